Source: an optimization exercise on an open RTL-to-GDS flow (aim: small area, a short achievable clock period and few clock cycles per item). Production flows keep margins and buffers that such runs may drop.
Where RTL was checked, it was by simulation tests only, not by an equivalence proof against the original.
Order is by start time. A run may have started before the one above it ended, and the first run may already hold edits.
The series may have gaps, and a smaller design here may also do less where the tests do not look.
Only the layout flow was run in runs 5 to 8, 14, 16, 17, 19, 20, 22 and 26; the RTL was not checked for function there.
Power is estimated from default activity; no workload was simulated.

==> flow/design.v <==
package bat_pkg;
   localparam int TABLE_ENTRIES = 16;
   localparam int ADDR_W        = 32;
   localparam int COUNT_OUT_W   = 5;
   localparam int CNT_W         = $clog2(TABLE_ENTRIES + 1);
   typedef enum logic [1:0] {
      OP_CHECK  = 2'd0,
      OP_SET    = 2'd1,
      OP_DELETE = 2'd2,
      OP_CLEAR  = 2'd3
   } op_type;
   typedef struct packed {
      logic load;    
      logic exec;    
   } bat_cmd_type;
endpackage
module bat_ctrl (
   input  logic        clock,
   input  logic        reset,
   input  logic        req_valid,
   output logic        req_ready,
   output logic        rsp_valid,
   input  logic        rsp_ready,
   output bat_pkg::bat_cmd_type cmd
);
   typedef enum logic [1:0] {
      ST_IDLE = 2'b01,
      ST_EXEC = 2'b10
   } state_type;
   state_type state_ff, state_in;
   logic      rsp_valid_ff, rsp_valid_in;
   logic      out_free;
   assign out_free  = !rsp_valid_ff || rsp_ready;
   assign req_ready = (state_ff == ST_IDLE);
   assign rsp_valid = rsp_valid_ff;
   always_comb begin
      cmd.load     = 1'b0;
      cmd.exec     = 1'b0;
      state_in     = state_ff;
      rsp_valid_in = rsp_valid_ff && !rsp_ready;
      unique case (state_ff)
         ST_IDLE: begin
            if (req_valid) begin
               cmd.load = 1'b1;
               state_in = ST_EXEC;
            end
         end
         ST_EXEC: begin
            if (out_free) begin
               cmd.exec     = 1'b1;
               rsp_valid_in = 1'b1;
               state_in     = ST_IDLE;
            end
         end
         default: begin
            state_in = ST_IDLE;
         end
      endcase
   end
   always_ff @(posedge clock) begin
      if (reset) begin
         state_ff     <= ST_IDLE;
         rsp_valid_ff <= 1'b0;
      end else begin
         state_ff     <= state_in;
         rsp_valid_ff <= rsp_valid_in;
      end
   end
endmodule
module bat_datapath (
   input  logic                   clock,
   input  logic                   reset,
   input  bat_pkg::bat_cmd_type            cmd,
   input  logic [1:0]             req_operation,
   input  logic [bat_pkg::ADDR_W-1:0]      req_address,
   output logic                   rsp_success,
   output logic [bat_pkg::COUNT_OUT_W-1:0] rsp_entry_count
);
   localparam logic [bat_pkg::TABLE_ENTRIES-1:0] ALL_ONES = {bat_pkg::TABLE_ENTRIES{1'b1}};
   logic [bat_pkg::ADDR_W-1:0]        addr_ff [bat_pkg::TABLE_ENTRIES];
   logic [bat_pkg::ADDR_W-1:0]        addr_in [bat_pkg::TABLE_ENTRIES];
   logic [bat_pkg::TABLE_ENTRIES-1:0] en_ff, en_in;
   logic [bat_pkg::CNT_W-1:0]         count_ff, count_in;
   bat_pkg::op_type                   op_ff;
   logic [bat_pkg::ADDR_W-1:0]        key_ff;
   logic                     success_ff, success_in;
   logic [bat_pkg::COUNT_OUT_W-1:0]   rsp_count_ff;
   logic [bat_pkg::TABLE_ENTRIES-1:0] match;
   logic [bat_pkg::TABLE_ENTRIES-1:0] shift;
   logic                     hit;
   logic                     not_full;
   always_comb begin
      for (int i = 0; i < bat_pkg::TABLE_ENTRIES; i++) begin
         match[i] = en_ff[i] && (addr_ff[i] == key_ff);
      end
   end
   always_comb begin
      for (int i = 0; i < bat_pkg::TABLE_ENTRIES; i++) begin
         shift[i] = |(match & (ALL_ONES >> (bat_pkg::TABLE_ENTRIES - 1 - i)));
      end
   end
   assign hit      = |match;
   assign not_full = (count_ff < bat_pkg::CNT_W'(bat_pkg::TABLE_ENTRIES));
   always_comb begin
      en_in      = en_ff;
      count_in   = count_ff;
      success_in = 1'b0;
      for (int i = 0; i < bat_pkg::TABLE_ENTRIES; i++) begin
         addr_in[i] = addr_ff[i];
      end
      unique case (op_ff)
         bat_pkg::OP_CHECK: begin
            success_in = hit;
         end
         bat_pkg::OP_SET: begin
            success_in = hit || not_full;
            if (!hit && not_full) begin
               for (int i = 0; i < bat_pkg::TABLE_ENTRIES; i++) begin
                  if (count_ff == bat_pkg::CNT_W'(i)) begin
                     addr_in[i] = key_ff;
                     en_in[i]   = 1'b1;
                  end
               end
               count_in = count_ff + bat_pkg::CNT_W'(1);
            end
         end
         bat_pkg::OP_DELETE: begin
            success_in = hit;
            if (hit) begin
               for (int i = 0; i < bat_pkg::TABLE_ENTRIES - 1; i++) begin
                  if (shift[i]) begin
                     addr_in[i] = addr_ff[i + 1];
                     en_in[i]   = en_ff[i + 1];
                  end
               end
               if (shift[bat_pkg::TABLE_ENTRIES-1]) begin
                  en_in[bat_pkg::TABLE_ENTRIES-1] = 1'b0;
               end
               count_in = count_ff - bat_pkg::CNT_W'(1);
            end
         end
         bat_pkg::OP_CLEAR: begin
            success_in = 1'b1;
            en_in      = '0;
            count_in   = '0;
         end
         default: begin
            success_in = 1'b0;
         end
      endcase
   end
   always_ff @(posedge clock) begin
      if (reset) begin
         en_ff    <= '0;
         count_ff <= '0;
      end else if (cmd.exec) begin
         en_ff    <= en_in;
         count_ff <= count_in;
      end
   end
   always_ff @(posedge clock) begin
      if (cmd.exec) begin
         for (int i = 0; i < bat_pkg::TABLE_ENTRIES; i++) begin
            addr_ff[i] <= addr_in[i];
         end
         success_ff   <= success_in;
         rsp_count_ff <= bat_pkg::COUNT_OUT_W'(count_in);
      end
      if (cmd.load) begin
         op_ff  <= bat_pkg::op_type'(req_operation);
         key_ff <= req_address;
      end
   end
   assign rsp_success     = success_ff;
   assign rsp_entry_count = rsp_count_ff;
endmodule
module breakpoint_address_table_unit (
   input  logic                   clock,
   input  logic                   reset,
   input  logic                   req_valid,
   output logic                   req_ready,
   input  logic [1:0]             req_operation,
   input  logic [bat_pkg::ADDR_W-1:0]      req_address,
   output logic                   rsp_valid,
   input  logic                   rsp_ready,
   output logic                   rsp_success,
   output logic [bat_pkg::COUNT_OUT_W-1:0] rsp_entry_count
);
   bat_pkg::bat_cmd_type cmd;
   bat_ctrl u_ctrl (
      .clock     (clock),
      .reset     (reset),
      .req_valid (req_valid),
      .req_ready (req_ready),
      .rsp_valid (rsp_valid),
      .rsp_ready (rsp_ready),
      .cmd       (cmd)
   );
   bat_datapath u_datapath (
      .clock           (clock),
      .reset           (reset),
      .cmd             (cmd),
      .req_operation   (req_operation),
      .req_address     (req_address),
      .rsp_success     (rsp_success),
      .rsp_entry_count (rsp_entry_count)
   );
endmodule
==> flow/run.sh <==
#!/bin/bash
# synth_recipe.tcl (not shown) runs the flow's synth.tcl, then flattens the netlist and writes it again
# the make line also repeats each setting of config.mk as NAME=value (left out here)
make -C /OpenROAD-flow-scripts/flow DESIGN_CONFIG=/design/flow/config.mk WORK_HOME=/design/flow/orfs CLKGATE_MAP_FILE= SYNTH_SCRIPT=/design/flow/synth_recipe.tcl finish
==> flow/config.mk <==
export PLATFORM = sky130hd
export DESIGN_NAME = breakpoint_address_table_unit
export DESIGN_NICKNAME = breakpoint_address_table_unit
export VERILOG_FILES = /design/flow/design.v
export SDC_FILE = /design/flow/constraint.sdc
export NUM_CORES = 4
export LEC_CHECK = 0
export CAP_MARGIN = 20
export CORE_MARGIN = 2
export CORE_UTILIZATION = 40
export SLEW_MARGIN = 20
==> flow/constraint.sdc <==
create_clock -name core_clock -period 6.0 [get_ports {clock}]
set_input_delay 1.2000 -clock core_clock [delete_from_list [all_inputs] [get_ports {clock}]]
set_output_delay 1.2000 -clock core_clock [all_outputs]
set_load 0.01 [all_outputs]
==> flow_summary_export.csv, run 1 <==
group,metric,value,unit
route,wl,121,mm
logic_synthesis,synth_edf_count,552,
clock_network,h-tree-depth,3,
clock_network,clkTransAtPathRegs,0.06,ns
critical_path,cp_common_cell,"buf_4",
critical_path,worstPathArrival,5.75,ns
logic_synthesis,synth_area_leaders,"edfxtp_1, nand2_1, xor2_1, xnor2_1, nor4_1",
logic_synthesis,yosysSeqAreaShare,0.561,
floorplanning,die_h,280,um
logic_synthesis,yosys_most_used_dff,"edfxtp_1",
logic_synthesis,synth_seq_cells,576,
floorplanning,core_area,0.0756,mm^2
route,drc_errors,0,
route,dr.pass1.iters,5,
floorplanning,dieArea,0.0782,mm^2
layout,layoutNonFillerInstCount,3976,
route,num_vias,23700,
critical_path,cp-start-kind,"flop",
global_route,grt_pass1_wl,170,mm
layout,antenna_cells,0,
critical_path,crit_path_cell_trace,"buf_4 -> buf_4 -> xor2_1 -> nor4_1 -> nand3_1 -> nor4_1 -> or4_4 -> a311o_1 -> nor3_4 -> or3_1 -> buf_4 -> a211oi_4 -> buf_4",
global_route,track_usage,0.306,
logic_synthesis,syn_nets,2959,
critical_path,slowest_stage,"edfxtp_1",
placement,dp.cells,3859,
logic_synthesis,syn_area_per_cell,10.4,um^2
clock_network,postCtsSetupBuffers,0,
status,status,"complete, no violations",
critical_path,cp_max_fo,32,
logic_synthesis,synth_top_area_frac,0.545,
layout,ff_latch_area,0.0171,mm^2
timing,slew_headroom,0.106,
critical_path,cp_num_buf_inv,4,
logic_synthesis,yosys_warnings,4,
critical_path,crit_type,"flop to flop",
timing,finalCritPeriodShare,0.916,
layout,filler_cell_count,7137,
timing,whs,0.509,ns
floorplanning,io_pins,46,
logic_synthesis,synth_common_cells,"nand2_1, edfxtp_1, xor2_1",
timing,rsz0062_at_grt,"no",
timing,finalMaxSlewViolations,0,
critical_path,crit_required,6.25,ns
clock_network,root_buffer,"clkbuf_16",
clock_network,cts_repair_resize_count,0,
layout,drive_gt1_frac,0.0767,
pwr,peakVddDrop,0.166,mV
layout,syn_to_final_growth,12.5,%
global_route,grt_max_degree,230,
placement,hpwl,85.4,mm
logic_synthesis,synth_top_cell_by_area,"edfxtp_1",
floorplanning,dieWidth,280,um
timing,setup_tns,0,ns
clock_network,postCtsHoldBufs,0,
timing,finalHoldViolCount,0,
logic_synthesis,async_flop_share,0,
clock_network,clk_latency,0.61,ns
route,drt_iter0_drc,3109,
timing,fmax,182,MHz
timing,setup_violations,0,
floorplanning,fp-row-count,101,
timing,min_period,5.50,ns
layout,nNetsFinal,3001,
placement,gp_congestion,0.997,
global_route,first_global_vias,23000,
timing,clock_skew,0.0254,ns
clock_network,cts_tree,"built",
route,ant_nets,0,
logic_synthesis,syn_area,0.0304,mm^2
global_route,overflow,0,
logic_synthesis,post_synth_inst_count,2910,
global_route,antenna_found_initial,1,
flow_run,maxCapViolations,0,
pwr,p_leak,12.4,nW
floorplanning,initial_core_util,0.402,
critical_path,critPathMaxStageDelay,1.06,ns
logic_synthesis,ys_types,71,
clock_network,cts.sink_count,576,
hold_path,holdCritPathClass,"flop to flop",
clock_network,clock_path_buffers,3,
placement,port_buffers,45,
layout,multi_input_area,0.0124,mm^2
route,wl_per_cell,30.5,um
pwr,fin_total_pwr,0.00987,W
route,viasPerCell,5.95,
clock_network,cts_buffers,68,
critical_path,cp-end-kind,"flop",
logic_synthesis,synth_most_common_cell,"nand2_1",
pwr,powerDensity,289,mW/mm^2
layout,utilization,0.453,
timing,worst_slew_pin_slew,1.34,ns
critical_path,critPathTopFamily,"simple AND/OR/NAND/NOR gates",
[final cells by class]
class / instances / area share
repair buffers: 144 / 0.0366
well taps: 978 / 0.0358
clock inverters: 37 / 0.0123
inverters: 25 / 0.00274
flip-flops and latches: 576 / 0.499
multi-input cells: 2137 / 0.362
clock buffers: 79 / 0.0516
[cell usage in the layout (no fill, tap or decap), types with 13 or more instances in the layout]
cell / synthesis / layout
dfxtp_1: 24 / 24
nor4_1: 138 / 138
nand4_1: 94 / 94
clkinv_1: 2 / 15
or4_1: 13 / 13
clkdlybuf4s50_1: 0 / 45
nand2_1: 1052 / 1046
inv_1: 22 / 22
nand4b_1: 21 / 21
edfxtp_1: 552 / 552
nor3_1: 33 / 33
nand3_1: 36 / 36
nor2_1: 24 / 24
xnor2_1: 205 / 205
buf_4: 51 / 94
xor2_1: 294 / 294
clkbuf_16: 0 / 69
o21ai_0: 32 / 32
a21oi_1: 14 / 13
nand2b_1: 28 / 28
[sequential cells by signal (all words and copies together) (netlist names)]
name and flops:
u_ctrl.state_ff 2, u_datapath.addr_ff 512, u_datapath.en_ff 16, u_datapath.rsp_count_ff 5, u_datapath.op_ff 2, u_ctrl.rsp_valid_ff 1, u_datapath.key_ff 32, u_datapath.success_ff 1
u_datapath.count_ff 5
[worst register-to-register path, cell delays in order, from the launching register on]
cell	delay, ns
edfxtp_1	1.06
buf_4	0.34
buf_4	0.16
xor2_1	0.09
nor4_1	0.21
nand3_1	0.13
nor4_1	0.65
or4_4	0.33
a311o_1	0.43
nor3_4	0.15
or3_1	0.56
buf_4	0.32
a211oi_4	0.28
buf_4	0.42
[metrics by stage]
step | cell area (um^2) | setup WS, ns
3_3_place_gp | 32000 | 0.832
6_report | 34200 | 0.502
5_1_grt | 34200 | 0.322
2_1_floorplan | 30400 | 1.39
3_5_place_dp | 32000 | 0.665
4_1_cts | 34200 | 0.626
[final timing paths]
check | start | cells after the start | slack [ns] | endpoint
hold / removal | u_ctrl.rsp_valid_ff | 2 | 0.51 | u_ctrl.rsp_valid_ff
setup reg to reg | u_datapath.key_ff[11] | 13 | 0.50 | u_datapath.addr_ff[7][6]
setup / recovery | u_datapath.key_ff[11] | 13 | 0.50 | u_datapath.addr_ff[7][6]
hold reg to reg | u_ctrl.rsp_valid_ff | 2 | 0.51 | u_ctrl.rsp_valid_ff
[logic make-up after synthesis]
group / share of synthesized area
fa+ha+maj: 0.00453
mux: 0.00366
xor+xnor: 0.144
simple gates: 0.224
flops: 0.561
compound gates: 0.0294
buf+inv: 0.0342
[where the power goes]
| part | leakage, nW | switching (W) | internal [W] |
|---|---|---|---|
| Sequential | 5.19 | 0.0000728 | 0.00448 |
| Combinational | 6.11 | 0.000801 | 0.000304 |
| Clock | 1.06 | 0.00172 | 0.00249 |
| Total | 12.4 | 0.00259 | 0.00728 |
[per-layer routing]
| metal | global-route usage | up-vias | routed length (um) |
|---|---|---|---|
| li1 | - | 10200 | - |
| met1 | 0.437 | 11800 | 52500 |
| met2 | 0.455 | 1478 | 51900 |
| met3 | 0.0545 | 251 | 11000 |
| met4 | 0.136 | 0 | 5840 |
| met5 | 0 | - | 0 |
Testbench counts, summed over its fixed seeds: cycles 12,004, items 6,000.
==> run 2: changes to the inputs <==
==> flow/design.v (replaced) <==
package bat_pkg;
   localparam int TABLE_ENTRIES = 16;
   localparam int ADDR_W        = 32;
   localparam int COUNT_OUT_W   = 5;
   localparam int CNT_W         = $clog2(TABLE_ENTRIES + 1);
   typedef enum logic [1:0] {
      OP_CHECK  = 2'd0,
      OP_SET    = 2'd1,
      OP_DELETE = 2'd2,
      OP_CLEAR  = 2'd3
   } op_type;
endpackage
module bat_ctrl (
   input  logic        clock,
   input  logic        reset,
   input  logic        req_valid,
   output logic        req_ready,
   output logic        req_fire,
   input  logic        res_valid,    
   input  logic        res_success,
   input  logic [bat_pkg::COUNT_OUT_W-1:0] res_count,
   output logic        rsp_valid,
   input  logic        rsp_ready,
   output logic        rsp_success,
   output logic [bat_pkg::COUNT_OUT_W-1:0] rsp_entry_count
);
   localparam int RW = bat_pkg::COUNT_OUT_W + 1;
   logic [2:0]    qv_ff;             
   logic [RW-1:0] q_ff [3];
   logic [RW-1:0] res;
   logic          pop;
   assign res = {res_success, res_count};
   assign pop = qv_ff[0] && rsp_ready;
   assign req_ready = !qv_ff[2] && !(qv_ff[1] && res_valid);
   assign req_fire  = req_valid && req_ready;
   assign rsp_valid       = qv_ff[0];
   assign rsp_success     = q_ff[0][RW-1];
   assign rsp_entry_count = q_ff[0][RW-2:0];
   logic [2:0]    qv_sh, qv_push;
   logic [RW-1:0] q_sh [3];
   always_comb begin
      qv_sh   = pop ? {1'b0, qv_ff[2:1]} : qv_ff;
      q_sh[0] = pop ? q_ff[1] : q_ff[0];
      q_sh[1] = pop ? q_ff[2] : q_ff[1];
      q_sh[2] = q_ff[2];
      qv_push = {3{res_valid}} & ~qv_sh & {qv_sh[1:0], 1'b1};
   end
   always_ff @(posedge clock) begin
      if (reset) begin
         qv_ff <= '0;
      end else begin
         qv_ff <= qv_sh | qv_push;
      end
   end
   always_ff @(posedge clock) begin
      for (int k = 0; k < 3; k++) begin
         q_ff[k] <= qv_sh[k] ? q_sh[k] : res;
      end
   end
endmodule
module bat_datapath (
   input  logic                            clock,
   input  logic                            reset,
   input  logic                            req_fire,
   input  logic [1:0]                      req_operation,
   input  logic [bat_pkg::ADDR_W-1:0]      req_address,
   output logic                            res_valid,
   output logic                            res_success,
   output logic [bat_pkg::COUNT_OUT_W-1:0] res_count
);
   localparam int N = bat_pkg::TABLE_ENTRIES;
   logic [bat_pkg::ADDR_W-1:0] addr_ff [N];
   logic [N-1:0]               valid_ff;
   logic [bat_pkg::CNT_W-1:0]  count_ff;
   logic                       v_ff;
   logic [1:0]                 op_ff;
   logic [bat_pkg::ADDR_W-1:0] key_ff;
   logic [N-1:0]               eq_ff;      
   logic                       fwd_ff;     
   logic [N-1:0]               ins_ff;     
   logic [N-1:0] eq_in;
   logic         fwd_in;
   logic [N-1:0] match, alloc, free_below;
   logic         hit, full, is_chk, is_set, is_del, is_clr, claim, drop;
   logic [N-1:0] valid_in;
   logic [bat_pkg::CNT_W-1:0] count_in;
   always_comb begin
      for (int i = 0; i < N; i++) begin
         eq_in[i] = (addr_ff[i] == req_address);
      end
      fwd_in = (key_ff == req_address);
   end
   always_ff @(posedge clock) begin
      if (reset) v_ff <= 1'b0;
      else       v_ff <= req_fire;
      op_ff  <= req_operation;
      key_ff <= req_address;
      eq_ff  <= eq_in;
      fwd_ff <= fwd_in;
   end
   always_comb begin
      is_chk = v_ff && (op_ff == bat_pkg::OP_CHECK);
      is_set = v_ff && (op_ff == bat_pkg::OP_SET);
      is_del = v_ff && (op_ff == bat_pkg::OP_DELETE);
      is_clr = v_ff && (op_ff == bat_pkg::OP_CLEAR);
      for (int i = 0; i < N; i++) begin
         match[i] = valid_ff[i] && (ins_ff[i] ? fwd_ff : eq_ff[i]);
      end
      hit  = |match;
      full = count_ff[bat_pkg::CNT_W-1];
      free_below[0] = 1'b0;
      for (int i = 1; i < N; i++) begin
         free_below[i] = free_below[i-1] || !valid_ff[i-1];
      end
      alloc = ~valid_ff & ~free_below;
      claim = is_set && !hit && !full;
      drop  = is_del && hit;
      for (int i = 0; i < N; i++) begin
         valid_in[i] = !is_clr && ((valid_ff[i] && !(is_del && match[i])) || (claim && alloc[i]));
      end
      if (is_clr)     count_in = '0;
      else if (claim) count_in = count_ff + bat_pkg::CNT_W'(1);
      else if (drop)  count_in = count_ff - bat_pkg::CNT_W'(1);
      else            count_in = count_ff;
      res_success = hit || is_clr || (is_set && !full);
   end
   assign res_valid = v_ff;
   assign res_count = bat_pkg::COUNT_OUT_W'(count_in);
   always_ff @(posedge clock) begin
      if (reset) begin
         valid_ff <= '0;
         count_ff <= '0;
      end else begin
         valid_ff <= valid_in;
         count_ff <= count_in;
      end
      ins_ff <= claim ? alloc : '0;
      for (int i = 0; i < N; i++) begin
         if (alloc[i]) addr_ff[i] <= key_ff;
      end
   end
endmodule
module breakpoint_address_table_unit (
   input  logic                   clock,
   input  logic                   reset,
   input  logic                   req_valid,
   output logic                   req_ready,
   input  logic [1:0]             req_operation,
   input  logic [bat_pkg::ADDR_W-1:0]      req_address,
   output logic                   rsp_valid,
   input  logic                   rsp_ready,
   output logic                   rsp_success,
   output logic [bat_pkg::COUNT_OUT_W-1:0] rsp_entry_count
);
   logic                            req_fire;
   logic                            res_valid;
   logic                            res_success;
   logic [bat_pkg::COUNT_OUT_W-1:0] res_count;
   bat_ctrl u_ctrl (
      .clock           (clock),
      .reset           (reset),
      .req_valid       (req_valid),
      .req_ready       (req_ready),
      .req_fire        (req_fire),
      .res_valid       (res_valid),
      .res_success     (res_success),
      .res_count       (res_count),
      .rsp_valid       (rsp_valid),
      .rsp_ready       (rsp_ready),
      .rsp_success     (rsp_success),
      .rsp_entry_count (rsp_entry_count)
   );
   bat_datapath u_datapath (
      .clock         (clock),
      .reset         (reset),
      .req_fire      (req_fire),
      .req_operation (req_operation),
      .req_address   (req_address),
      .res_valid     (res_valid),
      .res_success   (res_success),
      .res_count     (res_count)
   );
endmodule
==> run 2 against run 1 <==
Still clean. Clock skew is 0.0029 ns lower. Power decreased by 4.4%. Design area is 13% lower. Register-to-register slack better by 2.1 ns. Non-clock buffer count fell by 15. Clock power down 1%. Maximum frequency increased by 61%. Largest cell class unchanged. Highest routed layer is now met5.
==> flow_summary_export.csv, run 2 <==
group,metric,value,unit
status,status,"complete, no violations",
clock_network,clock_path_buffers,3,
timing,fmax,293,MHz
hold_path,min_path_cells,2,
logic_synthesis,syn_nets,1710,
global_route,first_global_vias,14400,
layout,layoutNonFillerInstCount,2692,
layout,filler_cell_count,5427,
layout,stdcell_area,0.0297,mm^2
logic_synthesis,synth_top_cell_by_area,"edfxtp_1",
layout,nNetsFinal,1829,
global_route,grt_max_degree,36,
floorplanning,initial_core_util,0.404,
flow_run,maxCapViolations,0,
logic_synthesis,syn_area,0.0254,mm^2
placement,hpwl,47.6,mm
clock_network,cts_repair_resize_count,0,
logic_synthesis,synth_top_area_frac,0.626,
route,ant_nets,0,
logic_synthesis,synth_most_common_cell,"xor2_1",
critical_path,worstPathArrival,3.95,ns
critical_path,cp-start-kind,"input port",
clock_network,postCtsSetupBuffers,0,
logic_synthesis,synth_edf_count,530,
timing,setup_tns,0,ns
critical_path,r2r_end,"u_datapath.addr_ff[12][9]",
global_route,grt_pass1_wl,108,mm
global_route,antenna_found_initial,3,
route,dr.pass1.iters,7,
clock_network,clk_latency,0.61,ns
logic_synthesis,synthAdderAreaFrac,0.000985,
route,num_vias,14500,
placement,port_buffers,45,
clock_network,root_buffer,"clkbuf_16",
clock_network,clkTransAtPathRegs,0.06,ns
clock_network,cts_tree,"built",
layout,drive_gt1_frac,0.123,
critical_path,crit_type,"input port to flop",
logic_synthesis,async_flop_share,0,
clock_network,cts.sink_count,622,
timing,slew_headroom,0.220,
floorplanning,dieArea,0.0656,mm^2
floorplanning,die_h,256,um
logic_synthesis,synth_common_cells,"xor2_1, edfxtp_1, nor4_1",
timing,min_period,3.41,ns
timing,rsz0062_at_grt,"no",
timing,clock_skew,0.0225,ns
layout,largest-register,"u_datapath.addr_ff",
clock_network,cts_buffers,69,
timing,worst_slew_pin_slew,1.17,ns
layout,top_regs,"u_datapath.addr_ff x512, u_datapath.key_ff x32, u_ctrl.q_ff x18",
critical_path,crit_path_start,"req_address[29]",
floorplanning,fp-row-count,92,
critical_path,reg2reg_slack,2.60,ns
logic_synthesis,synth-compound-area-share,0.0147,
logic_synthesis,synth_area_leaders,"edfxtp_1, xor2_1, dfxtp_1, nor4_1, clkbuf_1",
clock_network,postCtsHoldBufs,0,
pwr,power.internal,0.00733,W
critical_path,cp_max_fo,12,
critical_path,cp-end-kind,"flop",
layout,syn_to_final_growth,16.8,%
critical_path,reg2reg_depth,5,
logic_synthesis,synth_comb_area_leader,"XOR/XNOR gates",
pwr,powerDensity,318,mW/mm^2
timing,setup_violations,0,
logic_synthesis,synthMuxAreaShare,0.0102,
layout,largest_reg_flops,512,
pwr,seq_power_share,0.503,
timing,finalMaxSlewViolations,0,
logic_synthesis,yosysSeqAreaShare,0.699,
pwr,comb_power_share,0.055,
critical_path,crit_required,6.54,ns
pwr,p_leak,10.3,nW
floorplanning,core_area,0.0630,mm^2
route,wl_per_cell,28.2,um
logic_synthesis,synth-xor-area-share,0.188,
pwr,peakVddDrop,0.228,mV
route,drc_errors,0,
timing,finalHoldViolCount,0,
timing,finalCritPeriodShare,0.569,
hold_path,holdCritPathClass,"flop to flop",
route,wl,76.0,mm
logic_synthesis,post_synth_inst_count,1670,
logic_synthesis,ys_types,49,
placement,dp.cells,2559,
pwr,p_sw_frac,0.224,
pwr,power.switching,0.00211,W
critical_path,setup.worst_path.end,"u_datapath.eq_ff[12]",
logic_synthesis,yosys_most_used_dff,"edfxtp_1",
placement,gp_congestion,0.846,
placement,place_area,0.0274,mm^2
logic_synthesis,yosys_warnings,5,
layout,mostFrequentLayoutCell,"xor2_1",
global_route,overflow,0,
global_route,track_usage,0.233,
floorplanning,dieWidth,256,um
floorplanning,io_pins,46,
route,viasPerCell,5.39,
layout,final_cell_mix,"xor2_1, edfxtp_1, nor4_1",
logic_synthesis,synth-simple-area-share,0.0734,
critical_path,r2r-start,"u_datapath.valid_ff[1]",
route,drt_iter0_drc,1728,
clock_network,h-tree-depth,3,
logic_synthesis,synth_seq_cells,622,
pwr,clockPowerShare,0.442,
logic_synthesis,syn_area_per_cell,15.2,um^2
[run 2: cell count changes after synthesis, sizes merged, moves of 21 or more]
cell	before	now
nand2b	28	3
xor2	294	545
nand4b	21	0
nand3	36	10
nand2	1052	38
buf	77	9
nand4	94	42
xnor2	205	0
dfxtp	24	92
clkbuf	95	72
edfxtp	552	530
[run 2: area by class of cell]
| type | instances | area [um^2] | area share |
|---|---|---|---|
| diodes | 2 | 5.00 | 0.000169 |
| well taps | 846 | 1060 | 0.0356 |
| clock inverters | 32 | 288 | 0.00969 |
| flip-flops and latches | 622 | 17800 | 0.598 |
| multi-input cells | 957 | 7400 | 0.249 |
| clock buffers | 94 | 1930 | 0.0651 |
| inverters | 10 | 37.5 | 0.00126 |
| repair buffers | 129 | 1220 | 0.0410 |
[run 2: kinds of logic after synthesis]
kind of cell | count (synthesis)
AO/OA/AOI/OAI | 56
XOR/XNOR | 545
adder cells (fa/ha/maj) | 2
buffers and inverters | 91
flip-flops | 622
multiplexers | 23
AND/OR/NAND/NOR | 331
[run 2: power groups by stage]
stage	Combinational, W	Sequential [W]	Clock [W]
global placement	0.000521	0.00484	0
CTS	0.000524	0.00475	0.00423
detailed placement	0.000522	0.00484	0
global route	0.000549	0.00475	0.00441
finish	0.000522	0.00475	0.00417
floorplan	0.000242	0.00486	0
[run 2: critical path: stages]
cell,delay [ns]
clkdlybuf4s50_1,0.90
buf_4,0.43
xor2_1,0.11
nor4_1,0.93
nand4_1,0.21
nor2_1,0.15
[run 2: per-stage QoR]
stage,total power (W),setup slack [ns],utilization,hold slack [ns]
CTS,0.00950,2.63,0.470,0.505
global placement,0.00536,1.94,0.433,0.480
floorplan,0.00510,1.85,-,0.464
global route,0.00971,2.46,0.472,0.550
finish,0.00944,2.59,0.472,0.505
detailed placement,0.00536,2.02,0.434,0.493
[run 2: metal layers]
| layer | vias up | routed length [um] | track usage | part of all wire |
|---|---|---|---|---|
| met3 | 122 | 5350 | 0.0350 | 0.070 |
| li1 | 6321 | - | - | - |
| met5 | - | 14 | 0 | 0.00018 |
| met1 | 7468 | 31900 | 0.317 | 0.42 |
| met4 | 2 | 2460 | 0.0830 | 0.032 |
| met2 | 600 | 36300 | 0.380 | 0.48 |
[run 2: worst min path at each step]
stage,startpoint,to,slack (ns)
after CTS,u_datapath.valid_ff[15],u_datapath.valid_ff[15],0.51
final,u_datapath.valid_ff[15],u_datapath.valid_ff[15],0.50
after global placement,u_datapath.valid_ff[15],u_datapath.valid_ff[15],0.48
after detailed placement,u_datapath.valid_ff[15],u_datapath.valid_ff[15],0.49
after floorplan,u_datapath.valid_ff[15],u_datapath.valid_ff[15],0.46
after global routing,u_ctrl.q_ff[2][0],u_ctrl.q_ff[1][0],0.55
Testbench counts for the RTL of run 2, summed over its fixed seeds: cycles 6,008, items 6,000.
==> run 3: changes to the inputs <==
--- a/flow/config.mk
+++ b/flow/config.mk
@@ -10,2 +10,3 @@
 export CORE_UTILIZATION = 40
+export SETUP_SLACK_MARGIN = 3.5
 export SLEW_MARGIN = 20
==> run 3 against run 2 <==
Global-route usage fell by 0.15 points. Non-clock buffer count rose by 57. Critical path depth did not move. Synthesized area did not move. Critical endpoint is now u_datapath.eq_ff[11]. Worst hold slack got worse by 0.051 ns. Clock skew rose by 0.0046 ns. Power fell by 3.2%. Sequential power barely moved. Combinational power rose by 8.4%. Still clean.
==> flow_summary_export.csv, run 3 <==
group,metric,value,unit
status,status,"complete, no violations",
timing,finalCritPeriodShare,0.423,
floorplanning,fp-row-count,92,
timing,rsz0062_at_grt,"yes",
logic_synthesis,synth_most_common_cell,"xor2_1",
clock_network,root_buffer,"clkbuf_16",
timing,setup_tns,0,ns
critical_path,setup.worst_path.end,"u_datapath.eq_ff[11]",
pwr,powerDensity,299,mW/mm^2
timing,setup_violations,0,
critical_path,reg2reg_depth,6,
floorplanning,initial_core_util,0.404,
layout,largest-register,"u_datapath.addr_ff",
clock_network,clk_latency,0.63,ns
timing,slew_headroom,0.272,
flow_run,maxCapViolations,0,
logic_synthesis,synth_edf_count,530,
critical_path,reg2reg_slack,3.61,ns
timing,setup_ws,3.46,ns
clock_network,postCtsHoldBufs,0,
layout,nNetsFinal,1880,
layout,top_regs,"u_datapath.addr_ff x512, u_datapath.key_ff x32, u_ctrl.q_ff x18",
critical_path,cp_num_buf_inv,2,
global_route,met3_usage,0.0435,
placement,dp_slack,1.97,ns
clock_network,h-tree-depth,2,
clock_network,cts_tree,"built",
hold_path,holdCritPathClass,"flop to flop",
global_route,first_global_vias,14200,
critical_path,cp-end-kind,"flop",
logic_synthesis,ys_types,49,
layout,filler_cell_count,5373,
floorplanning,io_pins,46,
critical_path,critPathMaxStageDelay,0.45,ns
timing,worst_slew_pin_slew,1.09,ns
route,wl_per_cell,28.0,um
logic_synthesis,synth_top_area_frac,0.626,
timing,fmax,394,MHz
pwr,p_leak,10.6,nW
logic_synthesis,synth_common_cells,"xor2_1, edfxtp_1, nor4_1",
logic_synthesis,post_synth_inst_count,1670,
floorplanning,dieArea,0.0656,mm^2
route,dr.pass1.iters,5,
global_route,grt_max_degree,36,
global_route,use_met2,0.378,
logic_synthesis,synth_seq_cells,622,
route,viasPerCell,5.36,
layout,utilization,0.485,
placement,gp_congestion,0.858,
clock_network,cts_buffers,61,
logic_synthesis,yosys_warnings,5,
critical_path,cp_num_cells,6,
critical_path,slowest_stage,"clkdlybuf4s50_1",
floorplanning,core_area,0.0630,mm^2
critical_path,cp_max_fo,15,
timing,min_period,2.54,ns
critical_path,crit_required,6.54,ns
critical_path,crit_path_cell_trace,"clkdlybuf4s50_1 -> buf_12 -> xor2_1 -> nor4_2 -> nand4_1 -> nor2_1",
floorplanning,die_h,256,um
layout,drive_gt1_frac,0.184,
global_route,top_usage_layer,"met2",
critical_path,crit_type,"input port to flop",
timing,finalHoldViolCount,0,
route,ant_nets,0,
logic_synthesis,syn_nets,1710,
clock_network,clkTransAtPathRegs,0.06,ns
floorplanning,dieWidth,256,um
layout,final_cell_mix,"xor2_1, edfxtp_1, nor4_1",
logic_synthesis,yosysSeqAreaShare,0.699,
route,drc_errors,0,
timing,clock_skew,0.0271,ns
layout,syn_to_final_growth,20.1,%
global_route,antenna_found_initial,2,
logic_synthesis,yosys_most_used_dff,"edfxtp_1",
timing,finalMaxSlewViolations,0,
critical_path,r2r-start,"u_datapath.fwd_ff",
layout,largest_reg_flops,512,
placement,port_buffers,45,
route,drt_iter0_drc,1419,
critical_path,crit_path_start,"req_address[17]",
critical_path,worstPathArrival,3.08,ns
global_route,use_met1,0.306,
global_route,grt_pass1_wl,107,mm
critical_path,critPathTopFamily,"simple AND/OR/NAND/NOR gates",
critical_path,cp-start-kind,"input port",
pwr,peakVddDrop,0.257,mV
route,wl,76.6,mm
critical_path,r2r_end,"u_ctrl.q_ff[0][3]",
logic_synthesis,syn_area_per_cell,15.2,um^2
logic_synthesis,syn_area,0.0254,mm^2
logic_synthesis,async_flop_share,0,
clock_network,cts.sink_count,622,
route,num_vias,14700,
logic_synthesis,synth_top_cell_by_area,"edfxtp_1",
clock_network,clock_path_buffers,3,
global_route,overflow,0,
layout,mostFrequentLayoutCell,"xor2_1",
global_route,track_usage,0.231,
placement,hpwl,47.5,mm
logic_synthesis,synth_area_leaders,"edfxtp_1, xor2_1, dfxtp_1, nor4_1, clkbuf_1",
-- run 3: changes by cell type in the layout (fill, tap and decap cells not counted), sizes merged, moves of 3 or more --
cell	previous run	this run
clkdlybuf4s15	0	15
clkdlybuf4s50	44	16
inv	14	10
buf	85	146
clkinvlp	2	5
-- run 3: worst min-delay path by stage --
stage / start / end / slack [ns] / cells after the start
2_1_floorplan: u_datapath.valid_ff[15] / u_datapath.valid_ff[15] / 0.46 / 2
3_3_place_gp: u_datapath.key_ff[23] / u_datapath.addr_ff[7][23] / 0.44 / 0
3_5_place_dp: u_datapath.key_ff[23] / u_datapath.addr_ff[7][23] / 0.45 / 0
4_1_cts: u_datapath.key_ff[23] / u_datapath.addr_ff[7][23] / 0.45 / 0
5_1_grt: u_datapath.key_ff[23] / u_datapath.addr_ff[7][23] / 0.49 / 0
6_report: u_datapath.key_ff[23] / u_datapath.addr_ff[7][23] / 0.45 / 0
-- run 3: power by group --
group / switching, W / total [W] / internal, W
clock: 0.00164 / 0.00382 / 0.00218
combinational: 0.000374 / 0.000566 / 0.000192
sequential: 0.0000299 / 0.00475 / 0.00472
-- run 3: cell type report --
type                       instances  area (um^2)  area share
sequential                       622        17800       0.582
timing repair buffer             186         1960      0.0641
antenna                            1         2.50   0.0000820
clock buffer                      86         1730      0.0568
clock inverter                    29          262     0.00857
inverter                          10         37.5     0.00123
tap                              846         1060      0.0347
multi-input combinational        959         7690       0.252
-- run 3: layer usage --
layer / routed length (um) / share of wire
met1: 31500 / 0.41
met2: 37000 / 0.48
met3: 5490 / 0.072
met4: 2690 / 0.035
met5: 0 / 0
-- run 3: kinds of logic (layout without fill, tap and decap cells) --
logic type | after synthesis | after routing | synth area share
DFF | 622 | 622 | 0.699
xor gates and xnor gates | 545 | 545 | 0.188
and+or+nand+nor | 331 | 333 | 0.0734
buffers and inverters | 91 | 311 | 0.0142
AOI/OAI and AO/OA | 56 | 56 | 0.0147
muxes | 23 | 23 | 0.0102
adders and majority gates | 2 | 2 | 0.000984
other | 0 | 1 | 0
-- run 3: what timing repair did --
action,CTS,global route
resized for setup,134,49
setup buffers,21,41
pin swaps,15,13
gates cloned,2,0
endpoints found under the setup margin,225,150
-- run 3: through the flow --
step | hold WS [ns] | power, W | instances | area [um^2]
after floorplan | 0.464 | 0.00510 | 1670 | 25500
after global placement | 0.439 | 0.00535 | 2549 | 27200
after detailed placement | 0.450 | 0.00535 | 2556 | 27400
after CTS | 0.450 | 0.00914 | 2694 | 29900
after global routing | 0.490 | 0.00937 | 2738 | 30500
final | 0.454 | 0.00913 | 2739 | 30500
-- run 3: worst reg2reg max path: stages (launching register included) --
cell and delay [ns]:
dfxtp_2 0.43, mux2_2 0.35, a22oi_2 0.23, and4_2 0.34, a31oi_1 0.13, or3_1 0.40, a32o_1 0.27
==> run 4: changes to the inputs <==
--- a/flow/config.mk
+++ b/flow/config.mk
@@ -7,2 +7,3 @@
 export LEC_CHECK = 0
+export ABC_CLOCK_PERIOD_IN_PS = 2000
 export CAP_MARGIN = 20
@@ -10,3 +11,3 @@
 export CORE_UTILIZATION = 40
-export SETUP_SLACK_MARGIN = 3.5
+export SETUP_SLACK_MARGIN = 4.0
 export SLEW_MARGIN = 20
==> run 4 against run 3 <==
Die area unchanged. Sequential share of layout area fell by 6.2 points. Still clean on timing, DRC and antenna. Clock-buffer cell count increased by 11. Critical path type is now flop to output port. Via count is 8.1% higher. Largest power group unchanged.
==> flow_summary_export.csv, run 4 <==
group,metric,value,unit
status,status,"complete, no violations",
critical_path,cp-end-kind,"output port",
critical_path,cp_max_fo,2,
route,drt_iter0_drc,1910,
timing,min_period,2.44,ns
logic_synthesis,post_synth_inst_count,1670,
timing,clock_skew,0.0237,ns
flow_run,maxCapViolations,0,
floorplanning,core_area,0.0630,mm^2
route,wl,86.4,mm
placement,dp.cells,2561,
floorplanning,fp-row-count,92,
clock_network,clkTransAtPathRegs,0.06,ns
clock_network,cts_buffers,68,
clock_network,clock_path_buffers,3,
timing,worst_slew_pin_slew,1.14,ns
logic_synthesis,ys_types,49,
clock_network,clk_latency,0.62,ns
floorplanning,dieArea,0.0656,mm^2
route,dr.pass1.iters,5,
layout,top_regs,"u_datapath.addr_ff x512, u_datapath.key_ff x32, u_ctrl.q_ff x18",
logic_synthesis,synth_area_leaders,"edfxtp_1, xor2_1, dfxtp_1, nor4_1, clkbuf_1",
layout,drive_gt1_frac,0.320,
placement,hpwl,49.6,mm
critical_path,reg2reg_slack,3.69,ns
logic_synthesis,synth_top_area_frac,0.626,
floorplanning,die_h,256,um
route,ant_nets,0,
hold_path,hold_end,"u_datapath.addr_ff[10][3]",
route,drc_errors,0,
layout,final_cell_mix,"edfxtp_1, xor2_1, buf_4",
timing,whs,0.426,ns
critical_path,reg2reg_depth,8,
timing,finalCritPeriodShare,0.406,
global_route,grt_max_degree,36,
critical_path,crit_type,"flop to output port",
clock_network,cts_tree,"built",
timing,setup_violations,0,
logic_synthesis,yosys_warnings,5,
critical_path,worstPathArrival,1.24,ns
global_route,grt_pass1_wl,118,mm
layout,layoutNonFillerInstCount,2886,
clock_network,h-tree-depth,3,
logic_synthesis,synth_seq_cells,622,
global_route,track_usage,0.256,
placement,port_buffers,45,
critical_path,r2r-start,"u_datapath.fwd_ff",
logic_synthesis,synth_top_cell_by_area,"edfxtp_1",
critical_path,r2r_end,"u_ctrl.q_ff[1][4]",
hold_path,min_path_cells,0,
clock_network,cts.sink_count,622,
layout,mostFrequentLayoutCell,"edfxtp_1",
logic_synthesis,synth_most_common_cell,"xor2_1",
critical_path,cp-start-kind,"flop",
logic_synthesis,syn_area_per_cell,15.2,um^2
floorplanning,initial_core_util,0.404,
timing,fmax,410,MHz
logic_synthesis,synth_edf_count,530,
pwr,fin_total_pwr,0.00956,W
layout,largest-register,"u_datapath.addr_ff",
route,viasPerCell,5.50,
layout,nNetsFinal,2025,
logic_synthesis,yosys_most_used_dff,"edfxtp_1",
pwr,powerDensity,280,mW/mm^2
logic_synthesis,async_flop_share,0,
placement,gp_congestion,0.851,
clock_network,root_buffer,"clkbuf_16",
floorplanning,io_pins,46,
timing,rsz0062_at_grt,"yes",
floorplanning,dieWidth,256,um
route,num_vias,15900,
timing,setup_tns,0,ns
layout,largest_reg_flops,512,
hold_path,min_from,"u_datapath.key_ff[3]",
logic_synthesis,syn_area,0.0254,mm^2
global_route,first_global_vias,15300,
timing,slew_headroom,0.240,
pwr,p_leak,12.1,nW
layout,syn_to_final_growth,34.6,%
logic_synthesis,yosysSeqAreaShare,0.699,
global_route,antenna_found_initial,2,
hold_path,holdCritPathClass,"flop to flop",
logic_synthesis,syn_nets,1710,
logic_synthesis,synth_common_cells,"xor2_1, edfxtp_1, nor4_1",
pwr,peakVddDrop,0.211,mV
route,wl_per_cell,29.9,um
global_route,overflow,0,
critical_path,crit_required,4.80,ns
timing,finalMaxSlewViolations,0,
timing,finalHoldViolCount,0,
run 4: cell counts after synthesis:
Identical to the previous run, type by type.
run 4: worst max-delay path by stage:
stage / cells after the start / slack [ns] / endpoint / startpoint
after floorplan: 7 / 3.42 / u_datapath.addr_ff[11][0] / u_datapath.valid_ff[0]
after global placement: 6 / 1.70 / u_datapath.eq_ff[15] / req_address[10]
after detailed placement: 6 / 1.83 / u_datapath.eq_ff[4] / req_address[19]
after CTS: 2 / 3.55 / req_ready / u_ctrl.qv_ff[1]
after global routing: 2 / 3.52 / req_ready / u_ctrl.qv_ff[1]
final: 2 / 3.56 / req_ready / u_ctrl.qv_ff[1]
run 4: repair_timing:
action	CTS	global route
pin swaps	120	83
resized for setup	579	148
endpoints found under the setup margin	466	228
cloned	21	6
setup buffers	119	53
hold buffers	0	0
run 4: per-stage QoR:
| stage | worst slack [ns] | cell area (um^2) | utilization |
|---|---|---|---|
| 4_1_cts | 3.55 | 32900 | 0.522 |
| 3_3_place_gp | 1.70 | 27300 | 0.434 |
| 3_5_place_dp | 1.83 | 27400 | 0.436 |
| 2_1_floorplan | 3.42 | 26800 | - |
| 6_report | 3.56 | 34200 | 0.543 |
| 5_1_grt | 3.52 | 34200 | 0.543 |
run 4: layer usage:
layer  global-route usage  vias to the layer above  wire [um]
met4                0.115                        0       3830
met3               0.0466                      164       6710
li1                     -                     6714          -
met1                0.339                     8237      34200
met5                    0                        -          0
met2                0.412                      749      41600
run 4: where the power goes:
part,internal [W],switching [W],leakage [nW]
sequential,0.00472,0.0000325,5.63
clock,0.00236,0.00172,1.05
combinational,0.000295,0.000441,5.41
total,0.00737,0.00219,12.1
run 4: area by class of cell:
class	instances	area [um^2]
inverter	10	50.0
multi-input combinational	960	8950
timing repair buffer	323	4210
clock buffer	97	1910
sequential	622	17800
antenna	1	2.50
clock inverter	27	226
tap	846	1060
fill	4916	28800
run 4: critical path: stages, from the launching register on:
cell,delay [ns]
dfxtp_4,0.34
a21oi_2,0.14
buf_2,0.15
run 4: cell families after synthesis:
group / after synthesis / synth area share
XOR/XNOR: 545 / 0.188
flip-flops: 622 / 0.699
adder cells (fa/ha/maj): 2 / 0.000984
multiplexers: 23 / 0.0102
buffers and inverters: 91 / 0.0142
AO/OA/AOI/OAI: 56 / 0.0147
AND/OR/NAND/NOR: 331 / 0.0734
==> run 5: changes to the inputs <==
--- a/flow/design.v
+++ b/flow/design.v
@@ -33,4 +33,6 @@
    assign pop = qv_ff[0] && rsp_ready;
-   assign req_ready = !qv_ff[2] && !(qv_ff[1] && res_valid);
-   assign req_fire  = req_valid && req_ready;
+   logic          ready_ff;
+   logic [2:0]    qv_in;
+   assign req_ready = ready_ff;
+   assign req_fire  = req_valid && ready_ff;
    assign rsp_valid       = qv_ff[0];
@@ -47,7 +49,10 @@
    end
+   assign qv_in = qv_sh | qv_push;
    always_ff @(posedge clock) begin
       if (reset) begin
-         qv_ff <= '0;
+         qv_ff    <= '0;
+         ready_ff <= 1'b1;
       end else begin
-         qv_ff <= qv_sh | qv_push;
+         qv_ff    <= qv_in;
+         ready_ff <= !qv_in[2] && !(qv_in[1] && req_fire);
       end
--- a/flow/config.mk
+++ b/flow/config.mk
@@ -7,7 +7,7 @@
 export LEC_CHECK = 0
-export ABC_CLOCK_PERIOD_IN_PS = 2000
 export CAP_MARGIN = 20
 export CORE_MARGIN = 2
-export CORE_UTILIZATION = 40
-export SETUP_SLACK_MARGIN = 4.0
+export CORE_UTILIZATION = 65
+export CTS_BUF_LIST = sky130_fd_sc_hd__clkbuf_4 sky130_fd_sc_hd__clkbuf_8
+export SETUP_SLACK_MARGIN = 3.7
 export SLEW_MARGIN = 20
==> run 5 against run 4 <==
Still clean. Maximum frequency up 2.6%. Worst hold slack better by 0.045 ns. Synthesized area down 0.40%. Via count down 3.5%. Design area down 12%. Power down 5.7%. Global-route usage up 11 points. Combinational power down 21%. Sequential power about the same. Sequential share of layout area up 7.1 points.
==> flow_summary_export.csv, run 5 <==
group,metric,value,unit
status,status,"complete, no violations",
route,num_vias,15300,
pwr,comb_power_share,0.064,
logic_synthesis,synthAdderAreaFrac,0.000989,
placement,port_buffers,45,
layout,drive_gt1_frac,0.230,
critical_path,cp_max_fo,1,
logic_synthesis,syn_nets,1680,
pwr,power.internal,0.00697,W
clock_network,clock_path_buffers,3,
logic_synthesis,post_synth_inst_count,1640,
logic_synthesis,yosys_most_used_dff,"edfxtp_1",
clock_network,cts_buffers,97,
timing,slew_headroom,0.238,
layout,final_cell_mix,"xor2_1, edfxtp_1, clkbuf_8",
layout,layoutNonFillerInstCount,2447,
pwr,p_leak,10.7,nW
critical_path,critPathTopFamily,"flip-flops",
floorplanning,core_area,0.0386,mm^2
route,wl,75.0,mm
logic_synthesis,ys_types,44,
critical_path,r2r-start,"u_datapath.fwd_ff",
global_route,track_usage,0.371,
clock_network,clkTransAtPathRegs,0.06,ns
layout,filler_cell_count,2347,
pwr,seq_power_share,0.528,
timing,clock_skew,0.0233,ns
floorplanning,dieWidth,201,um
logic_synthesis,synth-xor-area-share,0.189,
hold_path,min_from,"u_ctrl.ready_ff",
route,ant_nets,0,
logic_synthesis,async_flop_share,0,
floorplanning,fp-row-count,72,
route,drt_iter0_drc,1998,
placement,hpwl,43.9,mm
critical_path,cp-start-kind,"flop",
hold_path,holdCritPathClass,"flop to flop",
logic_synthesis,syn_area_per_cell,15.4,um^2
route,drc_errors,0,
timing,worst_slew_pin_slew,1.14,ns
route,wl_per_cell,30.7,um
floorplanning,dieArea,0.0405,mm^2
global_route,antenna_found_initial,6,
floorplanning,die_h,201,um
logic_synthesis,yosys_warnings,5,
logic_synthesis,synth-compound-area-share,0.0167,
timing,rsz0062_at_grt,"yes",
global_route,grt_max_degree,36,
logic_synthesis,synthMuxAreaShare,0.00870,
logic_synthesis,syn_area,0.0253,mm^2
logic_synthesis,yosysSeqAreaShare,0.702,
critical_path,cp_num_buf_inv,1,
clock_network,cts.sink_count,623,
layout,mostFrequentLayoutCell,"xor2_1",
critical_path,cp-end-kind,"output port",
pwr,p_sw_frac,0.227,
logic_synthesis,synth_top_area_frac,0.629,
clock_network,h-tree-depth,3,
critical_path,crit_required,4.80,ns
critical_path,critPathMaxStageDelay,0.37,ns
timing,setup_tns,0,ns
global_route,overflow,0,
logic_synthesis,synth_top_cell_by_area,"edfxtp_1",
timing,finalMaxSlewViolations,0,
pwr,clockPowerShare,0.408,
clock_network,root_buffer,"clkbuf_8",
global_route,first_global_vias,14900,
layout,multi_input_area,0.00772,mm^2
logic_synthesis,synth_seq_cells,623,
timing,finalHoldViolCount,0,
logic_synthesis,synth-simple-area-share,0.0689,
clock_network,postCtsHoldBufs,0,
logic_synthesis,synth_most_common_cell,"xor2_1",
logic_synthesis,synth_edf_count,530,
logic_synthesis,synth_common_cells,"xor2_1, edfxtp_1, nor4_1",
pwr,powerDensity,300,mW/mm^2
critical_path,slowest_stage,"edfxtp_1",
timing,min_period,2.38,ns
critical_path,crit_type,"flop to output port",
pwr,power.switching,0.00205,W
critical_path,worstPathArrival,1.18,ns
clock_network,clk_latency,0.67,ns
layout,nNetsFinal,1888,
route,dr.pass1.iters,6,
timing,fmax,421,MHz
floorplanning,initial_core_util,0.656,
critical_path,crit_path_cell_trace,"buf_2",
layout,largest-register,"u_datapath.addr_ff",
flow_run,maxCapViolations,0,
timing,setup_violations,0,
placement,gp_congestion,0.883,
logic_synthesis,synth_area_leaders,"edfxtp_1, xor2_1, dfxtp_1, nor4_1, clkbuf_1",
layout,largest_reg_flops,512,
global_route,grt_pass1_wl,105,mm
timing,finalCritPeriodShare,0.396,
logic_synthesis,synth_comb_area_leader,"XOR/XNOR gates",
placement,dp.cells,2194,
clock_network,cts_tree,"built",
critical_path,crit_path_start,"u_ctrl.q_ff[0][3]",
layout,top_regs,"u_datapath.addr_ff x512, u_datapath.key_ff x32, u_ctrl.q_ff x18",
floorplanning,io_pins,46,
route,viasPerCell,6.26,
layout,ff_latch_area,0.0178,mm^2
layout,syn_to_final_growth,18.9,%
timing,whs,0.471,ns
pwr,peakVddDrop,0.233,mV
==> run 5: cell types whose count changed after synthesis, sizes merged, moves of 3 or more <==
cell,before,now
a21boi,1,6
nand2,38,25
o21ai,13,8
inv,10,7
and3,6,9
nor2,52,46
and2,7,3
o21a,5,10
a22oi,4,8
a21oi,16,13
nand4,42,37
mux2i,6,1
==> run 5: cell type report <==
cell class / count / area share
Sequential cell: 623 / 0.591
Timing Repair Buffer: 183 / 0.0620
Antenna cell: 1 / 0.0000832
Tap cell: 518 / 0.0215
Multi-Input combinational cell: 936 / 0.257
Inverter: 7 / 0.000873
Clock buffer: 161 / 0.0635
Clock inverter: 18 / 0.00408
==> run 5: repair_timing <==
item,CTS,global route
endpoints found under the hold margin,0,0
setup buffers,38,23
gates cloned,6,2
pin swaps,26,21
setup endpoints to repair,345,280
resized for setup,226,46
==> run 5: path summary, 6_finish.rpt <==
path | to | slack, ns | cells past startpoint
worst max-delay path | rsp_entry_count[3] | 3.62 | 1
worst min-delay path | u_ctrl.ready_ff | 0.47 | 1
worst max register to register | u_ctrl.q_ff[0][3] | 3.73 | 6
worst min register to register | u_ctrl.ready_ff | 0.47 | 1
==> run 5: routing by layer <==
layer | track usage | vias to the layer above | routed length [um]
li1 | - | 6417 | -
met1 | 0.518 | 7694 | 27800
met2 | 0.559 | 1008 | 34100
met3 | 0.106 | 184 | 9940
met4 | 0.144 | 4 | 3160
met5 | 0 | - | 23
==> run 5: cells by family after synthesis <==
kind of cell,after synthesis
mux,19
xor+xnor,545
compound gates,61
buf+inv,85
simple gates,305
fa+ha+maj,2
flops,623
==> run 5: power groups by stage <==
stage,logic (W),registers (W),clock network (W)
6_report,0.000579,0.00476,0.00368
5_1_grt,0.000599,0.00476,0.00389
4_1_cts,0.000543,0.00476,0.00370
3_5_place_dp,0.000494,0.00485,0
3_3_place_gp,0.000486,0.00485,0
2_1_floorplan,0.000252,0.00486,0
==> run 5: worst register-to-register path, stage by stage, from the launching register on <==
cell	delay [ns]
dfxtp_4	0.41
mux2_2	0.31
a22oi_1	0.24
and4_4	0.31
a21oi_1	0.11
or3_4	0.36
a32o_1	0.27
==> run 5: stage by stage <==
stage | cell area, um^2 | utilization | power, W | setup slack, ns
after floorplan | 25600 | - | 0.00511 | 3.40
after CTS | 29600 | 0.768 | 0.00900 | 3.57
after detailed placement | 26800 | 0.694 | 0.00534 | 1.85
after global placement | 26700 | 0.693 | 0.00533 | 1.87
after global routing | 30100 | 0.780 | 0.00925 | 3.56
final | 30100 | 0.780 | 0.00902 | 3.62
==> run 6: changes to the inputs <==
--- a/flow/config.mk
+++ b/flow/config.mk
@@ -9,4 +9,3 @@
 export CORE_MARGIN = 2
-export CORE_UTILIZATION = 65
-export CTS_BUF_LIST = sky130_fd_sc_hd__clkbuf_4 sky130_fd_sc_hd__clkbuf_8
+export CORE_UTILIZATION = 40
 export SETUP_SLACK_MARGIN = 3.7
==> run 6 against run 5 <==
Largest cell class unchanged. Still clean on timing, DRC and antenna. Register-to-register slack improved by 0.02 ns. Maximum frequency is 0.79% lower. Global-route usage is 13 points lower. Core utilization is 28 points lower. Setup slack got worse by 0.019 ns. Worst hold slack worse by 0.028 ns. Largest power group unchanged.
==> flow_summary_export.csv, run 6 <==
group,metric,value,unit
route,wl,81.5,mm
layout,layoutNonFillerInstCount,2778,
critical_path,cp-start-kind,"input port",
critical_path,crit_path_start,"req_address[8]",
global_route,top_usage_layer,"met2",
layout,mostFrequentLayoutCell,"xor2_1",
layout,largest_reg_flops,512,
logic_synthesis,synth_area_leaders,"edfxtp_1, xor2_1, dfxtp_1, nor4_1, clkbuf_1",
logic_synthesis,synth_comb_area_leader,"XOR/XNOR gates",
route,viasPerCell,5.48,
logic_synthesis,synth-simple-area-share,0.0689,
logic_synthesis,yosys_most_used_dff,"edfxtp_1",
route,dr.pass1.iters,5,
layout,nNetsFinal,1917,
critical_path,setup.worst_path.end,"u_datapath.eq_ff[15]",
placement,port_buffers,45,
global_route,overflow,0,
logic_synthesis,synth_top_area_frac,0.629,
floorplanning,die_h,256,um
critical_path,cp_num_cells,7,
critical_path,critPathTopFamily,"simple AND/OR/NAND/NOR gates",
logic_synthesis,syn_area,0.0253,mm^2
logic_synthesis,synth_seq_cells,623,
route,wl_per_cell,29.3,um
pwr,p_leak,11.1,nW
timing,slew_headroom,0.256,
logic_synthesis,synthMuxAreaShare,0.00870,
global_route,antenna_found_initial,4,
floorplanning,dieArea,0.0653,mm^2
critical_path,cp_common_cell,"buf_12",
global_route,met3_usage,0.0599,
floorplanning,fp-row-count,92,
global_route,grt_pass1_wl,111,mm
clock_network,clock_path_buffers,3,
logic_synthesis,post_synth_inst_count,1640,
timing,fmax,418,MHz
route,num_vias,15200,
floorplanning,initial_core_util,0.403,
route,drc_errors,0,
timing,finalHoldViolCount,0,
critical_path,crit_path_cell_trace,"buf_16 -> buf_12 -> buf_12 -> xor2_4 -> nor4_4 -> nand4_1 -> nor2_1",
critical_path,slowest_stage,"nand4_1",
critical_path,r2r-start,"u_datapath.fwd_ff",
critical_path,reg2reg_slack,3.75,ns
timing,clock_skew,0.0257,ns
clock_network,cts_buffers,66,
logic_synthesis,synth_top_cell_by_area,"edfxtp_1",
global_route,track_usage,0.245,
clock_network,clkTransAtPathRegs,0.06,ns
logic_synthesis,synth_common_cells,"xor2_1, edfxtp_1, nor4_1",
clock_network,cts.sink_count,623,
layout,largest-register,"u_datapath.addr_ff",
timing,whs,0.443,ns
logic_synthesis,syn_nets,1680,
floorplanning,dieWidth,256,um
hold_path,holdCritPathClass,"flop to flop",
layout,top_regs,"u_datapath.addr_ff x512, u_datapath.key_ff x32, u_ctrl.q_ff x18",
logic_synthesis,synth-compound-area-share,0.0167,
placement,gp_congestion,0.837,
timing,setup_violations,0,
layout,drive_gt1_frac,0.236,
floorplanning,core_area,0.0629,mm^2
logic_synthesis,synthAdderAreaFrac,0.000989,
logic_synthesis,ys_types,44,
critical_path,cp_max_fo,3,
logic_synthesis,async_flop_share,0,
logic_synthesis,synth_edf_count,530,
critical_path,cp_num_buf_inv,3,
clock_network,postCtsHoldBufs,0,
logic_synthesis,synth-xor-area-share,0.189,
global_route,use_met1,0.324,
timing,worst_slew_pin_slew,1.11,ns
clock_network,h-tree-depth,3,
timing,setup_tns,0,ns
floorplanning,io_pins,46,
critical_path,worstPathArrival,2.92,ns
timing,min_period,2.39,ns
pwr,powerDensity,301,mW/mm^2
critical_path,reg2reg_depth,6,
pwr,peakVddDrop,0.166,mV
logic_synthesis,syn_area_per_cell,15.4,um^2
critical_path,critPathMaxStageDelay,0.59,ns
timing,rsz0062_at_grt,"yes",
route,drt_iter0_drc,1884,
critical_path,crit_required,6.52,ns
flow_run,maxCapViolations,0,
global_route,first_global_vias,14700,
placement,dp.cells,2535,
layout,final_cell_mix,"xor2_1, edfxtp_1, buf_4",
status,status,"complete, no violations",
global_route,use_met2,0.389,
clock_network,cts_tree,"built",
critical_path,r2r_end,"u_ctrl.q_ff[0][3]",
clock_network,root_buffer,"clkbuf_16",
clock_network,clk_latency,0.61,ns
critical_path,cp-end-kind,"flop",
logic_synthesis,yosys_warnings,5,
logic_synthesis,synth_most_common_cell,"xor2_1",
route,ant_nets,0,
timing,finalCritPeriodShare,0.399,
placement,hpwl,47.2,mm
global_route,grt_max_degree,37,
critical_path,crit_type,"input port to flop",
timing,finalMaxSlewViolations,0,
layout,syn_to_final_growth,25.2,%
logic_synthesis,yosysSeqAreaShare,0.702,
==> run 6: cell counts after synthesis <==
Identical to the previous run, type by type.
==> run 6: repair_timing <==
item                                    4_1_cts  5_1_grt
pin swaps                                    55       44
setup buffers                                93       17
gates cloned                                  4        6
gates resized for setup                     270       83
endpoints found under the setup margin      361      322
==> run 6: through the flow <==
stage	setup slack [ns]	utilization	total power (W)	area (um^2)
floorplan	3.40	-	0.00511	25600
global placement	1.71	0.432	0.00536	27200
detailed placement	1.70	0.435	0.00536	27400
CTS	3.64	0.497	0.00955	31200
global route	3.55	0.504	0.00978	31700
finish	3.61	0.504	0.00953	31700
==> run 6: cell type report <==
type / count / area (um^2)
Multi-Input combinational cell: 936 / 7940
Inverter: 7 / 26.3
Tap cell: 846 / 1060
Clock inverter: 20 / 185
Antenna cell: 2 / 5.00
Clock buffer: 101 / 1990
Timing Repair Buffer: 243 / 2690
Sequential cell: 623 / 17800
Fill cell: 5306 / 31200
==> run 6: worst min-delay path by stage <==
stage | startpoint | end | slack [ns] | cells after the start
4_1_cts | u_ctrl.ready_ff | u_datapath.v_ff | 0.44 | 2
5_1_grt | u_ctrl.ready_ff | u_datapath.v_ff | 0.47 | 2
3_3_place_gp | u_ctrl.ready_ff | u_datapath.v_ff | 0.43 | 2
3_5_place_dp | u_ctrl.ready_ff | u_datapath.v_ff | 0.45 | 2
2_1_floorplan | u_datapath.valid_ff[15] | u_datapath.valid_ff[15] | 0.46 | 2
6_report | u_ctrl.ready_ff | u_datapath.v_ff | 0.44 | 2
==> run 6: cell families (layout without fill, tap and decap cells) <==
family                     after synthesis  count (layout)
and+or+nand+nor                        305             309
buffers and inverters                   85             371
muxes                                   19              19
DFF                                    623             623
adders and majority gates                2               2
AOI/OAI and AO/OA                       61              61
xor gates and xnor gates               545             545
other                                    0               2
==> run 6: tightest hold or removal path, stage by stage (launching register included) <==
cell	delay [ns]
dfxtp_2	0.32
nand2_1	0.05
nor2_1	0.03
==> run 6: metal layers <==
metal  vias up  part of all wire
met5         -                 0
met4         0             0.037
met3       139              0.10
met2       807              0.47
met1      7792              0.39
li1       6480                 -
==> run 6: power breakdown <==
part | leakage, nW | total [W] | internal, W | switching [W]
Combinational | 4.44 | 0.000660 | 0.000245 | 0.000414
Clock | 1.06 | 0.00412 | 0.00243 | 0.00169
Sequential | 5.63 | 0.00476 | 0.00473 | 0.0000277
==> run 7: changes to the inputs <==
--- a/flow/design.v
+++ b/flow/design.v
@@ -18,3 +18,2 @@
    output logic        req_fire,
-   input  logic        res_valid,    
    input  logic        res_success,
@@ -27,6 +26,8 @@
    localparam int RW = bat_pkg::COUNT_OUT_W + 1;
-   logic [2:0]    qv_ff;             
-   logic [RW-1:0] q_ff [3];
+   logic [1:0]    qv_ff;             
+   logic [RW-1:0] q_ff [2];
    logic [RW-1:0] res;
    logic          pop;
+   logic [1:0]    qv_sh, qv_push;
+   logic [RW-1:0] q_sh [2];
    assign res = {res_success, res_count};
@@ -34,3 +35,3 @@
    logic          ready_ff;
-   logic [2:0]    qv_in;
+   logic [1:0]    qv_in;
    assign req_ready = ready_ff;
@@ -40,10 +41,7 @@
    assign rsp_entry_count = q_ff[0][RW-2:0];
-   logic [2:0]    qv_sh, qv_push;
-   logic [RW-1:0] q_sh [3];
    always_comb begin
-      qv_sh   = pop ? {1'b0, qv_ff[2:1]} : qv_ff;
+      qv_sh   = pop ? {1'b0, qv_ff[1]} : qv_ff;
       q_sh[0] = pop ? q_ff[1] : q_ff[0];
-      q_sh[1] = pop ? q_ff[2] : q_ff[1];
-      q_sh[2] = q_ff[2];
-      qv_push = {3{res_valid}} & ~qv_sh & {qv_sh[1:0], 1'b1};
+      q_sh[1] = q_ff[1];
+      qv_push = {2{req_fire}} & ~qv_sh & {qv_sh[0], 1'b1};
    end
@@ -56,3 +54,3 @@
          qv_ff    <= qv_in;
-         ready_ff <= !qv_in[2] && !(qv_in[1] && req_fire);
+         ready_ff <= !qv_in[1];
       end
@@ -60,3 +58,3 @@
    always_ff @(posedge clock) begin
-      for (int k = 0; k < 3; k++) begin
+      for (int k = 0; k < 2; k++) begin
          q_ff[k] <= qv_sh[k] ? q_sh[k] : res;
@@ -71,3 +69,2 @@
    input  logic [bat_pkg::ADDR_W-1:0]      req_address,
-   output logic                            res_valid,
    output logic                            res_success,
@@ -79,12 +76,4 @@
    logic [bat_pkg::CNT_W-1:0]  count_ff;
-   logic                       v_ff;
-   logic [1:0]                 op_ff;
-   logic [bat_pkg::ADDR_W-1:0] key_ff;
-   logic [N-1:0]               eq_ff;      
-   logic                       fwd_ff;     
-   logic [N-1:0]               ins_ff;     
-   logic [N-1:0] eq_in;
-   logic         fwd_in;
    logic [N-1:0] match, alloc, free_below;
-   logic         hit, full, is_chk, is_set, is_del, is_clr, claim, drop;
+   logic         hit, full, is_set, is_del, is_clr, claim, drop;
    logic [N-1:0] valid_in;
@@ -92,22 +81,7 @@
    always_comb begin
+      is_set = req_fire && (req_operation == bat_pkg::OP_SET);
+      is_del = req_fire && (req_operation == bat_pkg::OP_DELETE);
+      is_clr = req_fire && (req_operation == bat_pkg::OP_CLEAR);
       for (int i = 0; i < N; i++) begin
-         eq_in[i] = (addr_ff[i] == req_address);
-      end
-      fwd_in = (key_ff == req_address);
-   end
-   always_ff @(posedge clock) begin
-      if (reset) v_ff <= 1'b0;
-      else       v_ff <= req_fire;
-      op_ff  <= req_operation;
-      key_ff <= req_address;
-      eq_ff  <= eq_in;
-      fwd_ff <= fwd_in;
-   end
-   always_comb begin
-      is_chk = v_ff && (op_ff == bat_pkg::OP_CHECK);
-      is_set = v_ff && (op_ff == bat_pkg::OP_SET);
-      is_del = v_ff && (op_ff == bat_pkg::OP_DELETE);
-      is_clr = v_ff && (op_ff == bat_pkg::OP_CLEAR);
-      for (int i = 0; i < N; i++) begin
-         match[i] = valid_ff[i] && (ins_ff[i] ? fwd_ff : eq_ff[i]);
+         match[i] = valid_ff[i] && (addr_ff[i] == req_address);
       end
@@ -129,5 +103,5 @@
       else            count_in = count_ff;
-      res_success = hit || is_clr || (is_set && !full);
+      res_success = hit || (req_operation == bat_pkg::OP_CLEAR)
+                        || ((req_operation == bat_pkg::OP_SET) && !full);
    end
-   assign res_valid = v_ff;
    assign res_count = bat_pkg::COUNT_OUT_W'(count_in);
@@ -141,5 +115,4 @@
       end
-      ins_ff <= claim ? alloc : '0;
       for (int i = 0; i < N; i++) begin
-         if (alloc[i]) addr_ff[i] <= key_ff;
+         if (alloc[i]) addr_ff[i] <= req_address;
       end
@@ -160,3 +133,2 @@
    logic                            req_fire;
-   logic                            res_valid;
    logic                            res_success;
@@ -169,3 +141,2 @@
       .req_fire        (req_fire),
-      .res_valid       (res_valid),
       .res_success     (res_success),
@@ -183,3 +154,2 @@
       .req_address   (req_address),
-      .res_valid     (res_valid),
       .res_success   (res_success),
==> run 7 against run 6 <==
Still clean on timing, DRC and antenna. First-iteration DRC count down 30%. Global-route usage down 4.0 points. Clock skew up 0.0071 ns. Sequential power down 11%. Critical path depth up 6. Worst hold slack better by 0.078 ns. Non-clock buffer count down 46. Core utilization up 0.053 points. Largest power group unchanged. Highest routed layer unchanged.
==> flow_summary_export.csv, run 7 <==
group,metric,value,unit
layout,syn_to_final_growth,25.0,%
logic_synthesis,syn_area_per_cell,15.6,um^2
route,drc_errors,0,
hold_path,hold_end,"u_ctrl.q_ff[0][2]",
floorplanning,io_pins,46,
logic_synthesis,synth_most_common_cell,"edfxtp_1",
floorplanning,core_area,0.0577,mm^2
critical_path,crit_type,"input port to flop",
placement,hpwl,36.9,mm
route,viasPerCell,5.29,
global_route,track_usage,0.205,
clock_network,root_buffer,"clkbuf_16",
placement,port_buffers,45,
logic_synthesis,synth_common_cells,"edfxtp_1, xor2_1, xnor2_1",
timing,fmax,308,MHz
placement,gp_congestion,0.811,
hold_path,min_path_cells,2,
global_route,grt_pass1_wl,89.0,mm
clock_network,clk_latency,0.62,ns
timing,rsz0062_at_grt,"yes",
logic_synthesis,post_synth_inst_count,1496,
floorplanning,dieArea,0.0602,mm^2
route,drt_iter0_drc,1311,
critical_path,r2r_end,"u_datapath.count_ff[4]",
pwr,p_leak,9.72,nW
flow_run,maxCapViolations,0,
clock_network,cts_buffers,55,
clock_network,cts_tree,"built",
pwr,powerDensity,284,mW/mm^2
critical_path,crit_required,6.51,ns
global_route,overflow,0,
clock_network,cts.sink_count,548,
layout,mostFrequentLayoutCell,"edfxtp_1",
logic_synthesis,synth_area_leaders,"edfxtp_1, xor2_1, xnor2_1, nor4_1, dfxtp_1",
route,wl,63.9,mm
floorplanning,dieWidth,245,um
critical_path,r2r-start,"u_datapath.valid_ff[13]",
logic_synthesis,yosysSeqAreaShare,0.696,
timing,worst_slew_pin_slew,0.923,ns
layout,final_cell_mix,"edfxtp_1, xor2_1, xnor2_1",
global_route,first_global_vias,12600,
route,dr.pass1.iters,5,
layout,nNetsFinal,1728,
hold_path,holdCritPathClass,"flop to flop",
critical_path,reg2reg_depth,8,
route,num_vias,13200,
layout,largest_reg_flops,512,
timing,clock_skew,0.0329,ns
floorplanning,initial_core_util,0.404,
global_route,antenna_found_initial,2,
hold_path,min_from,"u_ctrl.q_ff[1][2]",
route,wl_per_cell,25.6,um
route,ant_nets,0,
status,status,"complete, no violations",
critical_path,worstPathArrival,3.76,ns
logic_synthesis,synth_top_area_frac,0.675,
timing,finalHoldViolCount,0,
clock_network,clkTransAtPathRegs,0.06,ns
critical_path,cp-start-kind,"input port",
timing,setup_violations,0,
logic_synthesis,syn_nets,1536,
timing,min_period,3.25,ns
logic_synthesis,yosys_warnings,5,
logic_synthesis,synth_seq_cells,548,
timing,finalCritPeriodShare,0.541,
layout,largest-register,"u_datapath.addr_ff",
logic_synthesis,ys_types,45,
floorplanning,fp-row-count,88,
critical_path,cp-end-kind,"flop",
layout,drive_gt1_frac,0.245,
logic_synthesis,async_flop_share,0,
pwr,fin_total_pwr,0.00826,W
logic_synthesis,synth_edf_count,524,
timing,setup_tns,0,ns
clock_network,clock_path_buffers,3,
clock_network,h-tree-depth,2,
layout,top_regs,"u_datapath.addr_ff x512, u_datapath.valid_ff x16, u_ctrl.q_ff x12",
critical_path,reg2reg_slack,3.21,ns
timing,finalMaxSlewViolations,0,
logic_synthesis,yosys_most_used_dff,"edfxtp_1",
timing,slew_headroom,0.384,
layout,filler_cell_count,4792,
floorplanning,die_h,245,um
pwr,peakVddDrop,0.277,mV
critical_path,cp_max_fo,8,
logic_synthesis,synth_top_cell_by_area,"edfxtp_1",
logic_synthesis,syn_area,0.0233,mm^2
global_route,grt_max_degree,34,
==> run 7: cell types whose count changed after synthesis, sizes merged, moves of 6 or more <==
cell	previous run	this run
a22oi	8	0
buf	7	65
clkbuf	71	4
dfxtp	93	24
edfxtp	530	524
mux2	18	1
nand3	12	31
nand4	37	50
nor2	46	40
nor3	18	37
nor4	137	85
o21a	10	2
xnor2	1	151
xor2	544	359
==> run 7: critical path, stage by stage <==
cell     delay (ns)
buf_16         0.15
buf_16         0.16
buf_4          0.18
xor2_2         0.18
nor4_2         0.35
nand3_1        0.18
nor3_4         0.36
nor4b_4        0.11
and4_4         0.22
and4_4         0.18
o21a_1         0.20
buf_4          0.14
nor3_1         0.15
==> run 7: routing by layer <==
| layer | vias to the layer above | GRT usage | part of all wire |
|---|---|---|---|
| li1 | 5862 | - | - |
| met5 | - | 0 | 0 |
| met2 | 452 | 0.327 | 0.48 |
| met4 | 0 | 0.0526 | 0.020 |
| met3 | 73 | 0.0321 | 0.065 |
| met1 | 6841 | 0.292 | 0.44 |
==> run 7: final cells by class <==
type	count	area (um^2)	share of cell area
diodes	2	5.00	0.000172
multi-input cells	876	7570	0.260
well taps	765	957	0.0329
clock inverters	29	297	0.0102
clock buffers	72	1470	0.0505
inverters	10	37.5	0.00129
repair buffers	197	2560	0.0878
flip-flops and latches	548	16200	0.557
==> run 7: power by group <==
part	switching (W)	internal, W
Combinational	0.000360	0.000246
Sequential	0.0000125	0.00422
Clock	0.00144	0.00198
Total	0.00182	0.00644
==> run 7: cell families after synthesis <==
group / Yosys count / synth area share
buffers and inverters: 79 / 0.0224
adder cells (fa/ha/maj): 2 / 0.00107
XOR/XNOR: 510 / 0.192
multiplexers: 4 / 0.00177
AND/OR/NAND/NOR: 314 / 0.0768
AO/OA/AOI/OAI: 39 / 0.0106
flip-flops: 548 / 0.696
==> run 7: timing repair <==
action,in CTS,in global routing
resized for setup,240,118
gates cloned,7,8
pin swaps,34,55
endpoints found under the setup margin,265,183
hold buffers,0,0
endpoints found under the hold margin,0,0
setup buffers,44,41
==> run 7: worst max path at each step <==
| stage | startpoint | end | slack, ns | depth (start not counted) |
|---|---|---|---|---|
| floorplan | req_address[21] | u_ctrl.q_ff[0][4] | 2.61 | 11 |
| global placement | req_address[4] | u_ctrl.q_ff[0][0] | 1.34 | 10 |
| detailed placement | req_address[4] | u_ctrl.q_ff[0][0] | 1.36 | 10 |
| CTS | req_address[29] | u_ctrl.q_ff[0][4] | 2.72 | 11 |
| global route | req_address[28] | u_ctrl.q_ff[0][4] | 2.73 | 12 |
| finish | req_address[28] | u_datapath.count_ff[4] | 2.75 | 13 |
==> run 7: through the flow <==
stage	utilization	instances	setup WS, ns	cell area, um^2	hold slack (ns)
2_1_floorplan	-	1496	2.61	24000	0.475
3_3_place_gp	0.429	2296	1.34	24800	0.513
3_5_place_dp	0.429	2296	1.36	24800	0.510
4_1_cts	0.484	2448	2.72	27900	0.527
5_1_grt	0.505	2497	2.73	29100	0.550
6_report	0.505	2499	2.75	29100	0.521
==> run 8: changes to the inputs <==
--- a/flow/config.mk
+++ b/flow/config.mk
@@ -9,3 +9,4 @@
 export CORE_MARGIN = 2
-export CORE_UTILIZATION = 40
+export CORE_UTILIZATION = 65
+export CTS_BUF_LIST = sky130_fd_sc_hd__clkbuf_4 sky130_fd_sc_hd__clkbuf_8
 export SETUP_SLACK_MARGIN = 3.7
==> run 8 against run 7 <==
Still clean. Register-to-register slack got worse by 0.07 ns. Non-clock buffer count is 9 lower. Setup slack got worse by 0.024 ns. First-iteration DRC count up 11%. Die area fell by 38%. Design area shrank 3.1%. Largest cell class unchanged. Largest power group unchanged.
==> flow_summary_export.csv, run 8 <==
group,metric,value,unit
critical_path,slowest_stage,"or4_4",
layout,nNetsFinal,1749,
clock_network,postCtsHoldBufs,0,
clock_network,root_buffer,"clkbuf_8",
logic_synthesis,synth_common_cells,"edfxtp_1, xor2_1, xnor2_1",
layout,largest_reg_flops,512,
route,viasPerCell,6.10,
timing,setup_tns,0,ns
route,drt_iter0_drc,1461,
layout,filler_cell_count,1980,
critical_path,cp_max_fo,5,
route,wl_per_cell,28.0,um
layout,layoutNonFillerInstCount,2240,
clock_network,cts.sink_count,548,
floorplanning,fp-row-count,69,
clock_network,clkTransAtPathRegs,0.06,ns
logic_synthesis,synth_top_area_frac,0.675,
clock_network,cts_buffers,86,
timing,finalCritPeriodShare,0.545,
timing,min_period,3.27,ns
logic_synthesis,yosys_warnings,5,
route,drc_errors,0,
critical_path,cp-start-kind,"input port",
timing,fmax,306,MHz
route,num_vias,13700,
critical_path,reg2reg_slack,3.14,ns
floorplanning,initial_core_util,0.657,
logic_synthesis,async_flop_share,0,
placement,hpwl,34.2,mm
route,wl,62.8,mm
logic_synthesis,synth_most_common_cell,"edfxtp_1",
layout,top_regs,"u_datapath.addr_ff x512, u_datapath.valid_ff x16, u_ctrl.q_ff x12",
timing,finalMaxSlewViolations,0,
timing,finalHoldViolCount,0,
floorplanning,core_area,0.0355,mm^2
layout,mostFrequentLayoutCell,"edfxtp_1",
logic_synthesis,synth_area_leaders,"edfxtp_1, xor2_1, xnor2_1, nor4_1, dfxtp_1",
critical_path,crit_type,"input port to flop",
route,dr.pass1.iters,5,
status,status,"complete, no violations",
layout,largest-register,"u_datapath.addr_ff",
logic_synthesis,syn_area_per_cell,15.6,um^2
placement,port_buffers,45,
placement,gp_congestion,0.872,
logic_synthesis,syn_area,0.0233,mm^2
pwr,powerDensity,281,mW/mm^2
global_route,first_global_vias,13600,
critical_path,cp_num_buf_inv,2,
critical_path,critPathMaxStageDelay,0.53,ns
global_route,grt_max_degree,35,
clock_network,h-tree-depth,3,
critical_path,critPathTopFamily,"simple AND/OR/NAND/NOR gates",
global_route,antenna_found_initial,0,
global_route,track_usage,0.331,
layout,drive_gt1_frac,0.260,
logic_synthesis,yosys_most_used_dff,"edfxtp_1",
pwr,fin_total_pwr,0.00793,W
critical_path,cp-end-kind,"flop",
logic_synthesis,synth_seq_cells,548,
timing,rsz0062_at_grt,"yes",
logic_synthesis,post_synth_inst_count,1496,
critical_path,crit_path_cell_trace,"buf_16 -> buf_12 -> xor2_2 -> nor4_2 -> nand4_1 -> or4_4 -> and4_4 -> and4_4 -> and2_4 -> o21a_1 -> o31ai_1",
layout,syn_to_final_growth,21.0,%
layout,final_cell_mix,"edfxtp_1, xor2_1, xnor2_1",
floorplanning,dieArea,0.0374,mm^2
placement,dp_slack,1.42,ns
floorplanning,dieWidth,193,um
clock_network,clk_latency,0.65,ns
logic_synthesis,synth_top_cell_by_area,"edfxtp_1",
timing,setup_ws,2.73,ns
pwr,peakVddDrop,0.223,mV
placement,dp.cells,1993,
critical_path,worstPathArrival,3.72,ns
flow_run,maxCapViolations,0,
timing,setup_violations,0,
layout,utilization,0.795,
floorplanning,die_h,193,um
global_route,grt_pass1_wl,89.1,mm
timing,clock_skew,0.0302,ns
route,ant_nets,0,
pwr,p_leak,9.67,nW
global_route,overflow,0,
critical_path,cp_common_cell,"and4_4",
logic_synthesis,syn_nets,1536,
floorplanning,io_pins,46,
logic_synthesis,yosysSeqAreaShare,0.696,
timing,slew_headroom,0.426,
logic_synthesis,synth_edf_count,524,
clock_network,clock_path_buffers,3,
layout,antenna_cells,0,
critical_path,crit_required,6.44,ns
logic_synthesis,ys_types,45,
hold_path,holdCritPathClass,"flop to flop",
clock_network,cts_tree,"built",
timing,worst_slew_pin_slew,0.858,ns
==> run 8: cell count changes in the layout (fill, tap and decap cells not counted), sizes merged, moves of 2 or more <==
cell	delta
clkinvlp	+4
clkinv	+5
buf	-9
clkbuf	+51
diode	-2
bufinv	-5
bufbuf	+3
==> run 8: power by group <==
| part | total [W] | internal [W] | switching, W |
|---|---|---|---|
| logic | 0.000585 | 0.000231 | 0.000354 |
| registers | 0.00423 | 0.00422 | 0.0000133 |
| clock network | 0.00311 | 0.00166 | 0.00146 |
| total | 0.00793 | 0.00611 | 0.00182 |
==> run 8: through the flow <==
stage                     hold slack [ns]  area, um^2
after floorplan                     0.475       24000
after CTS                           0.530       27700
after global placement              0.511       24400
after detailed placement            0.519       24400
after global routing                0.558       28200
final                               0.529       28200
==> run 8: metal layers <==
metal,wire [um],share of wire,GRT usage,vias up
li1,-,-,-,5918
met1,25300,0.40,0.466,6876
met2,29300,0.47,0.514,739
met3,5970,0.095,0.0680,125
met4,2210,0.035,0.131,0
met5,0,0,0,-
==> run 8: cell type report <==
type | count | area [um^2] | share of cell area
timing repair buffer | 188 | 2300 | 0.0815
sequential | 548 | 16200 | 0.575
clock buffer | 126 | 1510 | 0.0535
clock inverter | 32 | 173 | 0.00612
multi-input combinational | 875 | 7390 | 0.262
tap | 461 | 577 | 0.0204
inverter | 10 | 37.5 | 0.00133
==> run 8: path summary, 6_finish.rpt <==
kind | start | end | depth (start not counted)
worst max-delay path | req_address[12] | u_ctrl.q_ff[0][2] | 11
worst min-delay path | u_ctrl.q_ff[1][1] | u_ctrl.q_ff[0][1] | 2
worst max register to register | u_datapath.addr_ff[13][7] | u_ctrl.q_ff[0][2] | 9
worst min register to register | u_ctrl.q_ff[1][1] | u_ctrl.q_ff[0][1] | 2
==> run 8: worst min-delay path: stages (launching register included) <==
cell and delay (ns):
edfxtp_1 0.32, nand2_1 0.05, o21ai_1 0.06
==> run 8: repair_timing <==
action	CTS	global route
cloned	12	3
resized for setup	236	78
setup buffers	62	12
hold endpoints to repair	0	0
pin swaps	35	34
endpoints found under the setup margin	307	123
==> run 8: cells by family after synthesis <==
group / count (synthesis) / share of synthesized area
compound gates: 39 / 0.0106
xor+xnor: 510 / 0.192
fa+ha+maj: 2 / 0.00107
buf+inv: 79 / 0.0224
flops: 548 / 0.696
mux: 4 / 0.00177
simple gates: 314 / 0.0768
==> run 9: changes to the inputs <==
--- a/flow/design.v
+++ b/flow/design.v
@@ -18,2 +18,3 @@
    output logic        req_fire,
+   input  logic        res_valid,    
    input  logic        res_success,
@@ -26,8 +27,6 @@
    localparam int RW = bat_pkg::COUNT_OUT_W + 1;
-   logic [1:0]    qv_ff;             
-   logic [RW-1:0] q_ff [2];
+   logic [2:0]    qv_ff;             
+   logic [RW-1:0] q_ff [3];
    logic [RW-1:0] res;
    logic          pop;
-   logic [1:0]    qv_sh, qv_push;
-   logic [RW-1:0] q_sh [2];
    assign res = {res_success, res_count};
@@ -35,3 +34,3 @@
    logic          ready_ff;
-   logic [1:0]    qv_in;
+   logic [2:0]    qv_in;
    assign req_ready = ready_ff;
@@ -41,7 +40,10 @@
    assign rsp_entry_count = q_ff[0][RW-2:0];
+   logic [2:0]    qv_sh, qv_push;
+   logic [RW-1:0] q_sh [3];
    always_comb begin
-      qv_sh   = pop ? {1'b0, qv_ff[1]} : qv_ff;
+      qv_sh   = pop ? {1'b0, qv_ff[2:1]} : qv_ff;
       q_sh[0] = pop ? q_ff[1] : q_ff[0];
-      q_sh[1] = q_ff[1];
-      qv_push = {2{req_fire}} & ~qv_sh & {qv_sh[0], 1'b1};
+      q_sh[1] = pop ? q_ff[2] : q_ff[1];
+      q_sh[2] = q_ff[2];
+      qv_push = {3{res_valid}} & ~qv_sh & {qv_sh[1:0], 1'b1};
    end
@@ -54,3 +56,3 @@
          qv_ff    <= qv_in;
-         ready_ff <= !qv_in[1];
+         ready_ff <= !qv_in[2] && !(qv_in[1] && req_fire);
       end
@@ -58,3 +60,3 @@
    always_ff @(posedge clock) begin
-      for (int k = 0; k < 2; k++) begin
+      for (int k = 0; k < 3; k++) begin
          q_ff[k] <= qv_sh[k] ? q_sh[k] : res;
@@ -69,2 +71,3 @@
    input  logic [bat_pkg::ADDR_W-1:0]      req_address,
+   output logic                            res_valid,
    output logic                            res_success,
@@ -76,4 +79,10 @@
    logic [bat_pkg::CNT_W-1:0]  count_ff;
+   logic                       v_ff;
+   logic [1:0]                 op_ff;
+   logic [bat_pkg::ADDR_W-1:0] key_ff;
+   logic [N-1:0]               eq_ff;      
+   logic [N-1:0] eq_in;
+   logic         fwd;
    logic [N-1:0] match, alloc, free_below;
-   logic         hit, full, is_set, is_del, is_clr, claim, drop;
+   logic         hit, full, is_chk, is_set, is_del, is_clr, claim, drop;
    logic [N-1:0] valid_in;
@@ -81,7 +90,21 @@
    always_comb begin
-      is_set = req_fire && (req_operation == bat_pkg::OP_SET);
-      is_del = req_fire && (req_operation == bat_pkg::OP_DELETE);
-      is_clr = req_fire && (req_operation == bat_pkg::OP_CLEAR);
+      fwd = (key_ff == req_address);
       for (int i = 0; i < N; i++) begin
-         match[i] = valid_ff[i] && (addr_ff[i] == req_address);
+         eq_in[i] = alloc[i] ? fwd : (addr_ff[i] == req_address);
+      end
+   end
+   always_ff @(posedge clock) begin
+      if (reset) v_ff <= 1'b0;
+      else       v_ff <= req_fire;
+      op_ff  <= req_operation;
+      key_ff <= req_address;
+      eq_ff  <= eq_in;
+   end
+   always_comb begin
+      is_chk = v_ff && (op_ff == bat_pkg::OP_CHECK);
+      is_set = v_ff && (op_ff == bat_pkg::OP_SET);
+      is_del = v_ff && (op_ff == bat_pkg::OP_DELETE);
+      is_clr = v_ff && (op_ff == bat_pkg::OP_CLEAR);
+      for (int i = 0; i < N; i++) begin
+         match[i] = valid_ff[i] && eq_ff[i];
       end
@@ -103,5 +126,5 @@
       else            count_in = count_ff;
-      res_success = hit || (req_operation == bat_pkg::OP_CLEAR)
-                        || ((req_operation == bat_pkg::OP_SET) && !full);
+      res_success = hit || is_clr || (is_set && !full);
    end
+   assign res_valid = v_ff;
    assign res_count = bat_pkg::COUNT_OUT_W'(count_in);
@@ -116,3 +139,3 @@
       for (int i = 0; i < N; i++) begin
-         if (alloc[i]) addr_ff[i] <= req_address;
+         if (alloc[i]) addr_ff[i] <= key_ff;
       end
@@ -133,2 +156,3 @@
    logic                            req_fire;
+   logic                            res_valid;
    logic                            res_success;
@@ -141,2 +165,3 @@
       .req_fire        (req_fire),
+      .res_valid       (res_valid),
       .res_success     (res_success),
@@ -154,2 +179,3 @@
       .req_address   (req_address),
+      .res_valid     (res_valid),
       .res_success   (res_success),
==> run 9 against run 8 <==
Critical path type unchanged. Critical endpoint is now u_datapath.eq_ff[14]. Die area is 6.2% higher. Power is 12% higher. Register-to-register slack improved by 0.61 ns. Still clean.
==> flow_summary_export.csv, run 9 <==
group,metric,value,unit
logic_synthesis,synth_top_area_frac,0.642,
timing,setup_violations,0,
pwr,p_leak,9.79,nW
global_route,grt_max_degree,35,
timing,setup_tns,0,ns
timing,whs,0.423,ns
clock_network,cts_tree,"built",
critical_path,cp-end-kind,"flop",
logic_synthesis,synth_area_leaders,"edfxtp_1, xnor2_1, dfxtp_1, nand4_1, xor2_1",
clock_network,cts_buffers,94,
layout,top_regs,"u_datapath.addr_ff x512, u_datapath.key_ff x32, u_ctrl.q_ff x18",
global_route,antenna_found_initial,1,
layout,multi_input_area,0.00772,mm^2
route,ant_nets,0,
critical_path,worstPathArrival,3.07,ns
critical_path,crit_type,"input port to flop",
floorplanning,io_pins,46,
hold_path,holdCritPathClass,"flop to flop",
layout,ff_latch_area,0.0175,mm^2
logic_synthesis,synth_common_cells,"edfxtp_1, xnor2_1, nand4_1",
route,num_vias,15300,
clock_network,clk_latency,0.67,ns
timing,clock_skew,0.0303,ns
layout,largest-register,"u_datapath.addr_ff",
logic_synthesis,syn_area_per_cell,15.5,um^2
route,drc_errors,0,
clock_network,root_buffer,"clkbuf_8",
logic_synthesis,async_flop_share,0,
pwr,powerDensity,296,mW/mm^2
global_route,grt_pass1_wl,107,mm
placement,gp_congestion,0.915,
floorplanning,dieArea,0.0397,mm^2
floorplanning,core_area,0.0376,mm^2
route,wl_per_cell,31.9,um
layout,nNetsFinal,1885,
layout,antenna_cells,0,
status,status,"complete, no violations",
logic_synthesis,synth_top_cell_by_area,"edfxtp_1",
logic_synthesis,synth_seq_cells,606,
logic_synthesis,post_synth_inst_count,1599,
timing,fmax,404,MHz
logic_synthesis,ys_types,40,
timing,slew_headroom,0.341,
timing,rsz0062_at_grt,"yes",
layout,largest_reg_flops,512,
global_route,first_global_vias,14600,
logic_synthesis,yosys_warnings,5,
critical_path,cp_max_fo,5,
layout,mostFrequentLayoutCell,"edfxtp_1",
pwr,peakVddDrop,0.303,mV
timing,finalCritPeriodShare,0.413,
critical_path,crit_required,6.60,ns
clock_network,clkTransAtPathRegs,0.06,ns
route,drt_iter0_drc,2175,
route,dr.pass1.iters,5,
route,viasPerCell,6.29,
logic_synthesis,syn_nets,1639,
floorplanning,initial_core_util,0.660,
floorplanning,fp-row-count,71,
layout,filler_cell_count,2114,
route,wl,77.5,mm
flow_run,maxCapViolations,0,
logic_synthesis,synth_edf_count,530,
timing,worst_slew_pin_slew,0.988,ns
placement,hpwl,46.0,mm
critical_path,cp-start-kind,"input port",
logic_synthesis,syn_area,0.0248,mm^2
placement,port_buffers,45,
layout,stdcell_area,0.0301,mm^2
global_route,track_usage,0.401,
layout,syn_to_final_growth,21.3,%
timing,finalMaxSlewViolations,0,
layout,utilization,0.800,
layout,drive_gt1_frac,0.254,
logic_synthesis,yosysSeqAreaShare,0.703,
floorplanning,dieWidth,199,um
layout,final_cell_mix,"edfxtp_1, xnor2_1, buf_4",
clock_network,h-tree-depth,3,
logic_synthesis,synth_most_common_cell,"edfxtp_1",
floorplanning,die_h,199,um
global_route,overflow,0,
placement,place_area,0.0265,mm^2
timing,finalHoldViolCount,0,
timing,min_period,2.48,ns
clock_network,clock_path_buffers,3,
clock_network,cts.sink_count,606,
logic_synthesis,yosys_most_used_dff,"edfxtp_1",
==> run 9: changes by cell type in the layout (fill, tap and decap cells not counted), moves of 39 or more <==
cell,change
nand4_1,+79
buf_4,+43
nor4_1,-39
nand2_1,+45
dfxtp_1,+45
xor2_1,-293
xnor2_1,+305
==> run 9: logic make-up (layout without fill, tap and decap cells) <==
family | count (synthesis) | count (layout) | share of synthesized area
adders and majority gates | 2 | 2 | 0.00101
DFF | 606 | 606 | 0.703
xor gates and xnor gates | 548 | 548 | 0.194
and+or+nand+nor | 297 | 297 | 0.0665
muxes | 20 | 20 | 0.00828
buffers and inverters | 79 | 401 | 0.0138
AOI/OAI and AO/OA | 47 | 47 | 0.0131
==> run 9: critical path: stages <==
cell	delay, ns
buf_6	0.09
buf_12	0.13
bufbuf_16	0.28
xnor2_1	0.46
nand4_1	0.37
nor4_2	0.31
nand2_1	0.10
mux2i_1	0.12
==> run 9: stage by stage <==
step	total power, W	cells	worst slack (ns)
final	0.00889	2432	3.52
after global routing	0.00910	2432	3.57
after CTS	0.00885	2405	3.58
after detailed placement	0.00529	2168	1.59
after global placement	0.00529	2167	1.71
after floorplan	0.00506	1599	2.96
==> run 9: metal layers <==
metal	vias up	track usage	share of wire
met2	1111	0.605	0.45
li1	6335	-	-
met5	-	0	0.00017
met3	218	0.0878	0.12
met4	2	0.222	0.059
met1	7632	0.549	0.37
==> run 9: final timing paths <==
kind | start | end | slack (ns) | cells past startpoint
setup / recovery | req_address[7] | u_datapath.eq_ff[14] | 3.52 | 8
hold / removal | u_datapath.key_ff[5] | u_datapath.addr_ff[7][5] | 0.42 | 0
setup reg to reg | u_datapath.key_ff[28] | u_datapath.eq_ff[15] | 3.75 | 6
hold reg to reg | u_datapath.key_ff[5] | u_datapath.addr_ff[7][5] | 0.42 | 0
==> run 9: power by group <==
group	total (W)	switching, W	internal [W]	leakage [nW]
combinational	0.000683	0.000407	0.000276	3.24
sequential	0.00465	0.0000334	0.00462	5.50
clock	0.00356	0.00158	0.00198	1.05
total	0.00889	0.00202	0.00687	9.79
==> run 9: cell type report <==
type,instances,share of cell area
inverter,5,0.000624
clock inverter,11,0.00187
sequential,606,0.580
clock buffer,161,0.0631
timing repair buffer,224,0.0760
multi-input combinational,914,0.257
tap,511,0.0213
==> run 9: repair_timing <==
action | in CTS | in global routing
setup endpoints to repair | 323 | 233
hold buffers | 0 | 0
setup buffers | 61 | 27
pin swaps | 26 | 26
gates resized for setup | 263 | 81
cloned | 4 | 0
Testbench counts for the RTL of run 9, summed over its fixed seeds: cycles 6,008, items 6,000.
==> run 10: changes to the inputs <==
--- a/flow/config.mk
+++ b/flow/config.mk
@@ -10,3 +10,5 @@
 export CORE_UTILIZATION = 65
-export CTS_BUF_LIST = sky130_fd_sc_hd__clkbuf_4 sky130_fd_sc_hd__clkbuf_8
+export CTS_BUF_LIST = sky130_fd_sc_hd__clkbuf_8 sky130_fd_sc_hd__clkbuf_16
+export CTS_CLUSTER_DIAMETER = 60
+export CTS_CLUSTER_SIZE = 18
 export SETUP_SLACK_MARGIN = 3.7
==> run 10 against run 9 <==
Synthesized area did not move. Power decreased by 6.7%. Critical path depth is the same. Worst hold slack improved by 0.011 ns. Routed wire length is 1.0% lower. Largest cell class unchanged. Highest routed layer unchanged.
==> flow_summary_export.csv, run 10 <==
group,metric,value,unit
route,drt_iter0_drc,2373,
clock_network,cts.sink_count,606,
global_route,antenna_found_initial,1,
route,viasPerCell,6.38,
placement,dp.cells,2168,
critical_path,crit_type,"input port to flop",
critical_path,worstPathArrival,2.92,ns
timing,setup_violations,0,
critical_path,crit_path_start,"req_address[15]",
layout,top_regs,"u_datapath.addr_ff x512, u_datapath.key_ff x32, u_ctrl.q_ff x18",
critical_path,crit_required,6.49,ns
timing,slew_headroom,0.292,
clock_network,clock_path_buffers,3,
pwr,power.internal,0.00643,W
timing,finalMaxSlewViolations,0,
status,status,"complete, no violations",
pwr,peakVddDrop,0.288,mV
layout,antenna_cells,0,
global_route,grt_pass1_wl,106,mm
logic_synthesis,synth_top_area_frac,0.642,
timing,setup_tns,0,ns
logic_synthesis,synth_top_cell_by_area,"edfxtp_1",
logic_synthesis,yosys_most_used_dff,"edfxtp_1",
logic_synthesis,synth_area_leaders,"edfxtp_1, xnor2_1, dfxtp_1, nand4_1, xor2_1",
floorplanning,core_area,0.0376,mm^2
pwr,comb_power_share,0.085,
layout,syn_to_final_growth,20.3,%
global_route,grt_max_degree,35,
global_route,overflow,0,
logic_synthesis,synth_seq_cells,606,
critical_path,cp_common_cell,"nand4_1",
pwr,powerDensity,278,mW/mm^2
clock_network,cts_tree,"built",
layout,mostFrequentLayoutCell,"edfxtp_1",
floorplanning,io_pins,46,
route,wl,76.7,mm
layout,final_cell_mix,"edfxtp_1, xnor2_1, buf_4",
logic_synthesis,synth_common_cells,"edfxtp_1, xnor2_1, nand4_1",
route,dr.pass1.iters,5,
logic_synthesis,syn_area_per_cell,15.5,um^2
placement,port_buffers,45,
logic_synthesis,synth_most_common_cell,"edfxtp_1",
timing,fmax,413,MHz
critical_path,slowest_stage,"or4_4",
layout,largest_reg_flops,512,
timing,min_period,2.42,ns
layout,layoutNonFillerInstCount,2352,
timing,finalHoldViolCount,0,
clock_network,clk_latency,0.60,ns
flow_run,maxCapViolations,0,
critical_path,critPathMaxStageDelay,0.61,ns
layout,largest-register,"u_datapath.addr_ff",
logic_synthesis,syn_area,0.0248,mm^2
timing,finalCritPeriodShare,0.404,
critical_path,cp_num_buf_inv,2,
timing,clock_skew,0.0280,ns
pwr,clockPowerShare,0.355,
logic_synthesis,yosys_warnings,5,
logic_synthesis,syn_nets,1639,
pwr,p_leak,9.68,nW
timing,rsz0062_at_grt,"yes",
route,drc_errors,0,
hold_path,holdCritPathClass,"flop to flop",
floorplanning,initial_core_util,0.660,
critical_path,critPathTopFamily,"simple AND/OR/NAND/NOR gates",
placement,place_area,0.0265,mm^2
pwr,fin_total_pwr,0.00829,W
route,wl_per_cell,32.6,um
hold_path,min_from,"u_datapath.key_ff[5]",
route,ant_nets,0,
global_route,track_usage,0.399,
logic_synthesis,synth_edf_count,530,
floorplanning,die_h,199,um
floorplanning,dieArea,0.0397,mm^2
placement,gp_congestion,0.915,
clock_network,root_buffer,"clkbuf_16",
critical_path,r2r-start,"u_datapath.key_ff[4]",
logic_synthesis,async_flop_share,0,
clock_network,cts_buffers,42,
layout,drive_gt1_frac,0.224,
logic_synthesis,yosysSeqAreaShare,0.703,
timing,worst_slew_pin_slew,1.06,ns
clock_network,clkTransAtPathRegs,0.08,ns
layout,nNetsFinal,1848,
floorplanning,dieWidth,199,um
route,num_vias,15000,
pwr,p_sw_frac,0.225,
global_route,first_global_vias,14000,
critical_path,cp-end-kind,"flop",
logic_synthesis,ys_types,40,
placement,hpwl,46.0,mm
floorplanning,fp-row-count,71,
logic_synthesis,post_synth_inst_count,1599,
clock_network,h-tree-depth,2,
critical_path,cp-start-kind,"input port",
pwr,seq_power_share,0.560,
critical_path,crit_path_cell_trace,"buf_6 -> buf_12 -> xnor2_2 -> nand4_1 -> or4_4 -> nor4_4 -> nand4_1 -> o32ai_2",
critical_path,cp_max_fo,3,
pwr,power.switching,0.00187,W
layout,stdcell_area,0.0298,mm^2
## run 10: cell counts after synthesis
Identical to the previous run, type by type.
## run 10: final timing paths
path	to	slack, ns	cells after the start
worst max-delay path	u_datapath.eq_ff[2]	3.58	8
worst min-delay path	u_datapath.addr_ff[7][5]	0.43	0
worst min register to register	u_datapath.addr_ff[7][5]	0.43	0
worst max register to register	u_datapath.eq_ff[15]	3.70	7
## run 10: area by class of cell
class / instances / area (um^2)
clock buffers: 46 / 1120
inverters: 5 / 18.8
repair buffers: 239 / 2440
fillers: 2078 / 7750
flip-flops and latches: 606 / 17400
multi-input cells: 914 / 7910
well taps: 511 / 639
clock inverters: 31 / 249
## run 10: power groups by stage
stage | clock network (W) | registers [W] | logic [W]
after global routing | 0.00310 | 0.00465 | 0.000721
final | 0.00295 | 0.00464 | 0.000703
after CTS | 0.00295 | 0.00464 | 0.000658
after detailed placement | 0 | 0.00474 | 0.000555
after floorplan | 0 | 0.00475 | 0.000312
after global placement | 0 | 0.00474 | 0.000550
## run 10: timing repair
action | in CTS | in global routing
gates resized for setup | 295 | 87
pin swaps | 35 | 49
gates cloned | 2 | 0
setup endpoints to repair | 324 | 138
setup buffers | 84 | 21
hold buffers | 0 | 0
## run 10: routing by layer
metal,vias up,share of wire,global-route usage
met5,-,0.00017,0
met4,2,0.058,0.182
met3,208,0.13,0.0802
met2,1061,0.45,0.611
met1,7512,0.36,0.558
li1,6226,-,-
## run 10: cells by family after synthesis
kind of cell,Yosys count,synth area share
fa+ha+maj,2,0.00101
mux,20,0.00828
flops,606,0.703
simple gates,297,0.0665
compound gates,47,0.0131
buf+inv,79,0.0138
xor+xnor,548,0.194
## run 10: metrics by stage
stage / worst slack [ns] / utilization / hold slack (ns)
after floorplan: 2.96 / - / 0.422
after global placement: 1.71 / 0.705 / 0.414
after detailed placement: 1.59 / 0.705 / 0.417
after CTS: 3.52 / 0.779 / 0.434
after global routing: 3.57 / 0.794 / 0.462
final: 3.58 / 0.794 / 0.434
==> run 11: changes to the inputs <==
--- a/flow/config.mk
+++ b/flow/config.mk
@@ -10,5 +10,5 @@
 export CORE_UTILIZATION = 65
-export CTS_BUF_LIST = sky130_fd_sc_hd__clkbuf_8 sky130_fd_sc_hd__clkbuf_16
-export CTS_CLUSTER_DIAMETER = 60
-export CTS_CLUSTER_SIZE = 18
+export CTS_BUF_LIST = sky130_fd_sc_hd__clkbuf_16
+export CTS_CLUSTER_DIAMETER = 100
+export CTS_CLUSTER_SIZE = 30
 export SETUP_SLACK_MARGIN = 3.7
==> run 11 against run 10 <==
Die area did not move. Sequential cell count did not move. Critical endpoint is now u_datapath.eq_ff[14]. Power fell by 11%. Largest power group unchanged. Synthesized area did not move. Non-clock buffer count fell by 17. Still clean on timing, DRC and antenna.
==> flow_summary_export.csv, run 11 <==
group,metric,value,unit
pwr,p_sw_frac,0.231,
pwr,p_leak,9.24,nW
pwr,comb_power_share,0.093,
timing,setup_violations,0,
layout,multi_input_area,0.00778,mm^2
layout,stdcell_area,0.0289,mm^2
logic_synthesis,yosysSeqAreaShare,0.703,
floorplanning,die_h,199,um
critical_path,cp_max_fo,9,
logic_synthesis,syn_area_per_cell,15.5,um^2
floorplanning,dieArea,0.0397,mm^2
global_route,antenna_found_initial,3,
critical_path,critPathMaxStageDelay,0.47,ns
pwr,power.switching,0.00171,W
critical_path,worstPathArrival,2.87,ns
route,num_vias,14800,
clock_network,cts_buffers,24,
clock_network,cts_tree,"built",
timing,finalMaxSlewViolations,0,
layout,mostFrequentLayoutCell,"edfxtp_1",
global_route,track_usage,0.389,
route,dr.pass1.iters,6,
timing,rsz0062_at_grt,"yes",
logic_synthesis,syn_nets,1639,
pwr,peakVddDrop,0.274,mV
global_route,use_met2,0.597,
pwr,powerDensity,255,mW/mm^2
placement,port_buffers,45,
clock_network,postCtsHoldBufs,0,
clock_network,cts.sink_count,606,
timing,fmax,428,MHz
logic_synthesis,syn_area,0.0248,mm^2
floorplanning,fp-row-count,71,
layout,final_cell_mix,"edfxtp_1, xnor2_1, nand4_1",
critical_path,cp-end-kind,"flop",
logic_synthesis,synth_area_leaders,"edfxtp_1, xnor2_1, dfxtp_1, nand4_1, xor2_1",
global_route,top_usage_layer,"met2",
route,wl_per_cell,32.8,um
global_route,grt_max_degree,35,
clock_network,clk_latency,0.60,ns
logic_synthesis,yosys_warnings,5,
status,status,"complete, no violations",
pwr,power.internal,0.00567,W
logic_synthesis,synth_common_cells,"edfxtp_1, xnor2_1, nand4_1",
logic_synthesis,async_flop_share,0,
route,viasPerCell,6.42,
critical_path,slowest_stage,"nand4_1",
flow_run,maxCapViolations,0,
layout,nNetsFinal,1813,
timing,worst_slew_pin_slew,1.00,ns
clock_network,h-tree-depth,1,
logic_synthesis,yosys_most_used_dff,"edfxtp_1",
logic_synthesis,synth_seq_cells,606,
route,drt_iter0_drc,2213,
critical_path,crit_path_cell_trace,"buf_4 -> buf_6 -> xnor2_1 -> nand4_1 -> nor4_1 -> nand2_1 -> mux2i_1",
critical_path,crit_required,6.53,ns
timing,min_period,2.34,ns
layout,syn_to_final_growth,16.5,%
floorplanning,initial_core_util,0.660,
layout,ff_latch_area,0.0174,mm^2
logic_synthesis,synth_top_area_frac,0.642,
pwr,fin_total_pwr,0.00737,W
floorplanning,dieWidth,199,um
global_route,overflow,0,
critical_path,crit_path_start,"req_address[20]",
global_route,use_met1,0.535,
timing,slew_headroom,0.332,
timing,clock_skew,0.0299,ns
placement,hpwl,46.0,mm
logic_synthesis,post_synth_inst_count,1599,
layout,filler_cell_count,2224,
global_route,met3_usage,0.0930,
route,ant_nets,0,
global_route,grt_pass1_wl,104,mm
clock_network,clock_path_buffers,3,
critical_path,critPathTopFamily,"simple AND/OR/NAND/NOR gates",
route,drc_errors,0,
critical_path,r2r-start,"u_datapath.key_ff[20]",
layout,drive_gt1_frac,0.197,
timing,setup_tns,0,ns
floorplanning,core_area,0.0376,mm^2
logic_synthesis,synth_top_cell_by_area,"edfxtp_1",
timing,finalCritPeriodShare,0.389,
route,wl,75.4,mm
layout,largest_reg_flops,512,
critical_path,cp-start-kind,"input port",
floorplanning,io_pins,46,
logic_synthesis,synth_edf_count,530,
logic_synthesis,synth_most_common_cell,"edfxtp_1",
timing,finalHoldViolCount,0,
placement,place_area,0.0265,mm^2
critical_path,crit_type,"input port to flop",
layout,largest-register,"u_datapath.addr_ff",
pwr,clockPowerShare,0.277,
clock_network,clkTransAtPathRegs,0.11,ns
logic_synthesis,ys_types,40,
clock_network,root_buffer,"clkbuf_16",
hold_path,min_from,"u_datapath.key_ff[5]",
layout,antenna_cells,0,
global_route,first_global_vias,13700,
layout,top_regs,"u_datapath.addr_ff x512, u_datapath.key_ff x32, u_ctrl.q_ff x18",
pwr,seq_power_share,0.630,
critical_path,cp_num_buf_inv,2,
placement,gp_congestion,0.915,
timing,whs,0.445,ns
hold_path,holdCritPathClass,"flop to flop",
[run 11: cell types whose count changed in the layout (fill, tap and decap cells not counted), moves of 5 or more]
cell       change
buf_4         -14
xnor2_4        -5
clkbuf_16     -18
nor4_1         +5
buf_12         -5
buf_6          +5
[run 11: routing by layer]
layer | vias to the layer above | part of all wire
met2 | 949 | 0.45
met3 | 204 | 0.12
met5 | - | 0.00017
met1 | 7481 | 0.37
met4 | 2 | 0.057
li1 | 6139 | -
[run 11: kinds of logic (layout without fill, tap and decap cells)]
group / after synthesis / after routing / synth area share
flops: 606 / 606 / 0.703
xor+xnor: 548 / 548 / 0.194
simple gates: 297 / 297 / 0.0665
buf+inv: 79 / 271 / 0.0138
compound gates: 47 / 47 / 0.0131
mux: 20 / 20 / 0.00828
fa+ha+maj: 2 / 2 / 0.00101
[run 11: power groups by stage]
stage               Clock, W  Sequential, W  Combinational (W)
floorplan                  0        0.00475           0.000312
global placement           0        0.00474           0.000550
detailed placement         0        0.00474           0.000555
CTS                  0.00204        0.00464           0.000653
global route         0.00216        0.00465           0.000698
finish               0.00205        0.00464           0.000683
[run 11: area by class of cell]
type,instances,share of cell area
flip-flops and latches,606,0.604
multi-input cells,914,0.269
repair buffers,222,0.0785
well taps,511,0.0221
clock buffers,25,0.0217
clock inverters,19,0.00338
inverters,5,0.000650
[run 11: timing repair]
action / in CTS / in global routing
setup buffers: 78 / 8
endpoints found under the setup margin: 322 / 199
gates cloned: 4 / 0
pin swaps: 33 / 33
resized for setup: 290 / 70
[run 11: through the flow]
stage	utilization	setup WS (ns)	cells
after global placement	0.705	1.71	2167
after CTS	0.760	3.53	2294
final	0.769	3.66	2302
after global routing	0.769	3.60	2302
after floorplan	-	2.96	1599
after detailed placement	0.705	1.59	2168
[run 11: final timing paths]
check / to / slack [ns] / cells after the start
max: u_datapath.eq_ff[14] / 3.66 / 7
min: u_datapath.addr_ff[7][5] / 0.44 / 0
max reg2reg: u_datapath.eq_ff[15] / 3.68 / 7
min reg2reg: u_datapath.addr_ff[7][5] / 0.44 / 0
==> run 12: changes to the inputs <==
--- a/flow/config.mk
+++ b/flow/config.mk
@@ -7,3 +7,3 @@
 export LEC_CHECK = 0
-export CAP_MARGIN = 20
+export CAP_MARGIN = 0
 export CORE_MARGIN = 2
@@ -14,2 +14,2 @@
 export SETUP_SLACK_MARGIN = 3.7
-export SLEW_MARGIN = 20
+export SLEW_MARGIN = 0
==> run 12 against run 11 <==
Still clean. Synthesized cell count did not move. Core utilization rose by 0.95 points. Sequential power about the same. Design area up 1.2%. Synthesized area stayed put. Die area did not move. Worst hold slack improved by 0.0053 ns. Clock power barely moved. Clock skew is essentially flat. Register-to-register slack improved by 0.06 ns. Critical path depth unchanged. Critical endpoint is now u_datapath.eq_ff[13].
==> flow_summary_export.csv, run 12 <==
group,metric,value,unit
clock_network,cts.sink_count,606,
floorplanning,dieArea,0.0397,mm^2
route,wl_per_cell,32.9,um
clock_network,clk_latency,0.60,ns
pwr,power.internal,0.00569,W
clock_network,cts_tree,"built",
placement,gp_congestion,0.915,
floorplanning,io_pins,46,
timing,rsz0062_at_grt,"yes",
logic_synthesis,yosys_warnings,5,
route,viasPerCell,6.51,
pwr,p_sw_frac,0.231,
clock_network,cts_buffers,24,
route,drt_iter0_drc,2478,
timing,finalHoldViolCount,0,
logic_synthesis,synth_top_area_frac,0.642,
layout,utilization,0.778,
layout,drive_gt1_frac,0.209,
critical_path,worstPathArrival,2.90,ns
layout,syn_to_final_growth,18.0,%
timing,clock_skew,0.0303,ns
logic_synthesis,synth_edf_count,530,
critical_path,critPathTopFamily,"simple AND/OR/NAND/NOR gates",
pwr,seq_power_share,0.628,
critical_path,slowest_stage,"nor4_4",
timing,setup_tns,0,ns
critical_path,reg2reg_depth,6,
logic_synthesis,synth_seq_cells,606,
pwr,power.switching,0.00171,W
logic_synthesis,post_synth_inst_count,1599,
floorplanning,initial_core_util,0.660,
clock_network,h-tree-depth,1,
critical_path,setup.worst_path.end,"u_datapath.eq_ff[13]",
logic_synthesis,ys_types,40,
pwr,peakVddDrop,0.310,mV
timing,min_period,2.36,ns
logic_synthesis,synth_area_leaders,"edfxtp_1, xnor2_1, dfxtp_1, nand4_1, xor2_1",
logic_synthesis,async_flop_share,0,
logic_synthesis,yosysSeqAreaShare,0.703,
status,status,"complete, no violations",
timing,worst_slew_pin_slew,1.30,ns
floorplanning,fp-row-count,71,
global_route,antenna_found_initial,6,
hold_path,holdCritPathClass,"flop to flop",
timing,fmax,423,MHz
timing,finalMaxSlewViolations,0,
critical_path,crit_type,"input port to flop",
critical_path,crit_path_cell_trace,"buf_4 -> buf_4 -> xnor2_1 -> nand4_1 -> nor4_4 -> nand2_1 -> mux2i_1",
pwr,powerDensity,253,mW/mm^2
pwr,comb_power_share,0.096,
route,num_vias,15100,
logic_synthesis,syn_nets,1639,
route,wl_met1,27.7,mm
logic_synthesis,synth_common_cells,"edfxtp_1, xnor2_1, nand4_1",
route,wl,76.2,mm
route,ant_nets,0,
pwr,clockPowerShare,0.276,
critical_path,cp_num_cells,7,
critical_path,cp_num_buf_inv,2,
critical_path,reg2reg_slack,3.74,ns
layout,largest-register,"u_datapath.addr_ff",
floorplanning,core_area,0.0376,mm^2
layout,nNetsFinal,1826,
global_route,grt_pass1_wl,106,mm
timing,setup_violations,0,
logic_synthesis,syn_area,0.0248,mm^2
clock_network,root_buffer,"clkbuf_16",
clock_network,clkTransAtPathRegs,0.11,ns
pwr,p_leak,9.35,nW
flow_run,maxCapViolations,0,
critical_path,cp-end-kind,"flop",
timing,whs,0.450,ns
critical_path,cp_common_cell,"buf_4",
critical_path,crit_path_start,"req_address[3]",
placement,hpwl,45.9,mm
logic_synthesis,synth_top_cell_by_area,"edfxtp_1",
logic_synthesis,yosys_most_used_dff,"edfxtp_1",
global_route,track_usage,0.395,
critical_path,cp-start-kind,"input port",
global_route,grt_max_degree,35,
floorplanning,dieWidth,199,um
layout,top_regs,"u_datapath.addr_ff x512, u_datapath.key_ff x32, u_ctrl.q_ff x18",
layout,mostFrequentLayoutCell,"edfxtp_1",
route,dr_wl_met3,9.62,mm
layout,final_cell_mix,"edfxtp_1, xnor2_1, buf_4",
critical_path,critPathMaxStageDelay,0.56,ns
critical_path,crit_required,6.53,ns
logic_synthesis,synth_most_common_cell,"edfxtp_1",
placement,port_buffers,45,
clock_network,clock_path_buffers,3,
route,top_layer,"met5",
timing,slew_headroom,0.131,
global_route,overflow,0,
floorplanning,die_h,199,um
global_route,first_global_vias,14000,
logic_synthesis,syn_area_per_cell,15.5,um^2
placement,dp.cells,2167,
route,dr.pass1.iters,6,
route,wl_met2,35.1,mm
critical_path,r2r_end,"u_ctrl.q_ff[1][0]",
critical_path,r2r-start,"u_datapath.valid_ff[6]",
critical_path,cp_max_fo,10,
timing,finalCritPeriodShare,0.394,
route,drc_errors,0,
layout,layoutNonFillerInstCount,2316,
layout,largest_reg_flops,512,
[run 12: metal layers]
metal  vias up  global-route usage
met5         -                   0
li1       6167                   -
met1      7575               0.554
met3       181              0.0768
met2      1150               0.614
met4         2               0.162
[run 12: cell families after synthesis]
family / count (synthesis) / share of synthesized area
flops: 606 / 0.703
xor+xnor: 548 / 0.194
simple gates: 297 / 0.0665
buf+inv: 79 / 0.0138
compound gates: 47 / 0.0131
mux: 20 / 0.00828
fa+ha+maj: 2 / 0.00101
[run 12: cell type report]
| class | count | area, um^2 |
|---|---|---|
| diodes | 1 | 2.50 |
| flip-flops and latches | 606 | 17500 |
| repair buffers | 235 | 2520 |
| well taps | 511 | 639 |
| inverters | 5 | 18.8 |
| clock inverters | 19 | 97.6 |
| multi-input cells | 914 | 7880 |
| clock buffers | 25 | 626 |
| fillers | 2226 | 8340 |
[run 12: how the worst min path moves through the flow]
| stage | startpoint | endpoint | slack, ns | cells after the start |
|---|---|---|---|---|
| global placement | u_datapath.key_ff[5] | u_datapath.addr_ff[7][5] | 0.41 | 0 |
| CTS | u_datapath.key_ff[5] | u_datapath.addr_ff[7][5] | 0.45 | 0 |
| global route | u_datapath.key_ff[5] | u_datapath.addr_ff[7][5] | 0.47 | 0 |
| finish | u_datapath.key_ff[5] | u_datapath.addr_ff[7][5] | 0.45 | 0 |
| detailed placement | u_datapath.key_ff[5] | u_datapath.addr_ff[7][5] | 0.42 | 0 |
| floorplan | u_datapath.eq_ff[0] | u_datapath.valid_ff[0] | 0.42 | 1 |
[run 12: stage by stage]
| stage | cell area, um^2 | power [W] | setup WS, ns |
|---|---|---|---|
| after floorplan | 25400 | 0.00506 | 2.96 |
| after global placement | 26500 | 0.00529 | 1.71 |
| after detailed placement | 26500 | 0.00529 | 1.64 |
| after CTS | 28700 | 0.00735 | 3.54 |
| after global routing | 29200 | 0.00755 | 3.60 |
| final | 29200 | 0.00740 | 3.64 |
[run 12: what timing repair did]
action | in CTS | in global routing
setup buffers | 78 | 20
gates cloned | 6 | 0
hold buffers | 0 | 0
setup endpoints to repair | 323 | 129
pin swaps | 34 | 46
resized for setup | 309 | 93
[run 12: power by group through the flow]
| stage | combinational [W] | clock, W | sequential [W] |
|---|---|---|---|
| final | 0.000713 | 0.00204 | 0.00464 |
| after global routing | 0.000730 | 0.00217 | 0.00465 |
| after CTS | 0.000668 | 0.00204 | 0.00464 |
| after detailed placement | 0.000554 | 0 | 0.00474 |
| after global placement | 0.000550 | 0 | 0.00474 |
| after floorplan | 0.000312 | 0 | 0.00475 |
==> run 13: changes to the inputs <==
--- a/flow/config.mk
+++ b/flow/config.mk
@@ -7,3 +7,3 @@
 export LEC_CHECK = 0
-export CAP_MARGIN = 0
+export CAP_MARGIN = 20
 export CORE_MARGIN = 2
@@ -13,3 +13,3 @@
 export CTS_CLUSTER_SIZE = 30
-export SETUP_SLACK_MARGIN = 3.7
-export SLEW_MARGIN = 0
+export SETUP_SLACK_MARGIN = 3.9
+export SLEW_MARGIN = 20
==> run 13 against run 12 <==
Die area unchanged. Maximum frequency up 1.7%. Clock-buffer cell count unchanged. Non-clock buffer count up 27. Still clean. Clock skew up 0.0024 ns. Sequential cell count unchanged.
==> flow_summary_export.csv, run 13 <==
group,metric,value,unit
route,viasPerCell,6.63,
timing,min_period,2.33,ns
clock_network,clock_path_buffers,3,
layout,syn_to_final_growth,22.4,%
timing,setup_violations,0,
critical_path,critPathMaxStageDelay,0.39,ns
layout,final_cell_mix,"edfxtp_1, xnor2_1, buf_4",
timing,finalHoldViolCount,0,
logic_synthesis,yosys_warnings,5,
critical_path,worstPathArrival,1.13,ns
layout,largest-register,"u_datapath.addr_ff",
clock_network,cts_buffers,24,
timing,slew_headroom,0.346,
logic_synthesis,synth_top_cell_by_area,"edfxtp_1",
floorplanning,io_pins,46,
logic_synthesis,syn_area_per_cell,15.5,um^2
pwr,peakVddDrop,0.329,mV
global_route,antenna_found_initial,4,
critical_path,cp-end-kind,"output port",
logic_synthesis,synth_common_cells,"edfxtp_1, xnor2_1, nand4_1",
global_route,grt_max_degree,36,
route,wl,81.1,mm
floorplanning,initial_core_util,0.660,
logic_synthesis,yosysSeqAreaShare,0.703,
logic_synthesis,post_synth_inst_count,1599,
critical_path,crit_path_cell_trace,"buf_2",
hold_path,holdCritPathClass,"flop to flop",
timing,setup_ws,3.67,ns
clock_network,clk_latency,0.60,ns
pwr,p_leak,9.92,nW
floorplanning,dieWidth,199,um
floorplanning,core_area,0.0376,mm^2
logic_synthesis,synth_edf_count,530,
logic_synthesis,ys_types,40,
placement,gp_congestion,0.916,
layout,drive_gt1_frac,0.252,
critical_path,slowest_stage,"edfxtp_1",
critical_path,cp-start-kind,"flop",
global_route,overflow,0,
global_route,grt_pass1_wl,109,mm
critical_path,cp_num_buf_inv,1,
clock_network,clkTransAtPathRegs,0.11,ns
layout,top_regs,"u_datapath.addr_ff x512, u_datapath.key_ff x32, u_ctrl.q_ff x18",
floorplanning,die_h,199,um
timing,finalMaxSlewViolations,0,
critical_path,crit_required,4.80,ns
route,num_vias,15500,
floorplanning,fp-row-count,71,
route,drt_iter0_drc,2279,
pwr,powerDensity,245,mW/mm^2
logic_synthesis,syn_area,0.0248,mm^2
clock_network,h-tree-depth,1,
clock_network,cts_tree,"built",
clock_network,root_buffer,"clkbuf_16",
logic_synthesis,synth_seq_cells,606,
status,status,"complete, no violations",
flow_run,maxCapViolations,0,
timing,setup_tns,0,ns
timing,fmax,430,MHz
critical_path,crit_type,"flop to output port",
clock_network,postCtsHoldBufs,0,
logic_synthesis,syn_nets,1639,
floorplanning,dieArea,0.0397,mm^2
logic_synthesis,synth_area_leaders,"edfxtp_1, xnor2_1, dfxtp_1, nand4_1, xor2_1",
layout,mostFrequentLayoutCell,"edfxtp_1",
placement,dp_slack,1.68,ns
global_route,track_usage,0.408,
logic_synthesis,yosys_most_used_dff,"edfxtp_1",
layout,nNetsFinal,1854,
timing,clock_skew,0.0327,ns
route,drc_errors,0,
timing,worst_slew_pin_slew,0.980,ns
layout,largest_reg_flops,512,
global_route,first_global_vias,14500,
logic_synthesis,synth_most_common_cell,"edfxtp_1",
timing,rsz0062_at_grt,"yes",
placement,hpwl,44.7,mm
clock_network,cts.sink_count,606,
critical_path,critPathTopFamily,"flip-flops",
layout,antenna_cells,0,
route,ant_nets,0,
timing,finalCritPeriodShare,0.388,
logic_synthesis,async_flop_share,0,
route,wl_per_cell,34.6,um
critical_path,cp_max_fo,1,
route,dr.pass1.iters,5,
logic_synthesis,synth_top_area_frac,0.642,
placement,port_buffers,45,
-- run 13: cell count changes in the layout (fill, tap and decap cells not counted), moves of 7 or more --
| cell | delta |
|---|---|
| dfxtp_1 | -7 |
| xnor2_1 | -27 |
| buf_8 | +9 |
| a22oi_2 | +7 |
| xnor2_2 | +22 |
| clkbuf_16 | +9 |
| buf_16 | +7 |
| buf_6 | +15 |
| a22oi_1 | -7 |
| dfxtp_4 | +7 |
-- run 13: kinds of logic after synthesis --
kind of cell               count (synthesis)  share of synthesized area
DFF                                      606                      0.703
xor gates and xnor gates                 548                      0.194
and+or+nand+nor                          297                     0.0665
buffers and inverters                     79                     0.0138
AOI/OAI and AO/OA                         47                     0.0131
muxes                                     20                    0.00828
adders and majority gates                  2                    0.00101
-- run 13: per-layer routing --
| layer | share of wire | vias up | global-route usage |
|---|---|---|---|
| met2 | 0.46 | 1197 | 0.634 |
| met5 | 0.00039 | - | 0 |
| met3 | 0.12 | 272 | 0.0761 |
| met1 | 0.35 | 7830 | 0.554 |
| li1 | - | 6235 | - |
| met4 | 0.067 | 4 | 0.214 |
-- run 13: worst paths after layout --
path | startpoint | to | slack, ns | cells after the start
max reg2reg | u_datapath.eq_ff[4] | u_ctrl.q_ff[0][5] | 3.73 | 5
max | u_ctrl.q_ff[0][2] | rsp_entry_count[2] | 3.67 | 1
min | u_datapath.key_ff[9] | u_datapath.addr_ff[5][9] | 0.47 | 0
min reg2reg | u_datapath.key_ff[9] | u_datapath.addr_ff[5][9] | 0.47 | 0
-- run 13: cell type report --
class                      count  area (um^2)
clock inverter                19         97.6
sequential                   606        17500
inverter                       5         21.3
timing repair buffer         262         3180
fill                        2025         7250
clock buffer                  25          626
tap                          511          639
multi-input combinational    915         8290
-- run 13: what timing repair did --
action | CTS | global route
pin swaps | 95 | 60
setup endpoints to repair | 379 | 323
resized for setup | 457 | 113
hold endpoints to repair | 0 | 0
gates cloned | 12 | 9
setup buffers | 88 | 26
-- run 13: report_power, final --
| part | leakage (nW) | total [W] | internal, W | switching (W) |
|---|---|---|---|---|
| sequential | 5.50 | 0.00464 | 0.00461 | 0.0000292 |
| combinational | 4.00 | 0.000750 | 0.000314 | 0.000436 |
| clock | 0.415 | 0.00203 | 0.000777 | 0.00126 |
-- run 13: per-stage QoR --
stage	std cells	power, W	hold WS, ns	util	instance area (um^2)
6_report	2343	0.00742	0.468	0.807	30300
5_1_grt	2343	0.00755	0.481	0.807	30300
4_1_cts	2306	0.00737	0.455	0.781	29300
3_5_place_dp	2162	0.00530	0.425	0.705	26500
3_3_place_gp	2162	0.00529	0.416	0.704	26500
2_1_floorplan	1599	0.00507	0.422	-	25400
==> run 14: changes to the inputs <==
--- a/flow/design.v
+++ b/flow/design.v
@@ -18,2 +18,3 @@
    output logic        req_fire,
+   input  logic        pend_valid,   
    input  logic        res_valid,    
@@ -27,4 +28,4 @@
    localparam int RW = bat_pkg::COUNT_OUT_W + 1;
-   logic [2:0]    qv_ff;             
-   logic [RW-1:0] q_ff [3];
+   logic [3:0]    qv_ff;             
+   logic [RW-1:0] q_ff [4];
    logic [RW-1:0] res;
@@ -34,3 +35,3 @@
    logic          ready_ff;
-   logic [2:0]    qv_in;
+   logic [3:0]    qv_in;
    assign req_ready = ready_ff;
@@ -40,10 +41,11 @@
    assign rsp_entry_count = q_ff[0][RW-2:0];
-   logic [2:0]    qv_sh, qv_push;
-   logic [RW-1:0] q_sh [3];
+   logic [3:0]    qv_sh, qv_push;
+   logic [RW-1:0] q_sh [4];
    always_comb begin
-      qv_sh   = pop ? {1'b0, qv_ff[2:1]} : qv_ff;
+      qv_sh   = pop ? {1'b0, qv_ff[3:1]} : qv_ff;
       q_sh[0] = pop ? q_ff[1] : q_ff[0];
       q_sh[1] = pop ? q_ff[2] : q_ff[1];
-      q_sh[2] = q_ff[2];
-      qv_push = {3{res_valid}} & ~qv_sh & {qv_sh[1:0], 1'b1};
+      q_sh[2] = pop ? q_ff[3] : q_ff[2];
+      q_sh[3] = q_ff[3];
+      qv_push = {4{res_valid}} & ~qv_sh & {qv_sh[2:0], 1'b1};
    end
@@ -56,7 +58,8 @@
          qv_ff    <= qv_in;
-         ready_ff <= !qv_in[2] && !(qv_in[1] && req_fire);
-      end
-   end
-   always_ff @(posedge clock) begin
-      for (int k = 0; k < 3; k++) begin
+         ready_ff <= (qv_in[3] ? 3'd4 : qv_in[2] ? 3'd3 : qv_in[1] ? 3'd2 : qv_in[0] ? 3'd1 : 3'd0)
+                     + 3'(req_fire) + 3'(pend_valid) <= 3'd3;
+      end
+   end
+   always_ff @(posedge clock) begin
+      for (int k = 0; k < 4; k++) begin
          q_ff[k] <= qv_sh[k] ? q_sh[k] : res;
@@ -71,2 +74,3 @@
    input  logic [bat_pkg::ADDR_W-1:0]      req_address,
+   output logic                            pend_valid,
    output logic                            res_valid,
@@ -79,2 +83,5 @@
    logic [bat_pkg::CNT_W-1:0]  count_ff;
+   logic                       v0_ff;
+   logic [1:0]                 op0_ff;
+   logic [bat_pkg::ADDR_W-1:0] key0_ff;
    logic                       v_ff;
@@ -90,12 +97,19 @@
    always_comb begin
-      fwd = (key_ff == req_address);
-      for (int i = 0; i < N; i++) begin
-         eq_in[i] = alloc[i] ? fwd : (addr_ff[i] == req_address);
-      end
-   end
-   always_ff @(posedge clock) begin
-      if (reset) v_ff <= 1'b0;
-      else       v_ff <= req_fire;
-      op_ff  <= req_operation;
-      key_ff <= req_address;
+      fwd = (key_ff == key0_ff);
+      for (int i = 0; i < N; i++) begin
+         eq_in[i] = alloc[i] ? fwd : (addr_ff[i] == key0_ff);
+      end
+   end
+   always_ff @(posedge clock) begin
+      if (reset) begin
+         v0_ff <= 1'b0;
+         v_ff  <= 1'b0;
+      end else begin
+         v0_ff <= req_fire;
+         v_ff  <= v0_ff;
+      end
+      op0_ff  <= req_operation;
+      key0_ff <= req_address;
+      op_ff   <= op0_ff;
+      key_ff  <= key0_ff;
       eq_ff  <= eq_in;
@@ -128,3 +142,4 @@
    end
-   assign res_valid = v_ff;
+   assign pend_valid = v0_ff;
+   assign res_valid  = v_ff;
    assign res_count = bat_pkg::COUNT_OUT_W'(count_in);
@@ -156,2 +171,3 @@
    logic                            req_fire;
+   logic                            pend_valid;
    logic                            res_valid;
@@ -165,2 +181,3 @@
       .req_fire        (req_fire),
+      .pend_valid      (pend_valid),
       .res_valid       (res_valid),
@@ -179,2 +196,3 @@
       .req_address   (req_address),
+      .pend_valid    (pend_valid),
       .res_valid     (res_valid),
--- a/flow/config.mk
+++ b/flow/config.mk
@@ -13,3 +13,3 @@
 export CTS_CLUSTER_SIZE = 30
-export SETUP_SLACK_MARGIN = 3.9
+export SETUP_SLACK_MARGIN = 3.7
 export SLEW_MARGIN = 20
==> run 14 against run 13 <==
Still clean on timing, DRC and antenna. Maximum frequency is 0.63% lower. First-iteration DRC count down 14%. Register-to-register slack lost 0.07 ns. Sequential cell count rose by 42. Global-route usage fell by 6.1 points. Critical path type is now flop to flop. Critical endpoint is now u_datapath.eq_ff[14].
==> flow_summary_export.csv, run 14 <==
group,metric,value,unit
logic_synthesis,synth_seq_cells,648,
layout,ff_latch_area,0.0184,mm^2
logic_synthesis,yosys_most_used_dff,"edfxtp_1",
pwr,powerDensity,263,mW/mm^2
layout,mostFrequentLayoutCell,"edfxtp_1",
logic_synthesis,synthMuxAreaShare,0.0108,
layout,final_cell_mix,"edfxtp_1, xnor2_1, nand4_1",
critical_path,crit_required,6.54,ns
flow_run,maxCapViolations,0,
timing,rsz0062_at_grt,"yes",
global_route,grt_max_degree,36,
timing,setup_ws,3.66,ns
pwr,power.internal,0.00587,W
logic_synthesis,synth_area_leaders,"edfxtp_1, xnor2_1, dfxtp_1, nand4_1, xor2_1",
logic_synthesis,syn_area_per_cell,15.2,um^2
clock_network,postCtsHoldBufs,0,
route,drt_iter0_drc,1956,
clock_network,root_buffer,"clkbuf_16",
logic_synthesis,synth_edf_count,536,
critical_path,critPathTopFamily,"simple AND/OR/NAND/NOR gates",
logic_synthesis,synth_comb_area_leader,"XOR/XNOR gates",
timing,worst_slew_pin_slew,1.15,ns
clock_network,cts_buffers,25,
clock_network,h-tree-depth,1,
status,status,"complete, no violations",
route,viasPerCell,6.45,
global_route,antenna_found_initial,2,
route,wl_per_cell,30.4,um
pwr,comb_power_share,0.072,
timing,setup_violations,0,
critical_path,cp_num_cells,6,
critical_path,critPathMaxStageDelay,0.89,ns
hold_path,holdCritPathClass,"flop to flop",
critical_path,cp_num_buf_inv,1,
timing,finalCritPeriodShare,0.390,
critical_path,cp-end-kind,"flop",
timing,fmax,427,MHz
clock_network,clkTransAtPathRegs,0.11,ns
pwr,power.switching,0.00171,W
layout,syn_to_final_growth,9.98,%
pwr,p_leak,8.93,nW
pwr,seq_power_share,0.651,
logic_synthesis,synth-xor-area-share,0.182,
route,dr.pass1.iters,6,
logic_synthesis,yosys_warnings,5,
floorplanning,io_pins,46,
timing,whs,0.339,ns
floorplanning,dieWidth,205,um
placement,gp_congestion,0.871,
placement,port_buffers,45,
logic_synthesis,ys_types,57,
placement,hpwl,41.1,mm
critical_path,worstPathArrival,2.88,ns
floorplanning,fp-row-count,73,
timing,finalMaxSlewViolations,0,
clock_network,clock_path_buffers,3,
layout,drive_gt1_frac,0.111,
timing,finalHoldViolCount,0,
placement,dp_slack,2.51,ns
layout,filler_cell_count,2560,
global_route,track_usage,0.346,
logic_synthesis,syn_nets,1765,
global_route,overflow,0,
route,wl,71.5,mm
critical_path,slowest_stage,"nor4_1",
logic_synthesis,synth-compound-area-share,0.0171,
timing,setup_tns,0,ns
clock_network,cts.sink_count,648,
logic_synthesis,synth_top_cell_by_area,"edfxtp_1",
critical_path,cp_max_fo,18,
layout,multi_input_area,0.00782,mm^2
layout,nNetsFinal,1851,
logic_synthesis,syn_area,0.0262,mm^2
global_route,grt_pass1_wl,101,mm
pwr,fin_total_pwr,0.00758,W
pwr,p_sw_frac,0.225,
pwr,peakVddDrop,0.385,mV
route,num_vias,15200,
critical_path,cp-start-kind,"flop",
logic_synthesis,synth_top_area_frac,0.614,
floorplanning,dieArea,0.0420,mm^2
timing,min_period,2.34,ns
logic_synthesis,async_flop_share,0,
logic_synthesis,synth_most_common_cell,"edfxtp_1",
floorplanning,initial_core_util,0.660,
layout,antenna_cells,0,
floorplanning,core_area,0.0397,mm^2
logic_synthesis,post_synth_inst_count,1723,
logic_synthesis,synthAdderAreaFrac,0.00219,
logic_synthesis,yosysSeqAreaShare,0.699,
critical_path,reg2reg_depth,6,
route,drc_errors,0,
layout,largest-register,"u_datapath.addr_ff",
logic_synthesis,synth_common_cells,"edfxtp_1, xnor2_1, nand4_1",
layout,top_regs,"u_datapath.addr_ff x512, u_datapath.key0_ff x32, u_datapath.key_ff x32",
critical_path,crit_path_cell_trace,"buf_4 -> xnor2_1 -> nand4_1 -> nor4_1 -> nand2_1 -> mux2i_1",
clock_network,cts_tree,"built",
critical_path,crit_type,"flop to flop",
layout,utilization,0.726,
logic_synthesis,synth-simple-area-share,0.0715,
route,ant_nets,0,
timing,clock_skew,0.0288,ns
floorplanning,die_h,205,um
hold_path,min_path_cells,0,
pwr,clockPowerShare,0.277,
global_route,first_global_vias,14300,
timing,slew_headroom,0.232,
clock_network,clk_latency,0.62,ns
layout,largest_reg_flops,512,
## run 14: layer usage
layer | GRT usage | share of wire | wire length (um) | vias to the layer above
met4 | 0.109 | 0.034 | 2470 | 0
met1 | 0.497 | 0.39 | 27700 | 7723
met5 | 0 | 0 | 0 | -
li1 | - | - | - | 6408
met3 | 0.0522 | 0.11 | 7670 | 131
met2 | 0.554 | 0.47 | 33600 | 917
## run 14: cell type report
cell class                      count  area share
Sequential cell                   648       0.636
Multi-Input combinational cell    985       0.271
Timing Repair Buffer              143      0.0437
Tap cell                          525      0.0228
Clock buffer                       25      0.0217
Clock inverter                     21     0.00334
Inverter                            6    0.000781
## run 14: final timing paths
check / start / to / slack, ns
worst max-delay path: u_datapath.key0_ff[20] / u_datapath.eq_ff[14] / 3.66
worst min-delay path: u_datapath.op0_ff[0] / u_datapath.op_ff[0] / 0.34
worst max register to register: u_datapath.key0_ff[20] / u_datapath.eq_ff[14] / 3.66
worst min register to register: u_datapath.op0_ff[0] / u_datapath.op_ff[0] / 0.34
## run 14: worst register-to-register path: cells and delay by family, from the launching register on
| family | cells | cell delay, ns |
|---|---|---|
| flip-flops | 1 | 0.34 |
| multiplexers | 1 | 0.16 |
| buffers and inverters | 1 | 0.44 |
| AND/OR/NAND/NOR | 3 | 1.15 |
| XOR/XNOR | 1 | 0.21 |
## run 14: power groups by stage
| stage | Sequential, W | Combinational, W | Clock [W] |
|---|---|---|---|
| 3_5_place_dp | 0.00504 | 0.000533 | 0 |
| 5_1_grt | 0.00494 | 0.000566 | 0.00224 |
| 2_1_floorplan | 0.00505 | 0.000282 | 0 |
| 4_1_cts | 0.00494 | 0.000537 | 0.00210 |
| 6_report | 0.00494 | 0.000546 | 0.00210 |
| 3_3_place_gp | 0.00504 | 0.000525 | 0 |
## run 14: repair_timing
action | 4_1_cts | 5_1_grt
setup buffers | 10 | 10
gates resized for setup | 67 | 28
pin swaps | 5 | 6
setup endpoints to repair | 215 | 193
cloned | 1 | 1
## run 14: through the flow
stage | instance area (um^2) | cells
detailed placement | 27700 | 2283
floorplan | 26300 | 1723
global route | 28800 | 2353
global placement | 27700 | 2282
CTS | 28600 | 2340
finish | 28800 | 2353
## run 14: cell families after synthesis
family,Yosys count
AOI/OAI and AO/OA,63
muxes,28
buffers and inverters,92
and+or+nand+nor,342
adders and majority gates,4
xor gates and xnor gates,546
DFF,648
==> run 15: changes to the inputs <==
==> flow/design.v: back to that of run 9 <==
--- a/flow/config.mk
+++ b/flow/config.mk
@@ -9,3 +9,3 @@
 export CORE_MARGIN = 2
-export CORE_UTILIZATION = 65
+export CORE_UTILIZATION = 70
 export CTS_BUF_LIST = sky130_fd_sc_hd__clkbuf_16
@@ -13,2 +13,3 @@
 export CTS_CLUSTER_SIZE = 30
+export PLACE_DENSITY = 0.85
 export SETUP_SLACK_MARGIN = 3.7
==> run 15 against run 14 <==
Still clean on timing, DRC and antenna. Critical path depth increased by 2. Synthesized area decreased by 5.5%. Global-route usage increased by 8.8 points. Routed wire length increased by 14%. First-iteration DRC count increased by 50%. Setup slack got worse by 0.14 ns. Critical endpoint is now u_datapath.eq_ff[2]. Largest cell class unchanged.
==> flow_summary_export.csv, run 15 <==
group,metric,value,unit
clock_network,cts_tree,"built",
clock_network,h-tree-depth,1,
critical_path,reg2reg_slack,3.55,ns
layout,layoutNonFillerInstCount,2263,
layout,largest_reg_flops,512,
global_route,first_global_vias,15200,
clock_network,cts_buffers,24,
critical_path,crit_path_start,"req_address[25]",
logic_synthesis,syn_nets,1639,
floorplanning,initial_core_util,0.714,
critical_path,crit_type,"input port to flop",
layout,filler_cell_count,1508,
layout,drive_gt1_frac,0.210,
floorplanning,fp-row-count,68,
layout,final_cell_mix,"edfxtp_1, xnor2_1, nand4_1",
timing,worst_slew_pin_slew,1.27,ns
floorplanning,dieArea,0.0369,mm^2
placement,hpwl,45.0,mm
global_route,grt_pass1_wl,109,mm
clock_network,cts.sink_count,606,
pwr,powerDensity,252,mW/mm^2
timing,finalCritPeriodShare,0.413,
critical_path,r2r_end,"u_datapath.eq_ff[2]",
layout,nNetsFinal,1830,
timing,clock_skew,0.0419,ns
floorplanning,dieWidth,192,um
floorplanning,core_area,0.0347,mm^2
critical_path,cp-end-kind,"flop",
placement,dp.cells,2109,
critical_path,worstPathArrival,2.99,ns
logic_synthesis,async_flop_share,0,
status,status,"complete, no violations",
route,viasPerCell,7.16,
logic_synthesis,yosys_warnings,5,
timing,setup_tns,0,ns
logic_synthesis,synth_common_cells,"edfxtp_1, xnor2_1, nand4_1",
logic_synthesis,synth_seq_cells,606,
route,drc_errors,0,
route,num_vias,16200,
logic_synthesis,post_synth_inst_count,1599,
logic_synthesis,yosysSeqAreaShare,0.703,
placement,gp_congestion,0.934,
logic_synthesis,synth_area_leaders,"edfxtp_1, xnor2_1, dfxtp_1, nand4_1, xor2_1",
logic_synthesis,ys_types,40,
critical_path,cp_max_fo,12,
timing,finalMaxSlewViolations,0,
layout,mostFrequentLayoutCell,"edfxtp_1",
critical_path,cp-start-kind,"input port",
timing,slew_headroom,0.150,
logic_synthesis,yosys_most_used_dff,"edfxtp_1",
layout,largest-register,"u_datapath.addr_ff",
clock_network,postCtsHoldBufs,0,
route,wl,81.2,mm
global_route,grt_max_degree,35,
timing,setup_violations,0,
floorplanning,die_h,192,um
critical_path,reg2reg_depth,6,
timing,fmax,403,MHz
critical_path,r2r-start,"u_datapath.key_ff[28]",
pwr,peakVddDrop,0.326,mV
logic_synthesis,synth_top_area_frac,0.642,
layout,syn_to_final_growth,18.4,%
clock_network,clock_path_buffers,3,
placement,port_buffers,45,
timing,min_period,2.48,ns
logic_synthesis,synth_most_common_cell,"edfxtp_1",
route,drt_iter0_drc,2942,
route,dr.pass1.iters,8,
hold_path,holdCritPathClass,"flop to flop",
timing,rsz0062_at_grt,"yes",
layout,top_regs,"u_datapath.addr_ff x512, u_datapath.key_ff x32, u_ctrl.q_ff x18",
clock_network,root_buffer,"clkbuf_16",
layout,utilization,0.845,
clock_network,clkTransAtPathRegs,0.11,ns
clock_network,clk_latency,0.62,ns
logic_synthesis,syn_area,0.0248,mm^2
route,ant_nets,0,
floorplanning,io_pins,46,
logic_synthesis,synth_edf_count,530,
pwr,p_leak,9.48,nW
global_route,antenna_found_initial,3,
flow_run,maxCapViolations,0,
critical_path,crit_required,6.51,ns
timing,finalHoldViolCount,0,
global_route,track_usage,0.435,
logic_synthesis,synth_top_cell_by_area,"edfxtp_1",
logic_synthesis,syn_area_per_cell,15.5,um^2
route,wl_per_cell,35.9,um
critical_path,setup.worst_path.end,"u_datapath.eq_ff[2]",
global_route,overflow,0,
[run 15: critical path, stage by stage]
cell     delay [ns]
buf_12         0.14
buf_6          0.16
xnor2_2        0.16
nand4_1        0.21
or4_1          0.54
nor4_2         0.18
nand4_1        0.18
o32ai_1        0.21
[run 15: how the worst min path moves through the flow]
stage                     startpoint                   endpoint  slack (ns)  cells past startpoint
2_1_floorplan    u_datapath.eq_ff[0]     u_datapath.valid_ff[0]        0.42                      1
3_3_place_gp   u_datapath.key_ff[25]  u_datapath.addr_ff[7][25]        0.41                      0
3_5_place_dp   u_datapath.key_ff[25]  u_datapath.addr_ff[7][25]        0.43                      0
4_1_cts        u_datapath.key_ff[25]  u_datapath.addr_ff[7][25]        0.45                      0
5_1_grt        u_datapath.key_ff[25]  u_datapath.addr_ff[7][25]        0.47                      0
6_report       u_datapath.key_ff[25]  u_datapath.addr_ff[7][25]        0.45                      0
[run 15: metrics by stage]
step / instance area (um^2) / total power (W) / setup WS (ns) / hold WS (ns)
2_1_floorplan: 25400 / 0.00506 / 2.96 / 0.422
3_3_place_gp: 26400 / 0.00527 / 1.55 / 0.411
3_5_place_dp: 26400 / 0.00529 / 1.59 / 0.427
4_1_cts: 28500 / 0.00728 / 3.59 / 0.454
5_1_grt: 29300 / 0.00750 / 3.59 / 0.466
6_report: 29300 / 0.00740 / 3.52 / 0.455
[run 15: layout make-up]
type                    count  area (um^2)  area share
diodes                      2         5.00    0.000171
clock buffers              24          601      0.0205
repair buffers            238         2710      0.0924
inverters                   5         18.8    0.000640
multi-input cells         915         7880       0.269
flip-flops and latches    606        17500       0.595
clock inverters            18          106     0.00362
well taps                 455          569      0.0194
[run 15: timing repair]
action,CTS,global route
setup buffers,62,32
gates cloned,11,4
endpoints found under the setup margin,299,274
gates resized for setup,295,125
pin swaps,44,36
[run 15: kinds of logic after synthesis]
logic type,Yosys count,synth area share
flops,606,0.703
xor+xnor,548,0.194
simple gates,297,0.0665
buf+inv,79,0.0138
compound gates,47,0.0131
mux,20,0.00828
fa+ha+maj,2,0.00101
[run 15: per-layer routing]
metal	track usage	wire (um)	vias up	share of wire
met1	0.565	25600	7848	0.31
met4	0.292	7510	0	0.092
met3	0.125	12900	497	0.16
met5	0	0	-	0
li1	-	-	6178	-
met2	0.642	35200	1673	0.43
[run 15: power breakdown]
part | leakage (nW) | internal, W | total (W) | switching (W)
clock | 0.399 | 0.000752 | 0.00201 | 0.00126
combinational | 3.58 | 0.000310 | 0.000750 | 0.000439
sequential | 5.50 | 0.00461 | 0.00464 | 0.0000333
total | 9.48 | 0.00567 | 0.00740 | 0.00173
Testbench counts for the RTL of run 15, summed over its fixed seeds: cycles 6,008, items 6,000.
==> run 16: changes to the inputs <==
==> flow/design.v: back to that of run 14 <==
--- a/flow/config.mk
+++ b/flow/config.mk
@@ -14,3 +14,3 @@
 export PLACE_DENSITY = 0.85
-export SETUP_SLACK_MARGIN = 3.7
+export SETUP_SLACK_MARGIN = 3.8
 export SLEW_MARGIN = 20
==> run 16 against run 15 <==
Routed wire length decreased by 13%. Worst hold slack got worse by 0.11 ns. Still clean on timing, DRC and antenna. Combinational power decreased by 27%. Setup slack improved by 0.12 ns. Critical path type unchanged. Synthesized cell count increased by 7.8%. Final cell count increased by 1.6%. Design area decreased by 1.9%.
==> flow_summary_export.csv, run 16 <==
group,metric,value,unit
status,status,"complete, no violations",
route,drc_errors,0,
route,viasPerCell,6.77,
clock_network,clock_path_buffers,3,
logic_synthesis,synth_most_common_cell,"edfxtp_1",
floorplanning,fp-row-count,70,
route,wl_per_cell,30.8,um
layout,final_cell_mix,"edfxtp_1, xnor2_1, nand4_1",
global_route,overflow,0,
floorplanning,die_h,198,um
timing,slew_headroom,0.263,
timing,min_period,2.36,ns
layout,layoutNonFillerInstCount,2299,
clock_network,root_buffer,"clkbuf_16",
floorplanning,io_pins,46,
clock_network,clkTransAtPathRegs,0.11,ns
timing,finalHoldViolCount,0,
floorplanning,initial_core_util,0.713,
layout,drive_gt1_frac,0.113,
layout,top_regs,"u_datapath.addr_ff x512, u_datapath.key0_ff x32, u_datapath.key_ff x32",
critical_path,crit_type,"input port to flop",
logic_synthesis,synth_edf_count,536,
global_route,grt_pass1_wl,99.6,mm
route,drt_iter0_drc,2113,
layout,largest_reg_flops,512,
clock_network,cts.sink_count,648,
logic_synthesis,ys_types,57,
floorplanning,dieWidth,198,um
layout,syn_to_final_growth,9.80,%
pwr,powerDensity,262,mW/mm^2
critical_path,worstPathArrival,2.86,ns
logic_synthesis,synth_area_leaders,"edfxtp_1, xnor2_1, dfxtp_1, nand4_1, xor2_1",
critical_path,cp_max_fo,6,
global_route,antenna_found_initial,1,
placement,hpwl,40.1,mm
timing,setup_violations,0,
route,ant_nets,0,
route,num_vias,15600,
logic_synthesis,synth_common_cells,"edfxtp_1, xnor2_1, nand4_1",
logic_synthesis,syn_nets,1765,
placement,port_buffers,45,
timing,setup_tns,0,ns
global_route,track_usage,0.366,
logic_synthesis,synth_top_cell_by_area,"edfxtp_1",
timing,whs,0.345,ns
hold_path,holdCritPathClass,"flop to flop",
route,wl,70.8,mm
global_route,grt_max_degree,36,
logic_synthesis,yosys_warnings,5,
layout,nNetsFinal,1854,
logic_synthesis,yosys_most_used_dff,"edfxtp_1",
pwr,peakVddDrop,0.351,mV
clock_network,clk_latency,0.60,ns
timing,finalMaxSlewViolations,0,
clock_network,cts_buffers,25,
logic_synthesis,syn_area_per_cell,15.2,um^2
clock_network,h-tree-depth,1,
timing,worst_slew_pin_slew,1.10,ns
floorplanning,dieArea,0.0390,mm^2
logic_synthesis,synth_top_area_frac,0.614,
global_route,first_global_vias,14900,
critical_path,crit_required,6.50,ns
critical_path,cp-start-kind,"input port",
flow_run,maxCapViolations,0,
placement,dp.cells,2226,
pwr,p_leak,8.93,nW
route,dr.pass1.iters,5,
logic_synthesis,synth_seq_cells,648,
timing,clock_skew,0.0376,ns
timing,finalCritPeriodShare,0.393,
placement,gp_congestion,0.891,
layout,mostFrequentLayoutCell,"edfxtp_1",
timing,rsz0062_at_grt,"yes",
critical_path,cp-end-kind,"flop",
logic_synthesis,post_synth_inst_count,1723,
floorplanning,core_area,0.0368,mm^2
logic_synthesis,yosysSeqAreaShare,0.699,
layout,largest-register,"u_datapath.addr_ff",
clock_network,postCtsHoldBufs,0,
timing,fmax,424,MHz
clock_network,cts_tree,"built",
logic_synthesis,syn_area,0.0262,mm^2
logic_synthesis,async_flop_share,0,
==> run 16: cells by family (layout without fill, tap and decap cells) <==
logic type | count (synthesis) | after routing | share of synthesized area
AO/OA/AOI/OAI | 63 | 63 | 0.0171
XOR/XNOR | 546 | 546 | 0.182
other | 0 | 1 | 0
multiplexers | 28 | 28 | 0.0108
buffers and inverters | 92 | 194 | 0.0167
adder cells (fa/ha/maj) | 4 | 4 | 0.00220
AND/OR/NAND/NOR | 342 | 347 | 0.0715
flip-flops | 648 | 648 | 0.699
==> run 16: per-layer routing <==
| metal | vias to the layer above | global-route usage | wire length [um] |
|---|---|---|---|
| li1 | 6410 | - | - |
| met1 | 7610 | 0.504 | 24600 |
| met2 | 1284 | 0.584 | 32700 |
| met3 | 255 | 0.0615 | 9550 |
| met4 | 0 | 0.160 | 3960 |
| met5 | - | 0 | 0 |
==> run 16: worst paths after layout <==
path | from | endpoint | slack [ns] | cells past startpoint
setup / recovery | rsp_ready | u_ctrl.ready_ff | 3.64 | 10
hold / removal | u_datapath.op0_ff[0] | u_datapath.op_ff[0] | 0.34 | 0
setup reg to reg | u_datapath.valid_ff[2] | u_datapath.valid_ff[5] | 3.69 | 5
hold reg to reg | u_datapath.op0_ff[0] | u_datapath.op_ff[0] | 0.34 | 0
==> run 16: power by group <==
part / internal (W) / switching (W) / total, W
combinational: 0.000194 / 0.000354 / 0.000549
sequential: 0.00490 / 0.0000330 / 0.00493
clock: 0.000774 / 0.00128 / 0.00206
==> run 16: critical path: stages <==
cell and delay [ns]:
buf_8 0.11, nand2_8 0.07, mux2_4 0.33, a21oi_2 0.13
xor2_1 0.21, a21oi_2 0.06, fa_2 0.36, ha_4 0.18
xnor2_2 0.14, nand2b_1 0.07
==> run 16: per-stage QoR <==
stage	total power (W)	worst slack, ns	util	cell area [um^2]
detailed placement	0.00556	2.43	0.750	27600
global route	0.00770	3.55	0.783	28800
global placement	0.00554	2.44	0.750	27600
finish	0.00754	3.64	0.783	28800
CTS	0.00751	3.63	0.775	28500
floorplan	0.00533	3.31	-	26400
==> run 16: cell type report <==
| class | count | area [um^2] |
|---|---|---|
| diodes | 1 | 2.50 |
| well taps | 468 | 586 |
| fillers | 2067 | 8000 |
| repair buffers | 143 | 1220 |
| clock inverters | 20 | 87.6 |
| clock buffers | 25 | 626 |
| inverters | 6 | 22.5 |
| multi-input cells | 988 | 7880 |
| flip-flops and latches | 648 | 18400 |
==> run 16: what timing repair did <==
action                                  CTS  global route
endpoints found under the setup margin  263           221
cloned                                    3             2
pin swaps                                 8             7
setup buffers                             8            14
gates resized for setup                  76            29
==> run 17: changes to the inputs <==
--- a/flow/design.v
+++ b/flow/design.v
@@ -38,5 +38,7 @@
    assign req_fire  = req_valid && ready_ff;
-   assign rsp_valid       = qv_ff[0];
-   assign rsp_success     = q_ff[0][RW-1];
-   assign rsp_entry_count = q_ff[0][RW-2:0];
+   logic          ov_ff;
+   logic [RW-1:0] o_ff;
+   assign rsp_valid       = ov_ff;
+   assign rsp_success     = o_ff[RW-1];
+   assign rsp_entry_count = o_ff[RW-2:0];
    logic [3:0]    qv_sh, qv_push;
@@ -58,8 +60,14 @@
          qv_ff    <= qv_in;
-         ready_ff <= (qv_in[3] ? 3'd4 : qv_in[2] ? 3'd3 : qv_in[1] ? 3'd2 : qv_in[0] ? 3'd1 : 3'd0)
-                     + 3'(req_fire) + 3'(pend_valid) <= 3'd3;
-      end
-   end
-   always_ff @(posedge clock) begin
-      for (int k = 0; k < 4; k++) begin
+         ready_ff <= req_fire ? (pend_valid ? !qv_in[1] : !qv_in[2])
+                              : (pend_valid ? !qv_in[2] : !qv_in[3]);
+      end
+   end
+   always_ff @(posedge clock) begin
+      if (reset) ov_ff <= 1'b0;
+      else       ov_ff <= qv_ff[1] || (ov_ff && !rsp_ready) || res_valid;
+   end
+   always_ff @(posedge clock) begin
+      q_ff[0] <= !qv_sh[0] ? res : pop ? q_ff[1] : o_ff;
+      o_ff    <= !qv_sh[0] ? res : pop ? q_ff[1] : q_ff[0];
+      for (int k = 1; k < 4; k++) begin
          q_ff[k] <= qv_sh[k] ? q_sh[k] : res;
--- a/flow/config.mk
+++ b/flow/config.mk
@@ -9,3 +9,3 @@
 export CORE_MARGIN = 2
-export CORE_UTILIZATION = 70
+export CORE_UTILIZATION = 65
 export CTS_BUF_LIST = sky130_fd_sc_hd__clkbuf_16
@@ -13,3 +13,2 @@
 export CTS_CLUSTER_SIZE = 30
-export PLACE_DENSITY = 0.85
 export SETUP_SLACK_MARGIN = 3.8
==> run 17 against run 16 <==
Still clean. Sequential cell count grew 7. Sequential power grew 1%. Clock skew fell by 0.020 ns. First-iteration DRC count down 5.9%. Setup slack better by 0.093 ns. Final cell count rose by 4.8%. Register-to-register slack better by 0.04 ns.
==> flow_summary_export.csv, run 17 <==
group,metric,value,unit
status,status,"complete, no violations",
clock_network,clock_path_buffers,3,
logic_synthesis,syn_area_per_cell,15.2,um^2
clock_network,root_buffer,"clkbuf_16",
clock_network,clk_latency,0.61,ns
layout,stdcell_area,0.0297,mm^2
placement,hpwl,41.7,mm
logic_synthesis,yosys_warnings,5,
pwr,comb_power_share,0.078,
pwr,power.internal,0.00594,W
logic_synthesis,yosys_most_used_dff,"edfxtp_1",
global_route,antenna_found_initial,1,
layout,filler_cell_count,2476,
critical_path,critPathTopFamily,"simple AND/OR/NAND/NOR gates",
critical_path,crit_path_start,"u_datapath.key0_ff[24]",
placement,place_area,0.0277,mm^2
critical_path,cp-start-kind,"flop",
critical_path,r2r-start,"u_datapath.key0_ff[24]",
floorplanning,core_area,0.0397,mm^2
logic_synthesis,async_flop_share,0,
timing,finalCritPeriodShare,0.378,
logic_synthesis,ys_types,53,
critical_path,cp-end-kind,"flop",
clock_network,cts.sink_count,655,
logic_synthesis,synth_top_area_frac,0.607,
placement,dp_slack,2.52,ns
layout,largest_reg_flops,512,
clock_network,cts_buffers,25,
clock_network,h-tree-depth,1,
route,drc_errors,0,
layout,final_cell_mix,"edfxtp_1, xnor2_1, nand4_1",
route,ant_nets,0,
critical_path,crit_path_cell_trace,"buf_12 -> buf_4 -> xnor2_1 -> nand4_1 -> nor4_1 -> nand2_1 -> mux2i_1",
logic_synthesis,synth_area_leaders,"edfxtp_1, xnor2_1, dfxtp_1, nand4_1, xor2_1",
logic_synthesis,synth_seq_cells,655,
placement,gp_congestion,0.888,
logic_synthesis,synth_edf_count,530,
flow_run,maxCapViolations,0,
timing,slew_headroom,0.241,
logic_synthesis,yosysSeqAreaShare,0.703,
pwr,clockPowerShare,0.273,
timing,clock_skew,0.0176,ns
timing,setup_tns,0,ns
placement,dp.cells,2287,
floorplanning,initial_core_util,0.660,
floorplanning,fp-row-count,73,
pwr,power.switching,0.00173,W
layout,top_regs,"u_datapath.addr_ff x512, u_datapath.key0_ff x32, u_datapath.key_ff x32",
timing,finalHoldViolCount,0,
floorplanning,io_pins,46,
layout,largest-register,"u_datapath.addr_ff",
critical_path,critPathMaxStageDelay,0.50,ns
timing,rsz0062_at_grt,"yes",
logic_synthesis,synth_common_cells,"edfxtp_1, xnor2_1, nand4_1",
critical_path,crit_type,"flop to flop",
timing,min_period,2.27,ns
global_route,grt_max_degree,35,
layout,nNetsFinal,1905,
layout,drive_gt1_frac,0.160,
critical_path,cp_num_buf_inv,2,
clock_network,cts_tree,"built",
critical_path,crit_required,6.53,ns
global_route,first_global_vias,14800,
timing,fmax,441,MHz
logic_synthesis,syn_nets,1762,
pwr,seq_power_share,0.649,
global_route,grt_pass1_wl,105,mm
floorplanning,dieWidth,205,um
floorplanning,die_h,205,um
placement,port_buffers,45,
logic_synthesis,synth_most_common_cell,"edfxtp_1",
timing,finalMaxSlewViolations,0,
global_route,track_usage,0.362,
pwr,powerDensity,258,mW/mm^2
critical_path,cp_max_fo,11,
layout,syn_to_final_growth,13.5,%
pwr,p_leak,9.34,nW
critical_path,slowest_stage,"nor4_1",
timing,worst_slew_pin_slew,1.14,ns
logic_synthesis,post_synth_inst_count,1722,
layout,layoutNonFillerInstCount,2409,
layout,utilization,0.749,
logic_synthesis,syn_area,0.0262,mm^2
global_route,overflow,0,
timing,setup_violations,0,
hold_path,min_from,"u_datapath.op0_ff[1]",
layout,mostFrequentLayoutCell,"edfxtp_1",
timing,setup_ws,3.73,ns
route,wl_per_cell,31.0,um
route,viasPerCell,6.42,
pwr,peakVddDrop,0.240,mV
clock_network,clkTransAtPathRegs,0.12,ns
route,drt_iter0_drc,1988,
hold_path,holdCritPathClass,"flop to flop",
pwr,p_sw_frac,0.226,
floorplanning,dieArea,0.0419,mm^2
route,dr.pass1.iters,6,
clock_network,postCtsHoldBufs,0,
critical_path,worstPathArrival,2.79,ns
logic_synthesis,synth_top_cell_by_area,"edfxtp_1",
route,num_vias,15500,
layout,antenna_cells,0,
route,wl,74.6,mm
-- run 17: cell count changes after synthesis, moves of 9 or more --
cell / change
a21oi_1: +14
xor2_1: +20
clkbuf_1: +14
nand3_1: -11
mux2i_1: -10
dfxtp_1: +13
a22oi_1: +22
xnor2_1: -13
nand4_1: -12
a32oi_1: -9
-- run 17: per-layer routing --
metal	track usage	vias to the layer above	share of wire
li1	-	6487	-
met1	0.509	7882	0.38
met2	0.574	935	0.47
met3	0.0544	166	0.11
met4	0.142	0	0.045
met5	0	-	0
-- run 17: logic make-up after synthesis --
| logic type | count (synthesis) | share of synthesized area |
|---|---|---|
| muxes | 16 | 0.00630 |
| xor gates and xnor gates | 553 | 0.185 |
| adders and majority gates | 2 | 0.000955 |
| AOI/OAI and AO/OA | 86 | 0.0213 |
| DFF | 655 | 0.703 |
| buffers and inverters | 98 | 0.0160 |
| and+or+nand+nor | 312 | 0.0677 |
-- run 17: worst paths after layout --
check	end	slack, ns	cells after the start
min	u_datapath.op_ff[1]	0.34	0
min reg2reg	u_datapath.op_ff[1]	0.34	0
max reg2reg	u_datapath.eq_ff[6]	3.73	7
max	u_datapath.eq_ff[6]	3.73	7
-- run 17: what timing repair did --
action / in CTS / in global routing
setup endpoints to repair: 334 / 182
pin swaps: 16 / 10
gates cloned: 5 / 1
resized for setup: 127 / 85
setup buffers: 26 / 43
-- run 17: cell type report --
| class | instances | area, um^2 | area share |
|---|---|---|---|
| Clock buffer | 25 | 626 | 0.0210 |
| Tap cell | 525 | 657 | 0.0221 |
| Inverter | 14 | 55.1 | 0.00185 |
| Multi-Input combinational cell | 973 | 7830 | 0.263 |
| Clock inverter | 21 | 87.6 | 0.00294 |
| Timing Repair Buffer | 196 | 2000 | 0.0671 |
| Sequential cell | 655 | 18500 | 0.622 |
-- run 17: metrics by stage --
stage / power, W / hold WS (ns)
after floorplan: 0.00537 / 0.310
after global placement: 0.00563 / 0.310
after detailed placement: 0.00563 / 0.318
after CTS: 0.00764 / 0.342
after global routing: 0.00787 / 0.344
final: 0.00767 / 0.337
-- run 17: power groups by stage --
stage | registers [W] | clock network (W) | logic (W)
3_5_place_dp | 0.00508 | 0 | 0.000551
6_report | 0.00498 | 0.00209 | 0.000600
5_1_grt | 0.00498 | 0.00227 | 0.000620
4_1_cts | 0.00498 | 0.00210 | 0.000562
3_3_place_gp | 0.00508 | 0 | 0.000545
2_1_floorplan | 0.00509 | 0 | 0.000282
==> run 18: changes to the inputs <==
--- a/flow/design.v
+++ b/flow/design.v
@@ -38,7 +38,5 @@
    assign req_fire  = req_valid && ready_ff;
-   logic          ov_ff;
-   logic [RW-1:0] o_ff;
-   assign rsp_valid       = ov_ff;
-   assign rsp_success     = o_ff[RW-1];
-   assign rsp_entry_count = o_ff[RW-2:0];
+   assign rsp_valid       = qv_ff[0];
+   assign rsp_success     = q_ff[0][RW-1];
+   assign rsp_entry_count = q_ff[0][RW-2:0];
    logic [3:0]    qv_sh, qv_push;
@@ -65,9 +63,3 @@
    always_ff @(posedge clock) begin
-      if (reset) ov_ff <= 1'b0;
-      else       ov_ff <= qv_ff[1] || (ov_ff && !rsp_ready) || res_valid;
-   end
-   always_ff @(posedge clock) begin
-      q_ff[0] <= !qv_sh[0] ? res : pop ? q_ff[1] : o_ff;
-      o_ff    <= !qv_sh[0] ? res : pop ? q_ff[1] : q_ff[0];
-      for (int k = 1; k < 4; k++) begin
+      for (int k = 0; k < 4; k++) begin
          q_ff[k] <= qv_sh[k] ? q_sh[k] : res;
==> run 18 against run 17 <==
Critical endpoint is now rsp_entry_count[1]. Critical path type is now flop to output port. Clock power hardly changed. Synthesized area increased by 0.17%. Via count shrank 2.0%. Routed wire length fell by 1.5%. Clock-buffer cell count is the same. Worst hold slack better by 0.0053 ns. Die area rose by 0.17%. Setup slack worse by 0.052 ns.
==> flow_summary_export.csv, run 18 <==
group,metric,value,unit
timing,rsz0062_at_grt,"yes",
critical_path,crit_path_cell_trace,"buf_2",
clock_network,postCtsHoldBufs,0,
timing,setup_tns,0,ns
pwr,p_leak,8.94,nW
global_route,grt_max_degree,35,
clock_network,clk_latency,0.61,ns
timing,min_period,2.32,ns
layout,largest_reg_flops,512,
floorplanning,fp-row-count,73,
global_route,first_global_vias,14300,
layout,filler_cell_count,2632,
critical_path,cp_max_fo,1,
floorplanning,dieArea,0.0420,mm^2
floorplanning,io_pins,46,
logic_synthesis,syn_area,0.0262,mm^2
logic_synthesis,yosysSeqAreaShare,0.699,
logic_synthesis,async_flop_share,0,
pwr,fin_total_pwr,0.00759,W
hold_path,holdCritPathClass,"flop to flop",
timing,finalCritPeriodShare,0.387,
global_route,track_usage,0.355,
logic_synthesis,synth_seq_cells,648,
logic_synthesis,syn_area_per_cell,15.1,um^2
layout,nNetsFinal,1850,
clock_network,root_buffer,"clkbuf_16",
route,wl_per_cell,31.2,um
clock_network,cts_tree,"built",
timing,whs,0.342,ns
critical_path,crit_required,4.80,ns
route,ant_nets,0,
layout,mostFrequentLayoutCell,"edfxtp_1",
pwr,peakVddDrop,0.392,mV
logic_synthesis,synth_common_cells,"edfxtp_1, xnor2_1, nand4_1",
layout,stdcell_area,0.0289,mm^2
layout,drive_gt1_frac,0.112,
route,viasPerCell,6.43,
logic_synthesis,synth_top_area_frac,0.613,
layout,syn_to_final_growth,10.0,%
logic_synthesis,synth_area_leaders,"edfxtp_1, xnor2_1, dfxtp_1, nand4_1, xor2_1",
logic_synthesis,synth_top_cell_by_area,"edfxtp_1",
global_route,grt_pass1_wl,102,mm
route,num_vias,15200,
critical_path,cp-end-kind,"output port",
layout,multi_input_area,0.00791,mm^2
critical_path,slowest_stage,"edfxtp_1",
logic_synthesis,yosys_most_used_dff,"edfxtp_1",
critical_path,worstPathArrival,1.12,ns
route,dr.pass1.iters,7,
route,drc_errors,0,
clock_network,clock_path_buffers,3,
logic_synthesis,syn_nets,1774,
logic_synthesis,ys_types,51,
logic_synthesis,synth_edf_count,536,
clock_network,h-tree-depth,1,
flow_run,maxCapViolations,0,
global_route,overflow,0,
global_route,antenna_found_initial,2,
clock_network,clkTransAtPathRegs,0.11,ns
status,status,"complete, no violations",
floorplanning,die_h,205,um
timing,finalMaxSlewViolations,0,
timing,setup_violations,0,
floorplanning,dieWidth,205,um
layout,final_cell_mix,"edfxtp_1, xnor2_1, nand4_1",
timing,finalHoldViolCount,0,
timing,worst_slew_pin_slew,1.11,ns
placement,hpwl,42.6,mm
timing,slew_headroom,0.258,
layout,utilization,0.725,
logic_synthesis,synth_most_common_cell,"edfxtp_1",
route,wl,73.5,mm
timing,clock_skew,0.0270,ns
layout,largest-register,"u_datapath.addr_ff",
layout,top_regs,"u_datapath.addr_ff x512, u_datapath.key0_ff x32, u_datapath.key_ff x32",
logic_synthesis,post_synth_inst_count,1734,
timing,fmax,431,MHz
clock_network,cts.sink_count,648,
floorplanning,core_area,0.0398,mm^2
critical_path,cp-start-kind,"flop",
critical_path,critPathMaxStageDelay,0.39,ns
placement,gp_congestion,0.932,
clock_network,cts_buffers,25,
logic_synthesis,yosys_warnings,5,
floorplanning,initial_core_util,0.659,
critical_path,crit_type,"flop to output port",
critical_path,cp_num_buf_inv,1,
placement,place_area,0.0277,mm^2
critical_path,critPathTopFamily,"flip-flops",
placement,port_buffers,45,
pwr,powerDensity,263,mW/mm^2
layout,ff_latch_area,0.0184,mm^2
route,drt_iter0_drc,2136,
run 18: cell count changes after synthesis, sizes merged, moves of 10 or more:
cell / delta
a21oi: -14
a22oi: -22
buf: +18
clkbuf: -16
dfxtp: -13
nand3: +13
nand4: +12
xnor2: +10
xor2: -18
run 18: metal layers:
metal	up-vias	track usage	routed length [um]
met5	-	0	0
met4	0	0.132	2760
met3	141	0.0743	8260
met2	943	0.551	34000
met1	7629	0.501	28500
li1	6442	-	-
run 18: worst paths after layout:
check | from | endpoint | slack [ns] | depth (start not counted)
min reg2reg | u_datapath.op0_ff[0] | u_datapath.op_ff[0] | 0.34 | 0
min | u_datapath.op0_ff[0] | u_datapath.op_ff[0] | 0.34 | 0
max | u_ctrl.q_ff[0][1] | rsp_entry_count[1] | 3.68 | 1
max reg2reg | u_datapath.valid_ff[3] | u_datapath.addr_ff[12][18] | 3.81 | 6
run 18: cell type report:
cell class	count	share of cell area
clock inverter	21	0.00334
multi-input combinational	997	0.274
tap	525	0.0227
sequential	648	0.637
inverter	7	0.000910
timing repair buffer	131	0.0406
antenna	3	0.000260
clock buffer	25	0.0217
run 18: repair_timing:
item                                    CTS  global route
setup buffers                             7             3
endpoints found under the setup margin  357           294
gates cloned                              4             1
gates resized for setup                  88            44
pin swaps                                 5             2
run 18: cells by family (layout without fill, tap and decap cells):
group | Yosys count | count (layout) | share of synthesized area
other cells | 0 | 3 | 0
simple gates | 351 | 355 | 0.0739
xor+xnor | 545 | 545 | 0.182
fa+ha+maj | 2 | 2 | 0.000953
flops | 648 | 648 | 0.699
buf+inv | 93 | 184 | 0.0165
mux | 26 | 26 | 0.0100
compound gates | 69 | 69 | 0.0181
run 18: per-stage QoR:
stage               setup slack [ns]  cells
global placement                3.02   2293
CTS                             3.51   2350
detailed placement              2.98   2293
finish                          3.68   2357
floorplan                       3.34   1734
global route                    3.63   2354
run 18: where the power goes:
part           switching [W]  total [W]  internal (W)
combinational       0.000346   0.000540      0.000194
sequential         0.0000529    0.00495       0.00490
clock                0.00132    0.00210      0.000780
total                0.00172    0.00759       0.00587
Testbench counts for the RTL of run 18, summed over its fixed seeds: cycles 6,012, items 6,000.
==> run 19: changes to the inputs <==
--- a/flow/design.v
+++ b/flow/design.v
@@ -38,5 +38,7 @@
    assign req_fire  = req_valid && ready_ff;
-   assign rsp_valid       = qv_ff[0];
-   assign rsp_success     = q_ff[0][RW-1];
-   assign rsp_entry_count = q_ff[0][RW-2:0];
+   logic          ov_ff;
+   logic [RW-1:0] o_ff;
+   assign rsp_valid       = ov_ff;
+   assign rsp_success     = o_ff[RW-1];
+   assign rsp_entry_count = o_ff[RW-2:0];
    logic [3:0]    qv_sh, qv_push;
@@ -63,3 +65,9 @@
    always_ff @(posedge clock) begin
-      for (int k = 0; k < 4; k++) begin
+      if (reset) ov_ff <= 1'b0;
+      else       ov_ff <= qv_ff[1] || (ov_ff && !rsp_ready) || res_valid;
+   end
+   always_ff @(posedge clock) begin
+      q_ff[0] <= !qv_sh[0] ? res : pop ? q_ff[1] : o_ff;
+      o_ff    <= !qv_sh[0] ? res : pop ? q_ff[1] : q_ff[0];
+      for (int k = 1; k < 4; k++) begin
          q_ff[k] <= qv_sh[k] ? q_sh[k] : res;
--- a/flow/config.mk
+++ b/flow/config.mk
@@ -13,3 +13,3 @@
 export CTS_CLUSTER_SIZE = 30
-export SETUP_SLACK_MARGIN = 3.8
+export SETUP_SLACK_MARGIN = 3.75
 export SLEW_MARGIN = 20
==> run 19 against run 18 <==
Synthesized area fell by 0.17%. Routed wire length grew 1.4%. Clock power is essentially flat. Sequential share of layout area is 0.52 points lower. Still clean on timing, DRC and antenna. Critical endpoint is now req_ready. Largest power group unchanged. Core utilization up 1.2 points. Worst hold slack improved by 0.0012 ns. Combinational power up 6.5%. Clock skew fell by 0.011 ns. Largest cell class unchanged. Sequential power hardly changed.
==> flow_summary_export.csv, run 19 <==
group,metric,value,unit
clock_network,clock_path_buffers,3,
logic_synthesis,synth-compound-area-share,0.0213,
critical_path,critPathMaxStageDelay,0.37,ns
logic_synthesis,synthAdderAreaFrac,0.000955,
logic_synthesis,yosysSeqAreaShare,0.703,
timing,rsz0062_at_grt,"yes",
flow_run,maxCapViolations,0,
timing,setup_tns,0,ns
critical_path,cp_num_buf_inv,1,
critical_path,r2r_end,"u_datapath.eq_ff[13]",
global_route,overflow,0,
logic_synthesis,synth_top_cell_by_area,"edfxtp_1",
timing,finalHoldViolCount,0,
pwr,p_leak,9.11,nW
critical_path,worstPathArrival,1.08,ns
logic_synthesis,syn_area_per_cell,15.2,um^2
route,viasPerCell,6.45,
logic_synthesis,synth_edf_count,530,
critical_path,cp_max_fo,2,
layout,syn_to_final_growth,11.7,%
layout,largest_reg_flops,512,
route,wl,74.5,mm
layout,top_regs,"u_datapath.addr_ff x512, u_datapath.key0_ff x32, u_datapath.key_ff x32",
hold_path,min_from,"u_datapath.op0_ff[1]",
critical_path,cp-end-kind,"output port",
timing,slew_headroom,0.500,
timing,finalMaxSlewViolations,0,
placement,place_area,0.0277,mm^2
floorplanning,dieWidth,205,um
hold_path,min_path_cells,0,
layout,drive_gt1_frac,0.136,
logic_synthesis,synth_area_leaders,"edfxtp_1, xnor2_1, dfxtp_1, nand4_1, xor2_1",
hold_path,hold_end,"u_datapath.op_ff[1]",
layout,nNetsFinal,1871,
timing,setup_violations,0,
hold_path,holdCritPathClass,"flop to flop",
timing,worst_slew_pin_slew,0.744,ns
pwr,peakVddDrop,0.245,mV
clock_network,clk_latency,0.61,ns
logic_synthesis,synth_common_cells,"edfxtp_1, xnor2_1, nand4_1",
timing,min_period,2.28,ns
logic_synthesis,synth_most_common_cell,"edfxtp_1",
route,dr.pass1.iters,5,
timing,finalCritPeriodShare,0.380,
critical_path,r2r-start,"u_datapath.key0_ff[18]",
logic_synthesis,synth_top_area_frac,0.607,
global_route,track_usage,0.360,
global_route,grt_max_degree,35,
logic_synthesis,synthMuxAreaShare,0.00630,
route,num_vias,15300,
critical_path,reg2reg_slack,3.72,ns
critical_path,crit_path_cell_trace,"buf_6",
route,drc_errors,0,
logic_synthesis,yosys_most_used_dff,"edfxtp_1",
logic_synthesis,synth_seq_cells,655,
critical_path,crit_required,4.80,ns
global_route,grt_pass1_wl,104,mm
timing,whs,0.343,ns
clock_network,postCtsHoldBufs,0,
layout,stdcell_area,0.0293,mm^2
floorplanning,fp-row-count,73,
pwr,powerDensity,262,mW/mm^2
placement,gp_congestion,0.871,
global_route,first_global_vias,14700,
critical_path,cp-start-kind,"flop",
logic_synthesis,synth-simple-area-share,0.0677,
clock_network,cts_buffers,25,
clock_network,clkTransAtPathRegs,0.11,ns
clock_network,h-tree-depth,1,
floorplanning,dieArea,0.0419,mm^2
logic_synthesis,post_synth_inst_count,1722,
placement,hpwl,42.0,mm
floorplanning,io_pins,46,
clock_network,root_buffer,"clkbuf_16",
logic_synthesis,syn_nets,1762,
route,ant_nets,0,
layout,filler_cell_count,2479,
critical_path,crit_type,"flop to output port",
route,wl_per_cell,31.4,um
critical_path,slowest_stage,"dfxtp_2",
layout,mostFrequentLayoutCell,"edfxtp_1",
route,drt_iter0_drc,2164,
logic_synthesis,synth-xor-area-share,0.185,
floorplanning,core_area,0.0397,mm^2
logic_synthesis,synth_comb_area_leader,"XOR/XNOR gates",
critical_path,reg2reg_depth,6,
layout,layoutNonFillerInstCount,2375,
logic_synthesis,ys_types,53,
status,status,"complete, no violations",
layout,antenna_cells,0,
logic_synthesis,async_flop_share,0,
placement,port_buffers,45,
clock_network,cts_tree,"built",
timing,clock_skew,0.0161,ns
logic_synthesis,syn_area,0.0262,mm^2
global_route,antenna_found_initial,2,
floorplanning,die_h,205,um
logic_synthesis,yosys_warnings,5,
layout,largest-register,"u_datapath.addr_ff",
floorplanning,initial_core_util,0.660,
clock_network,cts.sink_count,655,
critical_path,critPathTopFamily,"flip-flops",
critical_path,crit_path_start,"u_ctrl.ready_ff",
layout,final_cell_mix,"edfxtp_1, xnor2_1, nand4_1",
placement,dp.cells,2286,
timing,fmax,439,MHz
==> run 19: changes by cell type after synthesis, moves of 12 or more <==
cell      before  now
a21oi_1       12   26
a22oi_1        0   22
clkbuf_1      33   49
dfxtp_1      112  125
nand3_1       16    4
nand4_1      139  126
xor2_1        46   64
==> run 19: kinds of logic (layout without fill, tap and decap cells) <==
kind of cell	after synthesis	in the layout
flops	655	655
simple gates	312	315
compound gates	86	87
fa+ha+maj	2	2
mux	16	16
buf+inv	98	222
xor+xnor	553	553
==> run 19: worst max-delay path by stage <==
stage	to	slack [ns]	cells after the start
final	req_ready	3.72	1
after global routing	req_ready	3.69	1
after CTS	u_datapath.eq_ff[1]	3.53	7
after detailed placement	u_ctrl.ready_ff	2.58	6
after global placement	u_ctrl.ready_ff	2.63	6
after floorplan	u_datapath.addr_ff[14][0]	3.12	4
==> run 19: timing repair <==
item,in CTS,in global routing
setup buffers,15,21
endpoints found under the setup margin,298,183
pin swaps,10,13
cloned,5,1
hold endpoints to repair,0,0
resized for setup,113,47
==> run 19: area by class of cell <==
type | count | area [um^2] | area share
clock buffer | 25 | 626 | 0.0214
sequential | 655 | 18500 | 0.631
clock inverter | 21 | 87.6 | 0.00299
multi-input combinational | 973 | 7780 | 0.266
inverter | 14 | 55.1 | 0.00188
tap | 525 | 657 | 0.0224
timing repair buffer | 162 | 1590 | 0.0542
==> run 19: power breakdown <==
group	total, W	switching [W]	internal (W)
clock	0.00210	0.00132	0.000776
combinational	0.000575	0.000371	0.000204
sequential	0.00498	0.0000435	0.00494
==> run 19: through the flow <==
stage | total power (W) | worst slack, ns | util
2_1_floorplan | 0.00537 | 3.12 | -
3_3_place_gp | 0.00562 | 2.63 | 0.696
3_5_place_dp | 0.00563 | 2.58 | 0.697
4_1_cts | 0.00764 | 3.53 | 0.727
5_1_grt | 0.00784 | 3.69 | 0.737
6_report | 0.00766 | 3.72 | 0.737
==> run 19: per-layer routing <==
metal / global-route usage / vias up / wire (um)
li1: - / 6412 / -
met1: 0.511 / 7786 / 28400
met2: 0.575 / 955 / 35200
met3: 0.0485 / 159 / 7940
met4: 0.131 / 0 / 2980
met5: 0 / - / 0
==> run 20: changes to the inputs <==
--- a/flow/design.v
+++ b/flow/design.v
@@ -11,2 +11,6 @@
    } op_type;
+   localparam logic [1:0] DELTA_SAME = 2'd0;
+   localparam logic [1:0] DELTA_INC  = 2'd1;
+   localparam logic [1:0] DELTA_DEC  = 2'd2;
+   localparam logic [1:0] DELTA_ZERO = 2'd3;
 endpackage
@@ -22,2 +26,3 @@
    input  logic [bat_pkg::COUNT_OUT_W-1:0] res_count,
+   input  logic [1:0]  res_delta,    
    output logic        rsp_valid,
@@ -27,11 +32,19 @@
 );
-   localparam int RW = bat_pkg::COUNT_OUT_W + 1;
+   localparam int CW = bat_pkg::COUNT_OUT_W;
+   localparam int RW = CW + 1;
+   localparam int DW = 3;
    logic [3:0]    qv_ff;             
-   logic [RW-1:0] q_ff [4];
+   logic [RW-1:0] h_ff;              
+   logic [DW-1:0] d_ff [1:3];        
    logic [RW-1:0] res;
+   logic [DW-1:0] res_d;
    logic          pop;
-   assign res = {res_success, res_count};
-   assign pop = qv_ff[0] && rsp_ready;
    logic          ready_ff;
-   logic [3:0]    qv_in;
+   logic [3:0]    qv_sh, qv_push, qv_in;
+   logic [DW-1:0] d_sh [1:3];
+   logic [RW-1:0] h_next;
+   logic [CW-1:0] h_cnt, next_cnt;
+   assign res   = {res_success, res_count};
+   assign res_d = {res_success, res_delta};
+   assign pop   = qv_ff[0] && rsp_ready;
    assign req_ready = ready_ff;
@@ -43,11 +56,18 @@
    assign rsp_entry_count = o_ff[RW-2:0];
-   logic [3:0]    qv_sh, qv_push;
-   logic [RW-1:0] q_sh [4];
+   assign h_cnt = h_ff[CW-1:0];
+   always_comb begin
+      unique case (d_ff[1][1:0])
+         bat_pkg::DELTA_SAME: next_cnt = h_cnt;
+         bat_pkg::DELTA_INC:  next_cnt = h_cnt + CW'(1);
+         bat_pkg::DELTA_DEC:  next_cnt = h_cnt - CW'(1);
+         default:             next_cnt = '0;
+      endcase
+   end
    always_comb begin
       qv_sh   = pop ? {1'b0, qv_ff[3:1]} : qv_ff;
-      q_sh[0] = pop ? q_ff[1] : q_ff[0];
-      q_sh[1] = pop ? q_ff[2] : q_ff[1];
-      q_sh[2] = pop ? q_ff[3] : q_ff[2];
-      q_sh[3] = q_ff[3];
+      d_sh[1] = pop ? d_ff[2] : d_ff[1];
+      d_sh[2] = pop ? d_ff[3] : d_ff[2];
+      d_sh[3] = d_ff[3];
       qv_push = {4{res_valid}} & ~qv_sh & {qv_sh[2:0], 1'b1};
+      h_next  = !qv_sh[0] ? res : {d_ff[1][DW-1], next_cnt};
    end
@@ -69,6 +89,6 @@
    always_ff @(posedge clock) begin
-      q_ff[0] <= !qv_sh[0] ? res : pop ? q_ff[1] : o_ff;
-      o_ff    <= !qv_sh[0] ? res : pop ? q_ff[1] : q_ff[0];
+      h_ff <= (qv_sh[0] && !pop) ? o_ff : h_next;
+      o_ff <= (qv_sh[0] && !pop) ? h_ff : h_next;
       for (int k = 1; k < 4; k++) begin
-         q_ff[k] <= qv_sh[k] ? q_sh[k] : res;
+         d_ff[k] <= qv_sh[k] ? d_sh[k] : res_d;
       end
@@ -85,3 +105,4 @@
    output logic                            res_success,
-   output logic [bat_pkg::COUNT_OUT_W-1:0] res_count
+   output logic [bat_pkg::COUNT_OUT_W-1:0] res_count,
+   output logic [1:0]                      res_delta
 );
@@ -153,2 +174,5 @@
    assign res_count = bat_pkg::COUNT_OUT_W'(count_in);
+   assign res_delta = is_clr ? bat_pkg::DELTA_ZERO :
+                      claim  ? bat_pkg::DELTA_INC  :
+                      drop   ? bat_pkg::DELTA_DEC  : bat_pkg::DELTA_SAME;
    always_ff @(posedge clock) begin
@@ -183,2 +207,3 @@
    logic [bat_pkg::COUNT_OUT_W-1:0] res_count;
+   logic [1:0]                      res_delta;
    bat_ctrl u_ctrl (
@@ -193,2 +218,3 @@
       .res_count       (res_count),
+      .res_delta       (res_delta),
       .rsp_valid       (rsp_valid),
@@ -207,3 +233,4 @@
       .res_success   (res_success),
-      .res_count     (res_count)
+      .res_count     (res_count),
+      .res_delta     (res_delta)
    );
--- a/flow/config.mk
+++ b/flow/config.mk
@@ -13,3 +13,3 @@
 export CTS_CLUSTER_SIZE = 30
-export SETUP_SLACK_MARGIN = 3.75
+export SETUP_SLACK_MARGIN = 3.8
 export SLEW_MARGIN = 20
==> run 20 against run 19 <==
Final cell count rose by 1.8%. Design area rose by 1.7%. Global-route usage rose by 0.43 points. Combinational power rose by 3%. Clock skew rose by 0.0090 ns. Sequential cell count fell by 9. Sequential share of layout area fell by 2.0 points. First-iteration DRC count fell by 17%. Critical path type is now flop to flop.
==> flow_summary_export.csv, run 20 <==
group,metric,value,unit
placement,place_area,0.0276,mm^2
timing,min_period,2.47,ns
route,drc_errors,0,
logic_synthesis,syn_area_per_cell,15.2,um^2
layout,filler_cell_count,2487,
critical_path,slowest_stage,"dfxtp_1",
critical_path,critPathMaxStageDelay,0.65,ns
clock_network,clk_latency,0.61,ns
route,num_vias,15500,
placement,port_buffers,45,
pwr,p_sw_frac,0.227,
timing,finalMaxSlewViolations,0,
floorplanning,dieWidth,204,um
route,drt_iter0_drc,1793,
global_route,antenna_found_initial,2,
route,dr.pass1.iters,5,
global_route,grt_max_degree,35,
logic_synthesis,post_synth_inst_count,1712,
floorplanning,die_h,204,um
layout,top_regs,"u_datapath.addr_ff x512, u_datapath.key0_ff x32, u_datapath.key_ff x32",
critical_path,critPathTopFamily,"simple AND/OR/NAND/NOR gates",
logic_synthesis,synth_most_common_cell,"edfxtp_1",
route,wl_per_cell,31.2,um
placement,hpwl,41.5,mm
global_route,first_global_vias,14800,
logic_synthesis,yosys_warnings,5,
logic_synthesis,synth_top_cell_by_area,"edfxtp_1",
clock_network,h-tree-depth,1,
logic_synthesis,syn_area,0.0260,mm^2
critical_path,cp-end-kind,"flop",
layout,drive_gt1_frac,0.150,
timing,finalCritPeriodShare,0.412,
pwr,powerDensity,254,mW/mm^2
global_route,overflow,0,
timing,setup_violations,0,
timing,fmax,404,MHz
critical_path,crit_path_cell_trace,"nand4_1 -> or3_4 -> nor3b_4 -> buf_6 -> buf_12 -> buf_12 -> buf_16",
floorplanning,io_pins,46,
global_route,track_usage,0.364,
timing,slew_headroom,0.243,
clock_network,cts.sink_count,646,
layout,stdcell_area,0.0298,mm^2
timing,worst_slew_pin_slew,1.13,ns
critical_path,worstPathArrival,2.81,ns
status,status,"complete, no violations",
clock_network,cts_tree,"built",
pwr,power.internal,0.00586,W
layout,final_cell_mix,"edfxtp_1, xnor2_1, nand4_1",
critical_path,cp_max_fo,8,
clock_network,root_buffer,"clkbuf_16",
critical_path,cp_num_buf_inv,4,
logic_synthesis,syn_nets,1759,
pwr,clockPowerShare,0.274,
timing,setup_tns,0,ns
pwr,peakVddDrop,0.247,mV
flow_run,maxCapViolations,0,
timing,clock_skew,0.0250,ns
floorplanning,core_area,0.0396,mm^2
pwr,comb_power_share,0.078,
logic_synthesis,synth_common_cells,"edfxtp_1, xnor2_1, dfxtp_1, nand4_1, clkbuf_1",
layout,mostFrequentLayoutCell,"edfxtp_1",
timing,rsz0062_at_grt,"yes",
pwr,seq_power_share,0.648,
layout,syn_to_final_growth,14.4,%
pwr,power.switching,0.00172,W
layout,largest-register,"u_datapath.addr_ff",
timing,whs,0.335,ns
critical_path,crit_required,6.34,ns
logic_synthesis,synth_area_leaders,"edfxtp_1, xnor2_1, dfxtp_1, nand4_1, xor2_1",
clock_network,cts_buffers,25,
critical_path,cp-start-kind,"flop",
hold_path,holdCritPathClass,"flop to flop",
floorplanning,dieArea,0.0417,mm^2
timing,finalHoldViolCount,0,
logic_synthesis,synth_edf_count,521,
logic_synthesis,yosys_most_used_dff,"edfxtp_1",
placement,gp_congestion,0.860,
route,wl,75.5,mm
pwr,p_leak,9.41,nW
floorplanning,fp-row-count,73,
layout,largest_reg_flops,512,
clock_network,clock_path_buffers,3,
floorplanning,initial_core_util,0.657,
logic_synthesis,yosysSeqAreaShare,0.697,
route,viasPerCell,6.43,
critical_path,crit_type,"flop to flop",
logic_synthesis,async_flop_share,0,
logic_synthesis,ys_types,57,
critical_path,cp_common_cell,"buf_12",
logic_synthesis,synth_seq_cells,646,
logic_synthesis,synth_top_area_frac,0.601,
route,ant_nets,0,
clock_network,clkTransAtPathRegs,0.12,ns
global_route,grt_pass1_wl,105,mm
layout,nNetsFinal,1918,
-- run 20: power groups by stage --
| stage | Combinational [W] | Sequential [W] | Clock [W] |
|---|---|---|---|
| 6_report | 0.000594 | 0.00491 | 0.00208 |
| 5_1_grt | 0.000613 | 0.00491 | 0.00223 |
| 4_1_cts | 0.000575 | 0.00491 | 0.00208 |
| 3_5_place_dp | 0.000549 | 0.00501 | 0 |
| 3_3_place_gp | 0.000543 | 0.00501 | 0 |
| 2_1_floorplan | 0.000284 | 0.00502 | 0 |
-- run 20: kinds of logic (layout without fill, tap and decap cells) --
kind of cell / Yosys count / count (layout) / share of synthesized area
xor gates and xnor gates: 551 / 551 / 0.185
buffers and inverters: 89 / 263 / 0.0133
DFF: 646 / 646 / 0.697
muxes: 26 / 26 / 0.0103
other: 0 / 3 / 0
adders and majority gates: 9 / 9 / 0.00461
and+or+nand+nor: 316 / 319 / 0.0691
AOI/OAI and AO/OA: 75 / 75 / 0.0203
-- run 20: layout make-up --
cell class / count / area (um^2) / area share
sequential: 646 / 18200 / 0.611
multi-input combinational: 980 / 7960 / 0.267
clock buffer: 25 / 626 / 0.0210
inverter: 12 / 45.0 / 0.00151
antenna: 3 / 7.51 / 0.000252
clock inverter: 20 / 87.6 / 0.00294
timing repair buffer: 206 / 2200 / 0.0738
tap: 525 / 657 / 0.0221
-- run 20: final timing paths --
path / startpoint / endpoint / slack (ns) / cells past startpoint
worst min-delay path: u_datapath.op0_ff[0] / u_datapath.op_ff[0] / 0.34 / 0
worst min register to register: u_datapath.op0_ff[0] / u_datapath.op_ff[0] / 0.34 / 0
worst max register to register: u_datapath.valid_ff[9] / u_datapath.addr_ff[15][15] / 3.53 / 7
worst max-delay path: u_datapath.valid_ff[9] / u_datapath.addr_ff[15][15] / 3.53 / 7
-- run 20: worst reg2reg max path, cell delays in order (launching register included) --
cell	delay (ns)
dfxtp_1	0.65
nand4_1	0.38
or3_4	0.46
nor3b_4	0.21
buf_6	0.17
buf_12	0.13
buf_12	0.10
buf_16	0.11
-- run 20: stage by stage --
stage / total power [W] / worst slack [ns] / std cells / util
3_3_place_gp: 0.00555 / 2.74 / 2284 / 0.697
2_1_floorplan: 0.00530 / 2.95 / 1712 / -
3_5_place_dp: 0.00556 / 2.72 / 2285 / 0.697
4_1_cts: 0.00756 / 3.55 / 2388 / 0.740
6_report: 0.00758 / 3.53 / 2417 / 0.751
5_1_grt: 0.00775 / 3.56 / 2414 / 0.751
-- run 20: metal layers --
layer	track usage	vias to the layer above	share of wire
met5	0	-	0
met4	0.145	0	0.052
met3	0.0759	205	0.11
met1	0.491	7811	0.37
met2	0.585	1024	0.47
li1	-	6506	-
-- run 20: repair_timing --
| item | CTS | global route |
|---|---|---|
| cloned | 8 | 6 |
| hold endpoints to repair | 0 | 0 |
| setup buffers | 50 | 20 |
| hold buffers | 0 | 0 |
| pin swaps | 11 | 13 |
| gates resized for setup | 130 | 60 |
| endpoints found under the setup margin | 283 | 277 |
==> run 21: changes to the inputs <==
==> flow/design.v: back to that of run 18 <==
==> flow/flow/run.sh (new file) <==
#!/bin/bash
set -euo pipefail
bash standard.sh "BUFFER_PORTS_ARGS=-buffer_cell sky130_fd_sc_hd__buf_2" finish > make_finish.log 2>&1
==> flow/standard.sh (new file) <==
#!/bin/bash
# synth_recipe.tcl (not shown) runs the flow's synth.tcl, then flattens the netlist and writes it again
# the make line also repeats each setting of config.mk as NAME=value (left out here)
make -C /OpenROAD-flow-scripts/flow DESIGN_CONFIG=/design/flow/config.mk WORK_HOME=/design/flow/orfs CLKGATE_MAP_FILE= SYNTH_SCRIPT=/design/flow/synth_recipe.tcl "${@:-finish}"
removed: flow/run.sh
==> run 21 against run 20 <==
Still clean on timing, DRC and antenna. First-iteration DRC count up 8.0%. Sequential share of layout area is 3.0 points higher. Global-route usage is 0.82 points lower. Combinational power down 7.2%. Core utilization shrank 3.2 points. Sequential power hardly changed. Clock skew is 0.0030 ns higher. Die area is 0.81% higher. Worst hold slack improved by 0.0081 ns. Power fell by 0.11%. Sequential cell count increased by 2. Setup slack improved by 0.13 ns. Critical path type is now flop to output port. Highest routed layer unchanged.
==> flow_summary_export.csv, run 21 <==
group,metric,value,unit
global_route,met3_usage,0.0514,
route,drc_errors,0,
timing,finalMaxSlewViolations,0,
timing,setup_ws,3.66,ns
timing,min_period,2.34,ns
critical_path,cp_num_buf_inv,1,
clock_network,clock_path_buffers,3,
route,num_vias,15200,
layout,top_regs,"u_datapath.addr_ff x512, u_datapath.key0_ff x32, u_datapath.key_ff x32",
logic_synthesis,async_flop_share,0,
global_route,overflow,0,
logic_synthesis,syn_nets,1774,
timing,rsz0062_at_grt,"yes",
global_route,grt_max_degree,35,
critical_path,crit_required,4.80,ns
route,drt_iter0_drc,1937,
route,wl_per_cell,31.1,um
clock_network,clk_latency,0.61,ns
logic_synthesis,synth_seq_cells,648,
layout,utilization,0.720,
floorplanning,core_area,0.0398,mm^2
global_route,grt_pass1_wl,104,mm
route,viasPerCell,6.44,
logic_synthesis,synth_most_common_cell,"edfxtp_1",
layout,largest-register,"u_datapath.addr_ff",
global_route,use_met2,0.563,
logic_synthesis,synth_area_leaders,"edfxtp_1, xnor2_1, dfxtp_1, nand4_1, xor2_1",
clock_network,root_buffer,"clkbuf_16",
floorplanning,dieWidth,205,um
logic_synthesis,ys_types,51,
clock_network,postCtsHoldBufs,0,
layout,syn_to_final_growth,9.18,%
timing,setup_violations,0,
logic_synthesis,synth_edf_count,536,
clock_network,h-tree-depth,1,
critical_path,cp_max_fo,1,
route,wl,73.5,mm
floorplanning,io_pins,46,
status,status,"complete, no violations",
logic_synthesis,syn_area,0.0262,mm^2
critical_path,critPathMaxStageDelay,0.39,ns
timing,worst_slew_pin_slew,1.10,ns
logic_synthesis,yosys_most_used_dff,"edfxtp_1",
flow_run,maxCapViolations,0,
critical_path,crit_path_cell_trace,"buf_2",
clock_network,clkTransAtPathRegs,0.12,ns
pwr,powerDensity,264,mW/mm^2
pwr,p_leak,8.92,nW
timing,clock_skew,0.0280,ns
logic_synthesis,syn_area_per_cell,15.1,um^2
layout,nNetsFinal,1854,
logic_synthesis,post_synth_inst_count,1734,
layout,mostFrequentLayoutCell,"edfxtp_1",
layout,drive_gt1_frac,0.122,
placement,hpwl,41.9,mm
floorplanning,fp-row-count,73,
global_route,track_usage,0.356,
global_route,use_met1,0.512,
clock_network,cts_tree,"built",
logic_synthesis,synth_top_cell_by_area,"edfxtp_1",
logic_synthesis,yosys_warnings,5,
floorplanning,die_h,205,um
global_route,top_usage_layer,"met2",
clock_network,cts.sink_count,648,
timing,finalCritPeriodShare,0.390,
placement,gp_congestion,0.990,
critical_path,cp-start-kind,"flop",
placement,dp_slack,3.28,ns
timing,setup_tns,0,ns
logic_synthesis,yosysSeqAreaShare,0.699,
route,dr.pass1.iters,6,
critical_path,cp-end-kind,"output port",
placement,port_buffers,45,
logic_synthesis,synth_top_area_frac,0.613,
timing,finalHoldViolCount,0,
critical_path,crit_type,"flop to output port",
floorplanning,initial_core_util,0.659,
global_route,first_global_vias,14400,
timing,fmax,427,MHz
critical_path,slowest_stage,"edfxtp_1",
route,ant_nets,0,
clock_network,cts_buffers,25,
hold_path,holdCritPathClass,"flop to flop",
logic_synthesis,synth_common_cells,"edfxtp_1, xnor2_1, nand4_1",
layout,largest_reg_flops,512,
critical_path,critPathTopFamily,"flip-flops",
global_route,antenna_found_initial,2,
floorplanning,dieArea,0.0420,mm^2
layout,final_cell_mix,"edfxtp_1, xnor2_1, nand4_1",
timing,slew_headroom,0.262,
pwr,peakVddDrop,0.275,mV
critical_path,worstPathArrival,1.14,ns
[run 21: cell count changes after synthesis, moves of 13 or more]
cell	delta
buf_2	+41
clkbuf_1	-40
xor2_1	-17
a22oi_1	-16
edfxtp_1	+15
nand4_1	+14
dfxtp_1	-13
o21ai_0	+13
[run 21: path summary, 6_finish.rpt]
kind	from	end	slack, ns	depth (start not counted)
max	u_ctrl.q_ff[0][1]	rsp_entry_count[1]	3.66	1
min	u_datapath.op0_ff[0]	u_datapath.op_ff[0]	0.34	0
max reg2reg	u_datapath.key0_ff[6]	u_datapath.eq_ff[1]	3.86	6
min reg2reg	u_datapath.op0_ff[0]	u_datapath.op_ff[0]	0.34	0
[run 21: power by group]
part / leakage (nW) / switching, W / internal, W
clock: 0.416 / 0.00131 / 0.000776
combinational: 2.63 / 0.000367 / 0.000184
sequential: 5.88 / 0.0000324 / 0.00490
total: 8.92 / 0.00171 / 0.00586
[run 21: cell families (layout without fill, tap and decap cells)]
group	Yosys count	in the layout	share of synthesized area
xor+xnor	545	545	0.182
other cells	0	3	0
simple gates	351	355	0.0739
fa+ha+maj	2	2	0.000953
flops	648	648	0.699
mux	26	26	0.0100
compound gates	69	69	0.0181
buf+inv	93	187	0.0165
[run 21: final cells by class]
class,count,area (um^2)
timing repair buffer,135,1060
antenna,3,7.51
fill,2648,11200
clock buffer,25,626
inverter,7,26.3
tap,525,657
multi-input combinational,997,7830
sequential,648,18400
clock inverter,20,87.6
[run 21: timing repair]
action / in CTS / in global routing
setup endpoints to repair: 270 / 268
gates cloned: 3 / 2
setup buffers: 8 / 2
pin swaps: 6 / 4
resized for setup: 34 / 42
[run 21: metrics by stage]
step	cells	total power, W	area [um^2]	hold WS, ns
after global routing	2357	0.00774	28700	0.357
after CTS	2353	0.00756	28400	0.347
after global placement	2296	0.00556	27500	0.313
after detailed placement	2297	0.00556	27500	0.321
after floorplan	1734	0.00533	26400	0.310
final	2360	0.00757	28700	0.344
[run 21: metal layers]
| metal | vias to the layer above | wire, um |
|---|---|---|
| met5 | - | 0 |
| met4 | 0 | 2730 |
| met3 | 143 | 8000 |
| met2 | 884 | 34600 |
| met1 | 7717 | 28200 |
| li1 | 6444 | - |
Testbench counts for the RTL of run 21, summed over its fixed seeds: cycles 6,012, items 6,000.
==> run 22: changes to the inputs <==
==> flow/design.v: back to that of run 20 <==
==> run 22 against run 21 <==
Clock-buffer cell count unchanged. Sequential cell count down 2. Clock power about the same. Still clean. Final cell count up 0.68%. Synthesized cell count down 1.3%.
==> flow_summary_export.csv, run 22 <==
group,metric,value,unit
flow_run,maxCapViolations,0,
timing,rsz0062_at_grt,"yes",
layout,syn_to_final_growth,11.5,%
logic_synthesis,synth_common_cells,"edfxtp_1, xnor2_1, dfxtp_1, nand4_1, clkbuf_1",
logic_synthesis,ys_types,57,
route,drt_iter0_drc,1954,
route,drc_errors,0,
critical_path,crit_path_start,"u_datapath.valid_ff[3]",
timing,worst_slew_pin_slew,1.00,ns
layout,top_regs,"u_datapath.addr_ff x512, u_datapath.key0_ff x32, u_datapath.key_ff x32",
critical_path,cp-start-kind,"flop",
layout,stdcell_area,0.0290,mm^2
logic_synthesis,yosys_warnings,5,
timing,finalMaxSlewViolations,0,
logic_synthesis,synth_top_area_frac,0.601,
clock_network,clock_path_buffers,3,
pwr,powerDensity,261,mW/mm^2
floorplanning,io_pins,46,
global_route,track_usage,0.358,
hold_path,hold_end,"u_datapath.op_ff[1]",
clock_network,clk_latency,0.61,ns
timing,finalCritPeriodShare,0.387,
global_route,antenna_found_initial,1,
placement,place_area,0.0274,mm^2
timing,finalHoldViolCount,0,
logic_synthesis,async_flop_share,0,
critical_path,slowest_stage,"or4_4",
global_route,overflow,0,
critical_path,crit_path_cell_trace,"nand4_4 -> or4_4 -> or3_4 -> nor3b_4 -> buf_4 -> buf_6 -> buf_16",
critical_path,cp_max_fo,8,
critical_path,reg2reg_slack,3.68,ns
global_route,first_global_vias,14200,
critical_path,crit_type,"flop to flop",
layout,final_cell_mix,"edfxtp_1, xnor2_1, nand4_1",
timing,clock_skew,0.0281,ns
clock_network,cts_tree,"built",
route,dr.pass1.iters,5,
placement,hpwl,43.5,mm
logic_synthesis,yosysSeqAreaShare,0.697,
clock_network,cts.sink_count,646,
logic_synthesis,synth_edf_count,521,
timing,slew_headroom,0.331,
timing,setup_tns,0,ns
critical_path,cp_num_buf_inv,3,
critical_path,critPathMaxStageDelay,0.56,ns
critical_path,crit_required,6.34,ns
critical_path,r2r-start,"u_datapath.valid_ff[3]",
layout,largest-register,"u_datapath.addr_ff",
route,num_vias,15200,
pwr,p_leak,9.15,nW
critical_path,r2r_end,"u_datapath.addr_ff[15][6]",
placement,port_buffers,45,
timing,min_period,2.32,ns
pwr,peakVddDrop,0.401,mV
floorplanning,die_h,204,um
floorplanning,core_area,0.0396,mm^2
placement,gp_congestion,0.886,
logic_synthesis,synth_seq_cells,646,
logic_synthesis,yosys_most_used_dff,"edfxtp_1",
logic_synthesis,synth_most_common_cell,"edfxtp_1",
logic_synthesis,syn_nets,1759,
hold_path,min_path_cells,0,
hold_path,holdCritPathClass,"flop to flop",
floorplanning,dieArea,0.0417,mm^2
critical_path,critPathTopFamily,"simple AND/OR/NAND/NOR gates",
clock_network,cts_buffers,25,
global_route,grt_max_degree,35,
logic_synthesis,post_synth_inst_count,1712,
layout,nNetsFinal,1878,
critical_path,reg2reg_depth,7,
route,wl_per_cell,31.1,um
logic_synthesis,synth_area_leaders,"edfxtp_1, xnor2_1, dfxtp_1, nand4_1, xor2_1",
status,status,"complete, no violations",
layout,filler_cell_count,2560,
clock_network,clkTransAtPathRegs,0.11,ns
route,wl,73.9,mm
layout,largest_reg_flops,512,
route,viasPerCell,6.38,
clock_network,root_buffer,"clkbuf_16",
critical_path,worstPathArrival,2.66,ns
logic_synthesis,synth_top_cell_by_area,"edfxtp_1",
critical_path,cp-end-kind,"flop",
hold_path,min_from,"u_datapath.op0_ff[1]",
layout,mostFrequentLayoutCell,"edfxtp_1",
floorplanning,fp-row-count,73,
global_route,grt_pass1_wl,103,mm
floorplanning,dieWidth,204,um
timing,fmax,430,MHz
timing,setup_violations,0,
layout,drive_gt1_frac,0.153,
route,ant_nets,0,
clock_network,h-tree-depth,1,
logic_synthesis,syn_area,0.0260,mm^2
logic_synthesis,syn_area_per_cell,15.2,um^2
floorplanning,initial_core_util,0.657,
run 22: cell types whose count changed in the layout (fill, tap and decap cells not counted), moves of 7 or more:
| cell | delta |
|---|---|
| a22oi_1 | +14 |
| a32oi_1 | -8 |
| buf_4 | +24 |
| buf_6 | +7 |
| dfxtp_2 | +7 |
| edfxtp_1 | -15 |
| mux2i_1 | -7 |
| nand2_1 | -14 |
| nand3_1 | -8 |
| nand4_1 | -14 |
| o21ai_0 | -14 |
| xnor2_1 | -13 |
| xor2_1 | +17 |
run 22: cell families after synthesis:
group / after synthesis / share of synthesized area
adder cells (fa/ha/maj): 9 / 0.00461
buffers and inverters: 89 / 0.0133
flip-flops: 646 / 0.697
XOR/XNOR: 551 / 0.185
AO/OA/AOI/OAI: 75 / 0.0203
AND/OR/NAND/NOR: 316 / 0.0691
multiplexers: 26 / 0.0103
run 22: cell type report:
class / count / area (um^2) / area share
repair buffers: 167 / 1420 / 0.0488
flip-flops and latches: 646 / 18200 / 0.627
inverters: 12 / 45.0 / 0.00155
clock buffers: 25 / 626 / 0.0216
clock inverters: 20 / 87.6 / 0.00302
well taps: 525 / 657 / 0.0226
multi-input cells: 979 / 7990 / 0.275
diodes: 2 / 5.00 / 0.000172
run 22: worst max path at each step:
stage / depth (start not counted) / slack (ns) / endpoint
after global placement: 5 / 2.63 / u_datapath.addr_ff[15][31]
after CTS: 6 / 3.60 / u_datapath.addr_ff[15][17]
after global routing: 7 / 3.64 / u_datapath.addr_ff[15][24]
after detailed placement: 5 / 2.53 / u_datapath.addr_ff[15][31]
final: 7 / 3.68 / u_datapath.addr_ff[15][6]
after floorplan: 6 / 2.95 / u_datapath.addr_ff[15][0]
run 22: per-stage QoR:
stage,utilization,hold WS (ns),total power [W],instances,setup slack [ns]
floorplan,-,0.310,0.00530,1712,2.95
global placement,0.691,0.313,0.00554,2283,2.63
detailed placement,0.691,0.312,0.00555,2284,2.53
CTS,0.722,0.338,0.00755,2348,3.60
global route,0.732,0.350,0.00774,2374,3.64
finish,0.732,0.338,0.00757,2376,3.68
run 22: power breakdown:
group	total, W	internal, W	leakage (nW)	switching (W)
Clock	0.00209	0.000777	0.417	0.00132
Sequential	0.00491	0.00487	5.81	0.0000407
Combinational	0.000568	0.000197	2.93	0.000370
Total	0.00757	0.00584	9.15	0.00173
run 22: routing by layer:
layer	share of wire	track usage	vias up
met5	0	0	-
met4	0.044	0.137	0
met3	0.11	0.0651	157
met2	0.47	0.562	886
met1	0.38	0.506	7690
li1	-	-	6419
run 22: timing repair:
item | in CTS | in global routing
pin swaps | 11 | 9
setup endpoints to repair | 333 | 191
setup buffers | 16 | 24
gates cloned | 3 | 1
hold buffers | 0 | 0
gates resized for setup | 77 | 43
==> run 23: changes to the inputs <==
==> flow/design.v: back to that of run 18 <==
--- a/flow/config.mk
+++ b/flow/config.mk
@@ -13,3 +13,3 @@
 export CTS_CLUSTER_SIZE = 30
-export SETUP_SLACK_MARGIN = 3.8
+export SETUP_SLACK_MARGIN = 3.75
 export SLEW_MARGIN = 20
==> run 23 against run 22 <==
Final cell count fell by 0.63%. Clock skew grew 0.0037 ns. Sequential power is essentially flat. Critical endpoint is now rsp_entry_count[3]. Via count rose by 1.5%. Largest power group unchanged. Clock power is essentially flat. First-iteration DRC count grew 4.4%. Combinational power shrank 7.2%. Largest cell class unchanged. Sequential cell count is 2 higher.
==> flow_summary_export.csv, run 23 <==
group,metric,value,unit
layout,antenna_cells,0,
timing,min_period,2.33,ns
logic_synthesis,synth_most_common_cell,"edfxtp_1",
clock_network,clk_latency,0.62,ns
logic_synthesis,synth-simple-area-share,0.0739,
flow_run,maxCapViolations,0,
logic_synthesis,yosysSeqAreaShare,0.699,
logic_synthesis,synth-compound-area-share,0.0181,
critical_path,crit_required,4.80,ns
timing,whs,0.342,ns
route,viasPerCell,6.51,
logic_synthesis,yosys_warnings,5,
layout,drive_gt1_frac,0.127,
layout,final_cell_mix,"edfxtp_1, xnor2_1, nand4_1",
logic_synthesis,synthAdderAreaFrac,0.000953,
critical_path,crit_path_cell_trace,"buf_2",
timing,setup_tns,0,ns
global_route,track_usage,0.357,
logic_synthesis,post_synth_inst_count,1734,
route,num_vias,15400,
clock_network,h-tree-depth,1,
layout,filler_cell_count,2639,
timing,worst_slew_pin_slew,1.17,ns
route,wl_per_cell,31.1,um
placement,port_buffers,45,
pwr,peakVddDrop,0.286,mV
critical_path,crit_type,"flop to output port",
clock_network,clock_path_buffers,3,
clock_network,root_buffer,"clkbuf_16",
logic_synthesis,synth_seq_cells,648,
route,drt_iter0_drc,2039,
layout,nNetsFinal,1857,
placement,gp_congestion,0.927,
layout,largest_reg_flops,512,
logic_synthesis,synth_area_leaders,"edfxtp_1, xnor2_1, dfxtp_1, nand4_1, xor2_1",
critical_path,cp-start-kind,"flop",
logic_synthesis,ys_types,51,
logic_synthesis,yosys_most_used_dff,"edfxtp_1",
hold_path,holdCritPathClass,"flop to flop",
timing,fmax,429,MHz
floorplanning,fp-row-count,73,
logic_synthesis,synth_comb_area_leader,"XOR/XNOR gates",
clock_network,clkTransAtPathRegs,0.11,ns
logic_synthesis,async_flop_share,0,
floorplanning,initial_core_util,0.659,
status,status,"complete, no violations",
layout,syn_to_final_growth,9.08,%
placement,dp.cells,2298,
global_route,antenna_found_initial,3,
logic_synthesis,synth_top_cell_by_area,"edfxtp_1",
clock_network,cts_tree,"built",
logic_synthesis,synth-xor-area-share,0.182,
global_route,grt_pass1_wl,103,mm
logic_synthesis,syn_nets,1774,
layout,top_regs,"u_datapath.addr_ff x512, u_datapath.key0_ff x32, u_datapath.key_ff x32",
route,ant_nets,0,
layout,layoutNonFillerInstCount,2361,
timing,slew_headroom,0.219,
logic_synthesis,syn_area,0.0262,mm^2
critical_path,cp-end-kind,"output port",
critical_path,cp_num_buf_inv,1,
clock_network,cts.sink_count,648,
logic_synthesis,synth_edf_count,536,
floorplanning,die_h,205,um
logic_synthesis,synth_top_area_frac,0.613,
layout,stdcell_area,0.0286,mm^2
timing,clock_skew,0.0318,ns
critical_path,critPathTopFamily,"flip-flops",
logic_synthesis,synthMuxAreaShare,0.0100,
critical_path,cp_max_fo,1,
placement,hpwl,44.5,mm
route,dr.pass1.iters,5,
clock_network,cts_buffers,25,
timing,finalCritPeriodShare,0.389,
global_route,first_global_vias,14300,
placement,place_area,0.0275,mm^2
timing,setup_violations,0,
global_route,overflow,0,
floorplanning,dieWidth,205,um
critical_path,slowest_stage,"edfxtp_1",
pwr,fin_total_pwr,0.00756,W
floorplanning,core_area,0.0398,mm^2
timing,rsz0062_at_grt,"yes",
timing,finalHoldViolCount,0,
route,drc_errors,0,
floorplanning,io_pins,46,
global_route,grt_max_degree,35,
floorplanning,dieArea,0.0420,mm^2
timing,finalMaxSlewViolations,0,
critical_path,critPathMaxStageDelay,0.39,ns
route,wl,73.5,mm
layout,largest-register,"u_datapath.addr_ff",
pwr,powerDensity,264,mW/mm^2
critical_path,worstPathArrival,1.13,ns
logic_synthesis,syn_area_per_cell,15.1,um^2
logic_synthesis,synth_common_cells,"edfxtp_1, xnor2_1, nand4_1",
layout,mostFrequentLayoutCell,"edfxtp_1",
pwr,p_leak,8.89,nW
==> run 23: cell types whose count changed after synthesis, moves of 11 or more <==
| cell | before | now |
|---|---|---|
| nand4_1 | 125 | 139 |
| o21ai_0 | 2 | 15 |
| xnor2_1 | 488 | 499 |
| a22oi_1 | 16 | 0 |
| clkbuf_1 | 73 | 33 |
| buf_2 | 2 | 43 |
| dfxtp_1 | 125 | 112 |
| nand2_1 | 63 | 75 |
| edfxtp_1 | 521 | 536 |
| xor2_1 | 63 | 46 |
==> run 23: path summary, 6_finish.rpt <==
| path | from | endpoint | slack [ns] | cells past startpoint |
|---|---|---|---|---|
| worst max-delay path | u_ctrl.q_ff[0][3] | rsp_entry_count[3] | 3.67 | 1 |
| worst min-delay path | u_datapath.op0_ff[1] | u_datapath.op_ff[1] | 0.34 | 0 |
| worst max register to register | u_datapath.key0_ff[14] | u_datapath.eq_ff[2] | 3.73 | 7 |
| worst min register to register | u_datapath.op0_ff[1] | u_datapath.op_ff[1] | 0.34 | 0 |
==> run 23: area by class of cell <==
class / instances / area, um^2 / area share
clock buffers: 25 / 626 / 0.0219
clock inverters: 21 / 96.3 / 0.00336
inverters: 7 / 26.3 / 0.000918
multi-input cells: 996 / 7790 / 0.272
flip-flops and latches: 648 / 18400 / 0.642
well taps: 525 / 657 / 0.0229
repair buffers: 139 / 1060 / 0.0371
==> run 23: cells by family (layout without fill, tap and decap cells) <==
kind of cell | after synthesis | in the layout
XOR/XNOR | 545 | 545
buffers and inverters | 93 | 192
AND/OR/NAND/NOR | 351 | 354
adder cells (fa/ha/maj) | 2 | 2
AO/OA/AOI/OAI | 69 | 69
multiplexers | 26 | 26
flip-flops | 648 | 648
==> run 23: power by group <==
group | total, W | leakage (nW) | switching (W) | internal [W]
Combinational | 0.000527 | 2.59 | 0.000346 | 0.000181
Clock | 0.00209 | 0.421 | 0.00131 | 0.000778
Sequential | 0.00494 | 5.88 | 0.0000449 | 0.00490
==> run 23: per-stage QoR <==
step	util	worst slack (ns)
floorplan	-	3.34
global placement	0.689	3.06
detailed placement	0.690	3.21
CTS	0.716	3.64
global route	0.719	3.61
finish	0.719	3.67
==> run 23: metal layers <==
metal,routed length [um],track usage,up-vias
li1,-,-,6441
met1,28500,0.530,7786
met2,34000,0.558,991
met3,8580,0.0492,152
met4,2450,0.104,2
met5,5,0,-
==> run 23: what timing repair did <==
item	4_1_cts	5_1_grt
setup buffers	9	4
pin swaps	6	4
gates cloned	3	1
setup endpoints to repair	280	221
hold buffers	0	0
resized for setup	46	20
Testbench counts for the RTL of run 23, summed over its fixed seeds: cycles 6,012, items 6,000.
==> run 24: changes to the inputs <==
--- a/flow/config.mk
+++ b/flow/config.mk
@@ -9,3 +9,3 @@
 export CORE_MARGIN = 2
-export CORE_UTILIZATION = 65
+export CORE_UTILIZATION = 72
 export CTS_BUF_LIST = sky130_fd_sc_hd__clkbuf_16
==> run 24 against run 23 <==
Synthesized area stayed put. Largest power group unchanged. Routed wire length down 2.4%. Critical endpoint unchanged. Setup slack improved by 0.016 ns. Worst hold slack got worse by 0.0026 ns. Design area is 0.88% lower. Non-clock buffer count down 6. Global-route usage increased by 2.2 points. Combinational power up 3%. Still clean on timing, DRC and antenna. Highest routed layer is now met4. Clock-buffer cell count is the same. Sequential share of layout area up 0.49 points. Maximum frequency increased by 0.67%.
==> flow_summary_export.csv, run 24 <==
group,metric,value,unit
timing,worst_slew_pin_slew,1.11,ns
timing,clock_skew,0.0328,ns
layout,utilization,0.794,
route,drc_errors,0,
floorplanning,core_area,0.0357,mm^2
critical_path,worstPathArrival,1.12,ns
clock_network,clock_path_buffers,3,
hold_path,min_from,"u_datapath.op0_ff[1]",
route,wl,71.7,mm
timing,fmax,432,MHz
clock_network,clkTransAtPathRegs,0.12,ns
flow_run,maxCapViolations,0,
logic_synthesis,synth-compound-area-share,0.0181,
route,ant_nets,0,
logic_synthesis,synthAdderAreaFrac,0.000953,
route,dr.pass1.iters,5,
timing,finalMaxSlewViolations,0,
logic_synthesis,synth_area_leaders,"edfxtp_1, xnor2_1, dfxtp_1, nand4_1, xor2_1",
layout,final_cell_mix,"edfxtp_1, xnor2_1, nand4_1",
logic_synthesis,synth-simple-area-share,0.0739,
route,num_vias,15500,
global_route,antenna_found_initial,2,
logic_synthesis,synth_most_common_cell,"edfxtp_1",
timing,rsz0062_at_grt,"yes",
logic_synthesis,synthMuxAreaShare,0.0100,
critical_path,critPathMaxStageDelay,0.39,ns
pwr,peakVddDrop,0.291,mV
critical_path,cp-start-kind,"flop",
critical_path,cp-end-kind,"output port",
pwr,fin_total_pwr,0.00755,W
critical_path,r2r-start,"u_datapath.valid_ff[0]",
layout,syn_to_final_growth,8.12,%
layout,drive_gt1_frac,0.113,
clock_network,cts.sink_count,648,
layout,largest-register,"u_datapath.addr_ff",
hold_path,holdCritPathClass,"flop to flop",
placement,hpwl,41.8,mm
clock_network,cts_buffers,25,
global_route,grt_pass1_wl,101,mm
clock_network,cts_tree,"built",
timing,setup_ws,3.68,ns
global_route,overflow,0,
critical_path,crit_path_start,"u_ctrl.q_ff[0][3]",
floorplanning,dieWidth,195,um
placement,port_buffers,45,
layout,largest_reg_flops,512,
placement,gp_congestion,0.886,
logic_synthesis,synth_seq_cells,648,
placement,dp_slack,3.21,ns
logic_synthesis,ys_types,51,
critical_path,cp_num_buf_inv,1,
timing,finalCritPeriodShare,0.386,
layout,top_regs,"u_datapath.addr_ff x512, u_datapath.key0_ff x32, u_datapath.key_ff x32",
critical_path,reg2reg_slack,3.73,ns
timing,finalHoldViolCount,0,
floorplanning,dieArea,0.0380,mm^2
logic_synthesis,syn_nets,1774,
clock_network,root_buffer,"clkbuf_16",
logic_synthesis,yosysSeqAreaShare,0.699,
route,drt_iter0_drc,2384,
critical_path,crit_required,4.80,ns
critical_path,crit_path_cell_trace,"buf_2",
critical_path,cp_max_fo,1,
global_route,grt_max_degree,35,
clock_network,clk_latency,0.60,ns
logic_synthesis,async_flop_share,0,
logic_synthesis,synth_common_cells,"edfxtp_1, xnor2_1, nand4_1",
layout,mostFrequentLayoutCell,"edfxtp_1",
logic_synthesis,synth_top_area_frac,0.613,
timing,setup_violations,0,
timing,slew_headroom,0.257,
logic_synthesis,yosys_most_used_dff,"edfxtp_1",
logic_synthesis,synth_comb_area_leader,"XOR/XNOR gates",
critical_path,critPathTopFamily,"flip-flops",
logic_synthesis,post_synth_inst_count,1734,
logic_synthesis,syn_area,0.0262,mm^2
route,wl_per_cell,31.4,um
timing,min_period,2.32,ns
logic_synthesis,yosys_warnings,5,
logic_synthesis,syn_area_per_cell,15.1,um^2
global_route,first_global_vias,14900,
logic_synthesis,synth_top_cell_by_area,"edfxtp_1",
layout,antenna_cells,0,
layout,nNetsFinal,1848,
status,status,"complete, no violations",
global_route,track_usage,0.379,
pwr,p_leak,8.84,nW
route,viasPerCell,6.77,
floorplanning,fp-row-count,69,
critical_path,slowest_stage,"edfxtp_1",
logic_synthesis,synth-xor-area-share,0.182,
floorplanning,initial_core_util,0.734,
critical_path,crit_type,"flop to output port",
timing,setup_tns,0,ns
clock_network,postCtsHoldBufs,0,
logic_synthesis,synth_edf_count,536,
floorplanning,io_pins,46,
floorplanning,die_h,195,um
clock_network,h-tree-depth,1,
pwr,powerDensity,266,mW/mm^2
[run 24: final timing paths]
path,endpoint,cells past startpoint
worst max-delay path,rsp_entry_count[3],1
worst min-delay path,u_datapath.op_ff[1],0
worst max register to register,u_datapath.eq_ff[2],5
worst min register to register,u_datapath.op_ff[1],0
[run 24: worst register-to-register path: stages, from the launching register on]
cell	delay, ns
dfxtp_2	0.46
nand2_1	0.20
nor2_4	0.86
nor4_1	0.18
nand4_1	0.29
o32ai_1	0.14
[run 24: report_power, final]
part	internal (W)	switching, W
combinational	0.000180	0.000366
clock	0.000777	0.00130
sequential	0.00490	0.0000309
total	0.00586	0.00169
[run 24: logic make-up after synthesis]
| family | count (synthesis) |
|---|---|
| flip-flops | 648 |
| XOR/XNOR | 545 |
| AND/OR/NAND/NOR | 351 |
| buffers and inverters | 93 |
| AO/OA/AOI/OAI | 69 |
| multiplexers | 26 |
| adder cells (fa/ha/maj) | 2 |
[run 24: what timing repair did]
action | in CTS | in global routing
setup buffers | 4 | 6
cloned | 0 | 1
pin swaps | 1 | 2
setup endpoints to repair | 230 | 280
gates resized for setup | 20 | 20
[run 24: routing by layer]
layer  GRT usage  up-vias  part of all wire
met3      0.0687      201              0.13
met2       0.605     1169              0.47
met4       0.144        0             0.046
li1            -     6408                 -
met1       0.529     7696              0.36
met5           0        -                 0
[run 24: layout make-up]
class	instances	area, um^2
Multi-Input combinational cell	993	7720
Timing Repair Buffer	133	980
Clock inverter	20	92.6
Fill cell	2051	7360
Sequential cell	648	18400
Tap cell	461	577
Clock buffer	25	626
Inverter	7	26.3
[run 24: metrics by stage]
step | hold slack, ns | area [um^2] | cells
after floorplan | 0.310 | 26400 | 1734
after global placement | 0.313 | 27400 | 2230
after detailed placement | 0.315 | 27400 | 2230
after CTS | 0.341 | 28200 | 2279
after global routing | 0.356 | 28400 | 2287
final | 0.339 | 28400 | 2287
==> run 25: changes to the inputs <==
--- a/flow/config.mk
+++ b/flow/config.mk
@@ -9,3 +9,3 @@
 export CORE_MARGIN = 2
-export CORE_UTILIZATION = 72
+export CORE_UTILIZATION = 65
 export CTS_BUF_LIST = sky130_fd_sc_hd__clkbuf_16
@@ -13,3 +13,3 @@
 export CTS_CLUSTER_SIZE = 30
-export SETUP_SLACK_MARGIN = 3.75
+export SETUP_SLACK_MARGIN = 3.65
 export SLEW_MARGIN = 20
==> run 25 against run 24 <==
Critical path type is now flop to flop. Final cell count increased by 2.8%. Still clean. Routed wire length rose by 2.2%. Combinational power decreased by 3%. Critical path depth rose by 2. Synthesized cell count is the same. First-iteration DRC count shrank 17%. Design area increased by 0.17%. Sequential share of layout area decreased by 0.11 points. Largest power group unchanged. Die area rose by 11%.
==> flow_summary_export.csv, run 25 <==
group,metric,value,unit
status,status,"complete, no violations",
floorplanning,die_h,205,um
global_route,met3_usage,0.0754,
timing,min_period,2.32,ns
logic_synthesis,synth_most_common_cell,"edfxtp_1",
timing,worst_slew_pin_slew,1.13,ns
global_route,overflow,0,
logic_synthesis,synth_seq_cells,648,
logic_synthesis,ys_types,51,
critical_path,cp_max_fo,34,
logic_synthesis,synth_top_cell_by_area,"edfxtp_1",
clock_network,cts_tree,"built",
timing,fmax,432,MHz
timing,slew_headroom,0.244,
layout,mostFrequentLayoutCell,"edfxtp_1",
critical_path,cp-end-kind,"flop",
timing,setup_tns,0,ns
clock_network,postCtsHoldBufs,0,
layout,final_cell_mix,"edfxtp_1, xnor2_1, nand4_1",
logic_synthesis,synth_common_cells,"edfxtp_1, xnor2_1, nand4_1",
floorplanning,initial_core_util,0.659,
global_route,antenna_found_initial,2,
route,wl_per_cell,31.2,um
route,viasPerCell,6.43,
pwr,powerDensity,266,mW/mm^2
global_route,grt_max_degree,35,
pwr,peakVddDrop,0.321,mV
logic_synthesis,yosys_most_used_dff,"edfxtp_1",
critical_path,cp-start-kind,"flop",
layout,utilization,0.714,
timing,setup_violations,0,
timing,finalCritPeriodShare,0.386,
route,num_vias,15100,
critical_path,worstPathArrival,2.54,ns
critical_path,crit_type,"flop to flop",
hold_path,holdCritPathClass,"flop to flop",
placement,hpwl,43.2,mm
placement,port_buffers,45,
flow_run,maxCapViolations,0,
clock_network,root_buffer,"clkbuf_16",
timing,clock_skew,0.0221,ns
route,ant_nets,0,
global_route,use_met2,0.565,
logic_synthesis,yosys_warnings,5,
logic_synthesis,yosysSeqAreaShare,0.699,
layout,nNetsFinal,1847,
floorplanning,io_pins,46,
layout,largest_reg_flops,512,
timing,finalHoldViolCount,0,
clock_network,clock_path_buffers,3,
global_route,first_global_vias,14200,
logic_synthesis,syn_area,0.0262,mm^2
timing,whs,0.338,ns
clock_network,h-tree-depth,1,
logic_synthesis,synth_edf_count,536,
global_route,top_usage_layer,"met2",
floorplanning,core_area,0.0398,mm^2
logic_synthesis,synth_top_area_frac,0.613,
clock_network,clkTransAtPathRegs,0.12,ns
floorplanning,dieWidth,205,um
clock_network,cts_buffers,25,
logic_synthesis,post_synth_inst_count,1734,
floorplanning,fp-row-count,73,
logic_synthesis,synth_area_leaders,"edfxtp_1, xnor2_1, dfxtp_1, nand4_1, xor2_1",
timing,finalMaxSlewViolations,0,
placement,gp_congestion,0.907,
route,drc_errors,0,
clock_network,clk_latency,0.60,ns
layout,largest-register,"u_datapath.addr_ff",
layout,drive_gt1_frac,0.113,
logic_synthesis,syn_nets,1774,
pwr,p_leak,8.83,nW
route,wl,73.3,mm
global_route,use_met1,0.496,
global_route,track_usage,0.354,
route,drt_iter0_drc,1979,
logic_synthesis,async_flop_share,0,
layout,top_regs,"u_datapath.addr_ff x512, u_datapath.key0_ff x32, u_datapath.key_ff x32",
floorplanning,dieArea,0.0420,mm^2
route,dr.pass1.iters,5,
layout,filler_cell_count,2682,
global_route,grt_pass1_wl,102,mm
timing,rsz0062_at_grt,"yes",
layout,syn_to_final_growth,8.31,%
clock_network,cts.sink_count,648,
logic_synthesis,syn_area_per_cell,15.1,um^2
critical_path,crit_required,6.23,ns
[run 25: cell types whose count changed in the layout (fill, tap and decap cells not counted), moves of 2 or more]
cell	delta
nor4_1	-4
nor4_4	+2
nand3_1	+2
nand3_2	-2
buf_6	-5
dfxtp_2	+3
nor2_4	+2
buf_2	+2
dfxtp_1	-2
nor4_2	+2
[run 25: worst paths after layout]
kind	start	to	slack [ns]	cells past startpoint
worst min-delay path	u_datapath.op0_ff[1]	u_datapath.op_ff[1]	0.34	0
worst max register to register	u_datapath.valid_ff[2]	u_datapath.addr_ff[8][5]	3.68	3
worst min register to register	u_datapath.op0_ff[1]	u_datapath.op_ff[1]	0.34	0
worst max-delay path	u_datapath.valid_ff[2]	u_datapath.addr_ff[8][5]	3.68	3
[run 25: area by class of cell]
| cell class | count | area (um^2) | area share |
|---|---|---|---|
| antenna | 1 | 2.50 | 0.0000880 |
| inverter | 7 | 26.3 | 0.000924 |
| tap | 525 | 657 | 0.0231 |
| clock inverter | 20 | 87.6 | 0.00308 |
| timing repair buffer | 130 | 911 | 0.0320 |
| sequential | 648 | 18400 | 0.646 |
| clock buffer | 25 | 626 | 0.0220 |
| multi-input combinational | 995 | 7760 | 0.273 |
[run 25: layer usage]
layer | share of wire | vias up
met3 | 0.11 | 129
li1 | - | 6430
met5 | 0.00011 | -
met2 | 0.47 | 914
met1 | 0.39 | 7637
met4 | 0.030 | 2
[run 25: worst max-delay path, cell delays in order, from the launching register on]
cell,delay [ns]
dfxtp_1,0.53
and4_4,0.31
nand3_1,0.18
nor2_4,0.90
[run 25: through the flow]
step | instance area, um^2 | std cells | setup WS, ns | power, W
final | 28400 | 2351 | 3.68 | 0.00755
after global routing | 28400 | 2350 | 3.59 | 0.00773
after CTS | 28300 | 2343 | 3.48 | 0.00755
after detailed placement | 27500 | 2295 | 3.22 | 0.00556
after floorplan | 26300 | 1734 | 3.15 | 0.00533
after global placement | 27400 | 2295 | 3.07 | 0.00555
[run 25: what timing repair did]
item	CTS	global route
cloned	0	2
resized for setup	22	19
setup endpoints to repair	220	203
pin swaps	2	3
setup buffers	3	4
[run 25: cells by family (layout without fill, tap and decap cells)]
group                    after synthesis  in the layout  synth area share
AO/OA/AOI/OAI                         69             69            0.0181
XOR/XNOR                             545            545             0.182
adder cells (fa/ha/maj)                2              2          0.000953
buffers and inverters                 93            182            0.0165
flip-flops                           648            648             0.699
multiplexers                          26             26            0.0100
other                                  0              1                 0
AND/OR/NAND/NOR                      351            353            0.0739
[run 25: power by group]
part | internal [W] | switching [W] | total, W
Sequential | 0.00490 | 0.0000420 | 0.00494
Clock | 0.000776 | 0.00131 | 0.00208
Combinational | 0.000179 | 0.000352 | 0.000531
Total | 0.00585 | 0.00170 | 0.00755
==> run 26: changes to the inputs <==
--- a/flow/design.v
+++ b/flow/design.v
@@ -11,2 +11,6 @@
    } op_type;
+   localparam logic [1:0] DELTA_SAME = 2'd0;
+   localparam logic [1:0] DELTA_INC  = 2'd1;
+   localparam logic [1:0] DELTA_DEC  = 2'd2;
+   localparam logic [1:0] DELTA_ZERO = 2'd3;
 endpackage
@@ -22,2 +26,3 @@
    input  logic [bat_pkg::COUNT_OUT_W-1:0] res_count,
+   input  logic [1:0]  res_delta,    
    output logic        rsp_valid,
@@ -27,11 +32,19 @@
 );
-   localparam int RW = bat_pkg::COUNT_OUT_W + 1;
+   localparam int CW = bat_pkg::COUNT_OUT_W;
+   localparam int RW = CW + 1;
+   localparam int DW = 3;
    logic [3:0]    qv_ff;             
-   logic [RW-1:0] q_ff [4];
+   logic [RW-1:0] h_ff;              
+   logic [DW-1:0] d_ff [1:3];        
    logic [RW-1:0] res;
+   logic [DW-1:0] res_d;
    logic          pop;
-   assign res = {res_success, res_count};
-   assign pop = qv_ff[0] && rsp_ready;
    logic          ready_ff;
-   logic [3:0]    qv_in;
+   logic [3:0]    qv_sh, qv_push, qv_in;
+   logic [DW-1:0] d_sh [1:3];
+   logic [RW-1:0] h_next;
+   logic [CW-1:0] h_cnt, next_cnt;
+   assign res   = {res_success, res_count};
+   assign res_d = {res_success, res_delta};
+   assign pop   = qv_ff[0] && rsp_ready;
    assign req_ready = ready_ff;
@@ -39,13 +52,20 @@
    assign rsp_valid       = qv_ff[0];
-   assign rsp_success     = q_ff[0][RW-1];
-   assign rsp_entry_count = q_ff[0][RW-2:0];
-   logic [3:0]    qv_sh, qv_push;
-   logic [RW-1:0] q_sh [4];
+   assign rsp_success     = h_ff[RW-1];
+   assign rsp_entry_count = h_ff[RW-2:0];
+   assign h_cnt = h_ff[CW-1:0];
+   always_comb begin
+      unique case (d_ff[1][1:0])
+         bat_pkg::DELTA_SAME: next_cnt = h_cnt;
+         bat_pkg::DELTA_INC:  next_cnt = h_cnt + CW'(1);
+         bat_pkg::DELTA_DEC:  next_cnt = h_cnt - CW'(1);
+         default:             next_cnt = '0;
+      endcase
+   end
    always_comb begin
       qv_sh   = pop ? {1'b0, qv_ff[3:1]} : qv_ff;
-      q_sh[0] = pop ? q_ff[1] : q_ff[0];
-      q_sh[1] = pop ? q_ff[2] : q_ff[1];
-      q_sh[2] = pop ? q_ff[3] : q_ff[2];
-      q_sh[3] = q_ff[3];
+      d_sh[1] = pop ? d_ff[2] : d_ff[1];
+      d_sh[2] = pop ? d_ff[3] : d_ff[2];
+      d_sh[3] = d_ff[3];
       qv_push = {4{res_valid}} & ~qv_sh & {qv_sh[2:0], 1'b1};
+      h_next  = !qv_sh[0] ? res : {d_ff[1][DW-1], next_cnt};
    end
@@ -63,4 +83,5 @@
    always_ff @(posedge clock) begin
-      for (int k = 0; k < 4; k++) begin
-         q_ff[k] <= qv_sh[k] ? q_sh[k] : res;
+      if (!qv_sh[0] || pop) h_ff <= h_next;
+      for (int k = 1; k < 4; k++) begin
+         d_ff[k] <= qv_sh[k] ? d_sh[k] : res_d;
       end
@@ -77,3 +98,4 @@
    output logic                            res_success,
-   output logic [bat_pkg::COUNT_OUT_W-1:0] res_count
+   output logic [bat_pkg::COUNT_OUT_W-1:0] res_count,
+   output logic [1:0]                      res_delta
 );
@@ -145,2 +167,5 @@
    assign res_count = bat_pkg::COUNT_OUT_W'(count_in);
+   assign res_delta = is_clr ? bat_pkg::DELTA_ZERO :
+                      claim  ? bat_pkg::DELTA_INC  :
+                      drop   ? bat_pkg::DELTA_DEC  : bat_pkg::DELTA_SAME;
    always_ff @(posedge clock) begin
@@ -175,2 +200,3 @@
    logic [bat_pkg::COUNT_OUT_W-1:0] res_count;
+   logic [1:0]                      res_delta;
    bat_ctrl u_ctrl (
@@ -185,2 +211,3 @@
       .res_count       (res_count),
+      .res_delta       (res_delta),
       .rsp_valid       (rsp_valid),
@@ -199,3 +226,4 @@
       .res_success   (res_success),
-      .res_count     (res_count)
+      .res_count     (res_count),
+      .res_delta     (res_delta)
    );
--- a/flow/config.mk
+++ b/flow/config.mk
@@ -13,3 +13,3 @@
 export CTS_CLUSTER_SIZE = 30
-export SETUP_SLACK_MARGIN = 3.65
+export SETUP_SLACK_MARGIN = 3.75
 export SLEW_MARGIN = 20
==> run 26 against run 25 <==
Still clean. Sequential cell count down 9. Global-route usage up 0.48 points. Routed wire length up 0.90%. Maximum frequency down 1.9%. Sequential power down 1%.
==> flow_summary_export.csv, run 26 <==
group,metric,value,unit
status,status,"complete, no violations",
floorplanning,dieArea,0.0411,mm^2
critical_path,crit_required,4.80,ns
logic_synthesis,async_flop_share,0,
logic_synthesis,syn_area,0.0257,mm^2
layout,largest_reg_flops,512,
pwr,fin_total_pwr,0.00751,W
layout,mostFrequentLayoutCell,"edfxtp_1",
timing,finalCritPeriodShare,0.394,
logic_synthesis,synth_most_common_cell,"edfxtp_1",
timing,whs,0.341,ns
floorplanning,die_h,203,um
layout,syn_to_final_growth,10.0,%
clock_network,clock_path_buffers,3,
layout,stdcell_area,0.0283,mm^2
global_route,first_global_vias,14000,
floorplanning,core_area,0.0388,mm^2
timing,slew_headroom,0.249,
logic_synthesis,synth_top_cell_by_area,"edfxtp_1",
hold_path,holdCritPathClass,"flop to flop",
critical_path,slowest_stage,"edfxtp_1",
pwr,peakVddDrop,0.275,mV
global_route,track_usage,0.359,
clock_network,h-tree-depth,1,
critical_path,worstPathArrival,1.16,ns
logic_synthesis,synth_top_area_frac,0.616,
critical_path,cp_num_buf_inv,1,
global_route,grt_max_degree,35,
timing,clock_skew,0.0284,ns
clock_network,cts.sink_count,639,
clock_network,cts_buffers,25,
placement,gp_congestion,0.930,
flow_run,maxCapViolations,0,
pwr,powerDensity,266,mW/mm^2
pwr,p_leak,8.82,nW
hold_path,min_path_cells,0,
floorplanning,io_pins,46,
critical_path,cp_max_fo,2,
logic_synthesis,syn_area_per_cell,15.5,um^2
timing,fmax,423,MHz
logic_synthesis,synth_area_leaders,"edfxtp_1, xnor2_1, dfxtp_1, nand4_1, xor2_1",
critical_path,r2r-start,"u_datapath.key0_ff[7]",
layout,drive_gt1_frac,0.141,
logic_synthesis,yosys_most_used_dff,"edfxtp_1",
placement,hpwl,42.0,mm
logic_synthesis,ys_types,55,
placement,place_area,0.0269,mm^2
placement,port_buffers,45,
global_route,overflow,0,
layout,top_regs,"u_datapath.addr_ff x512, u_datapath.key0_ff x32, u_datapath.key_ff x32",
logic_synthesis,synth_edf_count,527,
layout,utilization,0.728,
floorplanning,dieWidth,203,um
critical_path,reg2reg_depth,6,
route,wl,73.9,mm
global_route,antenna_found_initial,2,
timing,worst_slew_pin_slew,1.12,ns
logic_synthesis,post_synth_inst_count,1654,
logic_synthesis,synth_seq_cells,639,
route,num_vias,14800,
hold_path,min_from,"u_datapath.op0_ff[1]",
critical_path,cp-end-kind,"output port",
route,ant_nets,0,
hold_path,hold_end,"u_datapath.op_ff[1]",
route,drt_iter0_drc,2136,
route,viasPerCell,6.46,
logic_synthesis,yosys_warnings,5,
timing,finalMaxSlewViolations,0,
critical_path,critPathMaxStageDelay,0.41,ns
clock_network,clkTransAtPathRegs,0.11,ns
timing,setup_violations,0,
clock_network,root_buffer,"clkbuf_16",
route,wl_per_cell,32.2,um
route,drc_errors,0,
critical_path,crit_type,"flop to output port",
timing,finalHoldViolCount,0,
critical_path,crit_path_cell_trace,"buf_2",
layout,largest-register,"u_datapath.addr_ff",
global_route,grt_pass1_wl,102,mm
critical_path,cp-start-kind,"flop",
logic_synthesis,synth_common_cells,"edfxtp_1, xnor2_1, nand4_1",
critical_path,r2r_end,"u_datapath.eq_ff[11]",
clock_network,clk_latency,0.60,ns
timing,rsz0062_at_grt,"yes",
clock_network,cts_tree,"built",
layout,nNetsFinal,1804,
timing,min_period,2.36,ns
critical_path,critPathTopFamily,"flip-flops",
floorplanning,fp-row-count,72,
logic_synthesis,syn_nets,1700,
logic_synthesis,yosysSeqAreaShare,0.703,
critical_path,reg2reg_slack,3.73,ns
floorplanning,initial_core_util,0.662,
layout,final_cell_mix,"edfxtp_1, xnor2_1, nand4_1",
timing,setup_tns,0,ns
route,dr.pass1.iters,7,
-- run 26: timing repair --
item / CTS / global route
setup buffers: 14 / 11
cloned: 1 / 6
pin swaps: 5 / 5
setup endpoints to repair: 373 / 313
resized for setup: 51 / 36
hold buffers: 0 / 0
-- run 26: final cells by class --
type / instances / area, um^2
diodes: 1 / 2.50
well taps: 518 / 648
clock buffers: 25 / 626
clock inverters: 18 / 85.1
multi-input cells: 937 / 7580
inverters: 10 / 37.5
fillers: 2477 / 10600
flip-flops and latches: 639 / 18100
repair buffers: 145 / 1170
-- run 26: kinds of logic (layout without fill, tap and decap cells) --
logic type | Yosys count | count (layout) | synth area share
fa+ha+maj | 8 | 8 | 0.00419
compound gates | 56 | 56 | 0.0150
mux | 24 | 24 | 0.00964
flops | 639 | 639 | 0.703
simple gates | 294 | 300 | 0.0660
buf+inv | 84 | 198 | 0.0149
xor+xnor | 549 | 549 | 0.187
other cells | 0 | 1 | 0
-- run 26: where the power goes --
group	internal [W]	switching (W)
sequential	0.00483	0.0000592
clock	0.000778	0.00130
combinational	0.000186	0.000351
-- run 26: routing by layer --
layer	vias up	track usage	part of all wire
li1	6197	-	-
met1	7428	0.507	0.37
met2	1012	0.571	0.46
met3	169	0.0689	0.12
met4	0	0.118	0.040
met5	-	0	0
-- run 26: per-stage QoR --
step | std cells | setup WS, ns
5_1_grt | 2292 | 3.59
3_5_place_dp | 2217 | 3.14
6_report | 2293 | 3.64
3_3_place_gp | 2217 | 3.11
4_1_cts | 2275 | 3.47
2_1_floorplan | 1654 | 3.22
-- run 26: worst max-delay path by stage --
stage,from,to,slack [ns],depth (start not counted)
after floorplan,u_datapath.valid_ff[0],u_datapath.valid_ff[12],3.22,7
after global placement,u_datapath.key0_ff[12],u_datapath.eq_ff[3],3.11,6
after detailed placement,u_datapath.key0_ff[12],u_datapath.eq_ff[3],3.14,6
after CTS,u_datapath.valid_ff[0],u_datapath.addr_ff[9][2],3.47,4
after global routing,u_ctrl.h_ff[4],rsp_entry_count[4],3.59,1
final,u_ctrl.h_ff[1],rsp_entry_count[1],3.64,1
==> run 27: changes to the inputs <==
--- a/flow/design.v
+++ b/flow/design.v
@@ -51,5 +51,7 @@
    assign req_fire  = req_valid && ready_ff;
-   assign rsp_valid       = qv_ff[0];
-   assign rsp_success     = h_ff[RW-1];
-   assign rsp_entry_count = h_ff[RW-2:0];
+   logic          ov_ff;
+   logic [RW-1:0] o_ff;
+   assign rsp_valid       = ov_ff;
+   assign rsp_success     = o_ff[RW-1];
+   assign rsp_entry_count = o_ff[RW-2:0];
    assign h_cnt = h_ff[CW-1:0];
@@ -83,3 +85,8 @@
    always_ff @(posedge clock) begin
-      if (!qv_sh[0] || pop) h_ff <= h_next;
+      if (reset) ov_ff <= 1'b0;
+      else       ov_ff <= qv_ff[1] || (ov_ff && !rsp_ready) || res_valid;
+   end
+   always_ff @(posedge clock) begin
+      h_ff <= (qv_sh[0] && !pop) ? o_ff : h_next;
+      o_ff <= (qv_sh[0] && !pop) ? h_ff : h_next;
       for (int k = 1; k < 4; k++) begin
@@ -114,3 +121,15 @@
    logic         fwd;
-   logic [N-1:0] match, alloc, free_below;
+   logic [N-1:0] match, alloc;
+   logic [N-1:0] alloc_ff;     
+   logic [N-1:0] alloc_in, alloc_after_claim, alloc_after_delete;
+   function automatic logic [N-1:0] lowest_free(input logic [N-1:0] used);
+      logic [N-1:0] r;
+      logic         found;
+      found = 1'b0;
+      for (int i = 0; i < N; i++) begin
+         r[i]  = !used[i] && !found;
+         found = found || !used[i];
+      end
+      lowest_free = r;
+   endfunction
    logic         hit, full, is_chk, is_set, is_del, is_clr, claim, drop;
@@ -148,8 +167,9 @@
       full = count_ff[bat_pkg::CNT_W-1];
-      free_below[0] = 1'b0;
-      for (int i = 1; i < N; i++) begin
-         free_below[i] = free_below[i-1] || !valid_ff[i-1];
-      end
-      alloc = ~valid_ff & ~free_below;
+      alloc = alloc_ff;
       claim = is_set && !hit && !full;
+      alloc_after_claim  = lowest_free(valid_ff | alloc_ff);
+      alloc_after_delete = lowest_free(valid_ff & ~({N{is_del}} & match));
+      if (is_clr)     alloc_in = {{(N-1){1'b0}}, 1'b1};
+      else if (claim) alloc_in = alloc_after_claim;
+      else            alloc_in = alloc_after_delete;
       drop  = is_del && hit;
@@ -174,2 +194,3 @@
          count_ff <= '0;
+         alloc_ff <= {{(N-1){1'b0}}, 1'b1};
       end else begin
@@ -177,2 +198,3 @@
          count_ff <= count_in;
+         alloc_ff <= alloc_in;
       end
==> run 27 against run 26 <==
Still clean. Sequential power grew 3%. Final cell count grew 6.2%. Die area grew 3.6%. Global-route usage shrank 0.35 points. Clock-buffer cell count grew 1. Clock skew grew 0.0051 ns. Synthesized cell count grew 8.8%. Critical path type unchanged. Largest cell class unchanged. Largest power group unchanged.
==> flow_summary_export.csv, run 27 <==
group,metric,value,unit
status,status,"complete, no violations",
critical_path,reg2reg_slack,3.76,ns
logic_synthesis,yosysSeqAreaShare,0.694,
floorplanning,die_h,206,um
pwr,p_sw_frac,0.228,
placement,port_buffers,45,
logic_synthesis,syn_area,0.0266,mm^2
route,viasPerCell,6.43,
pwr,p_leak,9.36,nW
logic_synthesis,synth_common_cells,"edfxtp_1, xnor2_1, dfxtp_1",
floorplanning,dieWidth,206,um
critical_path,critPathMaxStageDelay,0.35,ns
flow_run,maxCapViolations,0,
floorplanning,initial_core_util,0.655,
layout,nNetsFinal,1930,
route,wl_per_cell,30.9,um
layout,filler_cell_count,2649,
logic_synthesis,synthMuxAreaShare,0.00277,
layout,top_regs,"u_datapath.addr_ff x512, u_datapath.key0_ff x32, u_datapath.key_ff x32",
logic_synthesis,post_synth_inst_count,1799,
clock_network,cts_buffers,26,
route,dr.pass1.iters,8,
pwr,power.internal,0.00597,W
global_route,grt_pass1_wl,105,mm
critical_path,crit_path_cell_trace,"buf_6",
timing,finalMaxSlewViolations,0,
floorplanning,core_area,0.0406,mm^2
layout,syn_to_final_growth,9.54,%
clock_network,cts_tree,"built",
route,drt_iter0_drc,2242,
critical_path,slowest_stage,"dfxtp_2",
logic_synthesis,syn_nets,1846,
critical_path,cp_max_fo,2,
timing,finalCritPeriodShare,0.379,
logic_synthesis,synth_top_area_frac,0.588,
timing,min_period,2.27,ns
timing,fmax,440,MHz
logic_synthesis,synth_seq_cells,662,
clock_network,clk_latency,0.63,ns
timing,rsz0062_at_grt,"yes",
hold_path,holdCritPathClass,"flop to flop",
placement,hpwl,44.9,mm
timing,clock_skew,0.0335,ns
floorplanning,dieArea,0.0426,mm^2
layout,largest_reg_flops,512,
logic_synthesis,synth_top_cell_by_area,"edfxtp_1",
logic_synthesis,synth_most_common_cell,"edfxtp_1",
logic_synthesis,async_flop_share,0,
timing,worst_slew_pin_slew,1.12,ns
pwr,clockPowerShare,0.282,
clock_network,root_buffer,"clkbuf_16",
timing,finalHoldViolCount,0,
logic_synthesis,synth-simple-area-share,0.0726,
clock_network,cts.sink_count,662,
timing,setup_tns,0,ns
timing,setup_violations,0,
layout,mostFrequentLayoutCell,"edfxtp_1",
global_route,track_usage,0.356,
layout,ff_latch_area,0.0185,mm^2
floorplanning,io_pins,46,
pwr,seq_power_share,0.648,
global_route,antenna_found_initial,3,
placement,place_area,0.0278,mm^2
route,ant_nets,0,
critical_path,crit_required,4.80,ns
logic_synthesis,ys_types,56,
critical_path,crit_type,"flop to output port",
critical_path,cp_num_buf_inv,1,
placement,gp_congestion,0.903,
logic_synthesis,synthAdderAreaFrac,0.00451,
clock_network,clock_path_buffers,3,
clock_network,h-tree-depth,1,
critical_path,critPathTopFamily,"flip-flops",
logic_synthesis,syn_area_per_cell,14.8,um^2
global_route,grt_max_degree,39,
logic_synthesis,synth_area_leaders,"edfxtp_1, xnor2_1, dfxtp_1, xor2_1, nand4_1",
route,num_vias,15700,
logic_synthesis,synth-compound-area-share,0.0320,
logic_synthesis,synth_edf_count,521,
route,drc_errors,0,
layout,drive_gt1_frac,0.131,
global_route,overflow,0,
timing,slew_headroom,0.250,
pwr,powerDensity,265,mW/mm^2
pwr,peakVddDrop,0.342,mV
critical_path,cp-end-kind,"output port",
route,wl,75.4,mm
layout,final_cell_mix,"edfxtp_1, xnor2_1, xor2_1",
layout,largest-register,"u_datapath.addr_ff",
clock_network,postCtsHoldBufs,0,
pwr,power.switching,0.00176,W
layout,multi_input_area,0.00806,mm^2
global_route,first_global_vias,14900,
critical_path,cp-start-kind,"flop",
logic_synthesis,yosys_most_used_dff,"edfxtp_1",
logic_synthesis,synth-xor-area-share,0.181,
floorplanning,fp-row-count,74,
critical_path,worstPathArrival,1.07,ns
layout,stdcell_area,0.0292,mm^2
logic_synthesis,synth_comb_area_leader,"XOR/XNOR gates",
clock_network,clkTransAtPathRegs,0.11,ns
logic_synthesis,yosys_warnings,5,
pwr,comb_power_share,0.069,
[run 27: cell types whose count changed in the layout (fill, tap and decap cells not counted), sizes merged, moves of 14 or more]
| cell | previous run | this run |
|---|---|---|
| nor3 | 5 | 34 |
| a21oi | 12 | 37 |
| nand2 | 48 | 64 |
| mux2i | 18 | 4 |
| nand4 | 130 | 104 |
| dfxtp | 112 | 141 |
| xor2 | 56 | 130 |
| xnor2 | 493 | 419 |
| nand3 | 7 | 30 |
[run 27: path summary, 6_finish.rpt]
check	from	endpoint	depth (start not counted)
min	u_datapath.op0_ff[1]	u_datapath.op_ff[1]	0
min reg2reg	u_datapath.op0_ff[1]	u_datapath.op_ff[1]	0
max	u_ctrl.o_ff[0]	rsp_entry_count[0]	1
max reg2reg	u_datapath.key0_ff[13]	u_datapath.eq_ff[0]	6
[run 27: timing repair]
item / 4_1_cts / 5_1_grt
setup buffers: 11 / 9
setup endpoints to repair: 57 / 55
gates cloned: 1 / 0
gates resized for setup: 58 / 39
pin swaps: 3 / 5
[run 27: layer usage]
layer	GRT usage	wire, um	part of all wire
met3	0.0531	7720	0.10
met2	0.568	35600	0.47
met5	0	12	0.00016
met4	0.123	2910	0.039
met1	0.504	29100	0.39
[run 27: area by class of cell]
type | count | area share
Timing Repair Buffer | 137 | 0.0371
Antenna cell | 1 | 0.0000858
Multi-Input combinational cell | 1044 | 0.276
Inverter | 12 | 0.00154
Sequential cell | 662 | 0.636
Tap cell | 532 | 0.0228
Clock inverter | 22 | 0.00429
Clock buffer | 26 | 0.0223
[run 27: cells by family after synthesis]
family	count (synthesis)
AOI/OAI and AO/OA	123
muxes	7
xor gates and xnor gates	549
and+or+nand+nor	356
adders and majority gates	9
DFF	662
buffers and inverters	93
[run 27: power by group through the flow]
stage / Combinational [W] / Sequential [W] / Clock [W]
4_1_cts: 0.000524 / 0.00502 / 0.00219
2_1_floorplan: 0.000277 / 0.00513 / 0
3_3_place_gp: 0.000505 / 0.00512 / 0
5_1_grt: 0.000559 / 0.00502 / 0.00232
6_report: 0.000537 / 0.00502 / 0.00218
3_5_place_dp: 0.000512 / 0.00513 / 0
[run 27: per-stage QoR]
step                hold slack [ns]  power [W]  worst slack [ns]  cells   util
CTS                           0.351    0.00773              3.70   2426  0.712
global placement              0.340    0.00563              3.31   2366  0.684
global route                  0.354    0.00790              3.70   2435  0.718
detailed placement            0.326    0.00564              3.27   2366  0.684
floorplan                     0.310    0.00541              3.73   1799      -
finish                        0.351    0.00774              3.73   2436  0.718
Testbench counts for the RTL of run 27, summed over its fixed seeds: cycles 6,012, items 6,000.
==> run 28: changes to the inputs <==
--- a/flow/config.mk
+++ b/flow/config.mk
@@ -11,4 +11,4 @@
 export CTS_BUF_LIST = sky130_fd_sc_hd__clkbuf_16
-export CTS_CLUSTER_DIAMETER = 100
-export CTS_CLUSTER_SIZE = 30
+export CTS_CLUSTER_DIAMETER = 80
+export CTS_CLUSTER_SIZE = 24
 export SETUP_SLACK_MARGIN = 3.75
==> run 28 against run 27 <==
Via count is 0.94% higher. Critical endpoint unchanged. Non-clock buffer count is 3 higher. Register-to-register slack hardly changed. Still clean. Worst hold slack worse by 0.0069 ns. Die area stayed put. Combinational power hardly changed. Routed wire length is 0.98% higher. Design area is 1.2% higher. Critical path type unchanged.
==> flow_summary_export.csv, run 28 <==
group,metric,value,unit
clock_network,h-tree-depth,2,
layout,mostFrequentLayoutCell,"edfxtp_1",
clock_network,clock_path_buffers,3,
clock_network,cts_tree,"built",
clock_network,root_buffer,"clkbuf_16",
critical_path,crit_type,"flop to output port",
global_route,overflow,0,
global_route,track_usage,0.360,
layout,syn_to_final_growth,10.9,%
layout,layoutNonFillerInstCount,2453,
route,num_vias,15800,
layout,filler_cell_count,2597,
timing,min_period,2.24,ns
status,status,"complete, no violations",
critical_path,cp-end-kind,"output port",
floorplanning,die_h,206,um
layout,largest_reg_flops,512,
timing,fmax,447,MHz
placement,dp.cells,2366,
logic_synthesis,syn_nets,1846,
critical_path,slowest_stage,"dfxtp_2",
critical_path,cp-start-kind,"flop",
floorplanning,core_area,0.0406,mm^2
global_route,grt_pass1_wl,106,mm
hold_path,min_path_cells,0,
critical_path,critPathTopFamily,"flip-flops",
layout,top_regs,"u_datapath.addr_ff x512, u_datapath.key0_ff x32, u_datapath.key_ff x32",
logic_synthesis,synth_top_cell_by_area,"edfxtp_1",
placement,hpwl,44.9,mm
placement,port_buffers,45,
logic_synthesis,yosys_warnings,5,
placement,dp_slack,3.27,ns
critical_path,reg2reg_depth,7,
timing,rsz0062_at_grt,"yes",
layout,largest-register,"u_datapath.addr_ff",
floorplanning,io_pins,46,
critical_path,critPathMaxStageDelay,0.34,ns
floorplanning,dieWidth,206,um
floorplanning,initial_core_util,0.655,
logic_synthesis,yosys_most_used_dff,"edfxtp_1",
clock_network,cts_buffers,35,
logic_synthesis,post_synth_inst_count,1799,
critical_path,crit_path_cell_trace,"buf_6",
critical_path,cp_num_buf_inv,1,
clock_network,postCtsHoldBufs,0,
logic_synthesis,synth_common_cells,"edfxtp_1, xnor2_1, dfxtp_1",
clock_network,clkTransAtPathRegs,0.09,ns
clock_network,cts.sink_count,662,
flow_run,maxCapViolations,0,
timing,clock_skew,0.0226,ns
logic_synthesis,yosysSeqAreaShare,0.694,
timing,setup_tns,0,ns
global_route,grt_max_degree,39,
layout,utilization,0.727,
pwr,powerDensity,278,mW/mm^2
route,drc_errors,0,
layout,drive_gt1_frac,0.146,
global_route,antenna_found_initial,4,
global_route,first_global_vias,15000,
logic_synthesis,syn_area_per_cell,14.8,um^2
placement,gp_congestion,0.903,
critical_path,worstPathArrival,1.04,ns
timing,worst_slew_pin_slew,1.10,ns
logic_synthesis,synth_area_leaders,"edfxtp_1, xnor2_1, dfxtp_1, xor2_1, nand4_1",
route,dr.pass1.iters,5,
route,drt_iter0_drc,2159,
logic_synthesis,synth_edf_count,521,
logic_synthesis,synth_most_common_cell,"edfxtp_1",
layout,final_cell_mix,"edfxtp_1, xnor2_1, xor2_1",
logic_synthesis,syn_area,0.0266,mm^2
pwr,peakVddDrop,0.369,mV
route,wl,76.1,mm
layout,nNetsFinal,1942,
pwr,fin_total_pwr,0.00822,W
hold_path,holdCritPathClass,"flop to flop",
logic_synthesis,synth_seq_cells,662,
timing,setup_violations,0,
timing,finalMaxSlewViolations,0,
route,ant_nets,0,
logic_synthesis,synth_top_area_frac,0.588,
logic_synthesis,ys_types,56,
route,wl_per_cell,31.0,um
floorplanning,dieArea,0.0426,mm^2
logic_synthesis,async_flop_share,0,
timing,finalCritPeriodShare,0.373,
pwr,p_leak,9.51,nW
critical_path,cp_num_cells,1,
floorplanning,fp-row-count,74,
timing,setup_ws,3.76,ns
critical_path,crit_required,4.80,ns
timing,slew_headroom,0.267,
critical_path,cp_max_fo,2,
clock_network,clk_latency,0.60,ns
route,viasPerCell,6.45,
timing,finalHoldViolCount,0,
## run 28: area by class of cell
class,instances,area [um^2],share of cell area
Timing Repair Buffer,140,1090,0.0369
Inverter,12,45.0,0.00153
Tap cell,532,666,0.0225
Sequential cell,662,18500,0.628
Multi-Input combinational cell,1044,8110,0.275
Clock buffer,35,876,0.0297
Antenna cell,1,2.50,0.0000847
Clock inverter,27,200,0.00678
## run 28: worst paths after layout
path	start	endpoint	slack (ns)
setup / recovery	u_ctrl.o_ff[0]	rsp_entry_count[0]	3.76
hold / removal	u_datapath.op0_ff[1]	u_datapath.op_ff[1]	0.34
setup reg to reg	u_datapath.eq_ff[0]	u_datapath.alloc_ff[15]	3.77
hold reg to reg	u_datapath.op0_ff[1]	u_datapath.op_ff[1]	0.34
## run 28: what timing repair did
| item | 4_1_cts | 5_1_grt |
|---|---|---|
| setup buffers | 10 | 13 |
| endpoints found under the setup margin | 57 | 51 |
| pin swaps | 3 | 6 |
| gates cloned | 1 | 0 |
| gates resized for setup | 61 | 42 |
## run 28: per-layer routing
metal | routed length (um) | up-vias | global-route usage
met1 | 29400 | 7997 | 0.505
met2 | 35300 | 928 | 0.567
li1 | - | 6702 | -
met4 | 3520 | 2 | 0.143
met3 | 7880 | 189 | 0.0624
met5 | 9 | - | 0
## run 28: kinds of logic (layout without fill, tap and decap cells)
family / after synthesis / in the layout / share of synthesized area
flip-flops: 662 / 662 / 0.694
XOR/XNOR: 549 / 549 / 0.181
AND/OR/NAND/NOR: 356 / 356 / 0.0726
AO/OA/AOI/OAI: 123 / 123 / 0.0320
buffers and inverters: 93 / 214 / 0.0139
adder cells (fa/ha/maj): 9 / 9 / 0.00451
multiplexers: 7 / 7 / 0.00277
other: 0 / 1 / 0
## run 28: through the flow
stage,hold slack [ns],cell area (um^2)
floorplan,0.310,26700
CTS,0.345,29200
global placement,0.340,27800
finish,0.344,29500
detailed placement,0.326,27800
global route,0.354,29500
## run 28: report_power, final
part / internal [W] / switching [W] / leakage, nW
logic: 0.000181 / 0.000358 / 3.00
clock network: 0.00118 / 0.00148 / 0.567
registers: 0.00498 / 0.0000408 / 5.94
total: 0.00634 / 0.00188 / 9.51
==> run 29: changes to the inputs <==
--- a/flow/config.mk
+++ b/flow/config.mk
@@ -11,4 +11,4 @@
 export CTS_BUF_LIST = sky130_fd_sc_hd__clkbuf_16
-export CTS_CLUSTER_DIAMETER = 80
-export CTS_CLUSTER_SIZE = 24
+export CTS_CLUSTER_DIAMETER = 90
+export CTS_CLUSTER_SIZE = 27
 export SETUP_SLACK_MARGIN = 3.75
==> run 29 against run 28 <==
Via count shrank 0.76%. Worst hold slack better by 0.0043 ns. Sequential power about the same. Setup slack got worse by 0.041 ns. Final cell count decreased by 0.61%. Clock skew grew 0.0014 ns. Synthesized cell count did not move. Largest cell class unchanged. Still clean. Power shrank 3.8%.
==> flow_summary_export.csv, run 29 <==
group,metric,value,unit
status,status,"complete, no violations",
timing,finalHoldViolCount,0,
critical_path,cp_num_cells,7,
hold_path,min_from,"u_datapath.op0_ff[1]",
logic_synthesis,syn_nets,1846,
pwr,clockPowerShare,0.297,
placement,hpwl,44.9,mm
pwr,peakVddDrop,0.354,mV
timing,worst_slew_pin_slew,1.10,ns
floorplanning,dieArea,0.0426,mm^2
layout,mostFrequentLayoutCell,"edfxtp_1",
placement,dp_slack,3.27,ns
layout,largest-register,"u_datapath.addr_ff",
clock_network,h-tree-depth,1,
floorplanning,die_h,206,um
floorplanning,initial_core_util,0.655,
critical_path,critPathTopFamily,"simple AND/OR/NAND/NOR gates",
critical_path,crit_path_cell_trace,"nor4_2 -> a31oi_1 -> nor4b_2 -> o21a_1 -> and3b_2 -> o2111ai_1 -> o31ai_1",
global_route,antenna_found_initial,4,
timing,min_period,2.28,ns
pwr,p_sw_frac,0.227,
timing,fmax,439,MHz
hold_path,hold_end,"u_datapath.op_ff[1]",
critical_path,critPathMaxStageDelay,0.40,ns
global_route,grt_max_degree,39,
clock_network,clkTransAtPathRegs,0.10,ns
floorplanning,dieWidth,206,um
logic_synthesis,yosysSeqAreaShare,0.694,
floorplanning,core_area,0.0406,mm^2
placement,port_buffers,45,
clock_network,cts_tree,"built",
route,wl,75.5,mm
timing,clock_skew,0.0241,ns
timing,setup_violations,0,
logic_synthesis,synth_edf_count,521,
floorplanning,fp-row-count,74,
critical_path,r2r_end,"u_datapath.alloc_ff[15]",
route,viasPerCell,6.44,
pwr,comb_power_share,0.068,
pwr,p_leak,9.37,nW
route,num_vias,15700,
logic_synthesis,yosys_most_used_dff,"edfxtp_1",
layout,top_regs,"u_datapath.addr_ff x512, u_datapath.key0_ff x32, u_datapath.key_ff x32",
clock_network,cts.sink_count,662,
logic_synthesis,synth_seq_cells,662,
logic_synthesis,synth_area_leaders,"edfxtp_1, xnor2_1, dfxtp_1, xor2_1, nand4_1",
layout,largest_reg_flops,512,
logic_synthesis,synth_top_area_frac,0.588,
placement,gp_congestion,0.903,
critical_path,reg2reg_depth,7,
timing,setup_tns,0,ns
route,drc_errors,0,
timing,setup_ws,3.72,ns
logic_synthesis,synth_most_common_cell,"edfxtp_1",
critical_path,crit_type,"flop to flop",
global_route,overflow,0,
floorplanning,io_pins,46,
pwr,powerDensity,271,mW/mm^2
logic_synthesis,syn_area_per_cell,14.8,um^2
critical_path,cp_num_buf_inv,0,
timing,slew_headroom,0.265,
critical_path,slowest_stage,"dfxtp_1",
hold_path,holdCritPathClass,"flop to flop",
critical_path,reg2reg_slack,3.72,ns
route,dr.pass1.iters,6,
timing,finalCritPeriodShare,0.379,
critical_path,crit_required,6.52,ns
layout,syn_to_final_growth,9.74,%
route,ant_nets,0,
logic_synthesis,syn_area,0.0266,mm^2
global_route,track_usage,0.357,
pwr,seq_power_share,0.635,
logic_synthesis,synth_common_cells,"edfxtp_1, xnor2_1, dfxtp_1",
critical_path,worstPathArrival,2.79,ns
layout,nNetsFinal,1929,
logic_synthesis,yosys_warnings,5,
critical_path,cp-start-kind,"flop",
timing,rsz0062_at_grt,"yes",
clock_network,clock_path_buffers,3,
pwr,power.internal,0.00611,W
hold_path,min_path_cells,0,
critical_path,cp-end-kind,"flop",
global_route,grt_pass1_wl,105,mm
route,wl_per_cell,31.0,um
flow_run,maxCapViolations,0,
route,drt_iter0_drc,2298,
clock_network,cts_buffers,29,
timing,finalMaxSlewViolations,0,
critical_path,cp_max_fo,5,
logic_synthesis,post_synth_inst_count,1799,
clock_network,clk_latency,0.63,ns
layout,final_cell_mix,"edfxtp_1, xnor2_1, xor2_1",
critical_path,r2r-start,"u_datapath.eq_ff[0]",
logic_synthesis,ys_types,56,
pwr,power.switching,0.00180,W
clock_network,root_buffer,"clkbuf_16",
logic_synthesis,synth_top_cell_by_area,"edfxtp_1",
clock_network,postCtsHoldBufs,0,
layout,drive_gt1_frac,0.134,
logic_synthesis,async_flop_share,0,
global_route,first_global_vias,14900,
run 29: cell counts after synthesis:
Identical to the previous run, type by type.
run 29: cell families after synthesis:
| logic type | synth area share |
|---|---|
| xor+xnor | 0.181 |
| simple gates | 0.0726 |
| mux | 0.00277 |
| fa+ha+maj | 0.00451 |
| flops | 0.694 |
| buf+inv | 0.0139 |
| compound gates | 0.0320 |
run 29: layer usage:
layer  GRT usage  part of all wire  up-vias
li1            -                 -     6676
met1       0.506              0.39     7958
met2       0.566              0.47      915
met3      0.0582              0.11      149
met4       0.122             0.038        0
met5           0                 0        -
run 29: area by class of cell:
| type | count | area, um^2 |
|---|---|---|
| multi-input cells | 1044 | 8040 |
| clock buffers | 31 | 776 |
| inverters | 12 | 45.0 |
| fillers | 2628 | 11400 |
| repair buffers | 133 | 1030 |
| diodes | 1 | 2.50 |
| well taps | 532 | 666 |
| clock inverters | 23 | 111 |
| flip-flops and latches | 662 | 18500 |
run 29: worst max-delay path by stage:
stage | from | end | slack, ns
3_5_place_dp | u_datapath.alloc_ff[0] | u_datapath.alloc_ff[14] | 3.27
5_1_grt | u_datapath.eq_ff[7] | u_datapath.alloc_ff[15] | 3.66
3_3_place_gp | u_datapath.valid_ff[10] | u_datapath.alloc_ff[14] | 3.31
6_report | u_datapath.eq_ff[0] | u_datapath.alloc_ff[15] | 3.72
4_1_cts | u_datapath.alloc_ff[3] | u_datapath.alloc_ff[14] | 3.70
2_1_floorplan | reset | u_datapath.alloc_ff[15] | 3.73
run 29: power by group through the flow:
stage	Combinational (W)	Sequential, W	Clock [W]
after floorplan	0.000277	0.00513	0
after global placement	0.000505	0.00512	0
after detailed placement	0.000512	0.00513	0
after CTS	0.000523	0.00502	0.00235
after global routing	0.000559	0.00502	0.00249
final	0.000537	0.00502	0.00235
run 29: stage by stage:
step	area, um^2	hold WS, ns	util	total power, W	instances
2_1_floorplan	26700	0.310	-	0.00541	1799
3_3_place_gp	27800	0.340	0.684	0.00563	2366
3_5_place_dp	27800	0.326	0.684	0.00564	2366
4_1_cts	29000	0.350	0.713	0.00789	2430
5_1_grt	29200	0.353	0.719	0.00807	2437
6_report	29200	0.348	0.719	0.00791	2438
run 29: worst reg2reg max path, cell delays in order (launching register included):
cell       delay, ns
dfxtp_1         0.40
nor4_2          0.35
a31oi_1         0.14
nor4b_2         0.33
o21a_1          0.25
and3b_2         0.26
o2111ai_1       0.15
o31ai_1         0.29
run 29: what timing repair did:
action / CTS / global route
gates resized for setup: 55 / 38
cloned: 1 / 0
endpoints found under the setup margin: 57 / 51
pin swaps: 4 / 9
setup buffers: 9 / 7
==> run 30: changes to the inputs <==
--- a/flow/config.mk
+++ b/flow/config.mk
@@ -11,5 +11,5 @@
 export CTS_BUF_LIST = sky130_fd_sc_hd__clkbuf_16
-export CTS_CLUSTER_DIAMETER = 90
-export CTS_CLUSTER_SIZE = 27
-export SETUP_SLACK_MARGIN = 3.75
+export CTS_CLUSTER_DIAMETER = 100
+export CTS_CLUSTER_SIZE = 30
+export SETUP_SLACK_MARGIN = 3.7
 export SLEW_MARGIN = 20
==> run 30 against run 29 <==
Still clean. Clock power down 7%. Final cell count down 0.12%. Worst hold slack better by 0.0054 ns. Sequential power about the same. Critical endpoint is now u_datapath.eq_ff[8].
==> flow_summary_export.csv, run 30 <==
group,metric,value,unit
status,status,"complete, no violations",
logic_synthesis,synth_most_common_cell,"edfxtp_1",
floorplanning,dieArea,0.0426,mm^2
clock_network,cts.sink_count,662,
logic_synthesis,yosys_most_used_dff,"edfxtp_1",
timing,fmax,431,MHz
logic_synthesis,post_synth_inst_count,1799,
logic_synthesis,yosysSeqAreaShare,0.694,
pwr,p_leak,9.29,nW
route,wl,75.1,mm
layout,ff_latch_area,0.0185,mm^2
route,dr.pass1.iters,5,
timing,worst_slew_pin_slew,1.12,ns
logic_synthesis,synth_area_leaders,"edfxtp_1, xnor2_1, dfxtp_1, xor2_1, nand4_1",
logic_synthesis,async_flop_share,0,
global_route,grt_pass1_wl,105,mm
timing,min_period,2.32,ns
route,viasPerCell,6.47,
logic_synthesis,syn_nets,1846,
route,wl_per_cell,30.8,um
timing,slew_headroom,0.253,
route,ant_nets,0,
global_route,track_usage,0.357,
timing,whs,0.354,ns
hold_path,holdCritPathClass,"flop to flop",
flow_run,maxCapViolations,0,
layout,final_cell_mix,"edfxtp_1, xnor2_1, xor2_1",
placement,gp_congestion,0.845,
route,wl_met1,28.8,mm
layout,filler_cell_count,2767,
logic_synthesis,synth_seq_cells,662,
route,dr_wl_met3,7.67,mm
clock_network,clk_latency,0.62,ns
route,drt_iter0_drc,2237,
critical_path,cp-start-kind,"flop",
logic_synthesis,syn_area,0.0266,mm^2
layout,nNetsFinal,1930,
layout,top_regs,"u_datapath.addr_ff x512, u_datapath.key0_ff x32, u_datapath.key_ff x32",
route,top_layer,"met5",
pwr,power.switching,0.00176,W
critical_path,worstPathArrival,2.88,ns
global_route,grt_max_degree,39,
clock_network,clkTransAtPathRegs,0.12,ns
route,num_vias,15700,
layout,layoutNonFillerInstCount,2435,
critical_path,crit_required,6.56,ns
clock_network,cts_buffers,26,
logic_synthesis,synth_top_area_frac,0.588,
timing,clock_skew,0.0394,ns
timing,setup_tns,0,ns
pwr,p_sw_frac,0.228,
route,drc_errors,0,
timing,finalMaxSlewViolations,0,
timing,setup_violations,0,
clock_network,postCtsHoldBufs,0,
global_route,overflow,0,
critical_path,cp_max_fo,18,
critical_path,crit_type,"flop to flop",
layout,antenna_cells,0,
pwr,powerDensity,267,mW/mm^2
pwr,clockPowerShare,0.282,
layout,largest-register,"u_datapath.addr_ff",
floorplanning,core_area,0.0406,mm^2
logic_synthesis,synth_edf_count,521,
pwr,seq_power_share,0.648,
placement,dp.cells,2372,
clock_network,h-tree-depth,1,
logic_synthesis,synth_top_cell_by_area,"edfxtp_1",
floorplanning,io_pins,46,
logic_synthesis,synth_common_cells,"edfxtp_1, xnor2_1, dfxtp_1",
route,wl_met2,35.3,mm
layout,multi_input_area,0.00796,mm^2
pwr,power.internal,0.00597,W
floorplanning,die_h,206,um
clock_network,cts_tree,"built",
pwr,peakVddDrop,0.303,mV
critical_path,cp-end-kind,"flop",
floorplanning,fp-row-count,74,
floorplanning,dieWidth,206,um
logic_synthesis,syn_area_per_cell,14.8,um^2
clock_network,clock_path_buffers,3,
layout,largest_reg_flops,512,
global_route,first_global_vias,15000,
clock_network,root_buffer,"clkbuf_16",
layout,syn_to_final_growth,8.83,%
timing,rsz0062_at_grt,"yes",
logic_synthesis,ys_types,56,
layout,drive_gt1_frac,0.125,
placement,hpwl,45.0,mm
global_route,antenna_found_initial,3,
floorplanning,initial_core_util,0.655,
placement,port_buffers,45,
timing,finalCritPeriodShare,0.387,
pwr,comb_power_share,0.069,
timing,finalHoldViolCount,0,
logic_synthesis,yosys_warnings,5,
layout,mostFrequentLayoutCell,"edfxtp_1",
## run 30: cell counts after synthesis
No cell type changed its count.
## run 30: path summary, 6_finish.rpt
| path | start | to | slack [ns] | cells after the start |
|---|---|---|---|---|
| worst max-delay path | u_datapath.key0_ff[29] | u_datapath.eq_ff[8] | 3.68 | 5 |
| worst min-delay path | u_datapath.op0_ff[0] | u_datapath.op_ff[0] | 0.35 | 0 |
| worst max register to register | u_datapath.key0_ff[29] | u_datapath.eq_ff[8] | 3.68 | 5 |
| worst min register to register | u_datapath.op0_ff[0] | u_datapath.op_ff[0] | 0.35 | 0 |
## run 30: stage by stage
stage	cell area (um^2)	total power, W	util	setup WS (ns)
floorplan	26700	0.00541	-	3.67
detailed placement	27800	0.00564	0.684	3.22
finish	29000	0.00773	0.713	3.68
global route	29000	0.00790	0.713	3.68
global placement	27800	0.00563	0.684	3.30
CTS	28800	0.00772	0.707	3.67
## run 30: power by group through the flow
| stage | registers, W | clock network, W | logic, W |
|---|---|---|---|
| 4_1_cts | 0.00501 | 0.00218 | 0.000527 |
| 3_5_place_dp | 0.00512 | 0 | 0.000521 |
| 5_1_grt | 0.00502 | 0.00232 | 0.000557 |
| 2_1_floorplan | 0.00513 | 0 | 0.000276 |
| 6_report | 0.00501 | 0.00218 | 0.000536 |
| 3_3_place_gp | 0.00512 | 0 | 0.000514 |
## run 30: logic make-up after synthesis
kind of cell             after synthesis  share of synthesized area
buffers and inverters                 93                     0.0139
adder cells (fa/ha/maj)                9                    0.00451
flip-flops                           662                      0.694
AND/OR/NAND/NOR                      356                     0.0726
AO/OA/AOI/OAI                        123                     0.0320
XOR/XNOR                             549                      0.181
multiplexers                           7                    0.00277
## run 30: timing repair
action / CTS / global route
resized for setup: 36 / 43
endpoints found under the hold margin: 0 / 0
setup buffers: 7 / 7
cloned: 1 / 0
pin swaps: 3 / 11
setup endpoints to repair: 49 / 49
## run 30: worst max-delay path, cell delays in order (launching register included)
cell and delay [ns]:
dfxtp_1 0.32, buf_4 0.42, xnor2_1 0.18, nand4_1 0.13, nor4_1 0.87, a32o_1 0.33
## run 30: final cells by class
type | instances | share of cell area
inverter | 12 | 0.00155
timing repair buffer | 137 | 0.0347
sequential | 662 | 0.639
clock inverter | 22 | 0.00419
multi-input combinational | 1044 | 0.275
clock buffer | 26 | 0.0225
tap | 532 | 0.0230
## run 30: metal layers
metal  vias up  GRT usage
li1       6674          -
met5         -          0
met1      7966      0.504
met2       943      0.577
met3       164     0.0484
met4         2      0.121

## what the ideal ports hide
The flow's constraints put no driver on any port. The routed layouts listed below were extracted and timed again, unchanged, in two steps.
Step 1, drivers: a clkbuf_16 drives clock and a buf_2 each remaining input, both assumed.
Step 2 times the ports against the registers' clock, not the clock port: input delays grow and output delays shrink by t, the midpoint of the rising clock arrivals with the driver on.
a / b / c = ideal / step 1 / step 2; a / b = the first two.
| run | t, ns | slack for setup (ns) | worst data-port slew with drivers (ns) | cell pins on the clock port's net |
|---|---|---|---|---|
| run 1 | 0.665 | 0.502 / 0.502 / 0.502 | 0.06 | 1 |
| run 2 | 0.658 | 2.587 / 2.603 / 1.958 | 0.04 | 1 |
| run 3 | 0.677 | 3.462 / 3.471 / 2.818 | 0.05 | 1 |
| run 4 | 0.676 | 3.561 / 3.495 / 3.146 | 0.09 | 1 |
| run 5 | 0.712 | 3.624 / 3.573 / 2.966 | 0.04 | 1 |
| run 6 | 0.655 | 3.605 / 3.604 / 2.949 | 0.08 | 1 |
| run 7 | 0.660 | 2.752 / 2.687 / 2.027 | 0.19 | 1 |
| run 8 | 0.685 | 2.728 / 2.641 / 1.956 | 0.23 | 1 |
| run 9 | 0.714 | 3.523 / 3.543 / 2.829 | 0.05 | 1 |
| run 10 | 0.641 | 3.578 / 3.602 / 2.961 | 0.05 | 1 |
| run 11 | 0.639 | 3.663 / 3.622 / 3.043 | 0.04 | 1 |
| run 12 | 0.644 | 3.636 / 3.619 / 3.020 | 0.06 | 1 |
| run 13 | 0.643 | 3.675 / 3.619 / 3.099 | 0.08 | 1 |
| run 14 | 0.662 | 3.660 / 3.610 / 3.063 | 0.06 | 1 |
| run 15 | 0.653 | 3.521 / 3.531 / 2.878 | 0.07 | 1 |
| run 16 | 0.639 | 3.639 / 3.628 / 3.020 | 0.05 | 1 |
| run 17 | 0.659 | 3.733 / 3.677 / 3.129 | 0.04 | 1 |
| run 18 | 0.648 | 3.680 / 3.623 / 3.351 | 0.04 | 1 |
| run 19 | 0.659 | 3.721 / 3.662 / 3.288 | 0.04 | 1 |
| run 20 | 0.651 | 3.528 / 3.528 / 3.300 | 0.04 | 1 |
| run 21 | 0.650 | 3.660 / 3.603 / 3.398 | 0.05 | 1 |
| run 22 | 0.651 | 3.676 / 3.673 / 3.287 | 0.05 | 1 |
| run 23 | 0.659 | 3.667 / 3.606 / 3.324 | 0.05 | 1 |
| run 24 | 0.643 | 3.683 / 3.628 / 3.325 | 0.04 | 1 |
| run 25 | 0.654 | 3.683 / 3.625 / 3.206 | 0.04 | 1 |
| run 26 | 0.649 | 3.638 / 3.579 / 3.328 | 0.04 | 1 |
| run 27 | 0.662 | 3.728 / 3.673 / 3.271 | 0.04 | 1 |
| run 28 | 0.643 | 3.765 / 3.707 / 3.284 | 0.03 | 1 |
| run 29 | 0.674 | 3.723 / 3.669 / 3.280 | 0.04 | 1 |
| run 30 | 0.657 | 3.679 / 3.665 / 3.223 | 0.04 | 1 |
After both steps every run listed still meets setup and hold. The setup slack of run 8, which loses most, moves by -0.087 ns with the drivers and by -0.772 ns with both steps.
